What follows belongs to an exercise in optimizing a design on an open flow for small area; a production flow would make more cautious choices. Where RTL was checked, it was by simulation tests only, not by an equivalence proof against the original. Runs are listed by start time; runs that overlapped did not see each other's results, and the first one shown may already differ from the original design. Some runs may be left out. An edit can pass the tests and still lose a function that they never use. Only the layout flow was run in runs 1 to 7, 13, 15, 18 and 20; the RTL was not checked for function there. In runs 9 to 20 the design's own scripts or RTL, not TritonCTS, make the clock network. No driver is modelled on the clock port, so clock power and skew are understated where the tree is cut down; a real chip needs a root buffer or a tree.

[config.mk]
export PLATFORM = sky130hd
export DESIGN_NAME = cube_raster
export DESIGN_NICKNAME = cube_raster
export VERILOG_FILES = /design/flow/design.v
export SDC_FILE = /design/flow/constraint.sdc
export NUM_CORES = 4
export LEC_CHECK = 0
export CAP_MARGIN = 20
export CORE_MARGIN = 2
export CORE_UTILIZATION = 40
export SLEW_MARGIN = 20
[constraint.sdc]
create_clock -name core_clock -period 5.0 [get_ports {clk}]
set_input_delay 1.0000 -clock core_clock [delete_from_list [all_inputs] [get_ports {clk}]]
set_output_delay 1.0000 -clock core_clock [all_outputs]
set_load 0.01 [all_outputs]
[design.v]
package cube_pkg;
    localparam int COLOR_W   = 8;                    
    localparam int DIM_W     = 8;                    
    localparam int PRODUCT_W = COLOR_W + DIM_W;      
    localparam int BIT_IDX_W = $clog2(COLOR_W);      
    typedef logic [COLOR_W-1:0]   color_t;           
    typedef logic [DIM_W-1:0]     dim_t;             
    typedef logic [PRODUCT_W-1:0] product_t;         
    typedef logic [BIT_IDX_W-1:0] bit_idx_t;         
    typedef enum logic [2:0] {
        ST_IDLE,                                     
        ST_LOAD,                                     
        ST_MULT,                                     
        ST_SEND,                                     
        ST_FINISHED                                  
    } seq_state_t;
endpackage
`timescale 1ns/1ns
module raster_sequencer
#(
    parameter int NUM_LANES       = 10,
    parameter int WORDS_PER_FRAME = 3,
    parameter int BIT_PERIOD      = 20
) (
    input  logic clk,
    input  logic reset,
    input  logic enable_i,
    input  logic ack_i,
    input  logic pix_valid_i,
    input  cube_pkg::dim_t pix_dim_i,
    input  logic period_end_i,
    output logic pix_ready_o,
    output logic finished_o,
    output logic load_o,
    output logic mult_step_o,
    output logic mult_add_o,
    output logic send_o,
    output logic shift_o,
    output logic timer_run_o
);
    localparam int WORD_W = (WORDS_PER_FRAME > 1) ? $clog2(WORDS_PER_FRAME) : 1;
    localparam logic [WORD_W-1:0] LAST_WORD = WORD_W'(WORDS_PER_FRAME - 1);
    localparam cube_pkg::bit_idx_t LAST_STEP = cube_pkg::bit_idx_t'(cube_pkg::COLOR_W - 1);
    cube_pkg::seq_state_t        state;
    cube_pkg::seq_state_t        state_next;
    cube_pkg::bit_idx_t          step_cnt;                     
    logic [WORD_W-1:0] word_cnt;                     
    cube_pkg::dim_t              dim_q;                        
    logic              xfer;
    logic              last_step;
    logic              last_word;
    logic              word_done;
    if (NUM_LANES < 1 || WORDS_PER_FRAME < 1 || BIT_PERIOD < 2) begin : g_param_check
        $error("raster_sequencer: NUM_LANES, WORDS_PER_FRAME or BIT_PERIOD out of range");
    end
    assign xfer      = pix_ready_o & pix_valid_i;    
    assign last_step = (step_cnt == LAST_STEP);
    assign last_word = (word_cnt == LAST_WORD);
    assign word_done = (state == cube_pkg::ST_SEND) && period_end_i && last_step;
    always_comb begin
        state_next = state;
        case (state)
            cube_pkg::ST_IDLE: begin
                if (enable_i) begin
                    state_next = cube_pkg::ST_LOAD;
                end
            end
            cube_pkg::ST_LOAD: begin
                if (xfer) begin
                    state_next = cube_pkg::ST_MULT;
                end
            end
            cube_pkg::ST_MULT: begin
                if (last_step) begin
                    state_next = cube_pkg::ST_SEND;
                end
            end
            cube_pkg::ST_SEND: begin
                if (word_done) begin
                    state_next = last_word ? cube_pkg::ST_FINISHED : cube_pkg::ST_LOAD;
                end
            end
            cube_pkg::ST_FINISHED: begin
                if (ack_i) begin
                    state_next = cube_pkg::ST_IDLE;
                end
            end
            default: begin
                state_next = cube_pkg::ST_IDLE;
            end
        endcase
    end
    always_ff @(posedge clk) begin
        if (reset) begin
            state       <= cube_pkg::ST_IDLE;
            step_cnt    <= '0;
            word_cnt    <= '0;
            pix_ready_o <= 1'b0;
            finished_o  <= 1'b0;
            send_o      <= 1'b0;
            shift_o     <= 1'b0;
        end else begin
            state       <= state_next;
            pix_ready_o <= (state_next == cube_pkg::ST_LOAD);
            finished_o  <= (state_next == cube_pkg::ST_FINISHED);
            send_o      <= (state == cube_pkg::ST_SEND);
            shift_o     <= (state == cube_pkg::ST_SEND) && period_end_i;
            if (state == cube_pkg::ST_MULT || ((state == cube_pkg::ST_SEND) && period_end_i)) begin
                step_cnt <= step_cnt + 1'b1;
            end
            if (word_done) begin
                word_cnt <= last_word ? '0 : word_cnt + 1'b1;
            end
        end
    end
    always_ff @(posedge clk) begin
        if (xfer) begin
            dim_q <= pix_dim_i;
        end else if (state == cube_pkg::ST_MULT) begin
            dim_q <= dim_q >> 1;
        end
    end
    assign load_o      = xfer;                       
    assign mult_step_o = (state == cube_pkg::ST_MULT);
    assign mult_add_o  = dim_q[0];                   
    assign timer_run_o = (state == cube_pkg::ST_SEND);
endmodule
`timescale 1ns/1ns
module bit_timer #(
    parameter int BIT_PERIOD = 20,
    parameter int ONE_HIGH   = 13,
    parameter int ZERO_HIGH  = 6
) (
    input  logic clk,
    input  logic reset,
    input  logic timer_run_i,
    output logic period_end_o,
    output logic one_level_o,
    output logic zero_level_o
);
    localparam int CNT_W = $clog2(BIT_PERIOD);
    localparam logic [CNT_W-1:0] LAST_CNT = CNT_W'(BIT_PERIOD - 1);
    localparam logic [CNT_W-1:0] ONE_CNT  = CNT_W'(ONE_HIGH);
    localparam logic [CNT_W-1:0] ZERO_CNT = CNT_W'(ZERO_HIGH);
    logic [CNT_W-1:0] cnt;                           
    if (!(ZERO_HIGH > 0 && ZERO_HIGH < ONE_HIGH && ONE_HIGH < BIT_PERIOD)) begin : g_param_check
        $error("bit_timer: need 0 < ZERO_HIGH < ONE_HIGH < BIT_PERIOD");
    end
    always_ff @(posedge clk) begin
        if (reset) begin
            cnt          <= '0;
            one_level_o  <= 1'b0;
            zero_level_o <= 1'b0;
        end else begin
            if (!timer_run_i || cnt == LAST_CNT) begin
                cnt <= '0;                           
            end else begin
                cnt <= cnt + 1'b1;
            end
            one_level_o  <= timer_run_i && (cnt < ONE_CNT);
            zero_level_o <= timer_run_i && (cnt < ZERO_CNT);
        end
    end
    assign period_end_o = timer_run_i && (cnt == LAST_CNT);
endmodule
`timescale 1ns/1ns
module lane_shifter
(
    input  logic   clk,
    input  logic   reset,
    input  cube_pkg::color_t color_i,
    input  logic   load_i,
    input  logic   mult_step_i,
    input  logic   mult_add_i,
    input  logic   send_i,
    input  logic   shift_i,
    input  logic   one_level_i,
    input  logic   zero_level_i,
    output logic   sout_o
);
    cube_pkg::product_t acc;                                   
    cube_pkg::product_t mcand;                                 
    cube_pkg::color_t   out_q;                                 
    always_ff @(posedge clk) begin
        if (load_i) begin
            acc   <= '0;
            mcand <= cube_pkg::product_t'(color_i);
        end else if (mult_step_i) begin
            if (mult_add_i) begin
                acc <= acc + mcand;
            end
            mcand <= mcand << 1;
        end
    end
    always_ff @(posedge clk) begin
        if (!send_i) begin
            out_q <= acc[cube_pkg::PRODUCT_W-1 -: cube_pkg::COLOR_W];    
        end else if (shift_i) begin
            out_q <= {out_q[cube_pkg::COLOR_W-2:0], 1'b0};
        end
    end
    always_ff @(posedge clk) begin
        if (reset) begin
            sout_o <= 1'b0;
        end else if (send_i) begin
            sout_o <= out_q[cube_pkg::COLOR_W-1] ? one_level_i : zero_level_i;
        end else begin
            sout_o <= 1'b0;
        end
    end
endmodule
`timescale 1ns/1ns
module cube_raster
#(
    parameter int NUM_LANES       = 10,
    parameter int WORDS_PER_FRAME = 3,
    parameter int BIT_PERIOD      = 20,
    parameter int ONE_HIGH        = 13,
    parameter int ZERO_HIGH       = 6
) (
    input  logic                   clk,
    input  logic                   reset,
    input  logic                   enable_i,
    input  logic                   ack_i,
    input  logic                   pix_valid_i,
    output logic                   pix_ready_o,
    input  cube_pkg::color_t [NUM_LANES-1:0] pix_color_i,    
    input  cube_pkg::dim_t pix_dim_i,
    output logic                   finished_o,
    output logic [NUM_LANES-1:0]   sout_o
);
    logic load;
    logic mult_step;
    logic mult_add;
    logic send;
    logic shift;
    logic timer_run;
    logic period_end;
    logic one_level;
    logic zero_level;
    raster_sequencer #(
        .NUM_LANES       (NUM_LANES),
        .WORDS_PER_FRAME (WORDS_PER_FRAME),
        .BIT_PERIOD      (BIT_PERIOD)
    ) i_raster_sequencer (
        .clk          (clk),
        .reset        (reset),
        .enable_i     (enable_i),
        .ack_i        (ack_i),
        .pix_valid_i  (pix_valid_i),
        .pix_dim_i    (pix_dim_i),
        .period_end_i (period_end),
        .pix_ready_o  (pix_ready_o),
        .finished_o   (finished_o),
        .load_o       (load),
        .mult_step_o  (mult_step),
        .mult_add_o   (mult_add),
        .send_o       (send),
        .shift_o      (shift),
        .timer_run_o  (timer_run)
    );
    bit_timer #(
        .BIT_PERIOD (BIT_PERIOD),
        .ONE_HIGH   (ONE_HIGH),
        .ZERO_HIGH  (ZERO_HIGH)
    ) i_bit_timer (
        .clk          (clk),
        .reset        (reset),
        .timer_run_i  (timer_run),
        .period_end_o (period_end),
        .one_level_o  (one_level),
        .zero_level_o (zero_level)
    );
    for (genvar i = 0; i < NUM_LANES; i++) begin : g_lane
        lane_shifter i_lane_shifter (
            .clk          (clk),
            .reset        (reset),
            .color_i      (pix_color_i[i]),
            .load_i       (load),
            .mult_step_i  (mult_step),
            .mult_add_i   (mult_add),
            .send_i       (send),
            .shift_i      (shift),
            .one_level_i  (one_level),
            .zero_level_i (zero_level),
            .sout_o       (sout_o[i])
        );
    end
endmodule
[run.sh]
#!/bin/bash
# synth_recipe.tcl (not shown) runs the flow's synth.tcl, then flattens the netlist and writes it again
# the make line also repeats each setting of config.mk as NAME=value (left out here)
make -C /OpenROAD-flow-scripts/flow DESIGN_CONFIG=/design/flow/config.mk WORK_HOME=/design/flow/orfs CLKGATE_MAP_FILE= SYNTH_SCRIPT=/design/flow/synth_recipe.tcl finish
==> flow_summary.yaml, run 1 <==
outcome:
  result_of_the_run: "no timing/DRC/antenna violations"
floorplan:
  floorplan.initialDensity_pct: 40.4
  die_h_um: 245
  design.core.area_um2: 57500
  num_rows: 88
  dieWidth_um: 245
  die-area_um2: 59900
  ios: 105
placed_design:
  globalplace.congestion: 0.851
  hpwl_um: 35900
  port-buffer-count: 104
  place_worst_setup_slack_ns: 1.20
clocking:
  numCtsBuffers: 49
  cts_post_setup_buffers_inserted: 0
  cts_root_buf: "clkbuf_16"
  max-clock-path-buffers: 3
  cts_tree: "done"
  clk_pin_slew_worst_paths_ns: 0.06
  cts_sinks: 437
  ctsHoldBuffers: 0
  cts_repair_resize_count: 0
  cts_htree_levels: 2
  insertion_delay_ns: 0.59
critical_path:
  path_delay_family: "flip-flops"
  worstReg2RegEnd: "g_lane[7].i_lane_shifter.acc[14]$_SDFFE_PP0P_"
  timing.critical_path.fanout_max: 14
  cp_slowest_stage_delay_ns: 0.98
  worst-path-buf-inv: 1
  critical_path_required_ns: 4.00
  ff2ff_path_depth: 10
  setup.worst_path.class: "reg -> out"
  list_of_cells_traversed_by_the_critical_path: "clkdlybuf4s50_1"
  regToRegSetupSlack_ns: 1.85
  critPathArrivalTime_ns: 2.25
  startpoint_type: "register"
  critical-path-slowest-cell: "dfxtp_1"
  end_kind: "output port"
  reg2reg_from: "g_lane[7].i_lane_shifter.mcand[0]$_SDFFCE_PN0P_"
timing:
  clock_tree_skew_after_final_layout_ns: 0.0199
  final_hold_viol_count: 0
  max_freq_ghz: 0.308
  final-max-slew-violation-count: 0
  maxSlewHeadroom_pct: 32.6
  timing.setup.tns_ns: 0
  final.setup.worst_slack_ns: 1.75
  worst_slew_pin_slew_ns: 1.01
  unrepaired_setup_endpoints_after_global_routing: "no"
  setup_violations: 0
  final.hold.worst_slack_ns: 0.455
  period_needed_ns: 3.25
  layout_worst_path_cycle_share_pct: 65.0
drt:
  detail_route.iter0.violations: 1108
  drc_errors: 0
  ant_nets: 0
  route.detailed.vias_per_inst: 5.36
  drt_pass1_iterations: 5
  routedWlPerCell_um: 16.0
  num_vias: 18400
  finalWirelength_um: 54800
yosys:
  synthesis.yosys.warnings: 3
  syn-instance-count: 2577
  ys_seq_elements: 437
  syn_nets: 2833
  synth-edff-count: 168
  yosysSeqAreaShare_pct: 45.0
  synth_area_leaders: "dfxtp_1, edfxtp_1, nand2_1, ha_1, a21oi_1"
  synth_largest_area_cell: "dfxtp_1"
  post_synth_instance_area_um2: 23200
  ys_types: 69
  netlist.area_leader.share_pct: 23.2
  postSynthAreaPerCell_um2: 9.00
  ys.flop_type: "dfxtp_1"
  synthArstFlopShare_pct: 0
global_route:
  pin_count_of_the_biggest_net_entering_global_routing: 94
  first_global_vias: 18000
  grt_remaining_overflow: 0
  grtUsageTotal_pct: 18.2
  wire_length_of_the_first_global_routing_pass_um: 90600
  grt_antenna_before_repair: 1
min_path:
  timing.hold.worst.class: "reg -> reg"
  timing.hold.worst.start: "g_lane[3].i_lane_shifter.acc[4]$_SDFFE_PP0P_"
  whs_endpoint: "g_lane[3].i_lane_shifter.acc[4]$_SDFFE_PP0P_"
  holdPathStages: 2
finish:
  drive_gt1_share_pct: 7.31
  area_delta_synth_final_pct: 14.6
  most-common-layout-cells: "nand2_1, dfxtp_1, a21oi_1"
  layout.cells.most_common: "nand2_1"
  final_net_count: 2884
  antenna_cells: 0
  core_util_final_pct: 46.2
flow_run:
  max_cap_viol: 0
## final cells by class
class,count,area (µm²)
sequential,437,10400
tap,765,957
inverter,51,191
timing repair buffer,130,1290
clock inverter,26,204
multi-input combinational,1959,12100
fill,5552,30900
clock buffer,66,1440
## worst max path at each step
stage | depth (start not counted) | slack, ns | end | from
3_5_place_dp | 4 | 1.20 | g_lane[4].i_lane_shifter.mcand[2]$_DFFE_PP_ | pix_valid_i
4_1_cts | 1 | 1.68 | pix_ready_o | i_raster_sequencer.pix_ready_o$_SDFF_PP0_
3_3_place_gp | 4 | 1.28 | g_lane[3].i_lane_shifter.mcand[2]$_DFFE_PP_ | pix_valid_i
5_1_grt | 10 | 1.62 | g_lane[1].i_lane_shifter.acc[14]$_SDFFE_PP0P_ | g_lane[1].i_lane_shifter.mcand[0]$_SDFFCE_PN0P_
2_1_floorplan | 4 | 0.98 | g_lane[0].i_lane_shifter.mcand[0]$_SDFFCE_PN0P_ | pix_valid_i
6_report | 1 | 1.75 | pix_ready_o | i_raster_sequencer.pix_ready_o$_SDFF_PP0_
## state kept, by name (all words and copies together) (netlist names)
name and flops:
i_bit_timer.one_level_o 1, g_lane.i_lane_shifter.out_q 80, g_lane.i_lane_shifter.acc 160, i_raster_sequencer.send_o 1, i_raster_sequencer.shift_o 1, i_raster_sequencer.step_cnt 3
i_raster_sequencer.finished_o 1, i_bit_timer.zero_level_o 1, i_raster_sequencer.state 3, i_raster_sequencer.word_cnt 2, i_raster_sequencer.pix_ready_o 1, i_bit_timer.cnt 5
g_lane.i_lane_shifter.sout_o 10, g_lane.i_lane_shifter.mcand 160, i_raster_sequencer.dim_q 8
## cells by family (layout without fill, tap and decap cells)
kind of cell | Yosys count | after routing | share of synthesized area, %
flip-flops | 437 | 437 | 45.0
buffers and inverters | 181 | 273 | 3.17
AND/OR/NAND/NOR | 1004 | 1004 | 19.1
AO/OA/AOI/OAI | 622 | 622 | 16.3
multiplexers | 90 | 90 | 4.26
XOR/XNOR | 80 | 80 | 3.02
adder cells (fa/ha/maj) | 163 | 163 | 9.12
## per-layer routing
| layer | global-route usage, % | wire (µm) |
|---|---|---|
| met5 | 0 | 13 |
| met2 | 29.8 | 24700 |
| met1 | 24.9 | 26700 |
| met3 | 2.56 | 2150 |
| met4 | 5.83 | 1270 |
## stage by stage
step / instances / area (µm²)
2_1_floorplan: 2577 / 23200
3_3_place_gp: 3342 / 24900
3_5_place_dp: 3342 / 24900
4_1_cts: 3434 / 26600
5_1_grt: 3434 / 26600
6_report: 3434 / 26600
## synthesized netlist by cell type (6+ instances only)
cell type    n
a31o_2       6
o21ai_0    140
edfxtp_1   168
o21a_1      20
buf_4       10
a221oi_1     8
xnor2_1     45
or3_1       21
xor2_1      35
fa_1        10
nand4_1      8
o211ai_1    20
mux2i_1     20
nand2b_1    23
ha_1       153
nor3_1      53
clkbuf_1    99
nor2_1     148
nor3b_1     17
nor2b_1     44
inv_1       51
a21boi_0     7
nand2_1    560
mux2_2      70
a211oi_1    37
buf_1        7
nor4b_1      8
a31oi_1     10
and3_1      31
o21bai_1    11
a21o_1      49
a21oi_1    256
o22ai_1     10
nand3_1     63
dfxtp_1    269
nand3b_1     7
o31ai_1      6
buf_2       13
Power of run 1 is not shown: the default activity estimate is doubtful for this run.
==> run 2: changes to the inputs <==
==> design.v (replaced) <==
package cube_pkg;
    localparam int COLOR_W   = 8;                    
    localparam int DIM_W     = 8;                    
    localparam int PRODUCT_W = COLOR_W + DIM_W;      
    localparam int BIT_IDX_W = $clog2(COLOR_W);      
    typedef logic [COLOR_W-1:0]   color_t;           
    typedef logic [DIM_W-1:0]     dim_t;             
    typedef logic [PRODUCT_W-1:0] product_t;         
    typedef logic [BIT_IDX_W-1:0] bit_idx_t;         
    typedef enum logic [2:0] {
        ST_IDLE,                                     
        ST_LOAD,                                     
        ST_MULT,                                     
        ST_SEND,                                     
        ST_FINISHED                                  
    } seq_state_t;
endpackage
`timescale 1ns/1ns
module cube_raster
#(
    parameter int NUM_LANES       = 10,
    parameter int WORDS_PER_FRAME = 3,
    parameter int BIT_PERIOD      = 20,
    parameter int ONE_HIGH        = 13,
    parameter int ZERO_HIGH       = 6
) (
    input  logic                   clk,
    input  logic                   reset,
    input  logic                   enable_i,
    input  logic                   ack_i,
    input  logic                   pix_valid_i,
    output logic                   pix_ready_o,
    input  cube_pkg::color_t [NUM_LANES-1:0] pix_color_i,    
    input  cube_pkg::dim_t pix_dim_i,
    output logic                   finished_o,
    output logic [NUM_LANES-1:0]   sout_o
);
    logic st_mult, st_send;
    logic idle, active, xfer;
    logic q_last, q_end, w_zero, word_done;
    logic [4:0] q;                                   
    logic [2:0] w;                                   
    logic [1:0] word_cnt;
    logic       last_word;
    logic [7:0] dim_q;
    logic [7:0] color_q [NUM_LANES];
    logic [NUM_LANES-1:0] bit_q;                     
    logic [7:0] sel_q;                               
    logic [15:0] prod;
    logic       prod_bit;
    assign idle      = ~(pix_ready_o | st_mult | st_send | finished_o);
    assign active    = st_mult | st_send;
    assign xfer      = pix_ready_o & pix_valid_i;
    assign q_last    = (q == 5'd19);
    assign q_end     = (q == 5'd2);
    assign w_zero    = (w == 3'd0);
    assign word_done = st_send & q_end & w_zero;
    assign last_word = (word_cnt == 2'(WORDS_PER_FRAME - 1));
    always_ff @(posedge clk) begin
        if (reset) begin
            pix_ready_o <= 1'b0;
            st_mult     <= 1'b0;
            st_send     <= 1'b0;
            finished_o  <= 1'b0;
            word_cnt    <= '0;
        end else begin
            pix_ready_o <= (idle & enable_i) | (pix_ready_o & ~pix_valid_i) | (word_done & ~last_word);
            st_mult     <= xfer | (st_mult & ~q_end);
            st_send     <= (st_mult & q_end) | (st_send & ~word_done);
            finished_o  <= (word_done & last_word) | (finished_o & ~ack_i);
            if (word_done) begin
                word_cnt <= last_word ? '0 : word_cnt + 1'b1;
            end
        end
    end
    always_ff @(posedge clk) begin
        if (!active) begin
            q <= 5'd15;
            w <= 3'd7;
        end else begin
            q <= q_last ? 5'd0 : q + 1'b1;
            if (q == 5'd0) begin
                w <= w + 1'b1;
            end
        end
    end
    always_ff @(posedge clk) begin
        if (pix_ready_o) begin
            dim_q <= pix_dim_i;
        end
    end
    for (genvar i = 0; i < NUM_LANES; i++) begin : g_lane
        always_ff @(posedge clk) begin
            if (pix_ready_o) begin
                color_q[i] <= pix_color_i[i];
            end
            if (q == 5'(i + 1)) begin
                bit_q[i] <= prod_bit;
            end
        end
        assign sout_o[i] = st_send & (q >= 5'd5) & ((q <= 5'd10) | ((q <= 5'd17) & bit_q[i]));
    end
    always_ff @(posedge clk) begin
        sel_q <= q[3] ? color_q[{3'b100, q[0]}] : color_q[{1'b0, q[2:0]}];
    end
    assign prod     = sel_q * dim_q;
    assign prod_bit = prod[4'd15 - {1'b0, w}];
endmodule
==> run 2 against run 1 <==
  * Fmax decreased by 33%
  * Worst setup slack got worse by 1.6 ns
  * Non-clock buffer count decreased by 8
  * Register-to-register slack got worse by 1.7 ns
  * Die area shrank 71%
  * Cell area down 68%
  * Final cell count shrank 74%
  * Routed wire length decreased by 73%
==> flow_summary.yaml, run 2 <==
yosys:
  synth_largest_area_cell: "edfxtp_1"
  syn_nets: 703
  synthesis.yosys.warnings: 2
  ys_types: 50
  yosysSeqAreaShare_pct: 51.6
  ys_seq_elements: 120
  synth_most_common_cell: "edfxtp_1"
  netlist.area_leader.share_pct: 44.9
  synth-edff-count: 98
  ys.flop_type: "edfxtp_1"
  postSynthAreaPerCell_um2: 12.3
  synth_area_leaders: "edfxtp_1, fa_1, ha_1, dfxtp_1, and2_1"
  post_synth_instance_area_um2: 6560
  ys_top_cells_by_count: "edfxtp_1, inv_1, and2_1"
  synthArstFlopShare_pct: 0
  syn-instance-count: 534
critical_path:
  critical_path_required_ns: 5.16
  setup.worst_path.class: "reg -> reg"
  list_of_cells_traversed_by_the_critical_path: "buf_4 -> nand2_2 -> fa_1 -> fa_1 -> inv_1 -> fa_1 -> inv_1 -> fa_1 -> inv_1 -> ha_4 -> a211oi_4 -> o211ai_2 -> a211o_1 -> a211o_1 -> a31oi_1 -> o211ai_1 -> buf_4"
  critPathArrivalTime_ns: 5.00
  cp_common_cell: "fa_1"
  critical-path-slowest-cell: "fa_1"
  end_kind: "register"
  timing.critical_path.fanout_max: 10
  cp_slowest_stage_delay_ns: 0.52
  startpoint_type: "register"
clocking:
  cts_htree_levels: 4
  insertion_delay_ns: 0.41
  cts_tree: "done"
  clk_pin_slew_worst_paths_ns: 0.06
  ctsHoldBuffers: 0
  cts_sinks: 120
  numCtsBuffers: 17
  cts_root_buf: "clkbuf_16"
  max-clock-path-buffers: 2
global_route:
  wire_length_of_the_first_global_routing_pass_um: 24000
  first_global_vias: 4693
  pin_count_of_the_biggest_net_entering_global_routing: 79
  grtUsageTotal_pct: 17.7
  grt_remaining_overflow: 0
  grt_antenna_before_repair: 0
finish:
  most-common-layout-cells: "clkdlybuf4s50_1, edfxtp_1, inv_1"
  post_layout_nonfiller_instances: 888
  drive_gt1_share_pct: 10.7
  final_net_count: 828
  area.sequential_um2: 3390
  core_util_final_pct: 54.1
  largest_registers: "color_q x80, bit_q x10"
  multiInputGateArea_um2: 2960
  antenna_cells: 0
  largest_register_ff_count: 80
  layout.cells.most_common: "clkdlybuf4s50_1"
  top_register: "color_q"
  area_delta_synth_final_pct: 31.5
  filler_cell_count: 1360
timing:
  layout_worst_path_cycle_share_pct: 96.8
  final-max-slew-violation-count: 0
  final_hold_viol_count: 0
  max_freq_ghz: 0.207
  worst_slew_pin_slew_ns: 0.977
  setup_violations: 0
  period_needed_ns: 4.84
  final.setup.worst_slack_ns: 0.161
  final.hold.worst_slack_ns: 0.499
  clock_tree_skew_after_final_layout_ns: 0.00644
  maxSlewHeadroom_pct: 34.9
drt:
  drt_pass1_iterations: 5
  routedWlPerCell_um: 16.5
  ant_nets: 0
  drc_errors: 0
  finalWirelength_um: 14600
  detail_route.iter0.violations: 244
  route.detailed.vias_per_inst: 5.09
  num_vias: 4519
floorplan:
  design.core.area_um2: 15900
  num_rows: 46
  ios: 105
  die_h_um: 132
  dieWidth_um: 132
  floorplan.initialDensity_pct: 41.1
  die-area_um2: 17400
flow_run:
  max_cap_viol: 0
placed_design:
  place_worst_setup_slack_ns: -0.0537
  hpwl_um: 11100
  dpl.cell_count: 851
  globalplace.congestion: 0.847
  port-buffer-count: 104
min_path:
  timing.hold.worst.class: "reg -> reg"
outcome:
  result_of_the_run: "no timing/DRC/antenna violations"
run 2: changes by cell type after synthesis, sizes merged, moves of 64 or more:
| cell | change |
|---|---|
| dfxtp | -247 |
| clkbuf | -90 |
| edfxtp | -70 |
| a21oi | -234 |
| o21ai | -122 |
| mux2 | -64 |
| ha | -112 |
| nor2 | -128 |
| nand2 | -519 |
run 2: cell type report:
| type | instances | area share [%] |
|---|---|---|
| inverter | 52 | 2.26 |
| clock buffer | 18 | 4.98 |
| timing repair buffer | 122 | 13.6 |
| sequential | 120 | 39.3 |
| multi-input combinational | 346 | 34.4 |
| tap | 216 | 3.13 |
| clock inverter | 14 | 2.28 |
run 2: logic make-up (layout without fill, tap and decap cells):
logic type               Yosys count  after routing  synth area share, %
AO/OA/AOI/OAI                    113            113                 12.4
XOR/XNOR                           5              5                0.668
adder cells (fa/ha/maj)           76             76                 18.5
buffers and inverters             68            206                 4.04
flip-flops                       120            120                 51.6
multiplexers                       9              9                 1.49
AND/OR/NAND/NOR                  143            143                 11.3
run 2: path summary, 6_finish.rpt:
check | slack, ns | depth (start not counted) | startpoint | endpoint
max reg2reg | 0.16 | 17 | dim_q[4]$_DFFE_PP_ | bit_q[3]$_DFFE_PN_
max | 0.16 | 17 | dim_q[4]$_DFFE_PP_ | bit_q[3]$_DFFE_PN_
min | 0.50 | 2 | word_cnt[1]$_SDFFE_PP0P_ | word_cnt[1]$_SDFFE_PP0P_
min reg2reg | 0.50 | 2 | word_cnt[1]$_SDFFE_PP0P_ | word_cnt[1]$_SDFFE_PP0P_
run 2: critical path: cells and delay by family (launching register included):
family	cells	cell delay [ns]
and+or+nand+nor	1	0.05
AOI/OAI and AO/OA	6	1.28
buffers and inverters	5	0.53
adders and majority gates	5	2.23
DFF	1	0.48
run 2: stage by stage:
stage / setup TNS [ns] / area (µm²)
finish: 0 / 8620
global route: -0.161 / 8620
CTS: 0 / 8530
detailed placement: -0.536 / 7900
global placement: 0 / 7900
floorplan: 0 / 6560
run 2: repair_timing:
| action | in CTS | in global routing |
|---|---|---|
| gates resized for setup | 0 | 13 |
| pin swaps | 1 | 6 |
| setup endpoints to repair | 10 | 10 |
| setup buffers | 1 | 4 |
run 2: layer usage:
| layer | vias to the layer above | wire [µm] | global-route usage [%] |
|---|---|---|---|
| met5 | - | 0 | 0 |
| met4 | 0 | 205 | 6.22 |
| met3 | 21 | 803 | 5.23 |
| met2 | 129 | 7110 | 28.5 |
| met1 | 2177 | 6490 | 22.7 |
| li1 | 2192 | - | - |
Power of run 2 is not shown: the default activity estimate is doubtful for this run.
==> run 3: changes to the inputs <==
--- a/design.v
+++ b/design.v
@@ -15,6 +15,143 @@
         ST_FINISHED                                  
     } seq_state_t;
 endpackage
+module fa_cell (
+    input  logic a,
+    input  logic b,
+    input  logic c,
+    output logic s,
+    output logic co
+);
+    assign s  = a ^ b ^ c;
+    assign co = (a & b) | (a & c) | (b & c);
+endmodule
+module ha_cell (
+    input  logic a,
+    input  logic b,
+    output logic s,
+    output logic co
+);
+    assign s  = a ^ b;
+    assign co = a & b;
+endmodule
+module cube_mult (
+    input  logic [7:0] a,
+    input  logic [7:0] b,
+    output logic [7:0] top
+);
+    logic pp_0_0, pp_0_1, pp_0_2, pp_0_3, pp_0_4, pp_0_5, pp_0_6, pp_0_7, pp_1_0, pp_1_1, pp_1_2, pp_1_3, pp_1_4, pp_1_5, pp_1_6, pp_1_7, pp_2_0, pp_2_1, pp_2_2, pp_2_3, pp_2_4, pp_2_5, pp_2_6, pp_2_7, pp_3_0, pp_3_1, pp_3_2, pp_3_3, pp_3_4, pp_3_5, pp_3_6, pp_3_7, pp_4_0, pp_4_1, pp_4_2, pp_4_3, pp_4_4, pp_4_5, pp_4_6, pp_4_7, pp_5_0, pp_5_1, pp_5_2, pp_5_3, pp_5_4, pp_5_5, pp_5_6, pp_5_7, pp_6_0, pp_6_1, pp_6_2, pp_6_3, pp_6_4, pp_6_5, pp_6_6, pp_6_7, pp_7_0, pp_7_1, pp_7_2, pp_7_3, pp_7_4, pp_7_5, pp_7_6, pp_7_7, s1, c2, s3, c4, s5, c6, s7, c8, s9, c10, s11, c12, s13, c14, s15, c16, s17, c18, s19, c20, s21, c22, s23, c24, s25, c26, s27, c28, s29, c30, s31, c32, s33, c34, s35, c36, s37, c38, s39, c40, s41, c42, s43, c44, s45, c46, s47, c48, s49, c50, s51, c52, s53, c54, s55, c56, s57, c58, s59, c60, s61, c62, s63, c64, s65, c66, s67, c68, s69, c70, s71, c72, s73, c74, s75, c76, s77, c78, s79, c80, s81, c82, s83, c84;
+    logic [15:0] row_a, row_b, prod_full;
+    assign pp_0_0 = a[0] & b[0];
+    assign pp_0_1 = a[0] & b[1];
+    assign pp_0_2 = a[0] & b[2];
+    assign pp_0_3 = a[0] & b[3];
+    assign pp_0_4 = a[0] & b[4];
+    assign pp_0_5 = a[0] & b[5];
+    assign pp_0_6 = a[0] & b[6];
+    assign pp_0_7 = a[0] & b[7];
+    assign pp_1_0 = a[1] & b[0];
+    assign pp_1_1 = a[1] & b[1];
+    assign pp_1_2 = a[1] & b[2];
+    assign pp_1_3 = a[1] & b[3];
+    assign pp_1_4 = a[1] & b[4];
+    assign pp_1_5 = a[1] & b[5];
+    assign pp_1_6 = a[1] & b[6];
+    assign pp_1_7 = a[1] & b[7];
+    assign pp_2_0 = a[2] & b[0];
+    assign pp_2_1 = a[2] & b[1];
+    assign pp_2_2 = a[2] & b[2];
+    assign pp_2_3 = a[2] & b[3];
+    assign pp_2_4 = a[2] & b[4];
+    assign pp_2_5 = a[2] & b[5];
+    assign pp_2_6 = a[2] & b[6];
+    assign pp_2_7 = a[2] & b[7];
+    assign pp_3_0 = a[3] & b[0];
+    assign pp_3_1 = a[3] & b[1];
+    assign pp_3_2 = a[3] & b[2];
+    assign pp_3_3 = a[3] & b[3];
+    assign pp_3_4 = a[3] & b[4];
+    assign pp_3_5 = a[3] & b[5];
+    assign pp_3_6 = a[3] & b[6];
+    assign pp_3_7 = a[3] & b[7];
+    assign pp_4_0 = a[4] & b[0];
+    assign pp_4_1 = a[4] & b[1];
+    assign pp_4_2 = a[4] & b[2];
+    assign pp_4_3 = a[4] & b[3];
+    assign pp_4_4 = a[4] & b[4];
+    assign pp_4_5 = a[4] & b[5];
+    assign pp_4_6 = a[4] & b[6];
+    assign pp_4_7 = a[4] & b[7];
+    assign pp_5_0 = a[5] & b[0];
+    assign pp_5_1 = a[5] & b[1];
+    assign pp_5_2 = a[5] & b[2];
+    assign pp_5_3 = a[5] & b[3];
+    assign pp_5_4 = a[5] & b[4];
+    assign pp_5_5 = a[5] & b[5];
+    assign pp_5_6 = a[5] & b[6];
+    assign pp_5_7 = a[5] & b[7];
+    assign pp_6_0 = a[6] & b[0];
+    assign pp_6_1 = a[6] & b[1];
+    assign pp_6_2 = a[6] & b[2];
+    assign pp_6_3 = a[6] & b[3];
+    assign pp_6_4 = a[6] & b[4];
+    assign pp_6_5 = a[6] & b[5];
+    assign pp_6_6 = a[6] & b[6];
+    assign pp_6_7 = a[6] & b[7];
+    assign pp_7_0 = a[7] & b[0];
+    assign pp_7_1 = a[7] & b[1];
+    assign pp_7_2 = a[7] & b[2];
+    assign pp_7_3 = a[7] & b[3];
+    assign pp_7_4 = a[7] & b[4];
+    assign pp_7_5 = a[7] & b[5];
+    assign pp_7_6 = a[7] & b[6];
+    assign pp_7_7 = a[7] & b[7];
+    ha_cell u_ha2 (.a(pp_0_6), .b(pp_1_5), .s(s1), .co(c2));
+    fa_cell u_fa4 (.a(pp_0_7), .b(pp_1_6), .c(pp_2_5), .s(s3), .co(c4));
+    ha_cell u_ha6 (.a(pp_3_4), .b(pp_4_3), .s(s5), .co(c6));
+    fa_cell u_fa8 (.a(pp_1_7), .b(pp_2_6), .c(pp_3_5), .s(s7), .co(c8));
+    ha_cell u_ha10 (.a(pp_4_4), .b(pp_5_3), .s(s9), .co(c10));
+    fa_cell u_fa12 (.a(pp_2_7), .b(pp_3_6), .c(pp_4_5), .s(s11), .co(c12));
+    ha_cell u_ha14 (.a(pp_0_4), .b(pp_1_3), .s(s13), .co(c14));
+    fa_cell u_fa16 (.a(pp_0_5), .b(pp_1_4), .c(pp_2_3), .s(s15), .co(c16));
+    ha_cell u_ha18 (.a(pp_3_2), .b(pp_4_1), .s(s17), .co(c18));
+    fa_cell u_fa20 (.a(pp_2_4), .b(pp_3_3), .c(pp_4_2), .s(s19), .co(c20));
+    fa_cell u_fa22 (.a(pp_5_1), .b(pp_6_0), .c(s1), .s(s21), .co(c22));
+    fa_cell u_fa24 (.a(pp_5_2), .b(pp_6_1), .c(pp_7_0), .s(s23), .co(c24));
+    fa_cell u_fa26 (.a(c2), .b(s3), .c(s5), .s(s25), .co(c26));
+    fa_cell u_fa28 (.a(pp_6_2), .b(pp_7_1), .c(c4), .s(s27), .co(c28));
+    fa_cell u_fa30 (.a(c6), .b(s7), .c(s9), .s(s29), .co(c30));
+    fa_cell u_fa32 (.a(pp_5_4), .b(pp_6_3), .c(pp_7_2), .s(s31), .co(c32));
+    fa_cell u_fa34 (.a(c8), .b(c10), .c(s11), .s(s33), .co(c34));
+    fa_cell u_fa36 (.a(pp_3_7), .b(pp_4_6), .c(pp_5_5), .s(s35), .co(c36));
+    fa_cell u_fa38 (.a(pp_6_4), .b(pp_7_3), .c(c12), .s(s37), .co(c38));
+    fa_cell u_fa40 (.a(pp_4_7), .b(pp_5_6), .c(pp_6_5), .s(s39), .co(c40));
+    ha_cell u_ha42 (.a(pp_0_3), .b(pp_1_2), .s(s41), .co(c42));
+    fa_cell u_fa44 (.a(pp_2_2), .b(pp_3_1), .c(pp_4_0), .s(s43), .co(c44));
+    fa_cell u_fa46 (.a(pp_5_0), .b(c14), .c(s15), .s(s45), .co(c46));
+    fa_cell u_fa48 (.a(c16), .b(c18), .c(s19), .s(s47), .co(c48));
+    fa_cell u_fa50 (.a(c20), .b(c22), .c(s23), .s(s49), .co(c50));
+    fa_cell u_fa52 (.a(c24), .b(c26), .c(s27), .s(s51), .co(c52));
+    fa_cell u_fa54 (.a(c28), .b(c30), .c(s31), .s(s53), .co(c54));
+    fa_cell u_fa56 (.a(c32), .b(c34), .c(s35), .s(s55), .co(c56));
+    fa_cell u_fa58 (.a(pp_7_4), .b(c36), .c(c38), .s(s57), .co(c58));
+    fa_cell u_fa60 (.a(pp_5_7), .b(pp_6_6), .c(pp_7_5), .s(s59), .co(c60));
+    ha_cell u_ha62 (.a(pp_0_2), .b(pp_1_1), .s(s61), .co(c62));
+    fa_cell u_fa64 (.a(pp_2_1), .b(pp_3_0), .c(s41), .s(s63), .co(c64));
+    fa_cell u_fa66 (.a(s13), .b(c42), .c(s43), .s(s65), .co(c66));
+    fa_cell u_fa68 (.a(s17), .b(c44), .c(s45), .s(s67), .co(c68));
+    fa_cell u_fa70 (.a(s21), .b(c46), .c(s47), .s(s69), .co(c70));
+    fa_cell u_fa72 (.a(s25), .b(c48), .c(s49), .s(s71), .co(c72));
+    fa_cell u_fa74 (.a(s29), .b(c50), .c(s51), .s(s73), .co(c74));
+    fa_cell u_fa76 (.a(s33), .b(c52), .c(s53), .s(s75), .co(c76));
+    fa_cell u_fa78 (.a(s37), .b(c54), .c(s55), .s(s77), .co(c78));
+    fa_cell u_fa80 (.a(s39), .b(c56), .c(s57), .s(s79), .co(c80));
+    fa_cell u_fa82 (.a(c40), .b(c58), .c(s59), .s(s81), .co(c82));
+    fa_cell u_fa84 (.a(pp_6_7), .b(pp_7_6), .c(c60), .s(s83), .co(c84));
+    assign row_a = {1'b0, pp_7_7, c82, c80, c78, c76, c74, c72, c70, c68, c66, c64, c62, pp_2_0, pp_0_1, pp_0_0};
+    assign row_b = {1'b0, c84, s83, s81, s79, s77, s75, s73, s71, s69, s67, s65, s63, s61, pp_1_0, 1'b0};
+    assign prod_full = row_a + row_b;
+    assign top = prod_full[15:8];
+endmodule
 `timescale 1ns/1ns
 module cube_raster
 #(
@@ -43,10 +180,9 @@
     logic [1:0] word_cnt;
     logic       last_word;
     logic [7:0] dim_q;
-    logic [7:0] color_q [NUM_LANES];
+    logic [7:0] ring_q [NUM_LANES];
     logic [NUM_LANES-1:0] bit_q;                     
-    logic [7:0] sel_q;                               
-    logic [15:0] prod;
+    logic [7:0]  prod_top;                          
     logic       prod_bit;
     assign idle      = ~(pix_ready_o | st_mult | st_send | finished_o);
     assign active    = st_mult | st_send;
@@ -79,7 +215,7 @@
             w <= 3'd7;
         end else begin
             q <= q_last ? 5'd0 : q + 1'b1;
-            if (q == 5'd0) begin
+            if (q_last) begin
                 w <= w + 1'b1;
             end
         end
@@ -89,20 +225,27 @@
             dim_q <= pix_dim_i;
         end
     end
-    for (genvar i = 0; i < NUM_LANES; i++) begin : g_lane
+    for (genvar p = 0; p < NUM_LANES; p++) begin : g_ring
         always_ff @(posedge clk) begin
             if (pix_ready_o) begin
-                color_q[i] <= pix_color_i[i];
+                ring_q[p] <= pix_color_i[(14 - p) % 10];
+            end else begin
+                ring_q[p] <= ring_q[(p + 1) % NUM_LANES];
             end
-            if (q == 5'(i + 1)) begin
-                bit_q[i] <= prod_bit;
-            end
-        end
+        end
+    end
+    always_ff @(posedge clk) begin
+        if (q <= 5'd9) begin
+            bit_q <= {bit_q[NUM_LANES-2:0], prod_bit};
+        end
+    end
+    for (genvar i = 0; i < NUM_LANES; i++) begin : g_lane
         assign sout_o[i] = st_send & (q >= 5'd5) & ((q <= 5'd10) | ((q <= 5'd17) & bit_q[i]));
     end
-    always_ff @(posedge clk) begin
-        sel_q <= q[3] ? color_q[{3'b100, q[0]}] : color_q[{1'b0, q[2:0]}];
-    end
-    assign prod     = sel_q * dim_q;
-    assign prod_bit = prod[4'd15 - {1'b0, w}];
-endmodule
+    cube_mult i_cube_mult (
+        .a   (ring_q[0]),
+        .b   (dim_q),
+        .top (prod_top)
+    );
+    assign prod_bit = prod_top[3'd7 - w];
+endmodule
==> flow/run.sh (new file) <==
#!/bin/bash
# Layout flow: the standard flow (standard.sh) with two changes:
#  - port buffers are the smallest buffer, sky130_fd_sc_hd__buf_1
#  - clock tree synthesis inserts no dummy loads
# Every tool's output goes to a log in this folder (and ORFS's own logs).
set -euo pipefail
export BUFFER_PORTS_ARGS="-buffer_cell sky130_fd_sc_hd__buf_1"
export CTS_ARGS="-sink_clustering_enable -repair_clock_nets -dont_use_dummy_load"
bash standard.sh > standard.log 2>&1
==> standard.sh (new file) <==
#!/bin/bash
# synth_recipe.tcl (not shown) runs the flow's synth.tcl, then flattens the netlist and writes it again
# the make line also repeats each setting of config.mk as NAME=value (left out here)
make -C /OpenROAD-flow-scripts/flow DESIGN_CONFIG=/design/flow/config.mk WORK_HOME=/design/flow/orfs CLKGATE_MAP_FILE= SYNTH_SCRIPT=/design/flow/synth_recipe.tcl "${@:-finish}"
removed: run.sh
==> run 3 against run 2 <==
  * Still clean
  * Global-route usage is 1.4 points lower
  * Critical path depth down 3
  * Synthesized cell count decreased by 3.6%
  * Via count fell by 16%
  * Fmax rose by 5.0%
  * Sequential share of layout area decreased by 1.8 points
  * Sequential cell count shrank 8
  * Cell area down 25%
  * Critical endpoint is now bit_q[0]$_DFFE_PP_
  * Highest routed layer unchanged
==> flow_summary.yaml, run 3 <==
clocking:
  insertion_delay_ns: 0.35
  max-clock-path-buffers: 2
  ctsHoldBuffers: 0
  cts_sinks: 112
  cts_tree: "done"
  cts_repair_resize_count: 0
  numCtsBuffers: 9
  clk_pin_slew_worst_paths_ns: 0.06
  cts_htree_levels: 3
  cts_post_setup_buffers_inserted: 0
  cts_root_buf: "clkbuf_16"
drt:
  drc_errors: 0
  routedWlPerCell_um: 14.3
  drt_pass1_iterations: 4
  detail_route.iter0.violations: 151
  finalWirelength_um: 11300
  route.detailed.vias_per_inst: 4.78
  num_vias: 3783
  ant_nets: 0
critical_path:
  critical_path_required_ns: 5.08
  critPathArrivalTime_ns: 4.69
  end_kind: "register"
  critPathLaunch: "dim_q[7]$_DFFE_PP_"
  setup.worst_path.class: "reg -> reg"
  worstSetupPathDepth: 14
  timing.critical_path.fanout_max: 8
  startpoint_type: "register"
  path_delay_family: "adder cells"
  worst-path-buf-inv: 1
  critical_path_end: "bit_q[0]$_DFFE_PP_"
  list_of_cells_traversed_by_the_critical_path: "nand2_1 -> fa_1 -> fa_1 -> fa_1 -> fa_1 -> inv_1 -> ha_1 -> a211oi_1 -> o21bai_1 -> o221ai_2 -> nand2_2 -> xor2_1 -> a2111oi_2 -> a311oi_1"
  regToRegSetupSlack_ns: 0.39
  critical-path-slowest-cell: "fa_1"
  reg2reg_from: "dim_q[7]$_DFFE_PP_"
  cp_slowest_stage_delay_ns: 0.51
  ff2ff_path_depth: 14
  cp_common_cell: "fa_1"
  worstReg2RegEnd: "bit_q[0]$_DFFE_PP_"
yosys:
  post_synth_instance_area_um2: 5680
  ys.flop_type: "dfxtp_1"
  synthesis.yosys.warnings: 3
  synth-edff-count: 18
  synth_area_leaders: "dfxtp_1, mux2_2, fa_1, edfxtp_1, ha_1"
  synth_largest_area_cell: "dfxtp_1"
  synthArstFlopShare_pct: 0
  ys_seq_elements: 112
  syn-instance-count: 515
  synth_most_common_cell: "dfxtp_1"
  ys_top_cells_by_count: "dfxtp_1, mux2_2, inv_1"
  yosysSeqAreaShare_pct: 42.6
  netlist.area_leader.share_pct: 33.1
  postSynthAreaPerCell_um2: 11.0
  syn_nets: 668
  ys_types: 45
timing:
  maxSlewHeadroom_pct: 27.9
  setup_violations: 0
  final-max-slew-violation-count: 0
  final_hold_viol_count: 0
  worst_slew_pin_slew_ns: 1.07
  final.hold.worst_slack_ns: 0.452
  clock_tree_skew_after_final_layout_ns: 0.0140
  max_freq_ghz: 0.217
  unrepaired_setup_endpoints_after_global_routing: "no"
  layout_worst_path_cycle_share_pct: 92.2
  period_needed_ns: 4.61
  timing.setup.tns_ns: 0
finish:
  area_delta_synth_final_pct: 13.8
  layout.cells.most_common: "buf_1"
  drive_gt1_share_pct: 16.0
  top_register: "ring_q"
  final_net_count: 766
  most-common-layout-cells: "buf_1, dfxtp_1, mux2_2"
  largest_register_ff_count: 80
  antenna_cells: 0
  core_util_final_pct: 46.6
  final_area_um2: 6470
  largest_registers: "ring_q x80, bit_q x10, dim_q x8"
global_route:
  grt_antenna_before_repair: 0
  grt_remaining_overflow: 0
  pin_count_of_the_biggest_net_entering_global_routing: 50
  first_global_vias: 3967
  grtUsageTotal_pct: 16.3
  wire_length_of_the_first_global_routing_pass_um: 19100
flow_run:
  max_cap_viol: 0
floorplan:
  die_h_um: 123
  floorplan.initialDensity_pct: 41.0
  dieWidth_um: 123
  num_rows: 43
  ios: 105
  die-area_um2: 15200
  design.core.area_um2: 13900
min_path:
  timing.hold.worst.class: "reg -> reg"
placed_design:
  place_area_um2: 6240
  globalplace.congestion: 0.874
  port-buffer-count: 104
  hpwl_um: 8670
outcome:
  result_of_the_run: "no timing/DRC/antenna violations"
run 3: logic make-up (layout without fill, tap and decap cells):
kind of cell	count (synthesis)	in the layout	share of synthesized area (%)
simple gates	116	116	10.2
flops	112	112	42.6
mux	81	81	16.0
buf+inv	80	176	5.28
fa+ha+maj	60	60	17.8
compound gates	60	60	7.11
xor+xnor	6	6	0.924
run 3: cell type report:
type | count | area, µm²
clock buffers | 9 | 225
fillers | 1326 | 7410
inverters | 62 | 233
multi-input cells | 323 | 2960
flip-flops and latches | 112 | 2430
well taps | 180 | 225
repair buffers | 105 | 398
run 3: stage by stage:
| step | setup WS, ns | cells |
|---|---|---|
| floorplan | 0.668 | 515 |
| detailed placement | 0.388 | 782 |
| global placement | 0.528 | 782 |
| finish | 0.390 | 791 |
| CTS | 0.381 | 791 |
| global route | 0.0413 | 791 |
run 3: per-layer routing:
| layer | vias to the layer above | GRT usage (%) | part of all wire (%) |
|---|---|---|---|
| li1 | 1899 | - | - |
| met1 | 1780 | 19.9 | 45 |
| met2 | 86 | 26.4 | 46 |
| met3 | 18 | 6.00 | 6.6 |
| met4 | 0 | 5.75 | 1.8 |
| met5 | - | 0 | 0 |
run 3: worst min path at each step:
stage / start / to / slack (ns) / cells past startpoint
floorplan: bit_q[0]$_DFFE_PP_ / bit_q[1]$_DFFE_PP_ / 0.43 / 0
global placement: ring_q[4][7]$_DFF_P_ / ring_q[3][7]$_DFF_P_ / 0.44 / 1
CTS: bit_q[2]$_DFFE_PP_ / bit_q[3]$_DFFE_PP_ / 0.45 / 0
finish: ring_q[4][5]$_DFF_P_ / ring_q[3][5]$_DFF_P_ / 0.45 / 1
global route: ring_q[2][4]$_DFF_P_ / ring_q[1][4]$_DFF_P_ / 0.46 / 1
detailed placement: bit_q[5]$_DFFE_PP_ / bit_q[6]$_DFFE_PP_ / 0.44 / 0
Power of run 3 is not shown: the default activity estimate is doubtful for this run.
==> run 4: changes to the inputs <==
==> run.sh (new file) <==
#!/bin/bash
# synth_recipe.tcl (not shown) runs the flow's synth.tcl, then flattens the netlist and writes it again
# the make line also repeats each setting of config.mk as NAME=value (left out here)
make -C /OpenROAD-flow-scripts/flow DESIGN_CONFIG=/design/flow/config.mk WORK_HOME=/design/flow/orfs CLKGATE_MAP_FILE= SYNTH_SCRIPT=/design/flow/synth_recipe.tcl finish
removed: flow/run.sh
removed: standard.sh
==> run 4 against run 3 <==
  * Count of clock-buffer cells in the layout is 2 higher
  * Cell area grew 12%
  * Routed wire length grew 4.3%
  * Highest routed layer unchanged
==> flow_summary.yaml, run 4 <==
yosys:
  synth-edff-count: 18
  ys_types: 45
  synth_most_common_cell: "dfxtp_1"
  ys.flop_type: "dfxtp_1"
  synth_largest_area_cell: "dfxtp_1"
  postSynthAreaPerCell_um2: 11.0
  synthesis.yosys.warnings: 3
  synthArstFlopShare_pct: 0
  syn-instance-count: 515
  ys_seq_elements: 112
  syn_nets: 668
  post_synth_instance_area_um2: 5680
  ys_top_cells_by_count: "dfxtp_1, mux2_2, inv_1"
  synth_area_leaders: "dfxtp_1, mux2_2, fa_1, edfxtp_1, ha_1"
  yosysSeqAreaShare_pct: 42.6
  netlist.area_leader.share_pct: 33.1
finish:
  top_register: "ring_q"
  antenna_cells: 0
  area_delta_synth_final_pct: 27.0
  largest_register_ff_count: 80
  layout.cells.most_common: "clkdlybuf4s50_1"
  drive_gt1_share_pct: 17.2
  largest_registers: "ring_q x80, bit_q x10, dim_q x8"
  most-common-layout-cells: "clkdlybuf4s50_1, dfxtp_1, mux2_2"
  final_net_count: 766
critical_path:
  critPathArrivalTime_ns: 4.69
  critical_path_required_ns: 5.09
  list_of_cells_traversed_by_the_critical_path: "nand2_1 -> fa_1 -> fa_1 -> fa_1 -> fa_1 -> inv_1 -> ha_1 -> a211oi_1 -> o21bai_1 -> o221ai_2 -> nand2_2 -> xor2_1 -> a2111oi_2 -> a311oi_1"
  startpoint_type: "register"
  regToRegSetupSlack_ns: 0.41
  end_kind: "register"
  timing.critical_path.fanout_max: 9
  ff2ff_path_depth: 14
  worstReg2RegEnd: "bit_q[0]$_DFFE_PP_"
  cp_slowest_stage_delay_ns: 0.51
  path_delay_family: "adder cells"
  setup.worst_path.class: "reg -> reg"
  cp_common_cell: "fa_1"
  reg2reg_from: "ring_q[0][1]$_DFF_P_"
  worst-path-buf-inv: 1
  critical-path-slowest-cell: "dfxtp_1"
clocking:
  insertion_delay_ns: 0.35
  cts_repair_resize_count: 0
  ctsHoldBuffers: 0
  cts_htree_levels: 3
  cts_sinks: 112
  cts_root_buf: "clkbuf_16"
  numCtsBuffers: 9
  cts_post_setup_buffers_inserted: 0
  clk_pin_slew_worst_paths_ns: 0.07
  max-clock-path-buffers: 2
  cts_tree: "done"
placed_design:
  hpwl_um: 8990
  globalplace.congestion: 0.816
  port-buffer-count: 104
min_path:
  holdPathStages: 0
  whs_endpoint: "bit_q[9]$_DFFE_PP_"
  timing.hold.worst.class: "reg -> reg"
  timing.hold.worst.start: "bit_q[8]$_DFFE_PP_"
drt:
  routedWlPerCell_um: 14.8
  ant_nets: 0
  detail_route.iter0.violations: 163
  drt_pass1_iterations: 4
  finalWirelength_um: 11800
  drc_errors: 0
  num_vias: 3855
  route.detailed.vias_per_inst: 4.83
floorplan:
  num_rows: 43
  ios: 105
  die-area_um2: 15200
  die_h_um: 123
  dieWidth_um: 123
  floorplan.initialDensity_pct: 41.0
  design.core.area_um2: 13900
global_route:
  pin_count_of_the_biggest_net_entering_global_routing: 50
  wire_length_of_the_first_global_routing_pass_um: 19700
  grt_antenna_before_repair: 0
  grtUsageTotal_pct: 16.8
  grt_remaining_overflow: 0
  first_global_vias: 4208
timing:
  setup_violations: 0
  maxSlewHeadroom_pct: 38.1
  clock_tree_skew_after_final_layout_ns: 0.00895
  worst_slew_pin_slew_ns: 0.928
  unrepaired_setup_endpoints_after_global_routing: "no"
  layout_worst_path_cycle_share_pct: 91.9
  max_freq_ghz: 0.218
  period_needed_ns: 4.59
  timing.setup.tns_ns: 0
  final_hold_viol_count: 0
  final-max-slew-violation-count: 0
flow_run:
  max_cap_viol: 0
outcome:
  result_of_the_run: "no timing/DRC/antenna violations"
==> run 4: cell types whose count changed in the layout (fill, tap and decap cells not counted), sizes merged <==
cell | previous run | this run
clkdlybuf4s50 | 0 | 104
inv | 62 | 65
buf | 105 | 1
clkinv | 0 | 2
clkbuf | 9 | 11
==> run 4: kinds of logic (layout without fill, tap and decap cells) <==
family | Yosys count | in the layout | share of synthesized area, %
compound gates | 60 | 60 | 7.11
xor+xnor | 6 | 6 | 0.924
fa+ha+maj | 60 | 60 | 17.8
buf+inv | 80 | 183 | 5.28
flops | 112 | 112 | 42.6
mux | 81 | 81 | 16.0
simple gates | 116 | 116 | 10.2
==> run 4: cell type report <==
class	count	area, µm²
timing repair buffer	105	1050
fill	1241	6660
tap	180	225
multi-input combinational	323	2970
clock inverter	5	53.8
inverter	62	233
clock buffer	11	264
sequential	112	2430
==> run 4: worst max-delay path by stage <==
stage,from,endpoint,slack (ns),cells after the start
floorplan,ring_q[0][2]$_DFF_P_,bit_q[0]$_DFFE_PP_,0.67,15
global placement,dim_q[7]$_DFFE_PP_,bit_q[0]$_DFFE_PP_,0.52,14
detailed placement,ring_q[0][1]$_DFF_P_,bit_q[0]$_DFFE_PP_,0.41,14
CTS,ring_q[0][1]$_DFF_P_,bit_q[0]$_DFFE_PP_,0.41,14
global route,ring_q[0][1]$_DFF_P_,bit_q[0]$_DFFE_PP_,0.15,14
finish,ring_q[0][1]$_DFF_P_,bit_q[0]$_DFFE_PP_,0.41,14
==> run 4: per-stage QoR <==
step,hold slack (ns),util (%),worst slack [ns],instances,area (µm²)
CTS,0.457,52.0,0.414,798,7210
global placement,0.433,49.7,0.522,782,6890
global route,0.469,52.0,0.146,798,7220
detailed placement,0.434,49.7,0.413,782,6890
floorplan,0.426,-,0.668,515,5680
finish,0.453,52.0,0.407,798,7220
==> run 4: per-layer routing <==
layer	share of wire [%]	track usage [%]	up-vias
met5	0	0	-
met4	1.1	4.12	0
met3	8.0	7.33	14
met2	48	28.6	103
met1	43	19.4	1831
li1	-	-	1907
Power of run 4 is not shown: the default activity estimate is doubtful for this run.
==> run 5: changes to the inputs <==
==> design.v (replaced) <==
package cube_pkg;
    localparam int COLOR_W   = 8;                    
    localparam int DIM_W     = 8;                    
    localparam int PRODUCT_W = COLOR_W + DIM_W;      
    localparam int BIT_IDX_W = $clog2(COLOR_W);      
    typedef logic [COLOR_W-1:0]   color_t;           
    typedef logic [DIM_W-1:0]     dim_t;             
    typedef logic [PRODUCT_W-1:0] product_t;         
    typedef logic [BIT_IDX_W-1:0] bit_idx_t;         
    typedef enum logic [2:0] {
        ST_IDLE,                                     
        ST_LOAD,                                     
        ST_MULT,                                     
        ST_SEND,                                     
        ST_FINISHED                                  
    } seq_state_t;
endpackage
module fa_cell (
    input  logic a,
    input  logic b,
    input  logic c,
    output logic s,
    output logic co
);
    assign s  = a ^ b ^ c;
    assign co = (a & b) | (a & c) | (b & c);
endmodule
module ha_cell (
    input  logic a,
    input  logic b,
    output logic s,
    output logic co
);
    assign s  = a ^ b;
    assign co = a & b;
endmodule
module ha_n_cell (
    input  logic a,
    input  logic b,
    output logic s,
    output logic co
);
    assign s  = ~(a ^ b);
    assign co = a | b;
endmodule
`timescale 1ns/1ns
module cube_raster
#(
    parameter int NUM_LANES       = 10,
    parameter int WORDS_PER_FRAME = 3,
    parameter int BIT_PERIOD      = 20,
    parameter int ONE_HIGH        = 13,
    parameter int ZERO_HIGH       = 6
) (
    input  logic                   clk,
    input  logic                   reset,
    input  logic                   enable_i,
    input  logic                   ack_i,
    input  logic                   pix_valid_i,
    output logic                   pix_ready_o,
    input  cube_pkg::color_t [NUM_LANES-1:0] pix_color_i,    
    input  cube_pkg::dim_t pix_dim_i,
    output logic                   finished_o,
    output logic [NUM_LANES-1:0]   sout_o
);
    logic st_mult, st_send;
    logic idle, active, xfer;
    logic q_last, q_end, w_zero, word_done;
    logic [4:0] q;                                   
    logic [2:0] w;                                   
    logic [1:0] word_cnt;
    logic       last_word;
    logic [7:0] dim_q;
    logic [7:0] ring_q [NUM_LANES];
    logic [NUM_LANES-1:0] bit_q;                     
    logic [7:0]  prod_top;                          
    logic       prod_bit;
    assign idle      = ~(pix_ready_o | st_mult | st_send | finished_o);
    assign active    = st_mult | st_send;
    assign xfer      = pix_ready_o & pix_valid_i;
    assign q_last    = (q == 5'd19);
    assign q_end     = (q == 5'd2);
    assign w_zero    = (w == 3'd0);
    assign word_done = st_send & q_end & w_zero;
    assign last_word = (word_cnt == 2'(WORDS_PER_FRAME - 1));
    always_ff @(posedge clk) begin
        if (reset) begin
            pix_ready_o <= 1'b0;
            st_mult     <= 1'b0;
            st_send     <= 1'b0;
            finished_o  <= 1'b0;
            word_cnt    <= '0;
        end else begin
            pix_ready_o <= (idle & enable_i) | (pix_ready_o & ~pix_valid_i) | (word_done & ~last_word);
            st_mult     <= xfer | (st_mult & ~q_end);
            st_send     <= (st_mult & q_end) | (st_send & ~word_done);
            finished_o  <= (word_done & last_word) | (finished_o & ~ack_i);
            if (word_done) begin
                word_cnt <= last_word ? '0 : word_cnt + 1'b1;
            end
        end
    end
    always_ff @(posedge clk) begin
        if (!active) begin
            q <= 5'd15;
            w <= 3'd7;
        end else begin
            q <= q_last ? 5'd0 : q + 1'b1;
            if (q_last) begin
                w <= w + 1'b1;
            end
        end
    end
    always_ff @(posedge clk) begin
        if (pix_ready_o) begin
            dim_q <= pix_dim_i;
        end
    end
    for (genvar p = 0; p < NUM_LANES; p++) begin : g_ring
        always_ff @(posedge clk) begin
            if (pix_ready_o) begin
                ring_q[p] <= pix_color_i[(14 - p) % 10];
            end else begin
                ring_q[p] <= ring_q[(p + 1) % NUM_LANES];
            end
        end
    end
    always_ff @(posedge clk) begin
        if (q <= 5'd9) begin
            bit_q <= {bit_q[NUM_LANES-2:0], prod_bit};
        end
    end
    for (genvar i = 0; i < NUM_LANES; i++) begin : g_lane
        assign sout_o[i] = st_send & (q >= 5'd5) & ((q <= 5'd10) | ((q <= 5'd17) & bit_q[i]));
    end
    logic pp_0_0, pp_0_1, pp_0_2, pp_0_3, pp_0_4, pp_0_5, pp_0_6, pp_0_7, pp_1_0, pp_1_1, pp_1_2, pp_1_3, pp_1_4, pp_1_5, pp_1_6, pp_1_7, pp_2_0, pp_2_1, pp_2_2, pp_2_3, pp_2_4, pp_2_5, pp_2_6, pp_2_7, pp_3_0, pp_3_1, pp_3_2, pp_3_3, pp_3_4, pp_3_5, pp_3_6, pp_3_7, pp_4_0, pp_4_1, pp_4_2, pp_4_3, pp_4_4, pp_4_5, pp_4_6, pp_4_7, pp_5_0, pp_5_1, pp_5_2, pp_5_3, pp_5_4, pp_5_5, pp_5_6, pp_5_7, pp_6_0, pp_6_1, pp_6_2, pp_6_3, pp_6_4, pp_6_5, pp_6_6, pp_6_7, pp_7_0, pp_7_1, pp_7_2, pp_7_3, pp_7_4, pp_7_5, pp_7_6, pp_7_7, s1, c2, s3, c4, s5, c6, s7, c8, s9, c10, s11, c12, s13, c14, s15, c16, s17, c18, s19, c20, s21, c22, s23, c24, s25, c26, s27, c28, s29, c30, s31, c32, s33, c34, s35, c36, s37, c38, s39, c40, s41, c42, s43, c44, s45, c46, s47, c48, s49, c50, s51, c52, s53, c54, s55, c56, s57, c58, s59, c60, s61, c62, s63, c64, s65, c66, s67, c68, s69, c70, s71, c72, s73, c74, s75, c76, s77, c78, s79, c80, s81, c82, s83, c84;
    logic [15:0] row_a, row_b, prod_full;
    assign pp_0_0 = ring_q[0][0] & dim_q[0];
    assign pp_0_1 = ring_q[0][0] & dim_q[1];
    assign pp_0_2 = ring_q[0][0] & dim_q[2];
    assign pp_0_3 = ring_q[0][0] & dim_q[3];
    assign pp_0_4 = ring_q[0][0] & dim_q[4];
    assign pp_0_5 = ring_q[0][0] & dim_q[5];
    assign pp_0_6 = ring_q[0][0] & dim_q[6];
    assign pp_0_7 = ring_q[0][0] & dim_q[7];
    assign pp_1_0 = ring_q[0][1] & dim_q[0];
    assign pp_1_1 = ring_q[0][1] & dim_q[1];
    assign pp_1_2 = ring_q[0][1] & dim_q[2];
    assign pp_1_3 = ring_q[0][1] & dim_q[3];
    assign pp_1_4 = ring_q[0][1] & dim_q[4];
    assign pp_1_5 = ring_q[0][1] & dim_q[5];
    assign pp_1_6 = ring_q[0][1] & dim_q[6];
    assign pp_1_7 = ring_q[0][1] & dim_q[7];
    assign pp_2_0 = ring_q[0][2] & dim_q[0];
    assign pp_2_1 = ring_q[0][2] & dim_q[1];
    assign pp_2_2 = ring_q[0][2] & dim_q[2];
    assign pp_2_3 = ring_q[0][2] & dim_q[3];
    assign pp_2_4 = ring_q[0][2] & dim_q[4];
    assign pp_2_5 = ring_q[0][2] & dim_q[5];
    assign pp_2_6 = ring_q[0][2] & dim_q[6];
    assign pp_2_7 = ring_q[0][2] & dim_q[7];
    assign pp_3_0 = ring_q[0][3] & dim_q[0];
    assign pp_3_1 = ring_q[0][3] & dim_q[1];
    assign pp_3_2 = ring_q[0][3] & dim_q[2];
    assign pp_3_3 = ring_q[0][3] & dim_q[3];
    assign pp_3_4 = ring_q[0][3] & dim_q[4];
    assign pp_3_5 = ring_q[0][3] & dim_q[5];
    assign pp_3_6 = ring_q[0][3] & dim_q[6];
    assign pp_3_7 = ring_q[0][3] & dim_q[7];
    assign pp_4_0 = ring_q[0][4] & dim_q[0];
    assign pp_4_1 = ring_q[0][4] & dim_q[1];
    assign pp_4_2 = ring_q[0][4] & dim_q[2];
    assign pp_4_3 = ring_q[0][4] & dim_q[3];
    assign pp_4_4 = ring_q[0][4] & dim_q[4];
    assign pp_4_5 = ring_q[0][4] & dim_q[5];
    assign pp_4_6 = ring_q[0][4] & dim_q[6];
    assign pp_4_7 = ring_q[0][4] & dim_q[7];
    assign pp_5_0 = ring_q[0][5] & dim_q[0];
    assign pp_5_1 = ring_q[0][5] & dim_q[1];
    assign pp_5_2 = ring_q[0][5] & dim_q[2];
    assign pp_5_3 = ring_q[0][5] & dim_q[3];
    assign pp_5_4 = ring_q[0][5] & dim_q[4];
    assign pp_5_5 = ring_q[0][5] & dim_q[5];
    assign pp_5_6 = ring_q[0][5] & dim_q[6];
    assign pp_5_7 = ring_q[0][5] & dim_q[7];
    assign pp_6_0 = ring_q[0][6] & dim_q[0];
    assign pp_6_1 = ring_q[0][6] & dim_q[1];
    assign pp_6_2 = ring_q[0][6] & dim_q[2];
    assign pp_6_3 = ring_q[0][6] & dim_q[3];
    assign pp_6_4 = ring_q[0][6] & dim_q[4];
    assign pp_6_5 = ring_q[0][6] & dim_q[5];
    assign pp_6_6 = ring_q[0][6] & dim_q[6];
    assign pp_6_7 = ring_q[0][6] & dim_q[7];
    assign pp_7_0 = ring_q[0][7] & dim_q[0];
    assign pp_7_1 = ring_q[0][7] & dim_q[1];
    assign pp_7_2 = ring_q[0][7] & dim_q[2];
    assign pp_7_3 = ring_q[0][7] & dim_q[3];
    assign pp_7_4 = ring_q[0][7] & dim_q[4];
    assign pp_7_5 = ring_q[0][7] & dim_q[5];
    assign pp_7_6 = ring_q[0][7] & dim_q[6];
    assign pp_7_7 = ring_q[0][7] & dim_q[7];
    ha_cell u_ha2 (.a(pp_0_6), .b(pp_1_5), .s(s1), .co(c2));
    fa_cell u_fa4 (.a(pp_0_7), .b(pp_1_6), .c(pp_2_5), .s(s3), .co(c4));
    ha_cell u_ha6 (.a(pp_3_4), .b(pp_4_3), .s(s5), .co(c6));
    fa_cell u_fa8 (.a(pp_1_7), .b(pp_2_6), .c(pp_3_5), .s(s7), .co(c8));
    ha_cell u_ha10 (.a(pp_4_4), .b(pp_5_3), .s(s9), .co(c10));
    fa_cell u_fa12 (.a(pp_2_7), .b(pp_3_6), .c(pp_4_5), .s(s11), .co(c12));
    ha_cell u_ha14 (.a(pp_0_4), .b(pp_1_3), .s(s13), .co(c14));
    fa_cell u_fa16 (.a(pp_0_5), .b(pp_1_4), .c(pp_2_3), .s(s15), .co(c16));
    ha_cell u_ha18 (.a(pp_3_2), .b(pp_4_1), .s(s17), .co(c18));
    fa_cell u_fa20 (.a(pp_2_4), .b(pp_3_3), .c(pp_4_2), .s(s19), .co(c20));
    fa_cell u_fa22 (.a(pp_5_1), .b(pp_6_0), .c(s1), .s(s21), .co(c22));
    fa_cell u_fa24 (.a(pp_5_2), .b(pp_6_1), .c(pp_7_0), .s(s23), .co(c24));
    fa_cell u_fa26 (.a(c2), .b(s3), .c(s5), .s(s25), .co(c26));
    fa_cell u_fa28 (.a(pp_6_2), .b(pp_7_1), .c(c4), .s(s27), .co(c28));
    fa_cell u_fa30 (.a(c6), .b(s7), .c(s9), .s(s29), .co(c30));
    fa_cell u_fa32 (.a(pp_5_4), .b(pp_6_3), .c(pp_7_2), .s(s31), .co(c32));
    fa_cell u_fa34 (.a(c8), .b(c10), .c(s11), .s(s33), .co(c34));
    fa_cell u_fa36 (.a(pp_3_7), .b(pp_4_6), .c(pp_5_5), .s(s35), .co(c36));
    fa_cell u_fa38 (.a(pp_6_4), .b(pp_7_3), .c(c12), .s(s37), .co(c38));
    fa_cell u_fa40 (.a(pp_4_7), .b(pp_5_6), .c(pp_6_5), .s(s39), .co(c40));
    ha_cell u_ha42 (.a(pp_0_3), .b(pp_1_2), .s(s41), .co(c42));
    fa_cell u_fa44 (.a(pp_2_2), .b(pp_3_1), .c(pp_4_0), .s(s43), .co(c44));
    fa_cell u_fa46 (.a(pp_5_0), .b(c14), .c(s15), .s(s45), .co(c46));
    fa_cell u_fa48 (.a(c16), .b(c18), .c(s19), .s(s47), .co(c48));
    fa_cell u_fa50 (.a(c20), .b(c22), .c(s23), .s(s49), .co(c50));
    fa_cell u_fa52 (.a(c24), .b(c26), .c(s27), .s(s51), .co(c52));
    fa_cell u_fa54 (.a(c28), .b(c30), .c(s31), .s(s53), .co(c54));
    fa_cell u_fa56 (.a(c32), .b(c34), .c(s35), .s(s55), .co(c56));
    fa_cell u_fa58 (.a(pp_7_4), .b(c36), .c(c38), .s(s57), .co(c58));
    fa_cell u_fa60 (.a(pp_5_7), .b(pp_6_6), .c(pp_7_5), .s(s59), .co(c60));
    ha_cell u_ha62 (.a(pp_0_2), .b(pp_1_1), .s(s61), .co(c62));
    fa_cell u_fa64 (.a(pp_2_1), .b(pp_3_0), .c(s41), .s(s63), .co(c64));
    fa_cell u_fa66 (.a(s13), .b(c42), .c(s43), .s(s65), .co(c66));
    fa_cell u_fa68 (.a(s17), .b(c44), .c(s45), .s(s67), .co(c68));
    fa_cell u_fa70 (.a(s21), .b(c46), .c(s47), .s(s69), .co(c70));
    fa_cell u_fa72 (.a(s25), .b(c48), .c(s49), .s(s71), .co(c72));
    fa_cell u_fa74 (.a(s29), .b(c50), .c(s51), .s(s73), .co(c74));
    fa_cell u_fa76 (.a(s33), .b(c52), .c(s53), .s(s75), .co(c76));
    fa_cell u_fa78 (.a(s37), .b(c54), .c(s55), .s(s77), .co(c78));
    fa_cell u_fa80 (.a(s39), .b(c56), .c(s57), .s(s79), .co(c80));
    fa_cell u_fa82 (.a(c40), .b(c58), .c(s59), .s(s81), .co(c82));
    fa_cell u_fa84 (.a(pp_6_7), .b(pp_7_6), .c(c60), .s(s83), .co(c84));
    assign row_a = {1'b0, pp_7_7, c82, c80, c78, c76, c74, c72, c70, c68, c66, c64, c62, pp_2_0, pp_0_1, pp_0_0};
    assign row_b = {1'b0, c84, s83, s81, s79, s77, s75, s73, s71, s69, s67, s65, s63, s61, pp_1_0, 1'b0};
    assign prod_full = row_a + row_b;
    assign prod_top = prod_full[15:8];
    assign prod_bit = prod_top[3'd7 - w];
endmodule
==> flow/run.sh (new file) <==
#!/bin/bash
# Layout flow: the standard flow (standard.sh) with two changes:
#  - port buffers are the smallest buffer, sky130_fd_sc_hd__buf_1
#  - clock tree synthesis uses small clock buffers and inserts no dummy loads
# The make output goes to standard.log here; ORFS keeps each step's log too.
set -euo pipefail
export BUFFER_PORTS_ARGS="-buffer_cell sky130_fd_sc_hd__buf_1"
export CTS_ARGS="-sink_clustering_enable -repair_clock_nets -dont_use_dummy_load -buf_list sky130_fd_sc_hd__clkbuf_8"
bash standard.sh > standard.log 2>&1
==> standard.sh (new file) <==
#!/bin/bash
# synth_recipe.tcl (not shown) runs the flow's synth.tcl, then flattens the netlist and writes it again
# the make line also repeats each setting of config.mk as NAME=value (left out here)
make -C /OpenROAD-flow-scripts/flow DESIGN_CONFIG=/design/flow/config.mk WORK_HOME=/design/flow/orfs CLKGATE_MAP_FILE= SYNTH_SCRIPT=/design/flow/synth_recipe.tcl "${@:-finish}"
--- a/config.mk
+++ b/config.mk
@@ -9,3 +9,4 @@
 export CORE_MARGIN = 2
 export CORE_UTILIZATION = 40
 export SLEW_MARGIN = 20
+export SYNTH_HIERARCHICAL = 1
removed: run.sh
==> run 5 against run 4 <==
  * Still clean
  * Global-route usage shrank 0.97 points
  * Count of clock-buffer cells in the layout shrank 2
  * Sequential share of layout area grew 5.1 points
  * Hold slack lost 0.022 ns
  * Final cell count shrank 7.0%
  * Synthesized cell count shrank 9.9%
  * Sequential cell count is the same
  * Fmax grew 0.90%
  * Routed wire length shrank 7.9%
  * Worst setup slack gained 0.041 ns
  * Register-to-register slack gained 0.04 ns
  * Largest cell class unchanged
==> flow_summary.yaml, run 5 <==
yosys:
  ys_top_cells_by_count: "dfxtp_1, and2_1, mux2_2"
  syn-instance-count: 464
  synth_largest_area_cell: "dfxtp_1"
  syn_nets: 617
  synthesis.yosys.warnings: 8
  synthArstFlopShare_pct: 0
  yosysSeqAreaShare_pct: 43.5
  synth_area_leaders: "dfxtp_1, fa_1, mux2_2, edfxtp_1, and2_1"
  synth_most_common_cell: "dfxtp_1"
  ys.flop_type: "dfxtp_1"
  postSynthAreaPerCell_um2: 12.0
  ys_types: 49
  ys_seq_elements: 112
  post_synth_instance_area_um2: 5570
  netlist.area_leader.share_pct: 33.8
  synth-edff-count: 18
floorplan:
  dieWidth_um: 122
  die_h_um: 122
  ios: 105
  design.core.area_um2: 13700
  die-area_um2: 14900
  floorplan.initialDensity_pct: 40.6
  num_rows: 43
finish:
  drive_gt1_share_pct: 14.1
  post_layout_nonfiller_instances: 742
  layout.cells.most_common: "buf_1"
  final_net_count: 717
  antenna_cells: 0
  final_area_um2: 6260
  largest_register_ff_count: 80
  area_delta_synth_final_pct: 12.4
  largest_registers: "ring_q x80, bit_q x10, dim_q x8"
  top_register: "ring_q"
  filler_cell_count: 1320
  most-common-layout-cells: "buf_1, dfxtp_1, and2_1"
clocking:
  cts_htree_levels: 3
  cts_tree: "done"
  cts_sinks: 112
  clk_pin_slew_worst_paths_ns: 0.10
  max-clock-path-buffers: 2
  numCtsBuffers: 9
  insertion_delay_ns: 0.38
  cts_root_buf: "clkbuf_8"
  ctsHoldBuffers: 0
  cts_post_setup_buffers_inserted: 0
  cts_repair_resize_count: 0
timing:
  timing.setup.tns_ns: 0
  period_needed_ns: 4.55
  layout_worst_path_cycle_share_pct: 91.0
  max_freq_ghz: 0.220
  final_hold_viol_count: 0
  worst_slew_pin_slew_ns: 1.05
  setup_violations: 0
  unrepaired_setup_endpoints_after_global_routing: "no"
  maxSlewHeadroom_pct: 29.7
  clock_tree_skew_after_final_layout_ns: 0.0368
  final-max-slew-violation-count: 0
global_route:
  grt_remaining_overflow: 0
  met3_usage_pct: 5.95
  grtUsageTotal_pct: 15.8
  wire_length_of_the_first_global_routing_pass_um: 18400
  grt_antenna_before_repair: 0
  first_global_vias: 3812
  grt.met1_usage_pct: 20.1
  grt-busiest-layer: "met2"
  pin_count_of_the_biggest_net_entering_global_routing: 53
  grt.met2_usage_pct: 24.8
placed_design:
  globalplace.congestion: 0.872
  hpwl_um: 8200
  port-buffer-count: 104
  dpl.cell_count: 733
  place_area_um2: 6140
critical_path:
  timing.critical_path.fanout_max: 8
  critical_path_end: "bit_q[0]$_DFFE_PP_"
  ff2ff_path_depth: 12
  regToRegSetupSlack_ns: 0.45
  startpoint_type: "register"
  end_kind: "register"
  critPathArrivalTime_ns: 4.73
  critical_path_required_ns: 5.18
  worstReg2RegEnd: "bit_q[0]$_DFFE_PP_"
  critPathLaunch: "dim_q[6]$_DFFE_PP_"
  reg2reg_from: "dim_q[6]$_DFFE_PP_"
  setup.worst_path.class: "reg -> reg"
outcome:
  result_of_the_run: "no timing/DRC/antenna violations"
drt:
  route.detailed.vias_per_inst: 4.86
  num_vias: 3607
  finalWirelength_um: 10900
  routedWlPerCell_um: 14.6
  drt_pass1_iterations: 4
  ant_nets: 0
  detail_route.iter0.violations: 158
  drc_errors: 0
min_path:
  timing.hold.worst.class: "reg -> reg"
flow_run:
  max_cap_viol: 0
[run 5: changes by cell type after synthesis, sizes merged, moves of 3 or more]
cell / previous run / this run
and2: 32 / 62
inv: 62 / 10
nand2: 49 / 19
nor2: 9 / 13
o21bai: 3 / 0
[run 5: final cells by class]
cell class                      count  area, µm²  share of cell area, %
Inverter                           10       37.5                  0.599
Timing Repair Buffer              105        398                   6.35
Tap cell                          180        225                   3.60
Clock buffer                        9        124                   1.98
Multi-Input combinational cell    326       3050                   48.7
Sequential cell                   112       2430                   38.7
[run 5: cell families after synthesis]
kind of cell,synth area share (%)
muxes,16.7
and+or+nand+nor,12.2
DFF,43.5
xor gates and xnor gates,0.786
AOI/OAI and AO/OA,6.94
adders and majority gates,18.2
buffers and inverters,1.75
[run 5: through the flow]
stage          hold slack, ns  setup WS (ns)  util, %
3_3_place_gp            0.419          0.529     44.8
4_1_cts                 0.433          0.428     45.7
3_5_place_dp            0.422          0.472     44.8
5_1_grt                 0.445          0.219     45.7
2_1_floorplan           0.410          0.683        -
6_report                0.431          0.448     45.7
[run 5: Yosys stat by module, one instance, submodules excluded]
module | area (µm²) | cells inside | copies in the design | flip-flops and latches
cube_raster | 4780 | 422 | 1 | 112
fa_cell | 20.0 | 1 | 35 | 0
ha_cell | 12.5 | 1 | 7 | 0
[run 5: how the worst min path moves through the flow]
stage                         startpoint                   end  slack, ns  cells past startpoint
floorplan           ring_q[2][4]$_DFF_P_  ring_q[1][4]$_DFF_P_       0.41                      1
global placement    ring_q[3][5]$_DFF_P_  ring_q[2][5]$_DFF_P_       0.42                      1
detailed placement  ring_q[2][4]$_DFF_P_  ring_q[1][4]$_DFF_P_       0.42                      1
CTS                 ring_q[9][4]$_DFF_P_  ring_q[8][4]$_DFF_P_       0.43                      1
global route        ring_q[9][5]$_DFF_P_  ring_q[8][5]$_DFF_P_       0.45                      1
finish              ring_q[9][0]$_DFF_P_  ring_q[8][0]$_DFF_P_       0.43                      1
[run 5: worst max-delay path, cell delays in order, from the launching register on]
cell      delay, ns
edfxtp_1       0.47
and2_1         0.22
fa_1           0.48
fa_1           0.43
fa_1           0.53
fa_1           0.41
ha_1           0.35
and2_1         0.18
a32o_2         0.27
o31a_1         0.30
and3_4         0.19
o31a_1         0.28
o32ai_2        0.25
[run 5: routing by layer]
metal | share of wire (%) | wire, µm | vias up
met5 | 0 | 0 | -
met4 | 1.9 | 201 | 0
met2 | 45 | 4930 | 81
li1 | - | - | 1807
met3 | 6.7 | 730 | 13
met1 | 46 | 5000 | 1706
Power of run 5 is not shown: the default activity estimate is doubtful for this run.
==> run 6: changes to the inputs <==
--- a/design.v
+++ b/design.v
@@ -71,7 +71,11 @@
     logic [1:0] word_cnt;
     logic       last_word;
     logic [7:0] dim_q;
-    logic [7:0] ring_q [NUM_LANES];
+    logic [7:0] ring_q [NUM_LANES];                  
+    logic       ring_flip;
+    logic [7:0] ring_col;                            
+    logic       ring_hold;                           
+    logic       ready_next;
     logic [NUM_LANES-1:0] bit_q;                     
     logic [7:0]  prod_top;                          
     logic       prod_bit;
@@ -83,6 +87,7 @@
     assign w_zero    = (w == 3'd0);
     assign word_done = st_send & q_end & w_zero;
     assign last_word = (word_cnt == 2'(WORDS_PER_FRAME - 1));
+    assign ready_next = (idle & enable_i) | (pix_ready_o & ~pix_valid_i) | (word_done & ~last_word);
     always_ff @(posedge clk) begin
         if (reset) begin
             pix_ready_o <= 1'b0;
@@ -91,13 +96,20 @@
             finished_o  <= 1'b0;
             word_cnt    <= '0;
         end else begin
-            pix_ready_o <= (idle & enable_i) | (pix_ready_o & ~pix_valid_i) | (word_done & ~last_word);
+            pix_ready_o <= ready_next;
             st_mult     <= xfer | (st_mult & ~q_end);
             st_send     <= (st_mult & q_end) | (st_send & ~word_done);
             finished_o  <= (word_done & last_word) | (finished_o & ~ack_i);
             if (word_done) begin
                 word_cnt <= last_word ? '0 : word_cnt + 1'b1;
             end
+        end
+    end
+    always_ff @(posedge clk) begin
+        if (reset) begin
+            ring_hold <= 1'b1;
+        end else begin
+            ring_hold <= ~ready_next;
         end
     end
     always_ff @(posedge clk) begin
@@ -116,15 +128,21 @@
             dim_q <= pix_dim_i;
         end
     end
+    assign ring_flip = pix_ready_o | (st_mult & ~q[0]);
     for (genvar p = 0; p < NUM_LANES; p++) begin : g_ring
-        always_ff @(posedge clk) begin
-            if (pix_ready_o) begin
-                ring_q[p] <= pix_color_i[(14 - p) % 10];
-            end else begin
-                ring_q[p] <= ring_q[(p + 1) % NUM_LANES];
-            end
-        end
-    end
+        if (p == 0) begin : g_first
+            always_ff @(posedge clk) begin
+                ring_q[p] <= ~((pix_color_i[(14 - p) % 10] & {8{pix_ready_o}}) |
+                               (ring_q[(p + 1) % NUM_LANES] & {8{ring_hold}})) ^ {8{ring_flip}};
+            end
+        end else begin : g_rest
+            always_ff @(posedge clk) begin
+                ring_q[p] <= ~((pix_color_i[(14 - p) % 10] & {8{pix_ready_o}}) |
+                               (ring_q[(p + 1) % NUM_LANES] & {8{ring_hold}}));
+            end
+        end
+    end
+    assign ring_col = ring_q[0];
     always_ff @(posedge clk) begin
         if (q <= 5'd9) begin
             bit_q <= {bit_q[NUM_LANES-2:0], prod_bit};
@@ -135,70 +153,70 @@
     end
     logic pp_0_0, pp_0_1, pp_0_2, pp_0_3, pp_0_4, pp_0_5, pp_0_6, pp_0_7, pp_1_0, pp_1_1, pp_1_2, pp_1_3, pp_1_4, pp_1_5, pp_1_6, pp_1_7, pp_2_0, pp_2_1, pp_2_2, pp_2_3, pp_2_4, pp_2_5, pp_2_6, pp_2_7, pp_3_0, pp_3_1, pp_3_2, pp_3_3, pp_3_4, pp_3_5, pp_3_6, pp_3_7, pp_4_0, pp_4_1, pp_4_2, pp_4_3, pp_4_4, pp_4_5, pp_4_6, pp_4_7, pp_5_0, pp_5_1, pp_5_2, pp_5_3, pp_5_4, pp_5_5, pp_5_6, pp_5_7, pp_6_0, pp_6_1, pp_6_2, pp_6_3, pp_6_4, pp_6_5, pp_6_6, pp_6_7, pp_7_0, pp_7_1, pp_7_2, pp_7_3, pp_7_4, pp_7_5, pp_7_6, pp_7_7, s1, c2, s3, c4, s5, c6, s7, c8, s9, c10, s11, c12, s13, c14, s15, c16, s17, c18, s19, c20, s21, c22, s23, c24, s25, c26, s27, c28, s29, c30, s31, c32, s33, c34, s35, c36, s37, c38, s39, c40, s41, c42, s43, c44, s45, c46, s47, c48, s49, c50, s51, c52, s53, c54, s55, c56, s57, c58, s59, c60, s61, c62, s63, c64, s65, c66, s67, c68, s69, c70, s71, c72, s73, c74, s75, c76, s77, c78, s79, c80, s81, c82, s83, c84;
     logic [15:0] row_a, row_b, prod_full;
-    assign pp_0_0 = ring_q[0][0] & dim_q[0];
-    assign pp_0_1 = ring_q[0][0] & dim_q[1];
-    assign pp_0_2 = ring_q[0][0] & dim_q[2];
-    assign pp_0_3 = ring_q[0][0] & dim_q[3];
-    assign pp_0_4 = ring_q[0][0] & dim_q[4];
-    assign pp_0_5 = ring_q[0][0] & dim_q[5];
-    assign pp_0_6 = ring_q[0][0] & dim_q[6];
-    assign pp_0_7 = ring_q[0][0] & dim_q[7];
-    assign pp_1_0 = ring_q[0][1] & dim_q[0];
-    assign pp_1_1 = ring_q[0][1] & dim_q[1];
-    assign pp_1_2 = ring_q[0][1] & dim_q[2];
-    assign pp_1_3 = ring_q[0][1] & dim_q[3];
-    assign pp_1_4 = ring_q[0][1] & dim_q[4];
-    assign pp_1_5 = ring_q[0][1] & dim_q[5];
-    assign pp_1_6 = ring_q[0][1] & dim_q[6];
-    assign pp_1_7 = ring_q[0][1] & dim_q[7];
-    assign pp_2_0 = ring_q[0][2] & dim_q[0];
-    assign pp_2_1 = ring_q[0][2] & dim_q[1];
-    assign pp_2_2 = ring_q[0][2] & dim_q[2];
-    assign pp_2_3 = ring_q[0][2] & dim_q[3];
-    assign pp_2_4 = ring_q[0][2] & dim_q[4];
-    assign pp_2_5 = ring_q[0][2] & dim_q[5];
-    assign pp_2_6 = ring_q[0][2] & dim_q[6];
-    assign pp_2_7 = ring_q[0][2] & dim_q[7];
-    assign pp_3_0 = ring_q[0][3] & dim_q[0];
-    assign pp_3_1 = ring_q[0][3] & dim_q[1];
-    assign pp_3_2 = ring_q[0][3] & dim_q[2];
-    assign pp_3_3 = ring_q[0][3] & dim_q[3];
-    assign pp_3_4 = ring_q[0][3] & dim_q[4];
-    assign pp_3_5 = ring_q[0][3] & dim_q[5];
-    assign pp_3_6 = ring_q[0][3] & dim_q[6];
-    assign pp_3_7 = ring_q[0][3] & dim_q[7];
-    assign pp_4_0 = ring_q[0][4] & dim_q[0];
-    assign pp_4_1 = ring_q[0][4] & dim_q[1];
-    assign pp_4_2 = ring_q[0][4] & dim_q[2];
-    assign pp_4_3 = ring_q[0][4] & dim_q[3];
-    assign pp_4_4 = ring_q[0][4] & dim_q[4];
-    assign pp_4_5 = ring_q[0][4] & dim_q[5];
-    assign pp_4_6 = ring_q[0][4] & dim_q[6];
-    assign pp_4_7 = ring_q[0][4] & dim_q[7];
-    assign pp_5_0 = ring_q[0][5] & dim_q[0];
-    assign pp_5_1 = ring_q[0][5] & dim_q[1];
-    assign pp_5_2 = ring_q[0][5] & dim_q[2];
-    assign pp_5_3 = ring_q[0][5] & dim_q[3];
-    assign pp_5_4 = ring_q[0][5] & dim_q[4];
-    assign pp_5_5 = ring_q[0][5] & dim_q[5];
-    assign pp_5_6 = ring_q[0][5] & dim_q[6];
-    assign pp_5_7 = ring_q[0][5] & dim_q[7];
-    assign pp_6_0 = ring_q[0][6] & dim_q[0];
-    assign pp_6_1 = ring_q[0][6] & dim_q[1];
-    assign pp_6_2 = ring_q[0][6] & dim_q[2];
-    assign pp_6_3 = ring_q[0][6] & dim_q[3];
-    assign pp_6_4 = ring_q[0][6] & dim_q[4];
-    assign pp_6_5 = ring_q[0][6] & dim_q[5];
-    assign pp_6_6 = ring_q[0][6] & dim_q[6];
-    assign pp_6_7 = ring_q[0][6] & dim_q[7];
-    assign pp_7_0 = ring_q[0][7] & dim_q[0];
-    assign pp_7_1 = ring_q[0][7] & dim_q[1];
-    assign pp_7_2 = ring_q[0][7] & dim_q[2];
-    assign pp_7_3 = ring_q[0][7] & dim_q[3];
-    assign pp_7_4 = ring_q[0][7] & dim_q[4];
-    assign pp_7_5 = ring_q[0][7] & dim_q[5];
-    assign pp_7_6 = ring_q[0][7] & dim_q[6];
-    assign pp_7_7 = ring_q[0][7] & dim_q[7];
+    assign pp_0_0 = ring_col[0] & dim_q[0];
+    assign pp_0_1 = ring_col[0] & dim_q[1];
+    assign pp_0_2 = ring_col[0] & dim_q[2];
+    assign pp_0_3 = ring_col[0] & dim_q[3];
+    assign pp_0_4 = ring_col[0] & dim_q[4];
+    assign pp_0_5 = ring_col[0] & dim_q[5];
+    assign pp_0_6 = ring_col[0] & dim_q[6];
+    assign pp_0_7 = ring_col[0] & dim_q[7];
+    assign pp_1_0 = ring_col[1] & dim_q[0];
+    assign pp_1_1 = ring_col[1] & dim_q[1];
+    assign pp_1_2 = ring_col[1] & dim_q[2];
+    assign pp_1_3 = ring_col[1] & dim_q[3];
+    assign pp_1_4 = ring_col[1] & dim_q[4];
+    assign pp_1_5 = ring_col[1] & dim_q[5];
+    assign pp_1_6 = ring_col[1] & dim_q[6];
+    assign pp_1_7 = ring_col[1] & dim_q[7];
+    assign pp_2_0 = ring_col[2] & dim_q[0];
+    assign pp_2_1 = ring_col[2] & dim_q[1];
+    assign pp_2_2 = ring_col[2] & dim_q[2];
+    assign pp_2_3 = ring_col[2] & dim_q[3];
+    assign pp_2_4 = ring_col[2] & dim_q[4];
+    assign pp_2_5 = ring_col[2] & dim_q[5];
+    assign pp_2_6 = ring_col[2] & dim_q[6];
+    assign pp_2_7 = ring_col[2] & dim_q[7];
+    assign pp_3_0 = ring_col[3] & dim_q[0];
+    assign pp_3_1 = ring_col[3] & dim_q[1];
+    assign pp_3_2 = ring_col[3] & dim_q[2];
+    assign pp_3_3 = ring_col[3] & dim_q[3];
+    assign pp_3_4 = ring_col[3] & dim_q[4];
+    assign pp_3_5 = ring_col[3] & dim_q[5];
+    assign pp_3_6 = ring_col[3] & dim_q[6];
+    assign pp_3_7 = ring_col[3] & dim_q[7];
+    assign pp_4_0 = ring_col[4] & dim_q[0];
+    assign pp_4_1 = ring_col[4] & dim_q[1];
+    assign pp_4_2 = ring_col[4] & dim_q[2];
+    assign pp_4_3 = ring_col[4] & dim_q[3];
+    assign pp_4_4 = ring_col[4] & dim_q[4];
+    assign pp_4_5 = ring_col[4] & dim_q[5];
+    assign pp_4_6 = ring_col[4] & dim_q[6];
+    assign pp_4_7 = ring_col[4] & dim_q[7];
+    assign pp_5_0 = ring_col[5] & dim_q[0];
+    assign pp_5_1 = ring_col[5] & dim_q[1];
+    assign pp_5_2 = ring_col[5] & dim_q[2];
+    assign pp_5_3 = ring_col[5] & dim_q[3];
+    assign pp_5_4 = ring_col[5] & dim_q[4];
+    assign pp_5_5 = ring_col[5] & dim_q[5];
+    assign pp_5_6 = ring_col[5] & dim_q[6];
+    assign pp_5_7 = ring_col[5] & dim_q[7];
+    assign pp_6_0 = ring_col[6] & dim_q[0];
+    assign pp_6_1 = ring_col[6] & dim_q[1];
+    assign pp_6_2 = ring_col[6] & dim_q[2];
+    assign pp_6_3 = ring_col[6] & dim_q[3];
+    assign pp_6_4 = ring_col[6] & dim_q[4];
+    assign pp_6_5 = ring_col[6] & dim_q[5];
+    assign pp_6_6 = ring_col[6] & dim_q[6];
+    assign pp_6_7 = ring_col[6] & dim_q[7];
+    assign pp_7_0 = ring_col[7] & dim_q[0];
+    assign pp_7_1 = ring_col[7] & dim_q[1];
+    assign pp_7_2 = ring_col[7] & dim_q[2];
+    assign pp_7_3 = ring_col[7] & dim_q[3];
+    assign pp_7_4 = ring_col[7] & dim_q[4];
+    assign pp_7_5 = ring_col[7] & dim_q[5];
+    assign pp_7_6 = ring_col[7] & dim_q[6];
+    assign pp_7_7 = ring_col[7] & dim_q[7];
     ha_cell u_ha2 (.a(pp_0_6), .b(pp_1_5), .s(s1), .co(c2));
     fa_cell u_fa4 (.a(pp_0_7), .b(pp_1_6), .c(pp_2_5), .s(s3), .co(c4));
     ha_cell u_ha6 (.a(pp_3_4), .b(pp_4_3), .s(s5), .co(c6));
@@ -243,7 +261,18 @@
     fa_cell u_fa84 (.a(pp_6_7), .b(pp_7_6), .c(c60), .s(s83), .co(c84));
     assign row_a = {1'b0, pp_7_7, c82, c80, c78, c76, c74, c72, c70, c68, c66, c64, c62, pp_2_0, pp_0_1, pp_0_0};
     assign row_b = {1'b0, c84, s83, s81, s79, s77, s75, s73, s71, s69, s67, s65, s63, s61, pp_1_0, 1'b0};
-    assign prod_full = row_a + row_b;
+    logic [8:0] cy;
+    assign cy[0] = 1'b0;
+    assign cy[1] = (row_a[0] & row_b[0]) | (row_a[0] & cy[0]) | (row_b[0] & cy[0]);
+    assign cy[2] = (row_a[1] & row_b[1]) | (row_a[1] & cy[1]) | (row_b[1] & cy[1]);
+    assign cy[3] = (row_a[2] & row_b[2]) | (row_a[2] & cy[2]) | (row_b[2] & cy[2]);
+    assign cy[4] = (row_a[3] & row_b[3]) | (row_a[3] & cy[3]) | (row_b[3] & cy[3]);
+    assign cy[5] = (row_a[4] & row_b[4]) | (row_a[4] & cy[4]) | (row_b[4] & cy[4]);
+    assign cy[6] = (row_a[5] & row_b[5]) | (row_a[5] & cy[5]) | (row_b[5] & cy[5]);
+    assign cy[7] = (row_a[6] & row_b[6]) | (row_a[6] & cy[6]) | (row_b[6] & cy[6]);
+    assign cy[8] = (row_a[7] & row_b[7]) | (row_a[7] & cy[7]) | (row_b[7] & cy[7]);
+    assign prod_full[7:0] = '0;
+    assign prod_full[15:8] = row_a[15:8] + row_b[15:8] + {7'b0, cy[8]};
     assign prod_top = prod_full[15:8];
     assign prod_bit = prod_top[3'd7 - w];
 endmodule
==> run 6 against run 5 <==
  * Still clean on timing, DRC and antenna
  * Worst setup slack worse by 0.18 ns
  * Cell area is 2.0% lower
  * Global-route usage is 1.7 points higher
  * Via count increased by 10%
  * Synthesized area down 3.6%
  * First-iteration DRC count rose by 35%
  * Routed wire length rose by 11%
  * Core utilization is 0.88 points higher
  * Sequential share of layout area increased by 1.1 points
  * Hold slack lost 0.035 ns
  * Final cell count is 3.0% higher
  * Die area decreased by 3.5%
==> flow_summary.yaml, run 6 <==
finish:
  largest_register_ff_count: 80
  layout.cells.most_common: "buf_1"
  top_register: "ring_q"
  multiInputGateArea_um2: 2770
  area_delta_synth_final_pct: 14.3
  drive_gt1_share_pct: 5.10
  largest_registers: "ring_q x80, bit_q x10, dim_q x8"
  most-common-layout-cells: "buf_1, dfxtp_1, a22oi_1"
  final_net_count: 738
  final_area_um2: 6140
  area.sequential_um2: 2440
  antenna_cells: 0
  filler_cell_count: 1256
critical_path:
  list_of_cells_traversed_by_the_critical_path: "and2_1 -> ha_1 -> fa_1 -> fa_1 -> fa_1 -> nor2_1 -> nor3_1 -> o2bb2ai_1 -> fa_2 -> fa_1 -> a21o_1 -> and4_1 -> o31a_1 -> a221o_1"
  startpoint_type: "register"
  end_kind: "register"
  setup.worst_path.class: "reg -> reg"
  critPathArrivalTime_ns: 4.89
  timing.critical_path.fanout_max: 8
  critical_path_required_ns: 5.16
  path_delay_family: "adder cells"
  worst-path-buf-inv: 0
  critical-path-slowest-cell: "fa_1"
  cp_slowest_stage_delay_ns: 0.54
  cp_common_cell: "fa_1"
placed_design:
  place_area_um2: 5900
  port-buffer-count: 104
  hpwl_um: 8770
  globalplace.congestion: 0.828
timing:
  period_needed_ns: 4.73
  timing.setup.tns_ns: 0
  worst_slew_pin_slew_ns: 1.04
  final_hold_viol_count: 0
  setup_violations: 0
  unrepaired_setup_endpoints_after_global_routing: "no"
  maxSlewHeadroom_pct: 30.6
  final-max-slew-violation-count: 0
  layout_worst_path_cycle_share_pct: 94.6
  clock_tree_skew_after_final_layout_ns: 0.0186
  max_freq_ghz: 0.211
clocking:
  cts_post_setup_buffers_inserted: 0
  cts_sinks: 113
  ctsHoldBuffers: 0
  cts_root_buf: "clkbuf_8"
  insertion_delay_ns: 0.43
  cts_htree_levels: 4
  max-clock-path-buffers: 2
  clk_pin_slew_worst_paths_ns: 0.07
  cts_repair_resize_count: 0
  cts_tree: "done"
  numCtsBuffers: 17
floorplan:
  ios: 105
  floorplan.initialDensity_pct: 40.7
  num_rows: 42
  die_h_um: 120
  die-area_um2: 14400
  dieWidth_um: 120
  design.core.area_um2: 13200
global_route:
  grt_remaining_overflow: 0
  grt_antenna_before_repair: 0
  wire_length_of_the_first_global_routing_pass_um: 19400
  grtUsageTotal_pct: 17.6
  first_global_vias: 3859
  pin_count_of_the_biggest_net_entering_global_routing: 95
drt:
  num_vias: 3973
  drc_errors: 0
  detail_route.iter0.violations: 214
  route.detailed.vias_per_inst: 5.20
  ant_nets: 0
  routedWlPerCell_um: 15.8
  finalWirelength_um: 12100
  drt_pass1_iterations: 4
yosys:
  ys.flop_type: "dfxtp_1"
  yosysSeqAreaShare_pct: 45.5
  synth-edff-count: 18
  syn_nets: 638
  synthesis.yosys.warnings: 8
  synth_area_leaders: "dfxtp_1, fa_1, a22oi_1, edfxtp_1, and2_1"
  ys_top_cells_by_count: "dfxtp_1, a22oi_1, and2_1"
  synth_most_common_cell: "dfxtp_1"
  post_synth_instance_area_um2: 5370
  synth_largest_area_cell: "dfxtp_1"
  synthArstFlopShare_pct: 0
  ys_types: 47
  netlist.area_leader.share_pct: 35.4
  postSynthAreaPerCell_um2: 11.0
  ys_seq_elements: 113
  syn-instance-count: 490
outcome:
  result_of_the_run: "no timing/DRC/antenna violations"
flow_run:
  max_cap_viol: 0
min_path:
  timing.hold.worst.class: "reg -> reg"
[run 6: cell count changes after synthesis, moves of 3 or more]
cell | before | now
a31oi_1 | 0 | 11
mux2_2 | 61 | 0
inv_1 | 9 | 16
clkbuf_1 | 15 | 24
a22oi_1 | 3 | 74
mux2_1 | 19 | 0
o21ai_1 | 3 | 0
nor2_1 | 13 | 17
nor3_1 | 5 | 2
a21oi_1 | 19 | 37
o21ai_0 | 7 | 10
ha_1 | 25 | 18
[run 6: Yosys stat by module, one instance, submodules excluded]
| module | flops+latches | cells inside |
|---|---|---|
| ha_cell | 0 | 1 |
| cube_raster | 113 | 448 |
| fa_cell | 0 | 1 |
[run 6: cell families after synthesis]
kind of cell | count (synthesis) | synth area share (%)
compound gates | 150 | 18.9
mux | 4 | 0.978
buf+inv | 42 | 3.10
simple gates | 120 | 12.5
fa+ha+maj | 57 | 18.4
flops | 113 | 45.5
xor+xnor | 4 | 0.652
[run 6: metrics by stage]
step	worst slack (ns)	hold WS, ns	std cells	utilization, %
floorplan	0.453	0.390	490	-
detailed placement	0.233	0.397	747	44.7
finish	0.272	0.396	764	46.5
global route	0.0414	0.402	764	46.5
global placement	0.286	0.391	747	44.7
CTS	0.209	0.391	764	46.5
[run 6: cell type report]
type	count	area share [%]
Multi-Input combinational cell	335	45.1
Inverter	16	0.978
Clock buffer	17	3.81
Timing Repair Buffer	107	6.73
Tap cell	176	3.59
Sequential cell	113	39.8
[run 6: layer usage]
metal / up-vias / routed length [µm] / track usage [%]
met3: 11 / 862 / 6.84
met1: 1917 / 5440 / 23.1
met4: 0 / 166 / 6.03
met5: - / 0 / 0
met2: 102 / 5640 / 26.5
li1: 1943 / - / -
[run 6: final timing paths]
check | cells past startpoint | slack [ns] | end | startpoint
worst max-delay path | 14 | 0.27 | bit_q[0]$_DFFE_PP_ | dim_q[6]$_DFFE_PP_
worst min register to register | 1 | 0.40 | ring_q[1][3]$_DFF_P_ | ring_q[2][3]$_DFF_P_
worst max register to register | 14 | 0.27 | bit_q[0]$_DFFE_PP_ | dim_q[6]$_DFFE_PP_
worst min-delay path | 1 | 0.40 | ring_q[1][3]$_DFF_P_ | ring_q[2][3]$_DFF_P_
[run 6: worst register-to-register path, stage by stage, from the launching register on]
cell and delay (ns):
edfxtp_1 0.46, and2_1 0.20, ha_1 0.31, fa_1 0.41, fa_1 0.54, fa_1 0.43
nor2_1 0.16, nor3_1 0.08, o2bb2ai_1 0.14, fa_2 0.38, fa_1 0.41, a21o_1 0.18
and4_1 0.21, o31a_1 0.27, a221o_1 0.30
Power of run 6 is not shown: the default activity estimate is doubtful for this run.
==> run 7: changes to the inputs <==
--- a/design.v
+++ b/design.v
@@ -261,18 +261,7 @@
     fa_cell u_fa84 (.a(pp_6_7), .b(pp_7_6), .c(c60), .s(s83), .co(c84));
     assign row_a = {1'b0, pp_7_7, c82, c80, c78, c76, c74, c72, c70, c68, c66, c64, c62, pp_2_0, pp_0_1, pp_0_0};
     assign row_b = {1'b0, c84, s83, s81, s79, s77, s75, s73, s71, s69, s67, s65, s63, s61, pp_1_0, 1'b0};
-    logic [8:0] cy;
-    assign cy[0] = 1'b0;
-    assign cy[1] = (row_a[0] & row_b[0]) | (row_a[0] & cy[0]) | (row_b[0] & cy[0]);
-    assign cy[2] = (row_a[1] & row_b[1]) | (row_a[1] & cy[1]) | (row_b[1] & cy[1]);
-    assign cy[3] = (row_a[2] & row_b[2]) | (row_a[2] & cy[2]) | (row_b[2] & cy[2]);
-    assign cy[4] = (row_a[3] & row_b[3]) | (row_a[3] & cy[3]) | (row_b[3] & cy[3]);
-    assign cy[5] = (row_a[4] & row_b[4]) | (row_a[4] & cy[4]) | (row_b[4] & cy[4]);
-    assign cy[6] = (row_a[5] & row_b[5]) | (row_a[5] & cy[5]) | (row_b[5] & cy[5]);
-    assign cy[7] = (row_a[6] & row_b[6]) | (row_a[6] & cy[6]) | (row_b[6] & cy[6]);
-    assign cy[8] = (row_a[7] & row_b[7]) | (row_a[7] & cy[7]) | (row_b[7] & cy[7]);
-    assign prod_full[7:0] = '0;
-    assign prod_full[15:8] = row_a[15:8] + row_b[15:8] + {7'b0, cy[8]};
+    assign prod_full = row_a + row_b;
     assign prod_top = prod_full[15:8];
     assign prod_bit = prod_top[3'd7 - w];
 endmodule
==> run 7 against run 6 <==
  * Clock skew up 0.0086 ns
  * Sequential cell count unchanged
  * Core utilization up 0.33 points
  * Largest cell class unchanged
  * Die area up 2.2%
  * Routed wire length about the same
  * Fmax up 7.1%
  * First-iteration DRC count up 2.3%
  * Final cell count up 3.3%
  * Highest routed layer unchanged
  * Hold slack better by 0.0030 ns
  * Sequential share of layout area down 0.71 points
==> flow_summary.yaml, run 7 <==
yosys:
  ys_top_cells_by_count: "dfxtp_1, a22oi_1, and2_1"
  ys.flop_type: "dfxtp_1"
  syn_nets: 670
  syn-instance-count: 517
  netlist.area_leader.share_pct: 34.6
  synth-edff-count: 18
  yosysSeqAreaShare_pct: 44.5
  synth_area_leaders: "dfxtp_1, fa_1, a22oi_1, edfxtp_1, and2_1"
  postSynthAreaPerCell_um2: 10.6
  synth_largest_area_cell: "dfxtp_1"
  post_synth_instance_area_um2: 5490
  synthesis.yosys.warnings: 8
  synth_most_common_cell: "dfxtp_1"
  synthArstFlopShare_pct: 0
  ys_types: 45
  ys_seq_elements: 113
timing:
  layout_worst_path_cycle_share_pct: 88.3
  setup_violations: 0
  worst_slew_pin_slew_ns: 1.06
  final.hold.worst_slack_ns: 0.399
  final-max-slew-violation-count: 0
  final.setup.worst_slack_ns: 0.585
  maxSlewHeadroom_pct: 28.5
  unrepaired_setup_endpoints_after_global_routing: "no"
  final_hold_viol_count: 0
  timing.setup.tns_ns: 0
  period_needed_ns: 4.42
  clock_tree_skew_after_final_layout_ns: 0.0271
  max_freq_ghz: 0.226
critical_path:
  cp_common_cell: "fa_1"
  timing.critical_path.fanout_max: 8
  critical_path_required_ns: 5.13
  path_delay_family: "adder cells"
  reg2reg_from: "dim_q[7]$_DFFE_PP_"
  critPathLaunch: "dim_q[7]$_DFFE_PP_"
  worst-path-buf-inv: 0
  list_of_cells_traversed_by_the_critical_path: "and2_1 -> fa_1 -> fa_1 -> fa_1 -> fa_1 -> ha_1 -> o21a_1 -> o21ai_0 -> o22ai_2 -> o21ai_0 -> o32ai_1 -> a21oi_1 -> a22oi_2"
  regToRegSetupSlack_ns: 0.58
  ff2ff_path_depth: 13
  worstSetupPathDepth: 13
  critPathArrivalTime_ns: 4.55
  setup.worst_path.class: "reg -> reg"
  critical-path-slowest-cell: "fa_1"
  critical_path_end: "bit_q[0]$_DFFE_PP_"
  cp_slowest_stage_delay_ns: 0.54
  end_kind: "register"
  worstReg2RegEnd: "bit_q[0]$_DFFE_PP_"
  startpoint_type: "register"
clocking:
  clk_pin_slew_worst_paths_ns: 0.06
  max-clock-path-buffers: 2
  cts_tree: "done"
  ctsHoldBuffers: 0
  insertion_delay_ns: 0.42
  cts_sinks: 113
  cts_htree_levels: 4
  cts_repair_resize_count: 0
  cts_root_buf: "clkbuf_8"
  numCtsBuffers: 17
  cts_post_setup_buffers_inserted: 0
placed_design:
  port-buffer-count: 104
  hpwl_um: 9020
  globalplace.congestion: 0.823
  place_worst_setup_slack_ns: 0.621
outcome:
  result_of_the_run: "no timing/DRC/antenna violations"
floorplan:
  floorplan.initialDensity_pct: 41.2
  dieWidth_um: 121
  die_h_um: 121
  design.core.area_um2: 13300
  num_rows: 42
  die-area_um2: 14700
  ios: 105
flow_run:
  max_cap_viol: 0
finish:
  largest_registers: "ring_q x80, bit_q x10, dim_q x8"
  area.sequential_um2: 2450
  most-common-layout-cells: "buf_1, dfxtp_1, a22oi_1"
  drive_gt1_share_pct: 4.08
  filler_cell_count: 1293
  top_register: "ring_q"
  core_util_final_pct: 46.9
  area_delta_synth_final_pct: 13.9
  multiInputGateArea_um2: 2910
  layout.cells.most_common: "buf_1"
  largest_register_ff_count: 80
  antenna_cells: 0
  final_net_count: 768
drt:
  num_vias: 4113
  detail_route.iter0.violations: 219
  drc_errors: 0
  route.detailed.vias_per_inst: 5.21
  drt_pass1_iterations: 6
  routedWlPerCell_um: 15.4
  ant_nets: 0
  finalWirelength_um: 12100
global_route:
  grt_remaining_overflow: 0
  grt_antenna_before_repair: 0
  first_global_vias: 4185
  pin_count_of_the_biggest_net_entering_global_routing: 59
  grtUsageTotal_pct: 17.5
  wire_length_of_the_first_global_routing_pass_um: 20100
min_path:
  timing.hold.worst.class: "reg -> reg"
[run 7: cell count changes after synthesis, moves of 3 or more]
| cell | previous run | this run |
|---|---|---|
| a31oi_1 | 11 | 1 |
| ha_1 | 18 | 25 |
| inv_1 | 16 | 11 |
| nand2_1 | 21 | 31 |
| nor2_1 | 17 | 25 |
| nor3_1 | 2 | 9 |
| o211ai_1 | 2 | 5 |
| o21ai_0 | 10 | 14 |
| xnor2_1 | 3 | 11 |
[run 7: how the worst min path moves through the flow]
stage,from,end,slack [ns],cells after the start
final,ring_q[6][7]$_DFF_P_,ring_q[5][7]$_DFF_P_,0.40,1
after global routing,ring_q[6][7]$_DFF_P_,ring_q[5][7]$_DFF_P_,0.41,1
after CTS,ring_q[5][1]$_DFF_P_,ring_q[4][1]$_DFF_P_,0.40,1
after detailed placement,ring_q[4][0]$_DFF_P_,ring_q[3][0]$_DFF_P_,0.40,1
after global placement,ring_q[9][7]$_DFF_P_,ring_q[8][7]$_DFF_P_,0.39,1
after floorplan,ring_q[2][0]$_DFF_P_,ring_q[1][0]$_DFF_P_,0.39,1
[run 7: modules after synthesis, one instance, submodules excluded]
module	flops+latches	cells	times used	cell area, µm²
cube_raster	113	475	1	4700
fa_cell	0	1	35	20.0
ha_cell	0	1	7	12.5
[run 7: logic make-up after synthesis]
kind of cell	count (synthesis)	share of synthesized area, %
buf+inv	38	2.60
xor+xnor	13	2.07
flops	113	44.5
mux	1	0.182
compound gates	149	18.6
fa+ha+maj	60	18.5
simple gates	143	13.6
[run 7: routing by layer]
layer | global-route usage (%) | wire [µm] | vias up
met1 | 22.0 | 5380 | 1942
li1 | - | - | 2033
met5 | 0 | 0 | -
met2 | 28.1 | 5640 | 123
met3 | 6.53 | 907 | 15
met4 | 5.60 | 184 | 0
[run 7: worst register-to-register path, stage by stage (launching register included)]
cell and delay, ns:
edfxtp_1 0.48, and2_1 0.23, fa_1 0.50, fa_1 0.44, fa_1 0.55, fa_1 0.44
ha_1 0.31, o21a_1 0.22, o21ai_0 0.19, o22ai_2 0.16, o21ai_0 0.23, o32ai_1 0.11
a21oi_1 0.18, a22oi_2 0.10
[run 7: area by class of cell]
cell class / instances / share of cell area [%]
flip-flops and latches: 113 / 39.1
multi-input cells: 366 / 46.5
inverters: 11 / 0.660
repair buffers: 106 / 6.48
clock buffers: 17 / 3.74
well taps: 176 / 3.52
[run 7: through the flow]
stage / instance area, µm² / instances
CTS: 6260 / 789
global route: 6260 / 789
floorplan: 5490 / 517
global placement: 6020 / 772
detailed placement: 6020 / 772
finish: 6260 / 789
Power of run 7 is not shown: the default activity estimate is doubtful for this run.
==> run 8: changes to the inputs <==
--- a/design.v
+++ b/design.v
@@ -132,13 +132,13 @@
     for (genvar p = 0; p < NUM_LANES; p++) begin : g_ring
         if (p == 0) begin : g_first
             always_ff @(posedge clk) begin
-                ring_q[p] <= ~((pix_color_i[(14 - p) % 10] & {8{pix_ready_o}}) |
-                               (ring_q[(p + 1) % NUM_LANES] & {8{ring_hold}})) ^ {8{ring_flip}};
+                ring_q[p] <= ~((pix_color_i[(14 - p) % 10] | {8{ring_hold}}) &
+                               (ring_q[(p + 1) % NUM_LANES] | {8{pix_ready_o}})) ^ {8{ring_flip}};
             end
         end else begin : g_rest
             always_ff @(posedge clk) begin
-                ring_q[p] <= ~((pix_color_i[(14 - p) % 10] & {8{pix_ready_o}}) |
-                               (ring_q[(p + 1) % NUM_LANES] & {8{ring_hold}}));
+                ring_q[p] <= ~((pix_color_i[(14 - p) % 10] | {8{ring_hold}}) &
+                               (ring_q[(p + 1) % NUM_LANES] | {8{pix_ready_o}}));
             end
         end
     end
@@ -261,7 +261,20 @@
     fa_cell u_fa84 (.a(pp_6_7), .b(pp_7_6), .c(c60), .s(s83), .co(c84));
     assign row_a = {1'b0, pp_7_7, c82, c80, c78, c76, c74, c72, c70, c68, c66, c64, c62, pp_2_0, pp_0_1, pp_0_0};
     assign row_b = {1'b0, c84, s83, s81, s79, s77, s75, s73, s71, s69, s67, s65, s63, s61, pp_1_0, 1'b0};
-    assign prod_full = row_a + row_b;
+    logic [8:0] cy;
+    logic [7:0] hi_sum;
+    assign cy[0] = 1'b0;
+    assign cy[1] = (row_a[0] & row_b[0]) | (row_a[0] & cy[0]) | (row_b[0] & cy[0]);
+    assign cy[2] = (row_a[1] & row_b[1]) | (row_a[1] & cy[1]) | (row_b[1] & cy[1]);
+    assign cy[3] = (row_a[2] & row_b[2]) | (row_a[2] & cy[2]) | (row_b[2] & cy[2]);
+    assign cy[4] = (row_a[3] & row_b[3]) | (row_a[3] & cy[3]) | (row_b[3] & cy[3]);
+    assign cy[5] = (row_a[4] & row_b[4]) | (row_a[4] & cy[4]) | (row_b[4] & cy[4]);
+    assign cy[6] = (row_a[5] & row_b[5]) | (row_a[5] & cy[5]) | (row_b[5] & cy[5]);
+    assign cy[7] = (row_a[6] & row_b[6]) | (row_a[6] & cy[6]) | (row_b[6] & cy[6]);
+    assign cy[8] = (row_a[7] & row_b[7]) | (row_a[7] & cy[7]) | (row_b[7] & cy[7]);
+    assign prod_full[7:0] = '0;
+    assign hi_sum = row_a[15:8] + row_b[15:8] + {7'b0, cy[8]};
+    assign prod_full[15:8] = hi_sum;
     assign prod_top = prod_full[15:8];
     assign prod_bit = prod_top[3'd7 - w];
 endmodule
--- a/config.mk
+++ b/config.mk
@@ -7,6 +7,6 @@
 export LEC_CHECK = 0
 export CAP_MARGIN = 20
 export CORE_MARGIN = 2
-export CORE_UTILIZATION = 40
+export CORE_UTILIZATION = 60
 export SLEW_MARGIN = 20
 export SYNTH_HIERARCHICAL = 1
==> run 8 against run 7 <==
  * Still clean on timing, DRC and antenna
  * Sequential share of layout area is 0.90 points higher
  * First-iteration DRC count is 12% lower
  * Die area is 34% lower
==> flow_summary.yaml, run 8 <==
outcome:
  result_of_the_run: "no timing/DRC/antenna violations"
finish:
  core_util_final_pct: 70.4
  area_delta_synth_final_pct: 14.5
  top_register: "ring_q"
  drive_gt1_share_pct: 8.37
  largest_registers: "ring_q x80, bit_q x10, dim_q x8"
  layout.cells.most_common: "buf_1"
  final_area_um2: 6110
  largest_register_ff_count: 80
  most-common-layout-cells: "buf_1, dfxtp_1, o22ai_1"
  final_net_count: 759
  antenna_cells: 0
  filler_cell_count: 694
drt:
  route.detailed.vias_per_inst: 5.69
  ant_nets: 0
  routedWlPerCell_um: 16.8
  num_vias: 4083
  finalWirelength_um: 12000
  drt_pass1_iterations: 4
  drc_errors: 0
  detail_route.iter0.violations: 192
critical_path:
  startpoint_type: "register"
  timing.critical_path.fanout_max: 8
  reg2reg_from: "dim_q[3]$_DFFE_PP_"
  worstReg2RegEnd: "bit_q[0]$_DFFE_PP_"
  critical_path_required_ns: 5.15
  regToRegSetupSlack_ns: 0.18
  critical_path_end: "bit_q[0]$_DFFE_PP_"
  end_kind: "register"
  setup.worst_path.class: "reg -> reg"
  critPathArrivalTime_ns: 4.97
  ff2ff_path_depth: 15
  critPathLaunch: "dim_q[3]$_DFFE_PP_"
flow_run:
  max_cap_viol: 0
yosys:
  syn_nets: 650
  ys.flop_type: "dfxtp_1"
  ys_types: 44
  ys_seq_elements: 113
  netlist.area_leader.share_pct: 35.6
  synth_most_common_cell: "dfxtp_1"
  post_synth_instance_area_um2: 5340
  postSynthAreaPerCell_um2: 10.6
  yosysSeqAreaShare_pct: 45.8
  synth_largest_area_cell: "dfxtp_1"
  ys_top_cells_by_count: "dfxtp_1, o22ai_1, and2_1"
  synthArstFlopShare_pct: 0
  synth_area_leaders: "dfxtp_1, fa_1, edfxtp_1, o22ai_1, and2_1"
  syn-instance-count: 502
  synth-edff-count: 18
  synthesis.yosys.warnings: 8
global_route:
  pin_count_of_the_biggest_net_entering_global_routing: 89
  first_global_vias: 4113
  grt_antenna_before_repair: 0
  grtUsageTotal_pct: 26.2
  wire_length_of_the_first_global_routing_pass_um: 19800
  grt_remaining_overflow: 0
placed_design:
  port-buffer-count: 104
  globalplace.congestion: 0.830
  place_area_um2: 5840
  hpwl_um: 8460
timing:
  max_freq_ghz: 0.208
  setup_violations: 0
  final-max-slew-violation-count: 0
  layout_worst_path_cycle_share_pct: 96.4
  period_needed_ns: 4.82
  maxSlewHeadroom_pct: 33.6
  final_hold_viol_count: 0
  worst_slew_pin_slew_ns: 0.996
  clock_tree_skew_after_final_layout_ns: 0.0219
clocking:
  cts_root_buf: "clkbuf_8"
  cts_sinks: 113
  ctsHoldBuffers: 0
  numCtsBuffers: 17
  max-clock-path-buffers: 2
  cts_tree: "done"
  insertion_delay_ns: 0.42
  clk_pin_slew_worst_paths_ns: 0.08
  cts_htree_levels: 4
floorplan:
  die_h_um: 98.3
  dieWidth_um: 98.3
  design.core.area_um2: 8680
  floorplan.initialDensity_pct: 61.5
  ios: 105
  die-area_um2: 9660
  num_rows: 34
min_path:
  timing.hold.worst.class: "reg -> reg"
[run 8: changes by cell type after synthesis, sizes merged, moves of 7 or more]
cell   previous run  this run
a22oi            76         2
o22ai             2        73
o21ai            14        28
a21oi            36        27
nor3              9         1
ha               25        18
xnor2            11         4
[run 8: Yosys stat by module (local to each module, per instance)]
module / cell area, µm² / times used / cells inside
fa_cell: 20.0 / 35 / 1
ha_cell: 12.5 / 7 / 1
cube_raster: 4550 / 1 / 460
[run 8: area by class of cell]
type | instances | area [µm²] | area share [%]
Clock buffer | 17 | 234 | 3.83
Inverter | 10 | 37.5 | 0.615
Multi-Input combinational cell | 352 | 2770 | 45.3
Sequential cell | 113 | 2440 | 40.0
Tap cell | 108 | 135 | 2.21
Timing Repair Buffer | 117 | 488 | 7.99
[run 8: timing repair]
item / CTS / global route
endpoints found under the setup margin: 0 / 1
setup buffers: 0 / 2
gates resized for setup: 0 / 5
[run 8: routing by layer]
metal	up-vias	wire, µm	GRT usage, %
met5	-	0	0
met4	0	350	10.0
met3	26	694	6.80
met2	130	5950	42.5
met1	1927	5050	33.9
li1	2000	-	-
[run 8: worst max-delay path: stages, from the launching register on]
cell and delay (ns):
edfxtp_1 0.48, and2_1 0.22, fa_1 0.45, fa_1 0.51, fa_1 0.42, and2_1 0.16
maj3_1 0.35, maj3_1 0.35, a21o_1 0.17, fa_2 0.36, fa_2 0.41, a21o_1 0.18
a211oi_2 0.21, o2111ai_1 0.11, o21ai_0 0.09, a21oi_1 0.07
[run 8: worst min-delay path by stage]
stage,start,endpoint,slack [ns],cells past startpoint
after global placement,ring_q[3][6]$_DFF_P_,ring_q[2][6]$_DFF_P_,0.40,1
after global routing,ring_q[6][5]$_DFF_P_,ring_q[5][5]$_DFF_P_,0.42,1
after floorplan,ring_q[2][0]$_DFF_P_,ring_q[1][0]$_DFF_P_,0.40,1
after CTS,ring_q[8][0]$_DFF_P_,ring_q[7][0]$_DFF_P_,0.40,1
after detailed placement,ring_q[6][5]$_DFF_P_,ring_q[5][5]$_DFF_P_,0.41,1
final,ring_q[8][0]$_DFF_P_,ring_q[7][0]$_DFF_P_,0.40,1
[run 8: through the flow]
step	setup TNS [ns]	hold slack [ns]	setup WS, ns	std cells
after floorplan	0	0.399	0.296	502
after global placement	0	0.403	0.145	698
after detailed placement	0	0.405	0.0523	698
after CTS	0	0.404	0.0278	715
after global routing	-0.00494	0.422	-0.00494	717
final	0	0.404	0.182	717
[run 8: logic make-up after synthesis]
family,count (synthesis),synth area share (%)
compound gates,152,17.5
mux,5,0.938
xor+xnor,4,0.656
fa+ha+maj,59,18.9
simple gates,132,13.6
buf+inv,37,2.67
flops,113,45.8
Power of run 8 is not shown: the default activity estimate is doubtful for this run.
==> run 9: changes to the inputs <==
==> flow/run.sh (replaced) <==
#!/bin/bash
# Layout flow: the standard flow (standard.sh) with two changes:
#  - port buffers are the smallest buffer, sky130_fd_sc_hd__buf_1
#  - the clock tree is built by flow/manual_cts.tcl (ORFS's PRE_CTS_TCL hook):
#    four clkbuf_16, each driving a quarter of the flip-flops, fed straight
#    from the clock port; ORFS's own clock tree synthesis is skipped
# The make output goes to standard.log here; ORFS keeps each step's log too.
set -euo pipefail
export BUFFER_PORTS_ARGS="-buffer_cell sky130_fd_sc_hd__buf_1"
export PRE_CTS_TCL="$PWD/flow/manual_cts.tcl"
export MCTS_LEAVES=4
export MCTS_ROOTS=0
export MCTS_LEAF_BUF=sky130_fd_sc_hd__clkbuf_16
bash standard.sh > standard.log 2>&1
==> flow/manual_cts.tcl (new file) <==
proc mcts_env {name default} {
  if {[info exists ::env($name)] && $::env($name) ne ""} { return $::env($name) }
  return $default
}
set nleaf [mcts_env MCTS_LEAVES 4]
set nroot [mcts_env MCTS_ROOTS 0]
set leafbuf [mcts_env MCTS_LEAF_BUF sky130_fd_sc_hd__clkbuf_16]
set rootbuf [mcts_env MCTS_ROOT_BUF sky130_fd_sc_hd__clkbuf_16]
set block [ord::get_db_block]
set db [ord::get_db]
set clknet [$block findNet clk]

# Split items {obj x y} into n groups of nearly equal size: recursively halve
# along the longer side of the group's bounding box.
proc mcts_split {items n} {
  if {$n <= 1} { return [list $items] }
  set xs {}; set ys {}
  foreach s $items { lappend xs [lindex $s 1]; lappend ys [lindex $s 2] }
  set xs [lsort -integer $xs]; set ys [lsort -integer $ys]
  set key [expr {([lindex $xs end] - [lindex $xs 0]) >= ([lindex $ys end] - [lindex $ys 0]) ? 1 : 2}]
  set s [lsort -integer -index $key $items]
  set n1 [expr {$n / 2}]
  set cut [expr {([llength $s] * $n1) / $n}]
  return [concat [mcts_split [lrange $s 0 [expr {$cut - 1}]] $n1] \
                 [mcts_split [lrange $s $cut end] [expr {$n - $n1}]]]
}

# Drive the pins of group g (items {iterm x y}) from a new buffer; returns the
# buffer's input item {iterm x y} at the group's centroid.
proc mcts_drive {block master name g} {
  set inst [odb::dbInst_create $block $master $name]
  set net [odb::dbNet_create $block "${name}_clk"]
  $net setSigType CLOCK
  set sx 0; set sy 0
  foreach s $g {
    set it [lindex $s 0]
    $it disconnect
    $it connect $net
    set sx [expr {$sx + [lindex $s 1]}]
    set sy [expr {$sy + [lindex $s 2]}]
  }
  set n [llength $g]
  set cx [expr {$sx / $n}]; set cy [expr {$sy / $n}]
  [$inst findITerm X] connect $net
  $inst setLocation $cx $cy
  $inst setPlacementStatus PLACED
  puts "manual_cts: $name ([$master getName]) drives $n pins"
  return [list [$inst findITerm A] $cx $cy]
}

set sinks {}
foreach it [$clknet getITerms] {
  set loc [[$it getInst] getLocation]
  lappend sinks [list $it [lindex $loc 0] [lindex $loc 1]]
}
puts "manual_cts: [llength $sinks] clock pins, $nleaf leaf buffers, $nroot root buffers"
set leaves {}
set k 0
foreach g [mcts_split $sinks $nleaf] {
  lappend leaves [mcts_drive $block [$db findMaster $leafbuf] "mcts_leaf_$k" $g]
  incr k
}
set top $leaves
if {$nroot > 0} {
  set top {}
  set k 0
  foreach g [mcts_split $leaves $nroot] {
    lappend top [mcts_drive $block [$db findMaster $rootbuf] "mcts_root_$k" $g]
    incr k
  }
}
if {[llength $top] > 4} { error "manual_cts: clock port would drive [llength $top] pins" }
foreach s $top { [lindex $s 0] connect $clknet }

# The tree is built: make ORFS's clock_tree_synthesis call a no-op.
rename clock_tree_synthesis mcts_orfs_clock_tree_synthesis
proc clock_tree_synthesis {args} { puts "manual_cts: clock_tree_synthesis $args skipped" }
==> run 9 against run 8 <==
  * Largest cell class unchanged
  * Still clean
  * Register-to-register slack is essentially flat
  * Critical path type unchanged
  * Cell area fell by 2.2%
  * Fmax rose by 0.11%
  * Routed wire length decreased by 3.1%
  * Core utilization shrank 1.5 points
==> flow_summary.yaml, run 9 <==
yosys:
  synthArstFlopShare_pct: 0
  synth-edff-count: 18
  synth_area_leaders: "dfxtp_1, fa_1, edfxtp_1, o22ai_1, and2_1"
  ys_top_cells_by_count: "dfxtp_1, o22ai_1, and2_1"
  ys_seq_elements: 113
  synth_largest_area_cell: "dfxtp_1"
  ys.flop_type: "dfxtp_1"
  syn-instance-count: 502
  syn_nets: 650
  post_synth_instance_area_um2: 5340
  netlist.area_leader.share_pct: 35.6
  ys_types: 44
  synth_most_common_cell: "dfxtp_1"
  yosysSeqAreaShare_pct: 45.8
  synthesis.yosys.warnings: 8
  postSynthAreaPerCell_um2: 10.6
timing:
  final-max-slew-violation-count: 0
  maxSlewHeadroom_pct: 32.6
  worst_slew_pin_slew_ns: 1.01
  max_freq_ghz: 0.208
  setup_violations: 0
  clock_tree_skew_after_final_layout_ns: 0.0114
  layout_worst_path_cycle_share_pct: 96.3
  final_hold_viol_count: 0
  period_needed_ns: 4.81
drt:
  detail_route.iter0.violations: 160
  num_vias: 3994
  ant_nets: 0
  route.detailed.vias_per_inst: 5.67
  routedWlPerCell_um: 16.6
  drt_pass1_iterations: 4
  drc_errors: 0
  finalWirelength_um: 11700
critical_path:
  timing.critical_path.fanout_max: 8
  setup.worst_path.class: "reg -> reg"
  startpoint_type: "register"
  critical_path_required_ns: 4.93
  critPathArrivalTime_ns: 4.74
  end_kind: "register"
placed_design:
  dpl.cell_count: 698
  globalplace.congestion: 0.830
  port-buffer-count: 104
  hpwl_um: 8460
outcome:
  result_of_the_run: "no timing/DRC/antenna violations"
flow_run:
  max_cap_viol: 0
global_route:
  grt_remaining_overflow: 0
  pin_count_of_the_biggest_net_entering_global_routing: 89
  wire_length_of_the_first_global_routing_pass_um: 19100
  grtUsageTotal_pct: 23.9
  grt_antenna_before_repair: 0
  first_global_vias: 3966
finish:
  largest_register_ff_count: 80
  most-common-layout-cells: "buf_1, dfxtp_1, o22ai_1"
  layout.cells.most_common: "buf_1"
  antenna_cells: 0
  area_delta_synth_final_pct: 12.0
  final_net_count: 746
  post_layout_nonfiller_instances: 704
  drive_gt1_share_pct: 6.38
  top_register: "ring_q"
  largest_registers: "ring_q x80, bit_q x10, dim_q x8"
clocking:
  insertion_delay_ns: 0.17
  ctsHoldBuffers: 0
  clk_pin_slew_worst_paths_ns: 0.11
floorplan:
  design.core.area_um2: 8680
  die-area_um2: 9660
  dieWidth_um: 98.3
  ios: 105
  floorplan.initialDensity_pct: 61.5
  num_rows: 34
  die_h_um: 98.3
min_path:
  timing.hold.worst.class: "reg -> reg"
run 9: critical path, cell delays in order (launching register included):
cell and delay (ns):
edfxtp_1 0.50, and2_1 0.22, fa_1 0.45, fa_1 0.51, fa_1 0.42, and2_1 0.16
maj3_1 0.35, maj3_1 0.35, a21o_1 0.17, fa_2 0.36, fa_2 0.41, a21o_1 0.18
a211oi_2 0.21, o2111ai_1 0.12, o21ai_0 0.10, a21oi_1 0.07
run 9: repair_timing:
action                                 CTS  global route
setup endpoints to repair                0             1
resized for setup                        0             5
endpoints found under the hold margin    0             0
setup buffers                            0             2
run 9: logic make-up (layout without fill, tap and decap cells):
logic type,count (synthesis),in the layout,share of synthesized area (%)
DFF,113,113,45.8
muxes,5,5,0.938
xor gates and xnor gates,4,4,0.656
adders and majority gates,59,59,18.9
and+or+nand+nor,132,132,13.6
buffers and inverters,37,131,2.67
AOI/OAI and AO/OA,152,152,17.5
run 9: final cells by class:
cell class,instances,area [µm²]
buffer,4,100
fill,701,2700
inverter,10,37.5
multi-input combinational,352,2770
sequential,113,2440
tap,108,135
timing repair buffer,117,488
run 9: routing by layer:
metal  track usage (%)  up-vias  wire length [µm]
met5                 0        -                 0
met4              4.85        0               274
met3              1.43       20               467
met2              41.7       95              5760
met1              33.3     1904              5160
li1                  -     1975                 -
run 9: Yosys stat by module, one instance, submodules excluded:
module,cell area [µm²],copies in the design
ha_cell,12.5,7
fa_cell,20.0,35
cube_raster,4550,1
run 9: worst paths after layout:
| kind | startpoint | to | slack, ns | depth (start not counted) |
|---|---|---|---|---|
| setup reg to reg | dim_q[3]$_DFFE_PP_ | bit_q[0]$_DFFE_PP_ | 0.19 | 15 |
| setup / recovery | dim_q[3]$_DFFE_PP_ | bit_q[0]$_DFFE_PP_ | 0.19 | 15 |
| hold / removal | ring_q[4][3]$_DFF_P_ | ring_q[3][3]$_DFF_P_ | 0.41 | 1 |
| hold reg to reg | ring_q[4][3]$_DFF_P_ | ring_q[3][3]$_DFF_P_ | 0.41 | 1 |
run 9: stage by stage:
| step | worst slack, ns | area [µm²] | hold slack [ns] | util [%] | TNS [ns] |
|---|---|---|---|---|---|
| 2_1_floorplan | 0.296 | 5340 | 0.399 | - | 0 |
| 5_1_grt | -0.00801 | 5970 | 0.430 | 68.8 | -0.00801 |
| 6_report | 0.187 | 5970 | 0.412 | 68.8 | 0 |
| 3_3_place_gp | 0.145 | 5840 | 0.403 | 67.3 | 0 |
| 3_5_place_dp | 0.0523 | 5840 | 0.405 | 67.3 | 0 |
| 4_1_cts | 0.0357 | 5940 | 0.405 | 68.5 | 0 |
Power of run 9 is not shown: the default activity estimate is doubtful for this run.
==> run 10: changes to the inputs <==
--- a/config.mk
+++ b/config.mk
@@ -7,6 +7,6 @@
 export LEC_CHECK = 0
 export CAP_MARGIN = 20
 export CORE_MARGIN = 2
-export CORE_UTILIZATION = 60
+export CORE_UTILIZATION = 50
 export SLEW_MARGIN = 20
 export SYNTH_HIERARCHICAL = 1
==> run 10 against run 9 <==
  * Final cell count is 4.0% higher
  * First-iteration DRC count is 42% higher
  * Cell area is 0.57% higher
  * Fmax is 0.57% higher
  * Synthesized cell count stayed put
  * Critical path type unchanged
  * Still clean
  * Core utilization is 11 points lower
  * Sequential cell count stayed put
  * Synthesized area stayed put
  * Register-to-register slack better by 0.03 ns
  * Routed wire length is 1.2% higher
==> flow_summary.yaml, run 10 <==
yosys:
  syn-instance-count: 502
  syn_nets: 650
  synthesis.yosys.warnings: 8
  ys.flop_type: "dfxtp_1"
  ys_seq_elements: 113
  ys_top_cells_by_count: "dfxtp_1, o22ai_1, and2_1"
  ys_types: 44
  synth_largest_area_cell: "dfxtp_1"
  netlist.area_leader.share_pct: 35.6
  yosysSeqAreaShare_pct: 45.8
  synth_area_leaders: "dfxtp_1, fa_1, edfxtp_1, o22ai_1, and2_1"
  synthArstFlopShare_pct: 0
  post_synth_instance_area_um2: 5340
  postSynthAreaPerCell_um2: 10.6
  synth_most_common_cell: "dfxtp_1"
  synth-edff-count: 18
finish:
  final_area_um2: 6010
  top_register: "ring_q"
  largest_registers: "ring_q x80, bit_q x10, dim_q x8"
  layout.cells.most_common: "buf_1"
  final_net_count: 746
  drive_gt1_share_pct: 6.38
  area_delta_synth_final_pct: 12.6
  largest_register_ff_count: 80
  antenna_cells: 0
  most-common-layout-cells: "buf_1, dfxtp_1, o22ai_1"
global_route:
  first_global_vias: 3775
  grt_antenna_before_repair: 0
  pin_count_of_the_biggest_net_entering_global_routing: 64
  grtUsageTotal_pct: 20.2
  grt_remaining_overflow: 0
  wire_length_of_the_first_global_routing_pass_um: 18800
critical_path:
  path_delay_family: "adder cells"
  worst-path-buf-inv: 1
  cp_common_cell: "fa_1"
  startpoint_type: "register"
  list_of_cells_traversed_by_the_critical_path: "buf_4 -> and2_1 -> fa_1 -> fa_1 -> fa_1 -> maj3_1 -> maj3_1 -> a21o_1 -> fa_2 -> fa_2 -> a21o_1 -> a211oi_2 -> o2111ai_1 -> o21ai_1 -> a21oi_1"
  critical_path_required_ns: 4.93
  cp_slowest_stage_delay_ns: 0.52
  timing.critical_path.fanout_max: 6
  setup.worst_path.class: "reg -> reg"
  critPathArrivalTime_ns: 4.72
  critical-path-slowest-cell: "fa_1"
  end_kind: "register"
timing:
  maxSlewHeadroom_pct: 47.0
  max_freq_ghz: 0.209
  worst_slew_pin_slew_ns: 0.794
  final.hold.worst_slack_ns: 0.407
  unrepaired_setup_endpoints_after_global_routing: "no"
  setup_violations: 0
  layout_worst_path_cycle_share_pct: 95.7
  period_needed_ns: 4.79
  final-max-slew-violation-count: 0
  final_hold_viol_count: 0
  clock_tree_skew_after_final_layout_ns: 0.0124
  timing.setup.tns_ns: 0
clocking:
  ctsHoldBuffers: 0
  clk_pin_slew_worst_paths_ns: 0.11
  insertion_delay_ns: 0.17
drt:
  detail_route.iter0.violations: 227
  drt_pass1_iterations: 4
  routedWlPerCell_um: 16.1
  finalWirelength_um: 11800
  ant_nets: 0
  drc_errors: 0
  route.detailed.vias_per_inst: 5.43
  num_vias: 3975
placed_design:
  hpwl_um: 8930
  globalplace.congestion: 0.863
  place_area_um2: 5870
  port-buffer-count: 104
floorplan:
  ios: 105
  design.core.area_um2: 10300
  die-area_um2: 11500
  dieWidth_um: 107
  floorplan.initialDensity_pct: 51.7
  die_h_um: 107
  num_rows: 37
min_path:
  timing.hold.worst.class: "reg -> reg"
flow_run:
  max_cap_viol: 0
outcome:
  result_of_the_run: "no timing/DRC/antenna violations"
[run 10: changes by cell type in the layout (fill, tap and decap cells not counted)]
cell,before,now
a21oi_2,0,1
o21ai_0,28,27
a211oi_1,2,3
a21oi_1,27,26
o21ai_1,0,1
a211oi_2,2,1
[run 10: worst register-to-register path, delay by kind of cell, from the launching register on]
family,cells,cell delay (ns)
buffers and inverters,1,0.17
adders and majority gates,7,2.93
DFF,1,0.45
AOI/OAI and AO/OA,6,0.84
and+or+nand+nor,1,0.16
[run 10: cell type report]
| type | count | area (µm²) |
|---|---|---|
| buffer | 4 | 100 |
| fill | 916 | 4320 |
| inverter | 10 | 37.5 |
| multi-input combinational | 352 | 2770 |
| sequential | 113 | 2440 |
| tap | 136 | 170 |
| timing repair buffer | 117 | 488 |
[run 10: modules after synthesis (local to each module, per instance)]
module / flip-flops and latches / area (µm²)
cube_raster: 113 / 4550
fa_cell: 0 / 20.0
ha_cell: 0 / 12.5
[run 10: cells by family (layout without fill, tap and decap cells)]
| group | after synthesis | after routing | synth area share [%] |
|---|---|---|---|
| muxes | 5 | 5 | 0.938 |
| and+or+nand+nor | 132 | 132 | 13.6 |
| adders and majority gates | 59 | 59 | 18.9 |
| DFF | 113 | 113 | 45.8 |
| AOI/OAI and AO/OA | 152 | 152 | 17.5 |
| buffers and inverters | 37 | 131 | 2.67 |
| xor gates and xnor gates | 4 | 4 | 0.656 |
[run 10: stage by stage]
step                      std cells  utilization [%]  worst slack (ns)
after global routing            732             58.2            0.0312
final                           732             58.2             0.214
after CTS                       729             57.8            0.0660
after floorplan                 502                -             0.296
after global placement          725             56.9             0.178
after detailed placement        725             56.9            0.0502
[run 10: routing by layer]
metal	track usage [%]	routed length, µm	vias to the layer above	part of all wire, %
li1	-	-	1970	-
met1	30.3	5510	1923	47
met2	33.3	5660	75	48
met3	2.00	552	7	4.7
met4	1.30	80	0	0.68
met5	0	0	-	0
[run 10: timing repair]
action                     4_1_cts  5_1_grt
resized for setup                0        5
setup buffers                    0        3
setup endpoints to repair        0        1
[run 10: final timing paths]
check / start / to / slack, ns / cells past startpoint
hold reg to reg: ring_q[3][6]$_DFF_P_ / ring_q[2][6]$_DFF_P_ / 0.41 / 1
setup reg to reg: dim_q[3]$_DFFE_PP_ / bit_q[0]$_DFFE_PP_ / 0.21 / 15
setup / recovery: dim_q[3]$_DFFE_PP_ / bit_q[0]$_DFFE_PP_ / 0.21 / 15
hold / removal: ring_q[3][6]$_DFF_P_ / ring_q[2][6]$_DFF_P_ / 0.41 / 1
Power of run 10 is not shown: the default activity estimate is doubtful for this run.
==> run 11: changes to the inputs <==
--- a/config.mk
+++ b/config.mk
@@ -7,6 +7,6 @@
 export LEC_CHECK = 0
 export CAP_MARGIN = 20
 export CORE_MARGIN = 2
-export CORE_UTILIZATION = 50
+export CORE_UTILIZATION = 40
 export SLEW_MARGIN = 20
 export SYNTH_HIERARCHICAL = 1
==> run 11 against run 10 <==
  * Still clean
  * Clock skew is 0.0016 ns higher
  * Sequential cell count is the same
  * Core utilization down 12 points
  * Sequential share of layout area fell by 0.21 points
  * Critical path depth did not move
  * Cell area increased by 0.52%
==> flow_summary.yaml, run 11 <==
outcome:
  result_of_the_run: "no timing/DRC/antenna violations"
placed_design:
  hpwl_um: 9020
  globalplace.congestion: 0.875
  port-buffer-count: 104
yosys:
  synthesis.yosys.warnings: 8
  synth_most_common_cell: "dfxtp_1"
  ys.flop_type: "dfxtp_1"
  ys_types: 44
  ys_seq_elements: 113
  synth_largest_area_cell: "dfxtp_1"
  synthArstFlopShare_pct: 0
  syn-instance-count: 502
  syn_nets: 650
  netlist.area_leader.share_pct: 35.6
  postSynthAreaPerCell_um2: 10.6
  yosysSeqAreaShare_pct: 45.8
  synth-edff-count: 18
  synth_area_leaders: "dfxtp_1, fa_1, edfxtp_1, o22ai_1, and2_1"
  ys_top_cells_by_count: "dfxtp_1, o22ai_1, and2_1"
  post_synth_instance_area_um2: 5340
timing:
  max_freq_ghz: 0.208
  clock_tree_skew_after_final_layout_ns: 0.0140
  worst_slew_pin_slew_ns: 0.949
  final_hold_viol_count: 0
  layout_worst_path_cycle_share_pct: 96.3
  setup_violations: 0
  unrepaired_setup_endpoints_after_global_routing: "no"
  timing.setup.tns_ns: 0
  final-max-slew-violation-count: 0
  maxSlewHeadroom_pct: 36.8
  period_needed_ns: 4.81
drt:
  drc_errors: 0
  detail_route.iter0.violations: 189
  ant_nets: 0
  num_vias: 3984
  finalWirelength_um: 11800
  drt_pass1_iterations: 4
  route.detailed.vias_per_inst: 5.17
  routedWlPerCell_um: 15.4
finish:
  drive_gt1_share_pct: 5.72
  top_register: "ring_q"
  layout.cells.most_common: "buf_1"
  most-common-layout-cells: "buf_1, dfxtp_1, o22ai_1"
  final_net_count: 744
  antenna_cells: 0
  largest_register_ff_count: 80
  largest_registers: "ring_q x80, bit_q x10, dim_q x8"
  area_delta_synth_final_pct: 13.2
floorplan:
  ios: 105
  num_rows: 42
  dieWidth_um: 120
  die-area_um2: 14300
  design.core.area_um2: 13100
  floorplan.initialDensity_pct: 40.6
  die_h_um: 120
global_route:
  first_global_vias: 3916
  grtUsageTotal_pct: 16.1
  wire_length_of_the_first_global_routing_pass_um: 19100
  grt_antenna_before_repair: 0
  grt_remaining_overflow: 0
  pin_count_of_the_biggest_net_entering_global_routing: 76
critical_path:
  setup.worst_path.class: "reg -> reg"
  cp_common_cell: "fa_1"
  critical_path_required_ns: 4.93
  critPathArrivalTime_ns: 4.74
  path_delay_family: "adder cells"
  timing.critical_path.fanout_max: 6
  critical-path-slowest-cell: "fa_1"
  startpoint_type: "register"
  end_kind: "register"
  worst-path-buf-inv: 0
  cp_slowest_stage_delay_ns: 0.52
  list_of_cells_traversed_by_the_critical_path: "and2_1 -> fa_1 -> fa_1 -> fa_1 -> and2_1 -> maj3_1 -> maj3_1 -> a21o_1 -> fa_1 -> fa_2 -> a21o_1 -> a211oi_2 -> o2111ai_1 -> o21ai_0 -> a21oi_1"
clocking:
  insertion_delay_ns: 0.17
  clk_pin_slew_worst_paths_ns: 0.11
  ctsHoldBuffers: 0
min_path:
  timing.hold.worst.class: "reg -> reg"
flow_run:
  max_cap_viol: 0
## run 11: cell counts after synthesis
No cell type changed its count.
## run 11: logic make-up (layout without fill, tap and decap cells)
kind of cell	after synthesis	count (layout)	share of synthesized area, %
compound gates	152	152	17.5
simple gates	132	132	13.6
flops	113	113	45.8
fa+ha+maj	59	59	18.9
buf+inv	37	129	2.67
mux	5	5	0.938
xor+xnor	4	4	0.656
## run 11: per-layer routing
metal | share of wire (%) | global-route usage [%]
met4 | 0.91 | 1.69
met5 | 0 | 0
met3 | 5.4 | 2.52
met2 | 47 | 26.3
met1 | 47 | 23.4
## run 11: timing repair
| action | 4_1_cts | 5_1_grt |
|---|---|---|
| gates resized for setup | 0 | 3 |
| endpoints found under the setup margin | 0 | 1 |
| setup buffers | 0 | 3 |
## run 11: worst paths after layout
| path | start | endpoint | slack [ns] | cells after the start |
|---|---|---|---|---|
| max | dim_q[4]$_DFFE_PP_ | bit_q[0]$_DFFE_PP_ | 0.19 | 15 |
| min | ring_q[2][4]$_DFF_P_ | ring_q[1][4]$_DFF_P_ | 0.41 | 1 |
| min reg2reg | ring_q[2][4]$_DFF_P_ | ring_q[1][4]$_DFF_P_ | 0.41 | 1 |
| max reg2reg | dim_q[4]$_DFFE_PP_ | bit_q[0]$_DFFE_PP_ | 0.19 | 15 |
## run 11: layout make-up
class | count | area [µm²]
sequential | 113 | 2440
tap | 176 | 220
timing repair buffer | 115 | 473
multi-input combinational | 352 | 2760
inverter | 10 | 37.5
fill | 1259 | 7100
buffer | 4 | 100
## run 11: Yosys stat by module (local to each module, per instance)
module / area (µm²) / flip-flops and latches / cells inside
cube_raster: 4550 / 113 / 460
fa_cell: 20.0 / 0 / 1
ha_cell: 12.5 / 0 / 1
## run 11: metrics by stage
step                      instance area, µm²  utilization [%]  setup WS (ns)  std cells  hold WS (ns)
after floorplan                         5340                -          0.296        502         0.399
after global placement                  5900             44.9          0.158        763         0.400
after detailed placement                5900             44.9         0.0849        763         0.404
after CTS                               6000             45.7         0.0834        767         0.404
after global routing                    6040             46.0         0.0204        770         0.426
final                                   6040             46.0          0.187        770         0.409
## run 11: worst register-to-register path, stage by stage, from the launching register on
cell	delay, ns
edfxtp_1	0.46
and2_1	0.21
fa_1	0.52
fa_1	0.43
fa_1	0.46
and2_1	0.16
maj3_1	0.36
maj3_1	0.35
a21o_1	0.18
fa_1	0.41
fa_2	0.39
a21o_1	0.18
a211oi_2	0.20
o2111ai_1	0.11
o21ai_0	0.09
a21oi_1	0.06
Power of run 11 is not shown: the default activity estimate is doubtful for this run.
==> run 12: changes to the inputs <==
--- a/design.v
+++ b/design.v
@@ -79,6 +79,7 @@
     logic [NUM_LANES-1:0] bit_q;                     
     logic [7:0]  prod_top;                          
     logic       prod_bit;
+    logic       prod_bit_q;                          
     assign idle      = ~(pix_ready_o | st_mult | st_send | finished_o);
     assign active    = st_mult | st_send;
     assign xfer      = pix_ready_o & pix_valid_i;
@@ -144,8 +145,9 @@
     end
     assign ring_col = ring_q[0];
     always_ff @(posedge clk) begin
-        if (q <= 5'd9) begin
-            bit_q <= {bit_q[NUM_LANES-2:0], prod_bit};
+        prod_bit_q <= prod_bit;
+        if (q >= 5'd1 && q <= 5'd10) begin
+            bit_q <= {bit_q[NUM_LANES-2:0], prod_bit_q};
         end
     end
     for (genvar i = 0; i < NUM_LANES; i++) begin : g_lane
--- a/config.mk
+++ b/config.mk
@@ -8,5 +8,6 @@
 export CAP_MARGIN = 20
 export CORE_MARGIN = 2
 export CORE_UTILIZATION = 40
+export GPL_TIMING_DRIVEN = 0
 export SLEW_MARGIN = 20
 export SYNTH_HIERARCHICAL = 1
==> run 12 against run 11 <==
  * Synthesized cell count up 0.40%
  * Synthesized area hardly changed
  * Largest cell class unchanged
  * Cell area up 1.2%
  * First-iteration DRC count rose by 30%
  * Core utilization increased by 0.56 points
  * Sequential share of layout area decreased by 0.14 points
==> flow_summary.yaml, run 12 <==
outcome:
  result_of_the_run: "no timing/DRC/antenna violations"
critical_path:
  critPathArrivalTime_ns: 4.84
  worstSetupPathDepth: 15
  cp_slowest_stage_delay_ns: 0.52
  critical_path_required_ns: 5.10
  cp_common_cell: "fa_1"
  critical-path-slowest-cell: "fa_1"
  list_of_cells_traversed_by_the_critical_path: "and2_1 -> fa_1 -> fa_1 -> fa_1 -> and2_1 -> maj3_1 -> maj3_1 -> a21o_1 -> fa_1 -> fa_2 -> a211oi_2 -> nor2_1 -> o2111ai_1 -> o21ai_0 -> a21oi_1"
  setup.worst_path.class: "reg -> reg"
  end_kind: "register"
  path_delay_family: "adder cells"
  startpoint_type: "register"
  worst-path-buf-inv: 0
  ff2ff_path_depth: 15
  regToRegSetupSlack_ns: 0.26
  timing.critical_path.fanout_max: 6
drt:
  route.detailed.vias_per_inst: 5.20
  routedWlPerCell_um: 15.3
  drc_errors: 0
  finalWirelength_um: 12200
  drt_pass1_iterations: 4
  detail_route.iter0.violations: 245
  num_vias: 4127
  ant_nets: 0
finish:
  antenna_cells: 0
  largest_register_ff_count: 80
  layout.cells.most_common: "buf_1"
  top_register: "ring_q"
  area_delta_synth_final_pct: 14.5
  final_net_count: 768
  largest_registers: "ring_q x80, bit_q x10, dim_q x8"
  filler_cell_count: 1316
  drive_gt1_share_pct: 4.85
  most-common-layout-cells: "buf_1, dfxtp_1, o22ai_1"
clocking:
  insertion_delay_ns: 0.17
  ctsHoldBuffers: 0
  clk_pin_slew_worst_paths_ns: 0.11
global_route:
  grt.met2_usage_pct: 29.9
  pin_count_of_the_biggest_net_entering_global_routing: 30
  grt.met1_usage_pct: 22.4
  grt_remaining_overflow: 0
  met3_usage_pct: 2.38
  grtUsageTotal_pct: 16.9
  first_global_vias: 4228
  grt-busiest-layer: "met2"
  grt_antenna_before_repair: 0
  wire_length_of_the_first_global_routing_pass_um: 20100
yosys:
  synthArstFlopShare_pct: 0
  synth_largest_area_cell: "dfxtp_1"
  yosysSeqAreaShare_pct: 46.1
  postSynthAreaPerCell_um2: 10.6
  synth_area_leaders: "dfxtp_1, fa_1, edfxtp_1, o22ai_1, and2_1"
  synth-edff-count: 18
  synth_xor_area_share_pct: 0.656
  synth.area.mux_share_pct: 0.937
  post_synth_instance_area_um2: 5340
  syn_nets: 652
  post_synthesis_compound_gate_area_fraction_pct: 17.2
  syn-instance-count: 504
  synth_most_common_cell: "dfxtp_1"
  ys.flop_type: "dfxtp_1"
  netlist.area_leader.share_pct: 36.0
  ys_top_cells_by_count: "dfxtp_1, o22ai_1, and2_1"
  ys_seq_elements: 114
  synthesis.yosys.warnings: 8
  ys_types: 42
  share_of_synthesized_cell_area_in_full_adder_half_adder_and_majority_cells_pct: 18.9
  largest_family_of_logic_cells_by_synthesized_area: "adder cells"
  post_synth_and_or_nand_nor_area_fraction_pct: 13.6
timing:
  period_needed_ns: 4.74
  max_freq_ghz: 0.211
  layout_worst_path_cycle_share_pct: 94.7
  setup_violations: 0
  worst_slew_pin_slew_ns: 0.913
  final-max-slew-violation-count: 0
  timing.setup.tns_ns: 0
  final_hold_viol_count: 0
  unrepaired_setup_endpoints_after_global_routing: "no"
  clock_tree_skew_after_final_layout_ns: 0.0106
  maxSlewHeadroom_pct: 39.1
floorplan:
  design.core.area_um2: 13100
  die_h_um: 120
  dieWidth_um: 120
  floorplan.initialDensity_pct: 40.7
  ios: 105
  die-area_um2: 14300
  num_rows: 42
placed_design:
  hpwl_um: 9490
  port-buffer-count: 104
  globalplace.congestion: 0.810
min_path:
  holdPathStages: 1
  timing.hold.worst.class: "reg -> reg"
flow_run:
  max_cap_viol: 0
-- run 12: final timing paths --
path | from | endpoint
setup / recovery | dim_q[4]$_DFFE_PP_ | prod_bit_q$_DFF_P_
hold / removal | ring_q[2][2]$_DFF_P_ | ring_q[1][2]$_DFF_P_
setup reg to reg | dim_q[4]$_DFFE_PP_ | prod_bit_q$_DFF_P_
hold reg to reg | ring_q[2][2]$_DFF_P_ | ring_q[1][2]$_DFF_P_
-- run 12: timing repair --
item                                    in CTS  in global routing
endpoints found under the setup margin       0                  1
setup buffers                                0                  6
gates resized for setup                      0                  6
-- run 12: metrics by stage --
step | instance area (µm²) | utilization [%] | instances | setup slack, ns | hold slack (ns)
2_1_floorplan | 5340 | - | 504 | 0.435 | 0.386
3_3_place_gp | 5950 | 45.3 | 784 | 0.134 | 0.401
3_5_place_dp | 5950 | 45.3 | 784 | 0.0818 | 0.406
4_1_cts | 6050 | 46.1 | 788 | 0.0541 | 0.406
5_1_grt | 6110 | 46.5 | 794 | 0.0137 | 0.426
6_report | 6110 | 46.5 | 794 | 0.263 | 0.416
-- run 12: layout make-up --
cell class,instances,area [µm²],share of cell area [%]
Buffer,31,201,3.30
Inverter,10,37.5,0.614
Multi-Input combinational cell,353,2750,45.0
Tap cell,176,220,3.60
Timing Repair Buffer,110,435,7.12
Sequential cell,114,2470,40.3
-- run 12: logic make-up (layout without fill, tap and decap cells) --
logic type                 after synthesis  count (layout)
AOI/OAI and AO/OA                      150             150
and+or+nand+nor                        135             135
muxes                                    5               5
adders and majority gates               59              59
xor gates and xnor gates                 4               4
DFF                                    114             114
buffers and inverters                   37             151
-- run 12: Yosys stat by module (local to each module, per instance) --
module	flops+latches	cell area (µm²)
cube_raster	114	4550
fa_cell	0	20.0
ha_cell	0	12.5
-- run 12: metal layers --
metal / part of all wire, % / vias up
li1: - / 2023
met1: 44 / 1992
met2: 49 / 97
met3: 5.4 / 15
met4: 1.7 / 0
met5: 0 / -
Power of run 12 is not shown: the default activity estimate is doubtful for this run.
==> run 13: changes to the inputs <==
--- a/design.v
+++ b/design.v
@@ -155,79 +155,79 @@
     end
     logic pp_0_0, pp_0_1, pp_0_2, pp_0_3, pp_0_4, pp_0_5, pp_0_6, pp_0_7, pp_1_0, pp_1_1, pp_1_2, pp_1_3, pp_1_4, pp_1_5, pp_1_6, pp_1_7, pp_2_0, pp_2_1, pp_2_2, pp_2_3, pp_2_4, pp_2_5, pp_2_6, pp_2_7, pp_3_0, pp_3_1, pp_3_2, pp_3_3, pp_3_4, pp_3_5, pp_3_6, pp_3_7, pp_4_0, pp_4_1, pp_4_2, pp_4_3, pp_4_4, pp_4_5, pp_4_6, pp_4_7, pp_5_0, pp_5_1, pp_5_2, pp_5_3, pp_5_4, pp_5_5, pp_5_6, pp_5_7, pp_6_0, pp_6_1, pp_6_2, pp_6_3, pp_6_4, pp_6_5, pp_6_6, pp_6_7, pp_7_0, pp_7_1, pp_7_2, pp_7_3, pp_7_4, pp_7_5, pp_7_6, pp_7_7, s1, c2, s3, c4, s5, c6, s7, c8, s9, c10, s11, c12, s13, c14, s15, c16, s17, c18, s19, c20, s21, c22, s23, c24, s25, c26, s27, c28, s29, c30, s31, c32, s33, c34, s35, c36, s37, c38, s39, c40, s41, c42, s43, c44, s45, c46, s47, c48, s49, c50, s51, c52, s53, c54, s55, c56, s57, c58, s59, c60, s61, c62, s63, c64, s65, c66, s67, c68, s69, c70, s71, c72, s73, c74, s75, c76, s77, c78, s79, c80, s81, c82, s83, c84;
     logic [15:0] row_a, row_b, prod_full;
-    assign pp_0_0 = ring_col[0] & dim_q[0];
-    assign pp_0_1 = ring_col[0] & dim_q[1];
-    assign pp_0_2 = ring_col[0] & dim_q[2];
-    assign pp_0_3 = ring_col[0] & dim_q[3];
-    assign pp_0_4 = ring_col[0] & dim_q[4];
-    assign pp_0_5 = ring_col[0] & dim_q[5];
-    assign pp_0_6 = ring_col[0] & dim_q[6];
-    assign pp_0_7 = ring_col[0] & dim_q[7];
-    assign pp_1_0 = ring_col[1] & dim_q[0];
-    assign pp_1_1 = ring_col[1] & dim_q[1];
-    assign pp_1_2 = ring_col[1] & dim_q[2];
-    assign pp_1_3 = ring_col[1] & dim_q[3];
-    assign pp_1_4 = ring_col[1] & dim_q[4];
-    assign pp_1_5 = ring_col[1] & dim_q[5];
-    assign pp_1_6 = ring_col[1] & dim_q[6];
-    assign pp_1_7 = ring_col[1] & dim_q[7];
-    assign pp_2_0 = ring_col[2] & dim_q[0];
-    assign pp_2_1 = ring_col[2] & dim_q[1];
-    assign pp_2_2 = ring_col[2] & dim_q[2];
-    assign pp_2_3 = ring_col[2] & dim_q[3];
-    assign pp_2_4 = ring_col[2] & dim_q[4];
-    assign pp_2_5 = ring_col[2] & dim_q[5];
-    assign pp_2_6 = ring_col[2] & dim_q[6];
-    assign pp_2_7 = ring_col[2] & dim_q[7];
-    assign pp_3_0 = ring_col[3] & dim_q[0];
-    assign pp_3_1 = ring_col[3] & dim_q[1];
-    assign pp_3_2 = ring_col[3] & dim_q[2];
-    assign pp_3_3 = ring_col[3] & dim_q[3];
-    assign pp_3_4 = ring_col[3] & dim_q[4];
-    assign pp_3_5 = ring_col[3] & dim_q[5];
-    assign pp_3_6 = ring_col[3] & dim_q[6];
-    assign pp_3_7 = ring_col[3] & dim_q[7];
-    assign pp_4_0 = ring_col[4] & dim_q[0];
-    assign pp_4_1 = ring_col[4] & dim_q[1];
-    assign pp_4_2 = ring_col[4] & dim_q[2];
-    assign pp_4_3 = ring_col[4] & dim_q[3];
-    assign pp_4_4 = ring_col[4] & dim_q[4];
-    assign pp_4_5 = ring_col[4] & dim_q[5];
-    assign pp_4_6 = ring_col[4] & dim_q[6];
-    assign pp_4_7 = ring_col[4] & dim_q[7];
-    assign pp_5_0 = ring_col[5] & dim_q[0];
-    assign pp_5_1 = ring_col[5] & dim_q[1];
-    assign pp_5_2 = ring_col[5] & dim_q[2];
-    assign pp_5_3 = ring_col[5] & dim_q[3];
-    assign pp_5_4 = ring_col[5] & dim_q[4];
-    assign pp_5_5 = ring_col[5] & dim_q[5];
-    assign pp_5_6 = ring_col[5] & dim_q[6];
-    assign pp_5_7 = ring_col[5] & dim_q[7];
-    assign pp_6_0 = ring_col[6] & dim_q[0];
-    assign pp_6_1 = ring_col[6] & dim_q[1];
-    assign pp_6_2 = ring_col[6] & dim_q[2];
-    assign pp_6_3 = ring_col[6] & dim_q[3];
-    assign pp_6_4 = ring_col[6] & dim_q[4];
-    assign pp_6_5 = ring_col[6] & dim_q[5];
-    assign pp_6_6 = ring_col[6] & dim_q[6];
-    assign pp_6_7 = ring_col[6] & dim_q[7];
-    assign pp_7_0 = ring_col[7] & dim_q[0];
-    assign pp_7_1 = ring_col[7] & dim_q[1];
-    assign pp_7_2 = ring_col[7] & dim_q[2];
-    assign pp_7_3 = ring_col[7] & dim_q[3];
-    assign pp_7_4 = ring_col[7] & dim_q[4];
-    assign pp_7_5 = ring_col[7] & dim_q[5];
-    assign pp_7_6 = ring_col[7] & dim_q[6];
-    assign pp_7_7 = ring_col[7] & dim_q[7];
-    ha_cell u_ha2 (.a(pp_0_6), .b(pp_1_5), .s(s1), .co(c2));
+    assign pp_0_0 = ~(ring_col[0] & dim_q[0]);
+    assign pp_0_1 = ~(ring_col[0] & dim_q[1]);
+    assign pp_0_2 = ~(ring_col[0] & dim_q[2]);
+    assign pp_0_3 = ~(ring_col[0] & dim_q[3]);
+    assign pp_0_4 = ~(ring_col[0] & dim_q[4]);
+    assign pp_0_5 = ~(ring_col[0] & dim_q[5]);
+    assign pp_0_6 = ~(ring_col[0] & dim_q[6]);
+    assign pp_0_7 = ~(ring_col[0] & dim_q[7]);
+    assign pp_1_0 = ~(ring_col[1] & dim_q[0]);
+    assign pp_1_1 = ~(ring_col[1] & dim_q[1]);
+    assign pp_1_2 = ~(ring_col[1] & dim_q[2]);
+    assign pp_1_3 = ~(ring_col[1] & dim_q[3]);
+    assign pp_1_4 = ~(ring_col[1] & dim_q[4]);
+    assign pp_1_5 = ~(ring_col[1] & dim_q[5]);
+    assign pp_1_6 = ~(ring_col[1] & dim_q[6]);
+    assign pp_1_7 = ~(ring_col[1] & dim_q[7]);
+    assign pp_2_0 = ~(ring_col[2] & dim_q[0]);
+    assign pp_2_1 = ~(ring_col[2] & dim_q[1]);
+    assign pp_2_2 = ~(ring_col[2] & dim_q[2]);
+    assign pp_2_3 = ~(ring_col[2] & dim_q[3]);
+    assign pp_2_4 = ~(ring_col[2] & dim_q[4]);
+    assign pp_2_5 = ~(ring_col[2] & dim_q[5]);
+    assign pp_2_6 = ~(ring_col[2] & dim_q[6]);
+    assign pp_2_7 = ~(ring_col[2] & dim_q[7]);
+    assign pp_3_0 = ~(ring_col[3] & dim_q[0]);
+    assign pp_3_1 = ~(ring_col[3] & dim_q[1]);
+    assign pp_3_2 = ~(ring_col[3] & dim_q[2]);
+    assign pp_3_3 = ~(ring_col[3] & dim_q[3]);
+    assign pp_3_4 = ~(ring_col[3] & dim_q[4]);
+    assign pp_3_5 = ~(ring_col[3] & dim_q[5]);
+    assign pp_3_6 = ~(ring_col[3] & dim_q[6]);
+    assign pp_3_7 = ~(ring_col[3] & dim_q[7]);
+    assign pp_4_0 = ~(ring_col[4] & dim_q[0]);
+    assign pp_4_1 = ~(ring_col[4] & dim_q[1]);
+    assign pp_4_2 = ~(ring_col[4] & dim_q[2]);
+    assign pp_4_3 = ~(ring_col[4] & dim_q[3]);
+    assign pp_4_4 = ~(ring_col[4] & dim_q[4]);
+    assign pp_4_5 = ~(ring_col[4] & dim_q[5]);
+    assign pp_4_6 = ~(ring_col[4] & dim_q[6]);
+    assign pp_4_7 = ~(ring_col[4] & dim_q[7]);
+    assign pp_5_0 = ~(ring_col[5] & dim_q[0]);
+    assign pp_5_1 = ~(ring_col[5] & dim_q[1]);
+    assign pp_5_2 = ~(ring_col[5] & dim_q[2]);
+    assign pp_5_3 = ~(ring_col[5] & dim_q[3]);
+    assign pp_5_4 = ~(ring_col[5] & dim_q[4]);
+    assign pp_5_5 = ~(ring_col[5] & dim_q[5]);
+    assign pp_5_6 = ~(ring_col[5] & dim_q[6]);
+    assign pp_5_7 = ~(ring_col[5] & dim_q[7]);
+    assign pp_6_0 = ~(ring_col[6] & dim_q[0]);
+    assign pp_6_1 = ~(ring_col[6] & dim_q[1]);
+    assign pp_6_2 = ~(ring_col[6] & dim_q[2]);
+    assign pp_6_3 = ~(ring_col[6] & dim_q[3]);
+    assign pp_6_4 = ~(ring_col[6] & dim_q[4]);
+    assign pp_6_5 = ~(ring_col[6] & dim_q[5]);
+    assign pp_6_6 = ~(ring_col[6] & dim_q[6]);
+    assign pp_6_7 = ~(ring_col[6] & dim_q[7]);
+    assign pp_7_0 = ~(ring_col[7] & dim_q[0]);
+    assign pp_7_1 = ~(ring_col[7] & dim_q[1]);
+    assign pp_7_2 = ~(ring_col[7] & dim_q[2]);
+    assign pp_7_3 = ~(ring_col[7] & dim_q[3]);
+    assign pp_7_4 = ~(ring_col[7] & dim_q[4]);
+    assign pp_7_5 = ~(ring_col[7] & dim_q[5]);
+    assign pp_7_6 = ~(ring_col[7] & dim_q[6]);
+    assign pp_7_7 = ~(ring_col[7] & dim_q[7]);
+    ha_n_cell u_ha2 (.a(pp_0_6), .b(pp_1_5), .s(s1), .co(c2));
     fa_cell u_fa4 (.a(pp_0_7), .b(pp_1_6), .c(pp_2_5), .s(s3), .co(c4));
-    ha_cell u_ha6 (.a(pp_3_4), .b(pp_4_3), .s(s5), .co(c6));
+    ha_n_cell u_ha6 (.a(pp_3_4), .b(pp_4_3), .s(s5), .co(c6));
     fa_cell u_fa8 (.a(pp_1_7), .b(pp_2_6), .c(pp_3_5), .s(s7), .co(c8));
-    ha_cell u_ha10 (.a(pp_4_4), .b(pp_5_3), .s(s9), .co(c10));
+    ha_n_cell u_ha10 (.a(pp_4_4), .b(pp_5_3), .s(s9), .co(c10));
     fa_cell u_fa12 (.a(pp_2_7), .b(pp_3_6), .c(pp_4_5), .s(s11), .co(c12));
-    ha_cell u_ha14 (.a(pp_0_4), .b(pp_1_3), .s(s13), .co(c14));
+    ha_n_cell u_ha14 (.a(pp_0_4), .b(pp_1_3), .s(s13), .co(c14));
     fa_cell u_fa16 (.a(pp_0_5), .b(pp_1_4), .c(pp_2_3), .s(s15), .co(c16));
-    ha_cell u_ha18 (.a(pp_3_2), .b(pp_4_1), .s(s17), .co(c18));
+    ha_n_cell u_ha18 (.a(pp_3_2), .b(pp_4_1), .s(s17), .co(c18));
     fa_cell u_fa20 (.a(pp_2_4), .b(pp_3_3), .c(pp_4_2), .s(s19), .co(c20));
     fa_cell u_fa22 (.a(pp_5_1), .b(pp_6_0), .c(s1), .s(s21), .co(c22));
     fa_cell u_fa24 (.a(pp_5_2), .b(pp_6_1), .c(pp_7_0), .s(s23), .co(c24));
@@ -239,7 +239,7 @@
     fa_cell u_fa36 (.a(pp_3_7), .b(pp_4_6), .c(pp_5_5), .s(s35), .co(c36));
     fa_cell u_fa38 (.a(pp_6_4), .b(pp_7_3), .c(c12), .s(s37), .co(c38));
     fa_cell u_fa40 (.a(pp_4_7), .b(pp_5_6), .c(pp_6_5), .s(s39), .co(c40));
-    ha_cell u_ha42 (.a(pp_0_3), .b(pp_1_2), .s(s41), .co(c42));
+    ha_n_cell u_ha42 (.a(pp_0_3), .b(pp_1_2), .s(s41), .co(c42));
     fa_cell u_fa44 (.a(pp_2_2), .b(pp_3_1), .c(pp_4_0), .s(s43), .co(c44));
     fa_cell u_fa46 (.a(pp_5_0), .b(c14), .c(s15), .s(s45), .co(c46));
     fa_cell u_fa48 (.a(c16), .b(c18), .c(s19), .s(s47), .co(c48));
@@ -249,7 +249,7 @@
     fa_cell u_fa56 (.a(c32), .b(c34), .c(s35), .s(s55), .co(c56));
     fa_cell u_fa58 (.a(pp_7_4), .b(c36), .c(c38), .s(s57), .co(c58));
     fa_cell u_fa60 (.a(pp_5_7), .b(pp_6_6), .c(pp_7_5), .s(s59), .co(c60));
-    ha_cell u_ha62 (.a(pp_0_2), .b(pp_1_1), .s(s61), .co(c62));
+    ha_n_cell u_ha62 (.a(pp_0_2), .b(pp_1_1), .s(s61), .co(c62));
     fa_cell u_fa64 (.a(pp_2_1), .b(pp_3_0), .c(s41), .s(s63), .co(c64));
     fa_cell u_fa66 (.a(s13), .b(c42), .c(s43), .s(s65), .co(c66));
     fa_cell u_fa68 (.a(s17), .b(c44), .c(s45), .s(s67), .co(c68));
@@ -261,11 +261,11 @@
     fa_cell u_fa80 (.a(s39), .b(c56), .c(s57), .s(s79), .co(c80));
     fa_cell u_fa82 (.a(c40), .b(c58), .c(s59), .s(s81), .co(c82));
     fa_cell u_fa84 (.a(pp_6_7), .b(pp_7_6), .c(c60), .s(s83), .co(c84));
-    assign row_a = {1'b0, pp_7_7, c82, c80, c78, c76, c74, c72, c70, c68, c66, c64, c62, pp_2_0, pp_0_1, pp_0_0};
-    assign row_b = {1'b0, c84, s83, s81, s79, s77, s75, s73, s71, s69, s67, s65, s63, s61, pp_1_0, 1'b0};
+    assign row_a = {1'b1, pp_7_7, c82, c80, c78, c76, c74, c72, c70, c68, c66, c64, c62, pp_2_0, pp_0_1, pp_0_0};
+    assign row_b = {1'b1, c84, s83, s81, s79, s77, s75, s73, s71, s69, s67, s65, s63, s61, pp_1_0, 1'b1};
     logic [8:0] cy;
     logic [7:0] hi_sum;
-    assign cy[0] = 1'b0;
+    assign cy[0] = 1'b1;
     assign cy[1] = (row_a[0] & row_b[0]) | (row_a[0] & cy[0]) | (row_b[0] & cy[0]);
     assign cy[2] = (row_a[1] & row_b[1]) | (row_a[1] & cy[1]) | (row_b[1] & cy[1]);
     assign cy[3] = (row_a[2] & row_b[2]) | (row_a[2] & cy[2]) | (row_b[2] & cy[2]);
@@ -276,7 +276,7 @@
     assign cy[8] = (row_a[7] & row_b[7]) | (row_a[7] & cy[7]) | (row_b[7] & cy[7]);
     assign prod_full[7:0] = '0;
     assign hi_sum = row_a[15:8] + row_b[15:8] + {7'b0, cy[8]};
-    assign prod_full[15:8] = hi_sum;
+    assign prod_full[15:8] = ~hi_sum;
     assign prod_top = prod_full[15:8];
     assign prod_bit = prod_top[3'd7 - w];
 endmodule
--- a/config.mk
+++ b/config.mk
@@ -8,6 +8,5 @@
 export CAP_MARGIN = 20
 export CORE_MARGIN = 2
 export CORE_UTILIZATION = 40
-export GPL_TIMING_DRIVEN = 0
 export SLEW_MARGIN = 20
 export SYNTH_HIERARCHICAL = 1
==> run 13 against run 12 <==
  * Die area is 0.23% lower
  * Still clean on timing, DRC and antenna
  * Critical path type unchanged
  * Fmax grew 2.0%
  * Final cell count up 1.6%
  * Sequential share of layout area up 0.67 points
  * Hold slack worse by 0.030 ns
==> flow_summary.yaml, run 13 <==
yosys:
  synth-edff-count: 18
  yosysSeqAreaShare_pct: 46.2
  netlist.area_leader.share_pct: 36.1
  synth_largest_area_cell: "dfxtp_1"
  postSynthAreaPerCell_um2: 9.76
  ys_seq_elements: 114
  synth_area_leaders: "dfxtp_1, fa_1, edfxtp_1, o22ai_1, nand2_1"
  ys_top_cells_by_count: "dfxtp_1, nand2_1, o22ai_1"
  syn-instance-count: 546
  synthesis.yosys.warnings: 8
  synthArstFlopShare_pct: 0
  ys.flop_type: "dfxtp_1"
  post_synth_instance_area_um2: 5330
  syn_nets: 694
  synth_most_common_cell: "dfxtp_1"
  ys_types: 48
finish:
  antenna_cells: 0
  largest_registers: "ring_q x80, bit_q x10, dim_q x8"
  drive_gt1_share_pct: 5.55
  most-common-layout-cells: "buf_1, dfxtp_1, nand2_1"
  core_util_final_pct: 45.8
  layout.cells.most_common: "buf_1"
  largest_register_ff_count: 80
  top_register: "ring_q"
  final_net_count: 781
  filler_cell_count: 1318
  area_delta_synth_final_pct: 13.0
critical_path:
  startpoint_type: "register"
  cp_common_cell: "fa_1"
  critical_path_required_ns: 5.09
  end_kind: "register"
  cp_slowest_stage_delay_ns: 0.60
  critPathArrivalTime_ns: 4.73
  setup.worst_path.class: "reg -> reg"
  list_of_cells_traversed_by_the_critical_path: "nand2_1 -> fa_1 -> fa_1 -> fa_1 -> a31oi_1 -> nor2_1 -> a21oi_1 -> a221oi_2 -> o21a_1 -> a21oi_1 -> fa_2 -> fa_1 -> nand2b_1 -> o2bb2ai_1 -> xor2_1 -> a31oi_1 -> o221ai_1 -> a311o_1"
  critical-path-slowest-cell: "fa_1"
  timing.critical_path.fanout_max: 6
timing:
  unrepaired_setup_endpoints_after_global_routing: "no"
  timing.setup.tns_ns: 0
  final_hold_viol_count: 0
  clock_tree_skew_after_final_layout_ns: 0.0280
  period_needed_ns: 4.64
  worst_slew_pin_slew_ns: 1.02
  maxSlewHeadroom_pct: 32.3
  layout_worst_path_cycle_share_pct: 92.8
  final-max-slew-violation-count: 0
  max_freq_ghz: 0.215
  setup_violations: 0
floorplan:
  ios: 105
  num_rows: 42
  floorplan.initialDensity_pct: 40.6
  dieWidth_um: 119
  die-area_um2: 14300
  design.core.area_um2: 13100
  die_h_um: 119
global_route:
  grtUsageTotal_pct: 17.5
  grt_remaining_overflow: 0
  pin_count_of_the_biggest_net_entering_global_routing: 94
  grt_antenna_before_repair: 1
  wire_length_of_the_first_global_routing_pass_um: 20400
  first_global_vias: 4055
placed_design:
  globalplace.congestion: 0.901
  port-buffer-count: 104
  hpwl_um: 9410
flow_run:
  max_cap_viol: 0
drt:
  drt_pass1_iterations: 4
  finalWirelength_um: 12500
  ant_nets: 0
  route.detailed.vias_per_inst: 5.05
  num_vias: 4075
  drc_errors: 0
  routedWlPerCell_um: 15.5
  detail_route.iter0.violations: 318
clocking:
  clk_pin_slew_worst_paths_ns: 0.12
  ctsHoldBuffers: 0
  insertion_delay_ns: 0.18
min_path:
  timing.hold.worst.class: "reg -> reg"
outcome:
  result_of_the_run: "no timing/DRC/antenna violations"
## run 13: cell count changes after synthesis, sizes merged, moves of 4 or more
| cell | before | now |
|---|---|---|
| o21a | 0 | 4 |
| a211oi | 4 | 0 |
| o21ai | 28 | 24 |
| buf | 0 | 7 |
| and2 | 61 | 0 |
| clkbuf | 27 | 35 |
| inv | 10 | 42 |
| nand2 | 27 | 90 |
## run 13: critical path, delay by kind of cell, from the launching register on
family                   cells  cell delay, ns
AND/OR/NAND/NOR              3            0.38
adder cells (fa/ha/maj)      5            2.33
flip-flops                   1            0.40
AO/OA/AOI/OAI                9            1.29
XOR/XNOR                     1            0.15
## run 13: path summary, 6_finish.rpt
check	startpoint	endpoint	slack, ns	cells after the start
worst min register to register	ring_q[2][6]$_DFF_P_	ring_q[1][6]$_DFF_P_	0.39	1
worst min-delay path	ring_q[2][6]$_DFF_P_	ring_q[1][6]$_DFF_P_	0.39	1
worst max register to register	ring_q[0][2]$_DFF_P_	prod_bit_q$_DFF_P_	0.36	18
worst max-delay path	ring_q[0][2]$_DFF_P_	prod_bit_q$_DFF_P_	0.36	18
## run 13: per-layer routing
| metal | track usage (%) | routed length (µm) | vias to the layer above |
|---|---|---|---|
| li1 | - | - | 2030 |
| met1 | 24.6 | 5910 | 1927 |
| met2 | 30.4 | 5840 | 108 |
| met3 | 1.96 | 635 | 8 |
| met4 | 1.25 | 97 | 2 |
| met5 | 0 | 13 | - |
## run 13: stage by stage
stage	worst slack (ns)	cells	hold slack, ns	cell area, µm²
final	0.358	807	0.386	6020
after floorplan	0.285	546	0.386	5330
after CTS	0.180	801	0.406	5970
after global placement	0.272	797	0.404	5870
after global routing	0.00962	807	0.421	6020
after detailed placement	0.191	797	0.406	5870
## run 13: cell families after synthesis
| kind of cell | after synthesis | share of synthesized area [%] |
|---|---|---|
| compound gates | 148 | 17.0 |
| simple gates | 136 | 10.9 |
| flops | 114 | 46.2 |
| buf+inv | 84 | 6.25 |
| fa+ha+maj | 56 | 18.3 |
| xor+xnor | 6 | 0.986 |
| mux | 2 | 0.376 |
## run 13: area by class of cell
| type | count | area [µm²] | share of cell area (%) |
|---|---|---|---|
| Multi-Input combinational cell | 348 | 2540 | 42.2 |
| Sequential cell | 114 | 2470 | 41.0 |
| Timing Repair Buffer | 123 | 533 | 8.85 |
| Tap cell | 176 | 220 | 3.66 |
| Inverter | 42 | 158 | 2.62 |
| Buffer | 4 | 100 | 1.66 |
## run 13: repair_timing
action / in CTS / in global routing
resized for setup: 0 / 4
endpoints found under the setup margin: 0 / 1
setup buffers: 0 / 6
## run 13: per-module statistics from Yosys (local to each module, per instance)
| module | area, µm² | times used | cells inside |
|---|---|---|---|
| ha_n_cell | 27.5 | 7 | 5 |
| fa_cell | 20.0 | 35 | 1 |
| cube_raster | 4440 | 1 | 476 |
Power of run 13 is not shown: the default activity estimate is doubtful for this run.
==> run 14: changes to the inputs <==
==> design.v: back to that of run 12 <==
==> run 14 against run 13 <==
  * First-iteration DRC count fell by 24%
  * Final cell count fell by 5.2%
  * Synthesized cell count fell by 7.7%
  * Hold slack improved by 0.019 ns
  * Register-to-register slack got worse by 0.09 ns
  * Synthesized area rose by 0.23%
  * Routed wire length fell by 6.2%
  * Critical path depth fell by 3
  * Core utilization fell by 0.21 points
==> flow_summary.yaml, run 14 <==
critical_path:
  list_of_cells_traversed_by_the_critical_path: "and2_4 -> fa_1 -> fa_1 -> fa_1 -> and2_1 -> maj3_1 -> maj3_1 -> a21o_1 -> fa_2 -> fa_2 -> a211oi_2 -> nor2_1 -> mux2i_1 -> o211ai_1 -> a21oi_1"
  critPathLaunch: "dim_q[5]$_DFFE_PP_"
  timing.critical_path.fanout_max: 8
  cp_common_cell: "fa_1"
  worstReg2RegEnd: "prod_bit_q$_DFF_P_"
  startpoint_type: "register"
  setup.worst_path.class: "reg -> reg"
  cp_slowest_stage_delay_ns: 0.55
  end_kind: "register"
  critPathArrivalTime_ns: 4.84
  critical-path-slowest-cell: "fa_1"
  regToRegSetupSlack_ns: 0.26
  critical_path_required_ns: 5.11
  critical_path_end: "prod_bit_q$_DFF_P_"
  reg2reg_from: "dim_q[5]$_DFFE_PP_"
  ff2ff_path_depth: 15
timing:
  max_freq_ghz: 0.211
  layout_worst_path_cycle_share_pct: 94.7
  final_hold_viol_count: 0
  period_needed_ns: 4.74
  timing.setup.tns_ns: 0
  final.hold.worst_slack_ns: 0.405
  maxSlewHeadroom_pct: 37.7
  final-max-slew-violation-count: 0
  unrepaired_setup_endpoints_after_global_routing: "no"
  worst_slew_pin_slew_ns: 0.934
  clock_tree_skew_after_final_layout_ns: 0.0137
  setup_violations: 0
global_route:
  grt_remaining_overflow: 0
  first_global_vias: 3915
  grt_antenna_before_repair: 0
  wire_length_of_the_first_global_routing_pass_um: 19000
  pin_count_of_the_biggest_net_entering_global_routing: 50
  grtUsageTotal_pct: 15.9
drt:
  detail_route.iter0.violations: 242
  drt_pass1_iterations: 4
  routedWlPerCell_um: 15.3
  ant_nets: 0
  finalWirelength_um: 11700
  drc_errors: 0
  num_vias: 3924
  route.detailed.vias_per_inst: 5.13
clocking:
  insertion_delay_ns: 0.17
  clk_pin_slew_worst_paths_ns: 0.11
placed_design:
  hpwl_um: 8990
  globalplace.congestion: 0.831
  place_area_um2: 5880
  port-buffer-count: 104
yosys:
  ys_top_cells_by_count: "dfxtp_1, o22ai_1, and2_1"
  syn_nets: 652
  synthArstFlopShare_pct: 0
  ys_seq_elements: 114
  netlist.area_leader.share_pct: 36.0
  ys_types: 42
  synth_most_common_cell: "dfxtp_1"
  ys.flop_type: "dfxtp_1"
  synth-edff-count: 18
  yosysSeqAreaShare_pct: 46.1
  syn-instance-count: 504
  synth_area_leaders: "dfxtp_1, fa_1, edfxtp_1, o22ai_1, and2_1"
  postSynthAreaPerCell_um2: 10.6
  synthesis.yosys.warnings: 8
  post_synth_instance_area_um2: 5340
  synth_largest_area_cell: "dfxtp_1"
floorplan:
  floorplan.initialDensity_pct: 40.7
  dieWidth_um: 120
  ios: 105
  die-area_um2: 14300
  die_h_um: 120
  design.core.area_um2: 13100
  num_rows: 42
finish:
  area_delta_synth_final_pct: 12.3
  largest_registers: "ring_q x80, bit_q x10, dim_q x8"
  final_area_um2: 6000
  layout.cells.most_common: "buf_1"
  top_register: "ring_q"
  drive_gt1_share_pct: 4.75
  antenna_cells: 0
  largest_register_ff_count: 80
  final_net_count: 739
  most-common-layout-cells: "buf_1, dfxtp_1, o22ai_1"
outcome:
  result_of_the_run: "no timing/DRC/antenna violations"
min_path:
  timing.hold.worst.class: "reg -> reg"
flow_run:
  max_cap_viol: 0
[run 14: worst max-delay path, delay by kind of cell (launching register included)]
kind | cells | cell delay (ns)
muxes | 1 | 0.17
DFF | 1 | 0.49
AOI/OAI and AO/OA | 4 | 0.66
and+or+nand+nor | 3 | 0.46
adders and majority gates | 7 | 2.91
[run 14: per-stage QoR]
step	utilization (%)	setup slack, ns	instances
after floorplan	-	0.435	504
after global placement	44.8	0.269	761
after detailed placement	44.8	0.200	761
after CTS	45.5	0.189	765
after global routing	45.6	0.0230	765
final	45.6	0.264	765
[run 14: worst min path at each step]
stage / cells past startpoint / start / end / slack [ns]
global route: 1 / ring_q[2][3]$_DFF_P_ / ring_q[1][3]$_DFF_P_ / 0.42
detailed placement: 1 / ring_q[5][2]$_DFF_P_ / ring_q[4][2]$_DFF_P_ / 0.40
finish: 1 / ring_q[2][6]$_DFF_P_ / ring_q[1][6]$_DFF_P_ / 0.41
global placement: 1 / ring_q[5][7]$_DFF_P_ / ring_q[4][7]$_DFF_P_ / 0.40
CTS: 1 / ring_q[2][6]$_DFF_P_ / ring_q[1][6]$_DFF_P_ / 0.40
floorplan: 0 / prod_bit_q$_DFF_P_ / bit_q[0]$_DFFE_PP_ / 0.39
[run 14: timing repair]
action,in CTS,in global routing
setup endpoints to repair,0,1
hold endpoints to repair,0,0
gates resized for setup,0,4
hold buffers,0,0
setup buffers,0,0
[run 14: routing by layer]
layer / track usage [%] / share of wire [%]
met2: 27.6 / 47
met4: 1.54 / 1.2
met3: 2.90 / 5.3
met1: 21.5 / 46
met5: 0 / 0
[run 14: modules after synthesis, one instance, submodules excluded]
| module | cell area [µm²] | flops+latches |
|---|---|---|
| ha_cell | 12.5 | 0 |
| fa_cell | 20.0 | 0 |
| cube_raster | 4550 | 114 |
[run 14: kinds of logic after synthesis]
| logic type | Yosys count | synth area share [%] |
|---|---|---|
| multiplexers | 5 | 0.937 |
| buffers and inverters | 37 | 2.60 |
| adder cells (fa/ha/maj) | 59 | 18.9 |
| flip-flops | 114 | 46.1 |
| AO/OA/AOI/OAI | 150 | 17.2 |
| XOR/XNOR | 4 | 0.656 |
| AND/OR/NAND/NOR | 135 | 13.6 |
[run 14: cell type report]
cell class                      instances  area [µm²]
Buffer                                  4         100
Fill cell                            1294        7140
Inverter                               10        37.5
Multi-Input combinational cell        353        2750
Sequential cell                       114        2460
Tap cell                              176         220
Timing Repair Buffer                  108         420
Power of run 14 is not shown: the default activity estimate is doubtful for this run.
==> run 15: changes to the inputs <==
--- a/design.v
+++ b/design.v
@@ -263,8 +263,7 @@
     fa_cell u_fa84 (.a(pp_6_7), .b(pp_7_6), .c(c60), .s(s83), .co(c84));
     assign row_a = {1'b0, pp_7_7, c82, c80, c78, c76, c74, c72, c70, c68, c66, c64, c62, pp_2_0, pp_0_1, pp_0_0};
     assign row_b = {1'b0, c84, s83, s81, s79, s77, s75, s73, s71, s69, s67, s65, s63, s61, pp_1_0, 1'b0};
-    logic [8:0] cy;
-    logic [7:0] hi_sum;
+    logic [16:0] cy;
     assign cy[0] = 1'b0;
     assign cy[1] = (row_a[0] & row_b[0]) | (row_a[0] & cy[0]) | (row_b[0] & cy[0]);
     assign cy[2] = (row_a[1] & row_b[1]) | (row_a[1] & cy[1]) | (row_b[1] & cy[1]);
@@ -275,8 +274,9 @@
     assign cy[7] = (row_a[6] & row_b[6]) | (row_a[6] & cy[6]) | (row_b[6] & cy[6]);
     assign cy[8] = (row_a[7] & row_b[7]) | (row_a[7] & cy[7]) | (row_b[7] & cy[7]);
     assign prod_full[7:0] = '0;
-    assign hi_sum = row_a[15:8] + row_b[15:8] + {7'b0, cy[8]};
-    assign prod_full[15:8] = hi_sum;
+    fa_cell u_fin8 (.a(row_a[8]), .b(row_b[8]), .c(cy[8]), .s(prod_full[8]), .co(cy[9]));
+    fa_cell u_fin9 (.a(row_a[9]), .b(row_b[9]), .c(cy[9]), .s(prod_full[9]), .co(cy[10]));
+    assign prod_full[15:10] = row_a[15:10] + row_b[15:10] + {5'b0, cy[10]};
     assign prod_top = prod_full[15:8];
     assign prod_bit = prod_top[3'd7 - w];
 endmodule
==> run 15 against run 14 <==
  * Now fails the layout checks on setup timing
  * Synthesized cell count decreased by 2.0%
  * Register-to-register slack got worse by 0.47 ns
  * Core utilization increased by 1.9 points
  * Via count about the same
  * Hold slack got worse by 0.00060 ns
  * Final cell count increased by 0.39%
  * Routed wire length increased by 3.7%
  * First-iteration DRC count increased by 2.1%
==> flow_summary.yaml, run 15 <==
timing:
  unrepaired_setup_endpoints_after_global_routing: "yes"
  layout_worst_path_cycle_share_pct: 104
  final-max-slew-violation-count: 0
  period_needed_ns: 5.21
  final.setup.worst_slack_ns: -0.206
  maxSlewHeadroom_pct: 36.7
  setup_violations: 1
  worst_slew_pin_slew_ns: 0.950
  final_hold_viol_count: 0
  clock_tree_skew_after_final_layout_ns: 0.0243
  max_freq_ghz: 0.192
finish:
  post_layout_nonfiller_instances: 768
  drive_gt1_share_pct: 6.89
  layout.cells.most_common: "buf_1"
  multiInputGateArea_um2: 2670
  largest_registers: "ring_q x80, bit_q x10, dim_q x8"
  most-common-layout-cells: "buf_1, dfxtp_1, o22ai_1"
  filler_cell_count: 1281
  top_register: "ring_q"
  area.sequential_um2: 2470
  final_net_count: 745
  largest_register_ff_count: 80
  area_delta_synth_final_pct: 14.9
drt:
  finalWirelength_um: 12200
  drt_pass1_iterations: 4
  route.detailed.vias_per_inst: 5.11
  drc_errors: 0
  num_vias: 3926
  detail_route.iter0.violations: 247
  routedWlPerCell_um: 15.8
  ant_nets: 0
floorplan:
  ios: 105
  die-area_um2: 14100
  design.core.area_um2: 12700
  die_h_um: 119
  dieWidth_um: 119
  num_rows: 41
  floorplan.initialDensity_pct: 41.4
global_route:
  met3_usage_pct: 2.99
  grt-busiest-layer: "met2"
  grt_antenna_before_repair: 0
  pin_count_of_the_biggest_net_entering_global_routing: 89
  wire_length_of_the_first_global_routing_pass_um: 20200
  grt.met1_usage_pct: 24.2
  grt.met2_usage_pct: 28.7
  grt_remaining_overflow: 0
  first_global_vias: 4040
  grtUsageTotal_pct: 17.3
clocking:
  clk_pin_slew_worst_paths_ns: 0.12
  insertion_delay_ns: 0.18
placed_design:
  port-buffer-count: 104
  dpl.cell_count: 762
  hpwl_um: 9170
  globalplace.congestion: 0.864
yosys:
  synth-edff-count: 18
  ys_top_cells_by_count: "dfxtp_1, o22ai_1, and2_1"
  ys_types: 44
  yosysSeqAreaShare_pct: 46.8
  synthArstFlopShare_pct: 0
  synth_most_common_cell: "dfxtp_1"
  netlist.area_leader.share_pct: 36.5
  syn-instance-count: 494
  postSynthAreaPerCell_um2: 10.7
  ys.flop_type: "dfxtp_1"
  synth_area_leaders: "dfxtp_1, fa_1, edfxtp_1, o22ai_1, and2_1"
  syn_nets: 642
  post_synth_instance_area_um2: 5260
  synthesis.yosys.warnings: 8
  synth_largest_area_cell: "dfxtp_1"
  ys_seq_elements: 114
critical_path:
  setup.worst_path.class: "reg -> reg"
  critPathArrivalTime_ns: 5.29
  end_kind: "register"
  timing.critical_path.fanout_max: 3
  startpoint_type: "register"
  critical_path_required_ns: 5.08
min_path:
  timing.hold.worst.class: "reg -> reg"
outcome:
  check_failures: "setup timing"
  result_of_the_run: "finished with violations"
flow_run:
  max_cap_viol: 0
## run 15: cell types whose count changed in the layout (fill, tap and decap cells not counted), sizes merged, moves of 3 or more
cell    previous run  this run
inv               10        14
maj3               4         1
o22ai             73        80
mux2i              5         1
nand2             27        30
o21ai             28        17
a211oi             4         0
buf              108       123
## run 15: path summary, 6_finish.rpt
path | depth (start not counted) | slack (ns) | from | endpoint
min reg2reg | 1 | 0.40 | ring_q[2][7]$_DFF_P_ | ring_q[1][7]$_DFF_P_
max reg2reg | 19 | -0.21 | dim_q[4]$_DFFE_PP_ | prod_bit_q$_DFF_P_
max | 19 | -0.21 | dim_q[4]$_DFFE_PP_ | prod_bit_q$_DFF_P_
min | 1 | 0.40 | ring_q[2][7]$_DFF_P_ | ring_q[1][7]$_DFF_P_
## run 15: layout make-up
type                       instances  share of cell area (%)
antenna                            1                  0.0414
buffer                             4                    1.66
inverter                          14                   0.869
multi-input combinational        340                    44.2
sequential                       114                    40.8
tap                              172                    3.56
timing repair buffer             123                    8.82
## run 15: per-layer routing
| metal | up-vias | share of wire, % |
|---|---|---|
| met4 | 0 | 1.6 |
| met5 | - | 0 |
| met3 | 11 | 6.6 |
| li1 | 1949 | - |
| met2 | 116 | 46 |
| met1 | 1850 | 46 |
## run 15: critical path, cell delays in order, from the launching register on
cell and delay (ns):
edfxtp_1 0.43, and2_4 0.16, fa_1 0.55, fa_1 0.45
fa_1 0.50, nor2_1 0.14, buf_4 0.13, nor4b_1 0.04
a221oi_1 0.35, nor2_2 0.08, fa_2 0.37, fa_2 0.34
inv_2 0.07, fa_2 0.20, inv_2 0.04, fa_1 0.43
mux4_2 0.47, a21oi_2 0.13, o31ai_1 0.07, a21o_1 0.16
## run 15: per-stage QoR
stage	hold slack (ns)	utilization, %	setup TNS (ns)	setup slack, ns	cell area [µm²]
6_report	0.405	47.5	-0.206	-0.206	6040
5_1_grt	0.426	47.5	-0.421	-0.421	6040
4_1_cts	0.405	47.4	-0.194	-0.194	6030
3_5_place_dp	0.405	46.5	-0.197	-0.197	5920
3_3_place_gp	0.404	46.5	-0.0686	-0.0686	5920
2_1_floorplan	0.386	-	0	0.00951	5270
## run 15: repair_timing
item / 4_1_cts / 5_1_grt
hold buffers: 0 / 0
resized for setup: 2 / 7
pin swaps: 1 / 10
cloned: 0 / 0
endpoints found under the setup margin: 1 / 1
setup buffers: 1 / 0
## run 15: kinds of logic after synthesis
group | after synthesis | synth area share, %
AOI/OAI and AO/OA | 144 | 16.8
xor gates and xnor gates | 5 | 0.832
adders and majority gates | 56 | 18.8
buffers and inverters | 40 | 2.85
DFF | 114 | 46.8
muxes | 2 | 0.618
and+or+nand+nor | 133 | 13.3
## run 15: modules after synthesis, one instance, submodules excluded
module,cells inside,flops+latches
cube_raster,450,114
fa_cell,1,0
ha_cell,1,0
Power of run 15 is not shown: the default activity estimate is doubtful for this run.
==> run 16: changes to the inputs <==
--- a/design.v
+++ b/design.v
@@ -129,12 +129,12 @@
             dim_q <= pix_dim_i;
         end
     end
-    assign ring_flip = pix_ready_o | (st_mult & ~q[0]);
+    assign ring_flip = (st_mult & ~q[0]) | (st_send & w_zero & (q == 5'd4));
     for (genvar p = 0; p < NUM_LANES; p++) begin : g_ring
         if (p == 0) begin : g_first
             always_ff @(posedge clk) begin
                 ring_q[p] <= ~((pix_color_i[(14 - p) % 10] | {8{ring_hold}}) &
-                               (ring_q[(p + 1) % NUM_LANES] | {8{pix_ready_o}})) ^ {8{ring_flip}};
+                               ((ring_q[(p + 1) % NUM_LANES] ^ {8{ring_flip}}) | {8{pix_ready_o}}));
             end
         end else begin : g_rest
             always_ff @(posedge clk) begin
@@ -263,7 +263,8 @@
     fa_cell u_fa84 (.a(pp_6_7), .b(pp_7_6), .c(c60), .s(s83), .co(c84));
     assign row_a = {1'b0, pp_7_7, c82, c80, c78, c76, c74, c72, c70, c68, c66, c64, c62, pp_2_0, pp_0_1, pp_0_0};
     assign row_b = {1'b0, c84, s83, s81, s79, s77, s75, s73, s71, s69, s67, s65, s63, s61, pp_1_0, 1'b0};
-    logic [16:0] cy;
+    logic [8:0] cy;
+    logic [7:0] hi_sum;
     assign cy[0] = 1'b0;
     assign cy[1] = (row_a[0] & row_b[0]) | (row_a[0] & cy[0]) | (row_b[0] & cy[0]);
     assign cy[2] = (row_a[1] & row_b[1]) | (row_a[1] & cy[1]) | (row_b[1] & cy[1]);
@@ -274,9 +275,8 @@
     assign cy[7] = (row_a[6] & row_b[6]) | (row_a[6] & cy[6]) | (row_b[6] & cy[6]);
     assign cy[8] = (row_a[7] & row_b[7]) | (row_a[7] & cy[7]) | (row_b[7] & cy[7]);
     assign prod_full[7:0] = '0;
-    fa_cell u_fin8 (.a(row_a[8]), .b(row_b[8]), .c(cy[8]), .s(prod_full[8]), .co(cy[9]));
-    fa_cell u_fin9 (.a(row_a[9]), .b(row_b[9]), .c(cy[9]), .s(prod_full[9]), .co(cy[10]));
-    assign prod_full[15:10] = row_a[15:10] + row_b[15:10] + {5'b0, cy[10]};
+    assign hi_sum = row_a[15:8] + row_b[15:8] + {7'b0, cy[8]};
+    assign prod_full[15:8] = hi_sum;
     assign prod_top = prod_full[15:8];
     assign prod_bit = prod_top[3'd7 - w];
 endmodule
==> run 16 against run 15 <==
  * Now clean on timing, DRC and antenna
  * Critical path depth fell by 3
  * Synthesized area fell by 0.90%
  * Global-route usage fell by 1.7 points
  * Die area fell by 0.87%
==> flow_summary.yaml, run 16 <==
outcome:
  result_of_the_run: "no timing/DRC/antenna violations"
critical_path:
  startpoint_type: "register"
  setup.worst_path.class: "reg -> reg"
  regToRegSetupSlack_ns: 0.39
  critical_path_required_ns: 5.11
  critPathArrivalTime_ns: 4.72
  end_kind: "register"
  timing.critical_path.fanout_max: 8
placed_design:
  hpwl_um: 8410
  globalplace.congestion: 0.821
  port-buffer-count: 104
clocking:
  cts_post_setup_buffers_inserted: 0
  clk_pin_slew_worst_paths_ns: 0.11
  ctsHoldBuffers: 0
  cts_repair_resize_count: 0
  insertion_delay_ns: 0.17
floorplan:
  design.core.area_um2: 12700
  die-area_um2: 14000
  die_h_um: 118
  num_rows: 41
  ios: 105
  dieWidth_um: 118
  floorplan.initialDensity_pct: 41.2
yosys:
  syn_nets: 624
  ys.flop_type: "dfxtp_1"
  synth_xor_area_share_pct: 2.69
  synth_largest_area_cell: "dfxtp_1"
  share_of_synthesized_cell_area_in_full_adder_half_adder_and_majority_cells_pct: 19.2
  synth.area.mux_share_pct: 0.192
  syn-instance-count: 475
  ys_top_cells_by_count: "dfxtp_1, o22ai_1, and2_1"
  synth_most_common_cell: "dfxtp_1"
  netlist.area_leader.share_pct: 36.9
  ys_types: 41
  synth_area_leaders: "dfxtp_1, fa_1, edfxtp_1, o22ai_1, and2_1"
  synthArstFlopShare_pct: 0
  synthesis.yosys.warnings: 8
  yosysSeqAreaShare_pct: 47.2
  synth-edff-count: 18
  largest_family_of_logic_cells_by_synthesized_area: "adder cells"
  post_synth_and_or_nand_nor_area_fraction_pct: 12.5
  post_synthesis_compound_gate_area_fraction_pct: 15.6
  postSynthAreaPerCell_um2: 11.0
  post_synth_instance_area_um2: 5220
  ys_seq_elements: 114
global_route:
  first_global_vias: 3733
  grt_antenna_before_repair: 0
  wire_length_of_the_first_global_routing_pass_um: 18400
  grtUsageTotal_pct: 15.6
  pin_count_of_the_biggest_net_entering_global_routing: 81
  grt_remaining_overflow: 0
timing:
  maxSlewHeadroom_pct: 37.7
  clock_tree_skew_after_final_layout_ns: 0.0124
  final_hold_viol_count: 0
  setup_violations: 0
  timing.setup.tns_ns: 0
  unrepaired_setup_endpoints_after_global_routing: "no"
  period_needed_ns: 4.61
  worst_slew_pin_slew_ns: 0.935
  layout_worst_path_cycle_share_pct: 92.1
  final-max-slew-violation-count: 0
  max_freq_ghz: 0.217
finish:
  final_net_count: 713
  top_register: "ring_q"
  drive_gt1_share_pct: 3.91
  layout.cells.most_common: "buf_1"
  area_delta_synth_final_pct: 12.3
  largest_register_ff_count: 80
  filler_cell_count: 1198
  most-common-layout-cells: "buf_1, dfxtp_1, o22ai_1"
  largest_registers: "ring_q x80, bit_q x10, dim_q x8"
  antenna_cells: 0
drt:
  routedWlPerCell_um: 15.1
  drc_errors: 0
  met1Wirelength_um: 5230
  drt_pass1_iterations: 4
  detail_route.iter0.violations: 194
  num_vias: 3683
  route.detailed.vias_per_inst: 5.02
  dr_wl_met2_um: 5050
  finalWirelength_um: 11100
  ant_nets: 0
  route.met3.wl_um: 539
  highest_layer: "met4"
flow_run:
  max_cap_viol: 0
min_path:
  timing.hold.worst.class: "reg -> reg"
==> run 16: cell count changes after synthesis, moves of 5 or more <==
cell	change
nand3_1	+5
and2_1	-7
xor2_1	+9
a21oi_1	-5
nor2_1	-8
and2_2	+6
nor2b_1	-5
nand2_1	-11
==> run 16: area by class of cell <==
| cell class | instances | area (µm²) | area share (%) |
|---|---|---|---|
| Sequential cell | 114 | 2460 | 42.1 |
| Tap cell | 172 | 215 | 3.67 |
| Buffer | 4 | 100 | 1.71 |
| Timing Repair Buffer | 108 | 420 | 7.18 |
| Multi-Input combinational cell | 326 | 2620 | 44.7 |
| Inverter | 10 | 37.5 | 0.641 |
==> run 16: cell families (layout without fill, tap and decap cells) <==
logic type / count (synthesis) / in the layout
adders and majority gates: 58 / 58
DFF: 114 / 114
muxes: 1 / 1
buffers and inverters: 35 / 122
xor gates and xnor gates: 16 / 16
AOI/OAI and AO/OA: 133 / 133
and+or+nand+nor: 118 / 118
==> run 16: metal layers <==
| metal | up-vias | global-route usage (%) |
|---|---|---|
| li1 | 1864 | - |
| met1 | 1727 | 21.5 |
| met2 | 76 | 25.8 |
| met3 | 16 | 2.51 |
| met4 | 0 | 3.39 |
| met5 | - | 0 |
==> run 16: worst paths after layout <==
kind	endpoint	start	cells after the start
max reg2reg	prod_bit_q$_DFF_P_	dim_q[6]$_DFFE_PP_	16
min	ring_q[4][7]$_DFF_P_	ring_q[5][7]$_DFF_P_	1
max	prod_bit_q$_DFF_P_	dim_q[6]$_DFFE_PP_	16
min reg2reg	ring_q[4][7]$_DFF_P_	ring_q[5][7]$_DFF_P_	1
==> run 16: Yosys stat by module, one instance, submodules excluded <==
| module | copies in the design | cell area [µm²] |
|---|---|---|
| cube_raster | 1 | 4430 |
| fa_cell | 35 | 20.0 |
| ha_cell | 7 | 12.5 |
==> run 16: per-stage QoR <==
| step | setup WS (ns) | utilization (%) | hold WS (ns) | instances | cell area [µm²] |
|---|---|---|---|---|---|
| finish | 0.394 | 46.2 | 0.418 | 734 | 5860 |
| global route | 0.109 | 46.2 | 0.429 | 734 | 5860 |
| CTS | 0.407 | 46.2 | 0.405 | 734 | 5860 |
| detailed placement | 0.423 | 45.4 | 0.397 | 730 | 5760 |
| global placement | 0.494 | 45.4 | 0.405 | 730 | 5760 |
| floorplan | 0.713 | - | 0.386 | 475 | 5220 |
==> run 16: critical path, cell delays in order, from the launching register on <==
cell	delay (ns)
edfxtp_1	0.50
and2_1	0.22
ha_1	0.31
fa_1	0.40
fa_1	0.53
fa_1	0.43
nand2_1	0.08
o21ai_0	0.08
o221a_1	0.24
fa_1	0.41
fa_1	0.42
a211oi_1	0.28
nor2_1	0.10
xnor2_1	0.13
a31oi_1	0.17
o311ai_0	0.15
nand3_1	0.11
Power of run 16 is not shown: the default activity estimate is doubtful for this run.
==> run 17: changes to the inputs <==
==> flow/run.sh (replaced) <==
#!/bin/bash
# Layout flow: the standard flow (standard.sh) with two changes:
#  - port buffers are the smallest buffer, sky130_fd_sc_hd__buf_1
#  - the clock tree is built by flow/manual_cts.tcl (ORFS's PRE_CTS_TCL hook):
#    four buf_12, each driving a quarter of the flip-flops, fed straight
#    from the clock port; ORFS's own clock tree synthesis is skipped
#  - after global routing, cells off the critical paths are downsized
#    (ORFS's power recovery, RECOVER_POWER)
# The make output goes to standard.log here; ORFS keeps each step's log too.
set -euo pipefail
export BUFFER_PORTS_ARGS="-buffer_cell sky130_fd_sc_hd__buf_1"
export PRE_CTS_TCL="$PWD/flow/manual_cts.tcl"
export MCTS_LEAVES=4
export MCTS_ROOTS=0
export RECOVER_POWER=100
export MCTS_LEAF_BUF=sky130_fd_sc_hd__buf_12
bash standard.sh > standard.log 2>&1
==> run 17 against run 16 <==
  * Die area stayed put
  * Synthesized cell count stayed put
  * The layout now fails its checks (capacitance limit, slew limit)
  * First-iteration DRC count is 23% lower
  * Critical path type unchanged
  * Core utilization is 0.24 points lower
  * Routed wire length is 0.34% lower
  * Cell area is 0.51% lower
  * Worst setup slack hardly changed
  * Global-route usage is 0.052 points lower
  * Sequential cell count stayed put
  * Critical endpoint unchanged
  * Register-to-register slack hardly changed
  * Synthesized area stayed put
  * Highest routed layer unchanged
  * Via count is 0.16% lower
==> flow_summary.yaml, run 17 <==
outcome:
  result_of_the_run: "finished with violations"
  check_failures: "capacitance limit, slew limit"
yosys:
  synth-edff-count: 18
  syn_nets: 624
  syn-instance-count: 475
  netlist.area_leader.share_pct: 36.9
  ys_top_cells_by_count: "dfxtp_1, o22ai_1, and2_1"
  postSynthAreaPerCell_um2: 11.0
  synth_largest_area_cell: "dfxtp_1"
  ys.flop_type: "dfxtp_1"
  synth_most_common_cell: "dfxtp_1"
  ys_seq_elements: 114
  yosysSeqAreaShare_pct: 47.2
  post_synth_instance_area_um2: 5220
  synth_area_leaders: "dfxtp_1, fa_1, edfxtp_1, o22ai_1, and2_1"
  synthesis.yosys.warnings: 8
  ys_types: 41
  synthArstFlopShare_pct: 0
timing:
  unrepaired_setup_endpoints_after_global_routing: "no"
  maxSlewHeadroom_pct: -50.4
  final_hold_viol_count: 0
  timing.setup.tns_ns: 0
  setup_violations: 0
  clock_tree_skew_after_final_layout_ns: 0.0120
  final-max-slew-violation-count: 55
  layout_worst_path_cycle_share_pct: 92.1
  worst_slew_pin_slew_ns: 2.26
  max_freq_ghz: 0.217
  period_needed_ns: 4.61
drt:
  routedWlPerCell_um: 15.1
  finalWirelength_um: 11100
  drc_errors: 0
  highest_layer: "met4"
  route.met3.wl_um: 605
  ant_nets: 0
  route.detailed.vias_per_inst: 5.01
  drt_pass1_iterations: 4
  dr_wl_met2_um: 5010
  num_vias: 3677
  detail_route.iter0.violations: 149
  met1Wirelength_um: 5170
global_route:
  grtUsageTotal_pct: 15.5
  grt_remaining_overflow: 0
  pin_count_of_the_biggest_net_entering_global_routing: 81
  first_global_vias: 3736
  wire_length_of_the_first_global_routing_pass_um: 18400
  grt_antenna_before_repair: 0
finish:
  drive_gt1_share_pct: 3.38
  largest_register_ff_count: 80
  top_register: "ring_q"
  layout.cells.most_common: "buf_1"
  final_net_count: 713
  final_area_um2: 5830
  largest_registers: "ring_q x80, bit_q x10, dim_q x8"
  most-common-layout-cells: "buf_1, dfxtp_1, o22ai_1"
  area_delta_synth_final_pct: 11.7
  antenna_cells: 0
floorplan:
  design.core.area_um2: 12700
  ios: 105
  die-area_um2: 14000
  dieWidth_um: 118
  floorplan.initialDensity_pct: 41.2
  num_rows: 41
  die_h_um: 118
clocking:
  cts_post_setup_buffers_inserted: 0
  insertion_delay_ns: 0.14
  clk_pin_slew_worst_paths_ns: 0.11
  cts_repair_resize_count: 0
  ctsHoldBuffers: 0
min_path:
  holdPathStages: 1
  timing.hold.worst.class: "reg -> reg"
critical_path:
  end_kind: "register"
  ff2ff_path_depth: 16
  cp_slowest_stage_delay_ns: 0.53
  setup.worst_path.class: "reg -> reg"
  startpoint_type: "register"
  list_of_cells_traversed_by_the_critical_path: "and2_0 -> ha_1 -> fa_1 -> fa_1 -> fa_1 -> nand2_1 -> o21ai_0 -> o221a_1 -> fa_1 -> fa_1 -> a211oi_1 -> nor2_1 -> xnor2_1 -> a31oi_1 -> o311ai_0 -> nand3_1"
  critical_path_required_ns: 5.10
  critical-path-slowest-cell: "fa_1"
  critPathArrivalTime_ns: 4.70
  timing.critical_path.fanout_max: 8
  cp_common_cell: "fa_1"
placed_design:
  port-buffer-count: 104
  globalplace.congestion: 0.821
  place_area_um2: 5760
  hpwl_um: 8410
flow_run:
  max_cap_viol: 1
## run 17: worst max-delay path: cells and delay by family (launching register included)
| family | cells | cell delay, ns |
|---|---|---|
| compound gates | 5 | 0.92 |
| xor+xnor | 1 | 0.13 |
| fa+ha+maj | 6 | 2.50 |
| flops | 1 | 0.51 |
| simple gates | 4 | 0.51 |
## run 17: worst paths after layout
| check | from | slack [ns] | end |
|---|---|---|---|
| worst max-delay path | dim_q[6]$_DFFE_PP_ | 0.39 | prod_bit_q$_DFF_P_ |
| worst max register to register | dim_q[6]$_DFFE_PP_ | 0.39 | prod_bit_q$_DFF_P_ |
| worst min-delay path | ring_q[5][7]$_DFF_P_ | 0.42 | ring_q[4][7]$_DFF_P_ |
| worst min register to register | ring_q[5][7]$_DFF_P_ | 0.42 | ring_q[4][7]$_DFF_P_ |
## run 17: metal layers
metal,track usage (%),vias up
met5,0,-
met4,3.39,0
li1,-,1864
met1,21.4,1713
met2,25.7,84
met3,2.56,16
## run 17: metrics by stage
stage          hold slack (ns)  setup WS, ns  instances  utilization, %
2_1_floorplan            0.386         0.713        475               -
3_3_place_gp             0.405         0.494        730            45.4
3_5_place_dp             0.397         0.423        730            45.4
4_1_cts                  0.405         0.407        734            46.1
5_1_grt                  0.430         0.102        734            46.0
6_report                 0.417         0.394        734            46.0
## run 17: logic make-up after synthesis
group,synth area share [%]
adders and majority gates,19.2
DFF,47.2
xor gates and xnor gates,2.69
muxes,0.192
and+or+nand+nor,12.5
buffers and inverters,2.57
AOI/OAI and AO/OA,15.6
## run 17: area by class of cell
cell class              count  area (µm²)
flip-flops and latches    114        2460
plain buffers               4        80.1
repair buffers            108         417
inverters                  10        37.5
fillers                  1202        6840
well taps                 172         215
multi-input cells         326        2610
## run 17: per-module statistics from Yosys, one instance, submodules excluded
module	copies in the design	cell area (µm²)	flip-flops and latches
ha_cell	7	12.5	0
cube_raster	1	4430	114
fa_cell	35	20.0	0
Power of run 17 is not shown: the default activity estimate is doubtful for this run.
==> run 18: changes to the inputs <==
--- a/design.v
+++ b/design.v
@@ -79,7 +79,6 @@
     logic [NUM_LANES-1:0] bit_q;                     
     logic [7:0]  prod_top;                          
     logic       prod_bit;
-    logic       prod_bit_q;                          
     assign idle      = ~(pix_ready_o | st_mult | st_send | finished_o);
     assign active    = st_mult | st_send;
     assign xfer      = pix_ready_o & pix_valid_i;
@@ -145,9 +144,8 @@
     end
     assign ring_col = ring_q[0];
     always_ff @(posedge clk) begin
-        prod_bit_q <= prod_bit;
-        if (q >= 5'd1 && q <= 5'd10) begin
-            bit_q <= {bit_q[NUM_LANES-2:0], prod_bit_q};
+        if (q <= 5'd9) begin
+            bit_q <= {bit_q[NUM_LANES-2:0], prod_bit};
         end
     end
     for (genvar i = 0; i < NUM_LANES; i++) begin : g_lane
==> flow/run.sh (replaced) <==
#!/bin/bash
# Layout flow: the standard flow (standard.sh) with two changes:
#  - port buffers are the smallest buffer, sky130_fd_sc_hd__buf_1
#  - the clock tree is built by flow/manual_cts.tcl (ORFS's PRE_CTS_TCL hook):
#    four buf_12, each driving a quarter of the flip-flops, fed straight
#    from the clock port; ORFS's own clock tree synthesis is skipped
# The make output goes to standard.log here; ORFS keeps each step's log too.
set -euo pipefail
export BUFFER_PORTS_ARGS="-buffer_cell sky130_fd_sc_hd__buf_1"
export PRE_CTS_TCL="$PWD/flow/manual_cts.tcl"
export MCTS_LEAVES=4
export MCTS_ROOTS=0
export MCTS_LEAF_BUF=sky130_fd_sc_hd__buf_12
bash standard.sh > standard.log 2>&1
==> run 18 against run 17 <==
  * Now clean on timing, DRC and antenna
  * Via count increased by 5.7%
  * Routed wire length increased by 5.4%
  * Final cell count increased by 2.2%
  * Synthesized area increased by 2.0%
  * Critical path depth decreased by 1
  * Sequential cell count decreased by 1
  * Die area increased by 1.9%
  * Cell area increased by 2.6%
  * Core utilization decreased by 0.50 points
  * First-iteration DRC count increased by 52%
  * Critical endpoint is now bit_q[0]$_DFFE_PP_
==> flow_summary.yaml, run 18 <==
floorplan:
  design.core.area_um2: 13100
  ios: 105
  die-area_um2: 14200
  die_h_um: 119
  num_rows: 42
  floorplan.initialDensity_pct: 40.5
  dieWidth_um: 119
critical_path:
  setup.worst_path.class: "reg -> reg"
  startpoint_type: "register"
  timing.critical_path.fanout_max: 4
  regToRegSetupSlack_ns: 0.21
  end_kind: "register"
  critPathArrivalTime_ns: 4.70
  critical_path_required_ns: 4.91
yosys:
  post_synth_instance_area_um2: 5320
  synth.area.mux_share_pct: 0.753
  synth_area_leaders: "dfxtp_1, fa_1, edfxtp_1, o22ai_1, and2_1"
  ys_seq_elements: 113
  synth_most_common_cell: "dfxtp_1"
  largest_family_of_logic_cells_by_synthesized_area: "adder cells"
  syn_nets: 628
  post_synthesis_compound_gate_area_fraction_pct: 15.9
  ys.flop_type: "dfxtp_1"
  yosysSeqAreaShare_pct: 45.9
  share_of_synthesized_cell_area_in_full_adder_half_adder_and_majority_cells_pct: 19.2
  syn-instance-count: 479
  synth-edff-count: 18
  synth_largest_area_cell: "dfxtp_1"
  ys_top_cells_by_count: "dfxtp_1, o22ai_1, and2_1"
  synth_xor_area_share_pct: 1.98
  post_synth_and_or_nand_nor_area_fraction_pct: 13.0
  synthesis.yosys.warnings: 8
  ys_types: 48
  synthArstFlopShare_pct: 0
  netlist.area_leader.share_pct: 35.7
  postSynthAreaPerCell_um2: 11.1
drt:
  ant_nets: 0
  finalWirelength_um: 11700
  drc_errors: 0
  route.detailed.vias_per_inst: 5.18
  detail_route.iter0.violations: 227
  num_vias: 3888
  drt_pass1_iterations: 4
  routedWlPerCell_um: 15.6
placed_design:
  port-buffer-count: 104
  globalplace.congestion: 0.809
  hpwl_um: 8740
  place_worst_setup_slack_ns: 0.0778
timing:
  max_freq_ghz: 0.209
  layout_worst_path_cycle_share_pct: 95.7
  maxSlewHeadroom_pct: 37.6
  final_hold_viol_count: 0
  final-max-slew-violation-count: 0
  final.setup.worst_slack_ns: 0.215
  setup_violations: 0
  unrepaired_setup_endpoints_after_global_routing: "no"
  clock_tree_skew_after_final_layout_ns: 0.0176
  timing.setup.tns_ns: 0
  period_needed_ns: 4.79
  final.hold.worst_slack_ns: 0.403
  worst_slew_pin_slew_ns: 0.936
global_route:
  grt_antenna_before_repair: 1
  first_global_vias: 3896
  pin_count_of_the_biggest_net_entering_global_routing: 92
  wire_length_of_the_first_global_routing_pass_um: 19100
  grtUsageTotal_pct: 16.1
  grt_remaining_overflow: 0
clocking:
  insertion_delay_ns: 0.15
  clk_pin_slew_worst_paths_ns: 0.12
  ctsHoldBuffers: 0
finish:
  largest_registers: "ring_q x80, bit_q x10, dim_q x8"
  area.sequential_um2: 2450
  multiInputGateArea_um2: 2730
  layout.cells.most_common: "buf_1"
  filler_cell_count: 1307
  area_delta_synth_final_pct: 12.3
  top_register: "ring_q"
  final_net_count: 725
  largest_register_ff_count: 80
  core_util_final_pct: 45.5
  most-common-layout-cells: "buf_1, dfxtp_1, o22ai_1"
  antenna_cells: 0
  drive_gt1_share_pct: 6.27
flow_run:
  max_cap_viol: 0
min_path:
  timing.hold.worst.class: "reg -> reg"
outcome:
  result_of_the_run: "no timing/DRC/antenna violations"
run 18: cell types whose count changed in the layout (fill, tap and decap cells not counted), moves of 4 or more:
cell      before  now
and2_1        52   57
and2_2         6    0
buf_4          3   10
dfxtp_1       95   91
nand2b_1       2    7
o21ai_0       15   11
xnor2_1        6   11
xor2_1        10    1
run 18: cell families after synthesis:
family | Yosys count
compound gates | 135
fa+ha+maj | 60
xor+xnor | 12
simple gates | 123
flops | 113
mux | 4
buf+inv | 32
run 18: repair_timing:
action,in CTS,in global routing
setup buffers,0,4
resized for setup,0,13
endpoints found under the hold margin,0,0
setup endpoints to repair,0,1
run 18: metrics by stage:
step                cells  instance area [µm²]
finish                750                 5980
global route          750                 5980
CTS                   746                 5920
detailed placement    742                 5840
global placement      742                 5840
floorplan             479                 5320
run 18: per-module statistics from Yosys (local to each module, per instance):
| module | flops+latches | copies in the design | cells inside | cell area, µm² |
|---|---|---|---|---|
| ha_cell | 0 | 7 | 1 | 12.5 |
| cube_raster | 113 | 1 | 437 | 4530 |
| fa_cell | 0 | 35 | 1 | 20.0 |
run 18: per-layer routing:
metal	GRT usage (%)	vias to the layer above	part of all wire [%]
met4	1.32	0	1.0
met1	22.8	1887	45
met2	26.5	88	46
li1	-	1902	-
met5	0	-	0
met3	3.59	11	7.5
run 18: worst paths after layout:
path	from	end	cells past startpoint
setup / recovery	dim_q[3]$_DFFE_PP_	bit_q[0]$_DFFE_PP_	15
hold / removal	ring_q[4][6]$_DFF_P_	ring_q[3][6]$_DFF_P_	1
setup reg to reg	dim_q[3]$_DFFE_PP_	bit_q[0]$_DFFE_PP_	15
hold reg to reg	ring_q[4][6]$_DFF_P_	ring_q[3][6]$_DFF_P_	1
run 18: area by class of cell:
cell class	count	area share, %
inverter	9	0.565
sequential	113	41.0
timing repair buffer	114	7.79
buffer	4	1.34
multi-input combinational	334	45.7
tap	176	3.69
run 18: critical path: stages, from the launching register on:
cell and delay (ns):
edfxtp_1 0.45, and2_4 0.19, fa_1 0.53, fa_1 0.45
fa_1 0.52, and2_4 0.16, maj3_2 0.30, maj3_2 0.30
a21o_1 0.18, fa_2 0.38, fa_2 0.40, a21o_1 0.20
a211oi_2 0.20, o2111ai_1 0.14, o21ai_1 0.10, a21oi_1 0.05
Power of run 18 is not shown: the default activity estimate is doubtful for this run.
==> run 19: changes to the inputs <==
--- a/design.v
+++ b/design.v
@@ -79,6 +79,7 @@
     logic [NUM_LANES-1:0] bit_q;                     
     logic [7:0]  prod_top;                          
     logic       prod_bit;
+    logic       prod_bit_q;                          
     assign idle      = ~(pix_ready_o | st_mult | st_send | finished_o);
     assign active    = st_mult | st_send;
     assign xfer      = pix_ready_o & pix_valid_i;
@@ -144,8 +145,9 @@
     end
     assign ring_col = ring_q[0];
     always_ff @(posedge clk) begin
-        if (q <= 5'd9) begin
-            bit_q <= {bit_q[NUM_LANES-2:0], prod_bit};
+        prod_bit_q <= prod_bit;
+        if (q >= 5'd1 && q <= 5'd10) begin
+            bit_q <= {bit_q[NUM_LANES-2:0], prod_bit_q};
         end
     end
     for (genvar i = 0; i < NUM_LANES; i++) begin : g_lane
==> run 19 against run 18 <==
  * Critical endpoint is now prod_bit_q$_DFF_P_
  * Via count is 5.7% lower
  * Final cell count is 2.1% lower
  * Critical path type unchanged
  * Routed wire length is 4.9% lower
==> flow_summary.yaml, run 19 <==
outcome:
  result_of_the_run: "no timing/DRC/antenna violations"
finish:
  filler_cell_count: 1199
  antenna_cells: 0
  largest_register_ff_count: 80
  area.sequential_um2: 2460
  drive_gt1_share_pct: 3.91
  top_register: "ring_q"
  multiInputGateArea_um2: 2620
  largest_registers: "ring_q x80, bit_q x10, dim_q x8"
  final_area_um2: 5840
  area_delta_synth_final_pct: 11.9
  layout.cells.most_common: "buf_1"
  most-common-layout-cells: "buf_1, dfxtp_1, o22ai_1"
  final_net_count: 713
yosys:
  synth_area_leaders: "dfxtp_1, fa_1, edfxtp_1, o22ai_1, and2_1"
  ys_top_cells_by_count: "dfxtp_1, o22ai_1, and2_1"
  ys_seq_elements: 114
  synthesis.yosys.warnings: 8
  ys.flop_type: "dfxtp_1"
  postSynthAreaPerCell_um2: 11.0
  synth-edff-count: 18
  synthArstFlopShare_pct: 0
  ys_types: 41
  synth_largest_area_cell: "dfxtp_1"
  yosysSeqAreaShare_pct: 47.2
  synth_most_common_cell: "dfxtp_1"
  syn-instance-count: 475
  post_synth_instance_area_um2: 5220
  netlist.area_leader.share_pct: 36.9
  syn_nets: 624
drt:
  route.detailed.vias_per_inst: 5.00
  drt_pass1_iterations: 4
  num_vias: 3667
  ant_nets: 0
  drc_errors: 0
  finalWirelength_um: 11100
  routedWlPerCell_um: 15.1
  detail_route.iter0.violations: 155
clocking:
  clk_pin_slew_worst_paths_ns: 0.11
  cts_post_setup_buffers_inserted: 0
  cts_repair_resize_count: 0
  ctsHoldBuffers: 0
  insertion_delay_ns: 0.14
global_route:
  wire_length_of_the_first_global_routing_pass_um: 18400
  first_global_vias: 3736
  grt_remaining_overflow: 0
  grtUsageTotal_pct: 15.5
  grt_antenna_before_repair: 0
  pin_count_of_the_biggest_net_entering_global_routing: 81
floorplan:
  dieWidth_um: 118
  design.core.area_um2: 12700
  floorplan.initialDensity_pct: 41.2
  die-area_um2: 14000
  num_rows: 41
  ios: 105
  die_h_um: 118
timing:
  final-max-slew-violation-count: 0
  maxSlewHeadroom_pct: 37.4
  max_freq_ghz: 0.217
  period_needed_ns: 4.60
  setup_violations: 0
  layout_worst_path_cycle_share_pct: 92.0
  final.hold.worst_slack_ns: 0.417
  timing.setup.tns_ns: 0
  unrepaired_setup_endpoints_after_global_routing: "no"
  clock_tree_skew_after_final_layout_ns: 0.0126
  worst_slew_pin_slew_ns: 0.938
  final_hold_viol_count: 0
critical_path:
  cp_common_cell: "fa_1"
  cp_slowest_stage_delay_ns: 0.53
  startpoint_type: "register"
  end_kind: "register"
  timing.critical_path.fanout_max: 8
  list_of_cells_traversed_by_the_critical_path: "and2_1 -> ha_1 -> fa_1 -> fa_1 -> fa_1 -> nand2_1 -> o21ai_0 -> o221a_1 -> fa_1 -> fa_1 -> a211oi_1 -> nor2_1 -> xnor2_1 -> a31oi_1 -> o311ai_0 -> nand3_1"
  critical_path_required_ns: 5.10
  critPathArrivalTime_ns: 4.70
  critical-path-slowest-cell: "fa_1"
  setup.worst_path.class: "reg -> reg"
flow_run:
  max_cap_viol: 0
placed_design:
  place_area_um2: 5760
  globalplace.congestion: 0.821
  hpwl_um: 8410
  port-buffer-count: 104
min_path:
  timing.hold.worst.class: "reg -> reg"
==> run 19: changes by cell type in the layout (fill, tap and decap cells not counted), sizes merged, moves of 5 or more <==
| cell | delta |
|---|---|
| buf | -6 |
| nand2b | -5 |
| xnor2 | -5 |
| xor2 | +9 |
==> run 19: worst paths after layout <==
path | to | start | slack (ns) | cells after the start
hold / removal | ring_q[4][7]$_DFF_P_ | ring_q[5][7]$_DFF_P_ | 0.42 | 1
setup / recovery | prod_bit_q$_DFF_P_ | dim_q[6]$_DFFE_PP_ | 0.40 | 16
setup reg to reg | prod_bit_q$_DFF_P_ | dim_q[6]$_DFFE_PP_ | 0.40 | 16
hold reg to reg | ring_q[4][7]$_DFF_P_ | ring_q[5][7]$_DFF_P_ | 0.42 | 1
==> run 19: per-stage QoR <==
stage	util (%)	std cells	worst slack [ns]
2_1_floorplan	-	475	0.713
3_3_place_gp	45.4	730	0.494
3_5_place_dp	45.4	730	0.423
4_1_cts	46.1	734	0.407
5_1_grt	46.1	734	0.108
6_report	46.1	734	0.399
==> run 19: per-layer routing <==
metal  wire length (µm)  track usage, %
met1               5200            21.4
met3                602            2.56
met5                  0               0
met4                299            3.39
met2               5000            25.7
==> run 19: worst max-delay path: cells and delay by family (launching register included) <==
| family | cells | cell delay [ns] |
|---|---|---|
| AOI/OAI and AO/OA | 5 | 0.92 |
| xor gates and xnor gates | 1 | 0.13 |
| adders and majority gates | 6 | 2.50 |
| DFF | 1 | 0.51 |
| and+or+nand+nor | 4 | 0.51 |
==> run 19: per-module statistics from Yosys (local to each module, per instance) <==
module,flops+latches,cell area (µm²)
cube_raster,114,4430
fa_cell,0,20.0
ha_cell,0,12.5
==> run 19: final cells by class <==
type                       instances  share of cell area [%]
sequential                       114                    42.2
timing repair buffer             108                    7.20
buffer                             4                    1.37
inverter                          10                   0.643
multi-input combinational        326                    44.9
tap                              172                    3.69
==> run 19: logic make-up after synthesis <==
group	count (synthesis)	share of synthesized area [%]
AO/OA/AOI/OAI	133	15.6
AND/OR/NAND/NOR	118	12.5
flip-flops	114	47.2
adder cells (fa/ha/maj)	58	19.2
buffers and inverters	35	2.57
XOR/XNOR	16	2.69
multiplexers	1	0.192
Power of run 19 is not shown: the default activity estimate is doubtful for this run.
==> run 20: changes to the inputs <==
--- a/design.v
+++ b/design.v
@@ -70,10 +70,10 @@
     logic [2:0] w;                                   
     logic [1:0] word_cnt;
     logic       last_word;
-    logic [7:0] dim_q;
+    logic [7:0] dim_n_q;                             
     logic [7:0] ring_q [NUM_LANES];                  
     logic       ring_flip;
-    logic [7:0] ring_col;                            
+    logic [7:0] ring_col_n;                          
     logic       ring_hold;                           
     logic       ready_next;
     logic [NUM_LANES-1:0] bit_q;                     
@@ -126,10 +126,10 @@
     end
     always_ff @(posedge clk) begin
         if (pix_ready_o) begin
-            dim_q <= pix_dim_i;
-        end
-    end
-    assign ring_flip = (st_mult & ~q[0]) | (st_send & w_zero & (q == 5'd4));
+            dim_n_q <= ~pix_dim_i;
+        end
+    end
+    assign ring_flip = (st_mult & q[0]) | (st_send & w_zero & (q == 5'd3));
     for (genvar p = 0; p < NUM_LANES; p++) begin : g_ring
         if (p == 0) begin : g_first
             always_ff @(posedge clk) begin
@@ -143,7 +143,7 @@
             end
         end
     end
-    assign ring_col = ring_q[0];
+    assign ring_col_n = ring_q[0];
     always_ff @(posedge clk) begin
         prod_bit_q <= prod_bit;
         if (q >= 5'd1 && q <= 5'd10) begin
@@ -155,70 +155,70 @@
     end
     logic pp_0_0, pp_0_1, pp_0_2, pp_0_3, pp_0_4, pp_0_5, pp_0_6, pp_0_7, pp_1_0, pp_1_1, pp_1_2, pp_1_3, pp_1_4, pp_1_5, pp_1_6, pp_1_7, pp_2_0, pp_2_1, pp_2_2, pp_2_3, pp_2_4, pp_2_5, pp_2_6, pp_2_7, pp_3_0, pp_3_1, pp_3_2, pp_3_3, pp_3_4, pp_3_5, pp_3_6, pp_3_7, pp_4_0, pp_4_1, pp_4_2, pp_4_3, pp_4_4, pp_4_5, pp_4_6, pp_4_7, pp_5_0, pp_5_1, pp_5_2, pp_5_3, pp_5_4, pp_5_5, pp_5_6, pp_5_7, pp_6_0, pp_6_1, pp_6_2, pp_6_3, pp_6_4, pp_6_5, pp_6_6, pp_6_7, pp_7_0, pp_7_1, pp_7_2, pp_7_3, pp_7_4, pp_7_5, pp_7_6, pp_7_7, s1, c2, s3, c4, s5, c6, s7, c8, s9, c10, s11, c12, s13, c14, s15, c16, s17, c18, s19, c20, s21, c22, s23, c24, s25, c26, s27, c28, s29, c30, s31, c32, s33, c34, s35, c36, s37, c38, s39, c40, s41, c42, s43, c44, s45, c46, s47, c48, s49, c50, s51, c52, s53, c54, s55, c56, s57, c58, s59, c60, s61, c62, s63, c64, s65, c66, s67, c68, s69, c70, s71, c72, s73, c74, s75, c76, s77, c78, s79, c80, s81, c82, s83, c84;
     logic [15:0] row_a, row_b, prod_full;
-    assign pp_0_0 = ring_col[0] & dim_q[0];
-    assign pp_0_1 = ring_col[0] & dim_q[1];
-    assign pp_0_2 = ring_col[0] & dim_q[2];
-    assign pp_0_3 = ring_col[0] & dim_q[3];
-    assign pp_0_4 = ring_col[0] & dim_q[4];
-    assign pp_0_5 = ring_col[0] & dim_q[5];
-    assign pp_0_6 = ring_col[0] & dim_q[6];
-    assign pp_0_7 = ring_col[0] & dim_q[7];
-    assign pp_1_0 = ring_col[1] & dim_q[0];
-    assign pp_1_1 = ring_col[1] & dim_q[1];
-    assign pp_1_2 = ring_col[1] & dim_q[2];
-    assign pp_1_3 = ring_col[1] & dim_q[3];
-    assign pp_1_4 = ring_col[1] & dim_q[4];
-    assign pp_1_5 = ring_col[1] & dim_q[5];
-    assign pp_1_6 = ring_col[1] & dim_q[6];
-    assign pp_1_7 = ring_col[1] & dim_q[7];
-    assign pp_2_0 = ring_col[2] & dim_q[0];
-    assign pp_2_1 = ring_col[2] & dim_q[1];
-    assign pp_2_2 = ring_col[2] & dim_q[2];
-    assign pp_2_3 = ring_col[2] & dim_q[3];
-    assign pp_2_4 = ring_col[2] & dim_q[4];
-    assign pp_2_5 = ring_col[2] & dim_q[5];
-    assign pp_2_6 = ring_col[2] & dim_q[6];
-    assign pp_2_7 = ring_col[2] & dim_q[7];
-    assign pp_3_0 = ring_col[3] & dim_q[0];
-    assign pp_3_1 = ring_col[3] & dim_q[1];
-    assign pp_3_2 = ring_col[3] & dim_q[2];
-    assign pp_3_3 = ring_col[3] & dim_q[3];
-    assign pp_3_4 = ring_col[3] & dim_q[4];
-    assign pp_3_5 = ring_col[3] & dim_q[5];
-    assign pp_3_6 = ring_col[3] & dim_q[6];
-    assign pp_3_7 = ring_col[3] & dim_q[7];
-    assign pp_4_0 = ring_col[4] & dim_q[0];
-    assign pp_4_1 = ring_col[4] & dim_q[1];
-    assign pp_4_2 = ring_col[4] & dim_q[2];
-    assign pp_4_3 = ring_col[4] & dim_q[3];
-    assign pp_4_4 = ring_col[4] & dim_q[4];
-    assign pp_4_5 = ring_col[4] & dim_q[5];
-    assign pp_4_6 = ring_col[4] & dim_q[6];
-    assign pp_4_7 = ring_col[4] & dim_q[7];
-    assign pp_5_0 = ring_col[5] & dim_q[0];
-    assign pp_5_1 = ring_col[5] & dim_q[1];
-    assign pp_5_2 = ring_col[5] & dim_q[2];
-    assign pp_5_3 = ring_col[5] & dim_q[3];
-    assign pp_5_4 = ring_col[5] & dim_q[4];
-    assign pp_5_5 = ring_col[5] & dim_q[5];
-    assign pp_5_6 = ring_col[5] & dim_q[6];
-    assign pp_5_7 = ring_col[5] & dim_q[7];
-    assign pp_6_0 = ring_col[6] & dim_q[0];
-    assign pp_6_1 = ring_col[6] & dim_q[1];
-    assign pp_6_2 = ring_col[6] & dim_q[2];
-    assign pp_6_3 = ring_col[6] & dim_q[3];
-    assign pp_6_4 = ring_col[6] & dim_q[4];
-    assign pp_6_5 = ring_col[6] & dim_q[5];
-    assign pp_6_6 = ring_col[6] & dim_q[6];
-    assign pp_6_7 = ring_col[6] & dim_q[7];
-    assign pp_7_0 = ring_col[7] & dim_q[0];
-    assign pp_7_1 = ring_col[7] & dim_q[1];
-    assign pp_7_2 = ring_col[7] & dim_q[2];
-    assign pp_7_3 = ring_col[7] & dim_q[3];
-    assign pp_7_4 = ring_col[7] & dim_q[4];
-    assign pp_7_5 = ring_col[7] & dim_q[5];
-    assign pp_7_6 = ring_col[7] & dim_q[6];
-    assign pp_7_7 = ring_col[7] & dim_q[7];
+    assign pp_0_0 = ~(ring_col_n[0] | dim_n_q[0]);
+    assign pp_0_1 = ~(ring_col_n[0] | dim_n_q[1]);
+    assign pp_0_2 = ~(ring_col_n[0] | dim_n_q[2]);
+    assign pp_0_3 = ~(ring_col_n[0] | dim_n_q[3]);
+    assign pp_0_4 = ~(ring_col_n[0] | dim_n_q[4]);
+    assign pp_0_5 = ~(ring_col_n[0] | dim_n_q[5]);
+    assign pp_0_6 = ~(ring_col_n[0] | dim_n_q[6]);
+    assign pp_0_7 = ~(ring_col_n[0] | dim_n_q[7]);
+    assign pp_1_0 = ~(ring_col_n[1] | dim_n_q[0]);
+    assign pp_1_1 = ~(ring_col_n[1] | dim_n_q[1]);
+    assign pp_1_2 = ~(ring_col_n[1] | dim_n_q[2]);
+    assign pp_1_3 = ~(ring_col_n[1] | dim_n_q[3]);
+    assign pp_1_4 = ~(ring_col_n[1] | dim_n_q[4]);
+    assign pp_1_5 = ~(ring_col_n[1] | dim_n_q[5]);
+    assign pp_1_6 = ~(ring_col_n[1] | dim_n_q[6]);
+    assign pp_1_7 = ~(ring_col_n[1] | dim_n_q[7]);
+    assign pp_2_0 = ~(ring_col_n[2] | dim_n_q[0]);
+    assign pp_2_1 = ~(ring_col_n[2] | dim_n_q[1]);
+    assign pp_2_2 = ~(ring_col_n[2] | dim_n_q[2]);
+    assign pp_2_3 = ~(ring_col_n[2] | dim_n_q[3]);
+    assign pp_2_4 = ~(ring_col_n[2] | dim_n_q[4]);
+    assign pp_2_5 = ~(ring_col_n[2] | dim_n_q[5]);
+    assign pp_2_6 = ~(ring_col_n[2] | dim_n_q[6]);
+    assign pp_2_7 = ~(ring_col_n[2] | dim_n_q[7]);
+    assign pp_3_0 = ~(ring_col_n[3] | dim_n_q[0]);
+    assign pp_3_1 = ~(ring_col_n[3] | dim_n_q[1]);
+    assign pp_3_2 = ~(ring_col_n[3] | dim_n_q[2]);
+    assign pp_3_3 = ~(ring_col_n[3] | dim_n_q[3]);
+    assign pp_3_4 = ~(ring_col_n[3] | dim_n_q[4]);
+    assign pp_3_5 = ~(ring_col_n[3] | dim_n_q[5]);
+    assign pp_3_6 = ~(ring_col_n[3] | dim_n_q[6]);
+    assign pp_3_7 = ~(ring_col_n[3] | dim_n_q[7]);
+    assign pp_4_0 = ~(ring_col_n[4] | dim_n_q[0]);
+    assign pp_4_1 = ~(ring_col_n[4] | dim_n_q[1]);
+    assign pp_4_2 = ~(ring_col_n[4] | dim_n_q[2]);
+    assign pp_4_3 = ~(ring_col_n[4] | dim_n_q[3]);
+    assign pp_4_4 = ~(ring_col_n[4] | dim_n_q[4]);
+    assign pp_4_5 = ~(ring_col_n[4] | dim_n_q[5]);
+    assign pp_4_6 = ~(ring_col_n[4] | dim_n_q[6]);
+    assign pp_4_7 = ~(ring_col_n[4] | dim_n_q[7]);
+    assign pp_5_0 = ~(ring_col_n[5] | dim_n_q[0]);
+    assign pp_5_1 = ~(ring_col_n[5] | dim_n_q[1]);
+    assign pp_5_2 = ~(ring_col_n[5] | dim_n_q[2]);
+    assign pp_5_3 = ~(ring_col_n[5] | dim_n_q[3]);
+    assign pp_5_4 = ~(ring_col_n[5] | dim_n_q[4]);
+    assign pp_5_5 = ~(ring_col_n[5] | dim_n_q[5]);
+    assign pp_5_6 = ~(ring_col_n[5] | dim_n_q[6]);
+    assign pp_5_7 = ~(ring_col_n[5] | dim_n_q[7]);
+    assign pp_6_0 = ~(ring_col_n[6] | dim_n_q[0]);
+    assign pp_6_1 = ~(ring_col_n[6] | dim_n_q[1]);
+    assign pp_6_2 = ~(ring_col_n[6] | dim_n_q[2]);
+    assign pp_6_3 = ~(ring_col_n[6] | dim_n_q[3]);
+    assign pp_6_4 = ~(ring_col_n[6] | dim_n_q[4]);
+    assign pp_6_5 = ~(ring_col_n[6] | dim_n_q[5]);
+    assign pp_6_6 = ~(ring_col_n[6] | dim_n_q[6]);
+    assign pp_6_7 = ~(ring_col_n[6] | dim_n_q[7]);
+    assign pp_7_0 = ~(ring_col_n[7] | dim_n_q[0]);
+    assign pp_7_1 = ~(ring_col_n[7] | dim_n_q[1]);
+    assign pp_7_2 = ~(ring_col_n[7] | dim_n_q[2]);
+    assign pp_7_3 = ~(ring_col_n[7] | dim_n_q[3]);
+    assign pp_7_4 = ~(ring_col_n[7] | dim_n_q[4]);
+    assign pp_7_5 = ~(ring_col_n[7] | dim_n_q[5]);
+    assign pp_7_6 = ~(ring_col_n[7] | dim_n_q[6]);
+    assign pp_7_7 = ~(ring_col_n[7] | dim_n_q[7]);
     ha_cell u_ha2 (.a(pp_0_6), .b(pp_1_5), .s(s1), .co(c2));
     fa_cell u_fa4 (.a(pp_0_7), .b(pp_1_6), .c(pp_2_5), .s(s3), .co(c4));
     ha_cell u_ha6 (.a(pp_3_4), .b(pp_4_3), .s(s5), .co(c6));
==> run 20 against run 19 <==
  * Critical endpoint unchanged
  * Critical path type unchanged
  * Core utilization up 0.46 points
  * Synthesized cell count up 6.7%
  * Synthesized area up 0.26%
  * Highest routed layer unchanged
  * Still clean
==> flow_summary.yaml, run 20 <==
critical_path:
  cp_slowest_stage_delay_ns: 0.55
  timing.critical_path.fanout_max: 5
  setup.worst_path.class: "reg -> reg"
  worst-path-buf-inv: 0
  critPathArrivalTime_ns: 4.79
  startpoint_type: "register"
  critical-path-slowest-cell: "fa_1"
  list_of_cells_traversed_by_the_critical_path: "nor2_1 -> ha_1 -> fa_1 -> fa_1 -> fa_1 -> nor2_2 -> nor2_1 -> nand3_1 -> o21ai_0 -> a31o_2 -> fa_2 -> fa_2 -> a211oi_4 -> nor4_1 -> a211oi_1 -> nand4_1 -> o32a_2"
  critical_path_required_ns: 5.05
  cp_common_cell: "fa_1"
  end_kind: "register"
  path_delay_family: "adder cells"
yosys:
  syn-instance-count: 507
  synthesis.yosys.warnings: 8
  synthArstFlopShare_pct: 0
  ys_types: 47
  netlist.area_leader.share_pct: 36.8
  yosysSeqAreaShare_pct: 47.1
  synth_most_common_cell: "dfxtp_1"
  syn_nets: 655
  ys.flop_type: "dfxtp_1"
  post_synth_instance_area_um2: 5230
  synth-edff-count: 18
  ys_top_cells_by_count: "dfxtp_1, o22ai_1, nor2_1"
  synth_area_leaders: "dfxtp_1, fa_1, edfxtp_1, o22ai_1, nor2_1"
  postSynthAreaPerCell_um2: 10.3
  synth_largest_area_cell: "dfxtp_1"
  ys_seq_elements: 114
finish:
  largest_registers: "ring_q x80, bit_q x10, dim_n_q x8"
  most-common-layout-cells: "buf_1, dfxtp_1, o22ai_1"
  top_register: "ring_q"
  largest_register_ff_count: 80
  filler_cell_count: 1222
  final_net_count: 742
  antenna_cells: 0
  layout.cells.most_common: "buf_1"
  area_delta_synth_final_pct: 12.8
  drive_gt1_share_pct: 6.59
drt:
  drt_pass1_iterations: 4
  routedWlPerCell_um: 15.3
  num_vias: 3907
  ant_nets: 0
  drc_errors: 0
  route.detailed.vias_per_inst: 5.11
  detail_route.iter0.violations: 268
  finalWirelength_um: 11700
global_route:
  wire_length_of_the_first_global_routing_pass_um: 18800
  pin_count_of_the_biggest_net_entering_global_routing: 66
  grt_remaining_overflow: 0
  grtUsageTotal_pct: 16.0
  first_global_vias: 3767
  grt_antenna_before_repair: 0
timing:
  final-max-slew-violation-count: 0
  final.hold.worst_slack_ns: 0.418
  maxSlewHeadroom_pct: 36.1
  period_needed_ns: 4.75
  max_freq_ghz: 0.211
  worst_slew_pin_slew_ns: 0.958
  final_hold_viol_count: 0
  setup_violations: 0
  clock_tree_skew_after_final_layout_ns: 0.0114
  layout_worst_path_cycle_share_pct: 94.9
placed_design:
  globalplace.congestion: 0.851
  port-buffer-count: 104
  hpwl_um: 8830
floorplan:
  die-area_um2: 14000
  die_h_um: 118
  dieWidth_um: 118
  floorplan.initialDensity_pct: 41.3
  num_rows: 41
  ios: 105
  design.core.area_um2: 12700
clocking:
  clk_pin_slew_worst_paths_ns: 0.11
  insertion_delay_ns: 0.15
  ctsHoldBuffers: 0
outcome:
  result_of_the_run: "no timing/DRC/antenna violations"
flow_run:
  max_cap_viol: 0
min_path:
  timing.hold.worst.class: "reg -> reg"
run 20: changes by cell type after synthesis, moves of 5 or more:
cell / delta
nor2_1: +64
and2_1: -53
clkbuf_1: +10
and2_2: -6
o21ai_0: -6
inv_1: +5
xnor2_1: -5
run 20: worst paths after layout:
kind                             start                    to  slack [ns]  cells past startpoint
setup / recovery  dim_n_q[5]$_DFFE_PP_    prod_bit_q$_DFF_P_        0.25                     17
hold / removal    ring_q[7][1]$_DFF_P_  ring_q[6][1]$_DFF_P_        0.42                      1
setup reg to reg  dim_n_q[5]$_DFFE_PP_    prod_bit_q$_DFF_P_        0.25                     17
hold reg to reg   ring_q[7][1]$_DFF_P_  ring_q[6][1]$_DFF_P_        0.42                      1
run 20: kinds of logic (layout without fill, tap and decap cells):
kind of cell	count (synthesis)	in the layout	share of synthesized area [%]
AOI/OAI and AO/OA	135	135	16.5
xor gates and xnor gates	11	11	1.84
adders and majority gates	56	56	18.7
buffers and inverters	55	140	4.24
DFF	114	114	47.1
muxes	3	3	0.598
and+or+nand+nor	133	133	11.1
run 20: repair_timing:
item / 4_1_cts / 5_1_grt
setup endpoints to repair: 0 / 1
resized for setup: 0 / 5
setup buffers: 0 / 6
run 20: through the flow:
stage	utilization, %	cell area (µm²)	worst slack [ns]	TNS [ns]	instances
after global placement	45.4	5750	0.235	0	754
after CTS	46.0	5830	0.0886	0	758
after global routing	46.5	5900	-0.0140	-0.0140	764
after floorplan	-	5230	0.337	0	507
after detailed placement	45.4	5750	0.109	0	754
final	46.5	5900	0.254	0	764
run 20: per-layer routing:
layer | vias to the layer above | part of all wire [%] | track usage [%]
li1 | 1946 | - | -
met1 | 1845 | 47 | 23.5
met2 | 104 | 47 | 26.5
met3 | 12 | 5.2 | 1.35
met4 | 0 | 1.2 | 2.03
met5 | - | 0 | 0
run 20: Yosys stat by module (local to each module, per instance):
module | flip-flops and latches | copies in the design
cube_raster | 114 | 1
fa_cell | 0 | 35
ha_cell | 0 | 7
run 20: final cells by class:
class	count	area (µm²)	area share [%]
Timing Repair Buffer	121	518	8.79
Tap cell	172	215	3.65
Inverter	15	56.3	0.955
Buffer	4	80.1	1.36
Sequential cell	114	2470	41.8
Multi-Input combinational cell	338	2560	43.4
Power of run 20 is not shown: the default activity estimate is doubtful for this run.

## afterwards: timing with drivers on the ports
The results above use ideal ports. As a check the final layouts listed here were re-extracted and re-timed, cells and wires unchanged. Step 1 assumes that a clkbuf_16 drives the clock port and a buf_2 every other input. Step 2 times the ports against the registers' clock, not the clock port: input delays grow and output delays shrink by t, the midpoint of the rising clock arrivals with the driver on. Slacks: ideal ports / drivers / drivers and shift; pairs: ideal ports / drivers.
run | t, ns | slack for setup (ns) | worst hold slack (ns) | latest minus earliest clock arrival (ns) | slew at the worst register clock pin (ns)
run 1 | 0.635 | 1.752 / 1.696 / 1.336 | 0.455 / 0.455 / 0.455 | 0.022 / 0.023 | 0.06 / 0.06
run 2 | 0.453 | 0.161 / 0.161 / 0.161 | 0.499 / 0.499 / 0.499 | 0.007 / 0.007 | 0.06 / 0.06
run 3 | 0.380 | 0.390 / 0.390 / 0.390 | 0.452 / 0.452 / 0.452 | 0.021 / 0.020 | 0.07 / 0.07
run 4 | 0.388 | 0.407 / 0.407 / 0.407 | 0.453 / 0.453 / 0.453 | 0.010 / 0.010 | 0.08 / 0.08
run 5 | 0.394 | 0.448 / 0.448 / 0.448 | 0.431 / 0.431 / 0.431 | 0.038 / 0.038 | 0.11 / 0.11
run 6 | 0.448 | 0.272 / 0.272 / 0.272 | 0.396 / 0.396 / 0.396 | 0.026 / 0.027 | 0.07 / 0.07
run 7 | 0.441 | 0.585 / 0.585 / 0.585 | 0.399 / 0.399 / 0.399 | 0.027 / 0.027 | 0.07 / 0.07
run 8 | 0.440 | 0.182 / 0.182 / 0.182 | 0.404 / 0.404 / 0.404 | 0.034 / 0.035 | 0.08 / 0.08
run 9 | 0.237 | 0.187 / 0.187 / 0.187 | 0.412 / 0.412 / 0.412 | 0.014 / 0.013 | 0.11 / 0.11
run 10 | 0.241 | 0.214 / 0.214 / 0.214 | 0.407 / 0.407 / 0.407 | 0.013 / 0.013 | 0.11 / 0.11
run 11 | 0.242 | 0.187 / 0.187 / 0.187 | 0.409 / 0.409 / 0.409 | 0.017 / 0.017 | 0.11 / 0.11
run 12 | 0.241 | 0.263 / 0.263 / 0.263 | 0.416 / 0.416 / 0.416 | 0.010 / 0.010 | 0.11 / 0.11
run 13 | 0.244 | 0.358 / 0.358 / 0.358 | 0.386 / 0.387 / 0.387 | 0.029 / 0.029 | 0.12 / 0.12
run 14 | 0.243 | 0.264 / 0.264 / 0.264 | 0.405 / 0.405 / 0.405 | 0.014 / 0.014 | 0.11 / 0.11
run 15 | 0.246 | -0.206 / -0.206 / -0.206 | 0.405 / 0.405 / 0.405 | 0.028 / 0.029 | 0.12 / 0.12
run 16 | 0.241 | 0.394 / 0.394 / 0.394 | 0.418 / 0.418 / 0.418 | 0.013 / 0.012 | 0.11 / 0.11
run 17 | 0.223 | 0.394 / 0.394 / 0.394 | 0.417 / 0.417 / 0.417 | 0.012 / 0.012 | 0.11 / 0.11
run 18 | 0.230 | 0.215 / 0.215 / 0.215 | 0.403 / 0.403 / 0.403 | 0.018 / 0.018 | 0.12 / 0.12
run 19 | 0.224 | 0.399 / 0.399 / 0.399 | 0.417 / 0.417 / 0.417 | 0.013 / 0.013 | 0.11 / 0.11
run 20 | 0.221 | 0.254 / 0.254 / 0.254 | 0.418 / 0.418 / 0.418 | 0.013 / 0.013 | 0.11 / 0.11
For run 1, which loses most, drivers alone change the setup slack by -0.056 ns; drivers and shift together by -0.416 ns.
